Background: an optimization exercise with open tools, aiming at small area and a short achievable clock period. Do not read the settings as production practice. The RTL was checked by simulation tests, not by an equivalence proof against the original design. Runs are listed by start time; runs that overlapped did not see each other's results, and the first one shown may already differ from the original design. Some runs may be left out. An edit can pass the tests and still lose a function that they never use. Power figures rest on the tool's default switching activity, not on a simulated workload.

==> flow/design.v <==
package ram_peri_pkg;
  typedef enum logic {INIT, RUN} state_e;
  localparam int CFillSeed = 1;
  function automatic logic [31:0] lfsr_taps(input int w);
    lfsr_taps = (w == 2)  ? 32'h0000_0003 :
                (w == 3)  ? 32'h0000_0006 :
                (w == 4)  ? 32'h0000_000C :
                (w == 5)  ? 32'h0000_0014 :
                (w == 6)  ? 32'h0000_0030 :
                (w == 7)  ? 32'h0000_0060 :
                (w == 8)  ? 32'h0000_00B8 :
                (w == 16) ? 32'h0000_B400 :
                (w == 32) ? 32'hA300_0000 :
                            32'h0000_00B8;
  endfunction
endpackage
module ram_peri_rd_pipe #(
  parameter int CDataLen = 8,
  parameter int CLat = 1
) (
  input  logic                clk,
  input  logic                rst,
  input  logic                en,
  input  logic                vld_in,
  input  logic [CDataLen-1:0] data_in,
  output logic                vld_out,
  output logic [CDataLen-1:0] data_out
);
  logic [CLat-1:0]               vld_q, vld_d;
  logic [CLat-1:0][CDataLen-1:0] data_q, data_d;
  always_comb begin
    vld_d = vld_q;
    data_d = data_q;
    if (en) begin
      vld_d[0] = vld_in;
      data_d[0] = vld_in ? data_in : data_q[0];
      for (int k = 1; k < CLat; k++) begin
        vld_d[k] = vld_q[k-1];
        data_d[k] = vld_q[k-1] ? data_q[k-1] : data_q[k];
      end
    end
  end
  always_ff @(posedge clk) begin
    if (rst) begin
      vld_q <= '0;
      data_q <= '0;
    end else begin
      vld_q <= vld_d;
      data_q <= data_d;
    end
  end
  assign vld_out = vld_q[CLat-1];
  assign data_out = data_q[CLat-1];
endmodule
import ram_peri_pkg::*;
module ram_peri_dp #(
  parameter int CAddrLen = 8,
  parameter int CDataLen = 16,
  parameter int CDepth = 224,
  parameter int CRdLat = 2,
  parameter int CWrFirst = 1
) (
  input  logic                AClkH,
  input  logic                AResetH,
  input  logic                AClkHEn,
  input  logic [CAddrLen-1:0] AAddrWr,
  input  logic [CDataLen-1:0] AMosi,
  input  logic                AWrEn,
  input  logic [CAddrLen-1:0] AAddrRd,
  input  logic                ARdEn,
  output logic [CDataLen-1:0] AMiso,
  output logic                AMisoVld,
  output logic                ABusy
);
  localparam logic [CAddrLen:0] CDepthW = (CAddrLen+1)'(CDepth);
  localparam logic [CAddrLen:0] CLast = (CAddrLen+1)'(CDepth - 1);
  ram_peri_pkg::state_e  state_q, state_d;
  logic [CAddrLen:0]     cnt_q, cnt_d;
  logic [CDataLen-1:0]   mem_q [CDepth];
  logic [CDataLen-1:0]   fill, rd_data, wr_data;
  logic [CAddrLen-1:0]   wr_idx;
  logic                  run, wr_hit, rd_hit, coll, wr_en, rd_vld;
  localparam logic [CDataLen-1:0] CTaps = CDataLen'(ram_peri_pkg::lfsr_taps(CDataLen));
  logic [CDataLen-1:0] lfsr_q, lfsr_d;
  always_comb lfsr_d = (AClkHEn && !run) ? ((lfsr_q >> 1) ^ (lfsr_q[0] ? CTaps : '0)) : lfsr_q;
  always_ff @(posedge AClkH) lfsr_q <= AResetH ? CDataLen'(CFillSeed) : lfsr_d;
  assign fill = lfsr_q;
  assign run = state_q == RUN;
  assign ABusy = !run;
  assign wr_hit = {1'b0, AAddrWr} < CDepthW;
  assign rd_hit = {1'b0, AAddrRd} < CDepthW;
  assign coll = AWrEn && wr_hit && AAddrWr == AAddrRd;
  assign rd_data = !rd_hit ? '0 : (coll && CWrFirst != 0) ? AMosi : mem_q[AAddrRd];
  assign rd_vld = run && ARdEn;
  assign wr_en = !AResetH && AClkHEn && (run ? AWrEn && wr_hit : 1'b1);
  assign wr_idx = run ? AAddrWr : cnt_q[CAddrLen-1:0];
  assign wr_data = run ? AMosi : fill;
  always_comb begin
    state_d = state_q;
    cnt_d = cnt_q;
    if (AClkHEn && !run) begin
      cnt_d = cnt_q + 1'b1;
      state_d = cnt_q == CLast ? RUN : INIT;
    end
  end
  always_ff @(posedge AClkH) begin
    if (AResetH) begin
      state_q <= INIT;
      cnt_q <= '0;
    end else begin
      state_q <= state_d;
      cnt_q <= cnt_d;
    end
  end
  always_ff @(posedge AClkH) if (wr_en) mem_q[wr_idx] <= wr_data;
  ram_peri_rd_pipe #(.CDataLen(CDataLen), .CLat(CRdLat)) u_rd_pipe (
    .clk     (AClkH),
    .rst     (AResetH),
    .en      (AClkHEn),
    .vld_in  (rd_vld),
    .data_in (rd_data),
    .vld_out (AMisoVld),
    .data_out(AMiso)
  );
endmodule
==> flow/run.sh <==
#!/bin/bash
# synth_recipe.tcl (not shown) runs the flow's synth.tcl, then flattens the netlist and writes it again
# the make line also repeats each setting of config.mk as NAME=value (left out here)
make -C /OpenROAD-flow-scripts/flow DESIGN_CONFIG=/design/flow/config.mk WORK_HOME=/design/flow/orfs CLKGATE_MAP_FILE= SYNTH_SCRIPT=/design/flow/synth_recipe.tcl finish
==> flow/config.mk <==
export PLATFORM = sky130hd
export DESIGN_NAME = ram_peri_dp
export DESIGN_NICKNAME = ram_peri_dp
export VERILOG_FILES = /design/flow/design.v
export SDC_FILE = /design/flow/constraint.sdc
export NUM_CORES = 4
export LEC_CHECK = 0
export CAP_MARGIN = 20
export CORE_MARGIN = 2
export CORE_UTILIZATION = 40
export SLEW_MARGIN = 20
==> flow/constraint.sdc <==
create_clock -name core_clock -period 3.6 [get_ports {AClkH}]
set_input_delay 0.7200 -clock core_clock [delete_from_list [all_inputs] [get_ports {AClkH}]]
set_output_delay 0.7200 -clock core_clock [all_outputs]
set_load 0.01 [all_outputs]
==> reports/qor.tcl, run 1 <==
set qor(total_vias_in_the_final_route) 77780
set qor(vias_in_the_first_global_route) 75420
set qor(finalCritPeriodShare_pct) 93.89
set qor(crit_slowest_cell) {sky130_fd_sc_hd__a2111oi_0}
set qor(placement_cell_area_um2) 158100
set qor(detailedRoute.firstIterationViolations) 12220
set qor(final_nets) 7800
set qor(synth_edf_count) 3584
set qor(n_fill_cell) 27990
set qor(max_freq_ghz) 0.2958
set qor(placed_instance_count) 11990
set qor(top_level_ports) 55
set qor(critical_path.cell_chain) {buf_4 -> buf_4 -> and2_1 -> a31oi_1 -> o211a_1 -> a2111oi_0 -> a311oi_1 -> buf_4 -> o21a_1}
set qor(hold_buffer_count_at_cts) 0
set qor(numPortBuffers) 54
set qor(cp_launch_type) {primary input}
set qor(yosys.area.top_type) {sky130_fd_sc_hd__edfxtp_1}
set qor(power.net_switching_mw) 20.12
set qor(cts_tree) {done}
set qor(netlist_instances) 6673
set qor(die_h_um) 597.5
set qor(postCtsSetupRepairBufs) 0
set qor(wire_per_inst_um) 36.86
set qor(worstPathRequired_ns) 4.50
set qor(share_comb_of_total_power_pct) 6.0
set qor(layout-drive-gt1-share_pct) 32.99
set qor(holdWs_ns) 0.2586
set qor(synth.cell_area_um2) 140900
set qor(rsz_0062_raised_after_global_routing) {false}
set qor(floorplan.initialDensity_pct) 40.26
set qor(worst_setup_skew_after_layout_ns) 0.06344
set qor(detail_route.first_pass.iterations) 5
set qor(power_frac_clock_pct) 42.7
set qor(clkSlewWorstSetupHoldPaths_ns) 0.06
set qor(crit_path_frequent_cell) {sky130_fd_sc_hd__buf_4}
set qor(number_of_buffers_created_by_cts) 372
set qor(cts.repair.resized) 0
set qor(synth-main-ff-cell) {sky130_fd_sc_hd__edfxtp_1}
set qor(critPathMaxFanout) 12
set qor(seqPwrFrac_pct) 51.3
set qor(detail_route.wirelength_um) 467800
set qor(static-leakage-power_nw) 55.36
set qor(peakVddDrop_mv) 0.3979
set qor(root_buffer) {sky130_fd_sc_hd__clkbuf_16}
set qor(synth.yosys.warnings) 2
set qor(relSlewSlack_pct) 13.18
set qor(worst_slew_pin_slew_ns) 1.269
set qor(kind_of_end_point_of_the_critical_path) {flip-flop}
set qor(dp_hpwl_um) 309100
set qor(clk-insertion-delay-late_ns) 1.00
set qor(final_core_utilization_pct) 48.68
set qor(die_x_um) 597.5
set qor(count_of_pins_over_their_slew_limit) 0
set qor(gr-total-overflow) 0
set qor(grt_start_max_net_pins) 105
set qor(fp.dieArea_um2) 357000
set qor(antenna_violating_nets_post_route) 0
set qor(cts_sinks) 3644
set qor(power.internal_mw) 70.28
set qor(finalSetupViolations) 0
set qor(crit_type) {primary input to flip-flop}
set qor(sum_of_negative_setup_slack_ns) 0
set qor(async_set_reset_flop_share_out_of_synthesis_pct) 0
set qor(hold_path.class) {primary input to flip-flop}
set qor(design_area_um2) 170400
set qor(layout.cells.non_filler) 12690
set qor(drcViolationCount) 0
set qor(result_of_the_run) {complete, no violations}
set qor(fp.coreArea_um2) 350000
set qor(clock_tree.htree_level_count) 5
set qor(cellPowerDensity_nw_per_um2) 530.6
set qor(syn2layout_area_growth_pct) 20.92
set qor(netlist-cell-type-count) 70
set qor(yosys.cell_count.top_type) {sky130_fd_sc_hd__edfxtp_1}
set qor(synth_top_cells_by_count) {3584 x sky130_fd_sc_hd__edfxtp_1, 841 x sky130_fd_sc_hd__mux4_2, 320 x sky130_fd_sc_hd__nor2_1}
set qor(placementRows) 217
set qor(routed_via_density) 6.129
set qor(post_synth_main_area_contributors) {sky130_fd_sc_hd__edfxtp_1 76%, sky130_fd_sc_hd__mux4_2 13%, sky130_fd_sc_hd__mux2i_1 1.4%}
set qor(yosysSeqAreaShare_pct) 77.24
set qor(antenna_found_initial) 31
set qor(ys_ff_latch) 3644
set qor(p_sw_share_pct) 22.26
set qor(track_usage_pct) 25.99
set qor(ctsLongestPathBuffers) 4
set qor(fraction_of_post_synthesis_cell_area_in_the_top_cell_type_by_area_pct) 76.39
set qor(cp_data_arrival_time_ns) 4.28
set qor(gp_routability_congestion) 0.9596
set qor(maxCapViolations) 0
set qor(largest_stage_delay_on_the_critical_path_ns) 1.07
set qor(synth.avg_cell_area_um2) 21.11
set qor(final-hold-violation-count) 0
set qor(finalWorstPathRequiredPeriod_ns) 3.380
set qor(grt_first_pass_wirelength_um) 636200
## critical path, delay by kind of cell
family	cells	cell delay (ns)
AOI/OAI and AO/OA	5	2.00
buffers and inverters	3	0.85
and+or+nand+nor	1	0.63
## cell type report
class | instances | area (µm²) | share of cell area (%)
Clock inverter | 223 | 2412 | 1.416
Inverter | 12 | 52.55 | 0.03085
Multi-Input combinational cell | 2613 | 30400 | 17.84
Sequential cell | 3644 | 108800 | 63.88
Antenna cell | 13 | 32.53 | 0.01910
Timing Repair Buffer | 1119 | 13110 | 7.692
Clock buffer | 468 | 9783 | 5.742
Tap cell | 4599 | 5754 | 3.378
## worst paths after layout
check | start | end | slack, ns | cells after the start
min reg2reg | u_rd_pipe.data_q[17] | u_rd_pipe.data_q[17] | 0.46 | 2
max | AAddrRd[4] | u_rd_pipe.data_q[13] | 0.22 | 9
min | AResetH | cnt_q[3] | 0.26 | 3
max reg2reg | state_q | u_rd_pipe.data_q[2] | 0.24 | 9
## power by group through the flow
stage	Combinational (mW)	Clock, mW	Sequential [mW]
floorplan	2.40	0	47.3
detailed placement	5.25	0	47.3
finish	5.38	38.6	46.4
global route	5.44	40.6	46.4
global placement	5.21	0	47.3
CTS	5.27	39.0	46.4
## state kept, by name, summed over array words and instances (netlist names)
register and cells:
state_q 1, u_rd_pipe.data_q 32, mem_q 3584, cnt_q 9
lfsr_q 16, u_rd_pipe.vld_q 2
## placed cells by master (no fill, tap or decap), types with 24 or more instances in the layout
cell type                            n
sky130_fd_sc_hd__a21oi_1           124
sky130_fd_sc_hd__a22oi_1           163
sky130_fd_sc_hd__a31oi_1            33
sky130_fd_sc_hd__buf_12            365
sky130_fd_sc_hd__buf_4             702
sky130_fd_sc_hd__bufinv_16          34
sky130_fd_sc_hd__clkbuf_1           88
sky130_fd_sc_hd__clkbuf_16         375
sky130_fd_sc_hd__clkdlybuf4s50_1    45
sky130_fd_sc_hd__clkinv_1           74
sky130_fd_sc_hd__clkinv_2           68
sky130_fd_sc_hd__dfxtp_1            59
sky130_fd_sc_hd__edfxtp_1         3584
sky130_fd_sc_hd__mux2i_1           197
sky130_fd_sc_hd__mux4_2            841
sky130_fd_sc_hd__nand2_1           295
sky130_fd_sc_hd__nand3_1            60
sky130_fd_sc_hd__nand4_1            24
sky130_fd_sc_hd__nor2_1            161
sky130_fd_sc_hd__nor2_2            158
sky130_fd_sc_hd__nor3_1             48
sky130_fd_sc_hd__o21ai_0            55
sky130_fd_sc_hd__o22ai_1            78
## per-layer routing
layer	vias up	GRT usage [%]	part of all wire (%)
met5	-	0	0.023
met4	16	14.18	6.5
met3	1033	6.022	12
met2	5157	39.16	45
met1	41390	35.09	37
li1	30190	-	-
## cells by family (layout without fill, tap and decap cells)
logic type      after synthesis  in the layout  share of synthesized area, %
other cells                   0             13                             0
xor+xnor                     18             18                        0.1119
buf+inv                     416           1822                         1.700
flops                      3644           3644                         77.24
simple gates                879            879                         2.731
fa+ha+maj                     1              1                      0.008879
mux                        1065           1065                         15.06
compound gates              650            650                         3.147
## metrics by stage
step	total power [mW]	setup WS [ns]
after floorplan	49.73	0.08839
after global placement	52.50	-0.7329
after detailed placement	52.55	-0.5615
after CTS	90.67	0.3287
after global routing	92.46	0.2239
final	90.40	0.2199
==> inputs of run 2 (changes only) <==
==> flow/design.v (replaced) <==
package ram_peri_pkg;
  typedef enum logic {INIT, RUN} state_e;
  localparam int CFillSeed = 1;
  function automatic logic [31:0] lfsr_taps(input int w);
    lfsr_taps = (w == 2)  ? 32'h0000_0003 :
                (w == 3)  ? 32'h0000_0006 :
                (w == 4)  ? 32'h0000_000C :
                (w == 5)  ? 32'h0000_0014 :
                (w == 6)  ? 32'h0000_0030 :
                (w == 7)  ? 32'h0000_0060 :
                (w == 8)  ? 32'h0000_00B8 :
                (w == 16) ? 32'h0000_B400 :
                (w == 32) ? 32'hA300_0000 :
                            32'h0000_00B8;
  endfunction
endpackage
module ram_peri_rd_pipe #(
  parameter int CDataLen = 16
) (
  input  logic                clk,
  input  logic                rst,
  input  logic                en,
  input  logic                vld_in,
  input  logic [CDataLen-1:0] data_in,
  input  logic                coll_in,
  input  logic [CDataLen-1:0] wdata_in,
  output logic                vld_out,
  output logic [CDataLen-1:0] data_out
);
  logic                vld0_q, coll0_q;
  logic [CDataLen-1:0] data0_q, wdata0_q;
  always_ff @(posedge clk) begin
    if (en) begin
      data0_q <= data_in;
      wdata0_q <= wdata_in;
      coll0_q <= coll_in;
    end
  end
  always_ff @(posedge clk) begin
    if (rst) begin
      vld0_q <= 1'b0;
      vld_out <= 1'b0;
      data_out <= '0;
    end else if (en) begin
      vld0_q <= vld_in;
      vld_out <= vld0_q;
      if (vld0_q) data_out <= coll0_q ? wdata0_q : data0_q;
    end
  end
endmodule
import ram_peri_pkg::*;
module ram_peri_dp #(
  parameter int CAddrLen = 8,
  parameter int CDataLen = 16,
  parameter int CDepth = 224,
  parameter int CRdLat = 2,
  parameter int CWrFirst = 1
) (
  input  logic                AClkH,
  input  logic                AResetH,
  input  logic                AClkHEn,
  input  logic [CAddrLen-1:0] AAddrWr,
  input  logic [CDataLen-1:0] AMosi,
  input  logic                AWrEn,
  input  logic [CAddrLen-1:0] AAddrRd,
  input  logic                ARdEn,
  output logic [CDataLen-1:0] AMiso,
  output logic                AMisoVld,
  output logic                ABusy
);
  localparam logic [CAddrLen:0] CDepthW = (CAddrLen+1)'(CDepth);
  localparam logic [CAddrLen-1:0] CLast = CAddrLen'(CDepth - 1);
  logic                  run_q;
  logic [CAddrLen-1:0]   cnt_q;
  logic [CDataLen-1:0]   mem_q [CDepth];
  logic [CDataLen-1:0]   fill, wr_data, rd_data;
  logic [CAddrLen-1:0]   wr_idx;
  logic                  wr_hit, wr_en, coll;
  localparam logic [CDataLen-1:0] CTaps = CDataLen'(ram_peri_pkg::lfsr_taps(CDataLen));
  logic [CDataLen-1:0] lfsr_q;
  always_ff @(posedge AClkH)
    if (AResetH) lfsr_q <= CDataLen'(CFillSeed);
    else if (AClkHEn && !run_q) lfsr_q <= (lfsr_q >> 1) ^ (lfsr_q[0] ? CTaps : '0);
  assign fill = lfsr_q;
  assign ABusy = !run_q;
  always_ff @(posedge AClkH) begin
    if (AResetH) begin
      run_q <= 1'b0;
      cnt_q <= '0;
    end else if (AClkHEn && !run_q) begin
      cnt_q <= cnt_q + 1'b1;
      run_q <= cnt_q == CLast;
    end
  end
  assign wr_hit = {1'b0, AAddrWr} < CDepthW;
  assign wr_en = !AResetH && AClkHEn && (run_q ? AWrEn && wr_hit : 1'b1);
  assign wr_idx = run_q ? AAddrWr : cnt_q;
  assign wr_data = run_q ? AMosi : fill;
  for (genvar i = 0; i < CDepth; i++) begin : g_word
    always_ff @(posedge AClkH) if (wr_en && wr_idx == CAddrLen'(i)) mem_q[i] <= wr_data;
  end
  always_comb begin
    rd_data = '0;
    for (int i = 0; i < CDepth; i++)
      rd_data = rd_data | (mem_q[i] & {CDataLen{AAddrRd == CAddrLen'(i)}});
  end
  assign coll = AWrEn && wr_hit && AAddrWr == AAddrRd;
  ram_peri_rd_pipe #(.CDataLen(CDataLen)) u_rd_pipe (
    .clk     (AClkH),
    .rst     (AResetH),
    .en      (AClkHEn),
    .vld_in  (run_q && ARdEn),
    .data_in (rd_data),
    .coll_in (coll),
    .wdata_in(AMosi),
    .vld_out (AMisoVld),
    .data_out(AMiso)
  );
endmodule
--- a/flow/config.mk
+++ b/flow/config.mk
@@ -9,3 +9,4 @@
 export CORE_MARGIN = 2
-export CORE_UTILIZATION = 40
+export CORE_UTILIZATION = 55
+export SETUP_SLACK_MARGIN = 1.0
 export SLEW_MARGIN = 20
==> reports/qor.tcl, run 2 <==
set qor(antenna_found_initial) 195
set qor(placementRows) 181
set qor(die_h_um) 497.6
set qor(top_level_ports) 55
set qor(netlist-cell-type-count) 66
set qor(floorplan.initialDensity_pct) 55.19
set qor(gp_routability_congestion) 1.316
set qor(outcome.stop_stage) {5_1_grt}
set qor(ctsLongestPathBuffers) 4
set qor(synth.yosys.warnings) 3
set qor(grt-worst-endpoint) {u_rd_pipe.data0_q[1]$_DFFE_PP_/D}
set qor(dp_hpwl_um) 673300
set qor(number_of_buffers_created_by_cts) 378
set qor(gr-total-overflow) 4
set qor(result_of_the_run) {aborted with a tool error}
set qor(track_usage_pct) 79.83
set qor(yosys.cell_count.top_type) {sky130_fd_sc_hd__edfxtp_1}
set qor(numPortBuffers) 54
set qor(netlist_instances) 7597
set qor(yosysSeqAreaShare_pct) 81.70
set qor(clock_tree.htree_level_count) 5
set qor(synth_edf_count) 3617
set qor(post-place-ws_ns) -2.295
set qor(yosys.area.top_type) {sky130_fd_sc_hd__edfxtp_1}
set qor(synth.cell_area_um2) 134000
set qor(synth.avg_cell_area_um2) 17.64
set qor(async_set_reset_flop_share_out_of_synthesis_pct) 0
set qor(synth-main-ff-cell) {sky130_fd_sc_hd__edfxtp_1}
set qor(root_buffer) {sky130_fd_sc_hd__clkbuf_16}
set qor(placed_instance_count) 12820
set qor(fraction_of_post_synthesis_cell_area_in_the_top_cell_type_by_area_pct) 81.06
set qor(ys_ff_latch) 3660
set qor(worstEndpointType) {register data pin}
set qor(post_synth_main_area_contributors) {sky130_fd_sc_hd__edfxtp_1 81%, sky130_fd_sc_hd__a22oi_1 8.2%, sky130_fd_sc_hd__nor2_1 1.5%}
set qor(stop_error) {[ERROR GRT-0232] Routing congestion too high. Check the congestion heatmap in the GUI.}
set qor(hold_buffer_count_at_cts) 0
set qor(grt_start_max_net_pins) 88
set qor(die_x_um) 497.6
set qor(cts_sinks) 3660
set qor(synth_top_cells_by_count) {3617 x sky130_fd_sc_hd__edfxtp_1, 1466 x sky130_fd_sc_hd__a22oi_1, 519 x sky130_fd_sc_hd__nor2_1}
[run 2: cell types whose count changed after synthesis, sizes merged, moves of 73 or more]
cell	change
nor2	+199
buf	-176
nand2	+75
a22oi	+1303
mux2i	-163
mux4	-841
and3	+80
a21oi	-73
clkbuf	+206
nor4	+85
a222oi	+76
nand4	+164
[run 2: worst max-delay path by stage]
stage	endpoint	from	cells after the start	slack, ns
after detailed placement	u_rd_pipe.data0_q[1]	AAddrRd[1]	12	-2.30
after floorplan	u_rd_pipe.data0_q[0]	AAddrRd[3]	10	0.31
after CTS	u_rd_pipe.data0_q[1]	AAddrRd[5]	13	-0.47
after global placement	u_rd_pipe.data0_q[1]	AAddrRd[1]	12	-2.31
[run 2: per-layer routing]
| layer | GRT usage [%] | GRT overflow |
|---|---|---|
| met1 | 81.19 | 0 |
| met3 | 73.02 | 0 |
| met4 | 74.05 | 3 |
| met2 | 88.50 | 1 |
| met5 | 57.28 | 0 |
[run 2: power by group through the flow]
stage,clock [mW],sequential (mW),combinational (mW)
after floorplan,0,47.6,0.808
after global placement,0,47.7,2.75
after detailed placement,0,47.7,2.78
after CTS,37.9,46.8,3.00
[run 2: metrics by stage]
stage	cell area (µm²)	setup TNS, ns
floorplan	136500	0
global placement	166000	-37.95
detailed placement	166400	-31.27
CTS	182400	-0.6220
[run 2: repair_timing]
action	in CTS
gates resized for setup	570
setup buffers	132
endpoints found under the setup margin	1325
pin swaps	172
cloned	6
endpoints found under the hold margin	0
[run 2: logic make-up after synthesis]
family                   share of synthesized area [%]
flip-flops                                       81.70
AO/OA/AOI/OAI                                    10.97
buffers and inverters                            1.351
AND/OR/NAND/NOR                                  5.432
adder cells (fa/ha/maj)                       0.009337
multiplexers                                    0.4137
XOR/XNOR                                        0.1177
==> inputs of run 3 (changes only) <==
--- a/flow/design.v
+++ b/flow/design.v
@@ -17,19 +17,25 @@
 module ram_peri_rd_pipe #(
-  parameter int CDataLen = 16
+  parameter int CDataLen = 16,
+  parameter int CGrp = 4,
+  parameter int COffLen = 2
 ) (
-  input  logic                clk,
-  input  logic                rst,
-  input  logic                en,
-  input  logic                vld_in,
-  input  logic [CDataLen-1:0] data_in,
-  input  logic                coll_in,
-  input  logic [CDataLen-1:0] wdata_in,
-  output logic                vld_out,
-  output logic [CDataLen-1:0] data_out
+  input  logic                           clk,
+  input  logic                           rst,
+  input  logic                           en,
+  input  logic                           vld_in,
+  input  logic [CGrp-1:0][CDataLen-1:0]  grp_in,
+  input  logic [COffLen-1:0]             off_in,
+  input  logic                           coll_in,
+  input  logic [CDataLen-1:0]            wdata_in,
+  output logic                           vld_out,
+  output logic [CDataLen-1:0]            data_out
 );
-  logic                vld0_q, coll0_q;
-  logic [CDataLen-1:0] data0_q, wdata0_q;
+  logic                          vld0_q, coll0_q;
+  logic [CGrp-1:0][CDataLen-1:0] grp0_q;
+  logic [COffLen-1:0]            off0_q;
+  logic [CDataLen-1:0]           wdata0_q, word;
   always_ff @(posedge clk) begin
     if (en) begin
-      data0_q <= data_in;
+      grp0_q <= grp_in;
+      off0_q <= off_in;
       wdata0_q <= wdata_in;
@@ -38,2 +44,3 @@
   end
+  assign word = grp0_q[off0_q];
   always_ff @(posedge clk) begin
@@ -46,3 +53,3 @@
       vld_out <= vld0_q;
-      if (vld0_q) data_out <= coll0_q ? wdata0_q : data0_q;
+      if (vld0_q) data_out <= coll0_q ? wdata0_q : word;
     end
@@ -70,10 +77,15 @@
 );
+  localparam int COffLen = 2;
+  localparam int CGrp = 1 << COffLen;
+  localparam int CNGrp = CDepth / CGrp;
   localparam logic [CAddrLen:0] CDepthW = (CAddrLen+1)'(CDepth);
   localparam logic [CAddrLen-1:0] CLast = CAddrLen'(CDepth - 1);
-  logic                  run_q;
-  logic [CAddrLen-1:0]   cnt_q;
-  logic [CDataLen-1:0]   mem_q [CDepth];
-  logic [CDataLen-1:0]   fill, wr_data, rd_data;
-  logic [CAddrLen-1:0]   wr_idx;
-  logic                  wr_hit, wr_en, coll;
+  logic                          run_q;
+  logic [CAddrLen-1:0]           cnt_q;
+  logic [CDataLen-1:0]           mem_q [CDepth];
+  logic [CDataLen-1:0]           fill, wr_data;
+  logic [CGrp-1:0][CDataLen-1:0] rd_grp;
+  logic [CAddrLen-COffLen-1:0]   rd_gidx;
+  logic [CAddrLen-1:0]           wr_idx;
+  logic                          wr_hit, wr_en, coll;
   localparam logic [CDataLen-1:0] CTaps = CDataLen'(ram_peri_pkg::lfsr_taps(CDataLen));
@@ -101,9 +113,11 @@
   end
+  assign rd_gidx = AAddrRd[CAddrLen-1:COffLen];
   always_comb begin
-    rd_data = '0;
-    for (int i = 0; i < CDepth; i++)
-      rd_data = rd_data | (mem_q[i] & {CDataLen{AAddrRd == CAddrLen'(i)}});
+    rd_grp = '0;
+    for (int g = 0; g < CNGrp; g++)
+      for (int k = 0; k < CGrp; k++)
+        rd_grp[k] = rd_grp[k] | (mem_q[g*CGrp+k] & {CDataLen{rd_gidx == (CAddrLen-COffLen)'(g)}});
   end
   assign coll = AWrEn && wr_hit && AAddrWr == AAddrRd;
-  ram_peri_rd_pipe #(.CDataLen(CDataLen)) u_rd_pipe (
+  ram_peri_rd_pipe #(.CDataLen(CDataLen), .CGrp(CGrp), .COffLen(COffLen)) u_rd_pipe (
     .clk     (AClkH),
@@ -112,3 +126,4 @@
     .vld_in  (run_q && ARdEn),
-    .data_in (rd_data),
+    .grp_in  (rd_grp),
+    .off_in  (AAddrRd[COffLen-1:0]),
     .coll_in (coll),
--- a/flow/config.mk
+++ b/flow/config.mk
@@ -9,4 +9,3 @@
 export CORE_MARGIN = 2
-export CORE_UTILIZATION = 55
-export SETUP_SLACK_MARGIN = 1.0
+export CORE_UTILIZATION = 40
 export SLEW_MARGIN = 20
==> reports/qor.tcl, run 3 <==
set qor(clock_tree.htree_level_count) 5
set qor(cts_sinks) 3710
set qor(layout.cells.non_filler) 13460
set qor(groute.layer.met3.usage_pct) 12.84
set qor(track_usage_pct) 34.11
set qor(placed_instance_count) 12770
set qor(xor_and_xnor_area_share_after_synthesis_pct) 0.1033
set qor(root_buffer) {sky130_fd_sc_hd__clkbuf_16}
set qor(cp_data_arrival_time_ns) 3.78
set qor(worst_slew_pin_slew_ns) 1.373
set qor(fp.dieArea_um2) 343900
set qor(placementRows) 213
set qor(regToRegEndpoint) {mem_q[141][1]}
set qor(hold_buffer_count_at_cts) 0
set qor(last_element_of_the_critical_path) {u_rd_pipe.grp0_q[40]}
set qor(detail_route.wirelength_um) 596900
set qor(grt_first_pass_wirelength_um) 776000
set qor(synth.mux.area_fraction_pct) 1.870
set qor(ctsLongestPathBuffers) 4
set qor(worst-r2r-setup-slack_ns) 0.46
set qor(cp_launch_type) {primary input}
set qor(synth.yosys.warnings) 3
set qor(r2r-start) {cnt_q[0]}
set qor(fraction_of_post_synthesis_cell_area_in_the_top_cell_type_by_area_pct) 81.15
set qor(adder_cell_share_of_the_synthesized_area_pct) 0.009221
set qor(async_set_reset_flop_share_out_of_synthesis_pct) 0
set qor(cp-startpoint) {AAddrRd[7]}
set qor(vias_in_the_first_global_route) 83630
set qor(max_freq_ghz) 0.3148
set qor(grt_start_max_net_pins) 87
set qor(clk-insertion-delay-late_ns) 1.01
set qor(clkSlewWorstSetupHoldPaths_ns) 0.06
set qor(netlist-cell-type-count) 64
set qor(top_register) {mem_q}
set qor(result_of_the_run) {complete, no violations}
set qor(cts.repair.resized) 0
set qor(critPathMaxFanout) 15
set qor(wire_per_inst_um) 44.33
set qor(number_of_buffers_created_by_cts) 374
set qor(top_level_ports) 55
set qor(hold_path.class) {primary input to flip-flop}
set qor(relSlewSlack_pct) 8.436
set qor(finalWorstPathRequiredPeriod_ns) 3.177
set qor(synth-main-ff-cell) {sky130_fd_sc_hd__edfxtp_1}
set qor(final_nets) 8668
set qor(die_h_um) 586.4
set qor(largest_family_of_logic_cells_by_synthesized_area) {compound AO/OA/AOI/OAI gates}
set qor(dp_hpwl_um) 388800
set qor(yosysSeqAreaShare_pct) 81.78
set qor(fp.coreArea_um2) 337100
set qor(cellPowerDensity_nw_per_um2) 529.8
set qor(detail_route.first_pass.iterations) 8
set qor(static-leakage-power_nw) 55.00
set qor(cts_tree) {done}
set qor(post-place-ws_ns) -0.4215
set qor(peakVddDrop_mv) 0.4428
set qor(worst_slack_ns) 0.4232
set qor(detailedRoute.firstIterationViolations) 19000
set qor(maxCapViolations) 0
set qor(synth_top_cells_by_count) {3667 x sky130_fd_sc_hd__edfxtp_1, 1362 x sky130_fd_sc_hd__a22oi_1, 367 x sky130_fd_sc_hd__nor2_1}
set qor(antenna_violating_nets_post_route) 0
set qor(gp_routability_congestion) 0.9963
set qor(synth.cell_area_um2) 135700
set qor(synth_edf_count) 3667
set qor(yosys.cell_count.top_type) {sky130_fd_sc_hd__edfxtp_1}
set qor(gr-total-overflow) 0
set qor(routed_via_density) 6.729
set qor(total_vias_in_the_final_route) 90590
set qor(registers_with_the_most_flip_flops) {mem_q x3584, u_rd_pipe.grp0_q x64}
set qor(holdWs_ns) 0.1107
set qor(layout.cells.most_common_list) {3667 x sky130_fd_sc_hd__edfxtp_1, 1362 x sky130_fd_sc_hd__a22oi_1, 754 x sky130_fd_sc_hd__buf_4}
set qor(floorplan.initialDensity_pct) 40.25
set qor(crit_type) {primary input to flip-flop}
set qor(fin_total_pwr_mw) 88.40
set qor(die_x_um) 586.4
set qor(numPortBuffers) 54
set qor(largest_reg_flops) 3584
set qor(reg2reg_depth) 6
set qor(count_of_pins_over_their_slew_limit) 0
set qor(rsz_0062_raised_after_global_routing) {false}
set qor(n_fill_cell) 27280
set qor(worst_setup_skew_after_layout_ns) 0.09538
set qor(final-hold-violation-count) 0
set qor(post_synth_main_area_contributors) {sky130_fd_sc_hd__edfxtp_1 81%, sky130_fd_sc_hd__a22oi_1 7.5%, sky130_fd_sc_hd__nand4_1 1.0%}
set qor(netlist_instances) 7477
set qor(yosys.area.top_type) {sky130_fd_sc_hd__edfxtp_1}
set qor(layout-drive-gt1-share_pct) 22.98
set qor(layout_commonest_cell) {sky130_fd_sc_hd__edfxtp_1}
set qor(global_route.usage.met1_pct) 43.17
set qor(groute.layer.met2.usage_pct) 49.05
set qor(postCtsSetupRepairBufs) 0
set qor(kind_of_end_point_of_the_critical_path) {flip-flop}
set qor(synth-compound-area-share_pct) 10.05
set qor(finalCritPeriodShare_pct) 88.24
set qor(antenna_found_initial) 50
set qor(syn2layout_area_growth_pct) 22.97
set qor(synth.avg_cell_area_um2) 18.15
set qor(ys_ff_latch) 3710
set qor(drcViolationCount) 0
set qor(worstPathRequired_ns) 4.20
set qor(gr-max-usage-layer) {met2}
set qor(simple_gate_share_of_the_synthesized_area_pct) 4.703
set qor(finalSetupViolations) 0
==> run 3: cell count changes after synthesis, sizes merged, moves of 47 or more <==
cell / delta
buf: +167
mux2i: +107
nor2: -151
a222oi: -55
edfxtp: +50
o22ai: -51
clkbuf: -159
nand2: -47
nor4: -54
a22oi: -104
==> run 3: area by class of cell <==
cell class              instances  area (µm²)  share of cell area (%)
diodes                         32       80.08                 0.04799
clock buffers                 477        9829                   5.891
clock inverters               186        1752                   1.050
inverters                      13       48.80                 0.02924
multi-input cells            3312       24070                   14.42
flip-flops and latches       3710      111000                   66.51
well taps                    4515        5649                   3.386
repair buffers               1219       14460                   8.664
==> run 3: worst max-delay path, stage by stage <==
cell and delay [ns]:
sky130_fd_sc_hd__buf_2 0.10, sky130_fd_sc_hd__buf_12 0.15, sky130_fd_sc_hd__buf_4 0.18, sky130_fd_sc_hd__nand4bb_2 0.18
sky130_fd_sc_hd__buf_4 0.21, sky130_fd_sc_hd__nor2_4 0.21, sky130_fd_sc_hd__buf_12 0.28, sky130_fd_sc_hd__a22oi_1 0.24
sky130_fd_sc_hd__nand4_1 0.18, sky130_fd_sc_hd__nor4_1 0.82, sky130_fd_sc_hd__nand3_1 0.45
==> run 3: how the worst min path moves through the flow <==
stage,start,endpoint,slack [ns],depth (start not counted)
6_report,AClkHEn,u_rd_pipe.vld0_q,0.11,4
3_5_place_dp,u_rd_pipe.vld0_q,u_rd_pipe.vld0_q,0.47,2
3_3_place_gp,u_rd_pipe.vld0_q,u_rd_pipe.vld0_q,0.44,2
5_1_grt,AClkHEn,u_rd_pipe.vld0_q,0.15,4
2_1_floorplan,u_rd_pipe.vld0_q,u_rd_pipe.vld0_q,0.43,2
4_1_cts,AClkHEn,u_rd_pipe.vld0_q,0.09,4
==> run 3: power breakdown <==
group | internal (mW) | switching, mW | leakage (nW) | total [mW]
registers | 47.4 | 0.299 | 34.6 | 47.7
clock network | 20.7 | 16.9 | 5.60 | 37.6
logic | 0.899 | 2.16 | 14.8 | 3.06
total | 69.0 | 19.4 | 55.0 | 88.4
==> run 3: kinds of logic after synthesis <==
family	after synthesis
simple gates	1280
xor+xnor	16
buf+inv	455
fa+ha+maj	1
compound gates	1792
mux	223
flops	3710
==> run 3: layer usage <==
| layer | up-vias | part of all wire, % | wire, µm |
|---|---|---|---|
| li1 | 33470 | - | - |
| met1 | 46220 | 33 | 199800 |
| met2 | 8900 | 42 | 251000 |
| met3 | 1984 | 16 | 97510 |
| met4 | 26 | 8.1 | 48360 |
| met5 | - | 0.036 | 214 |
==> run 3: metrics by stage <==
stage | utilization, % | area, µm² | TNS (ns)
2_1_floorplan | - | 135700 | 0
3_3_place_gp | 46.02 | 155100 | -6.524
3_5_place_dp | 46.03 | 155200 | -4.536
4_1_cts | 49.47 | 166800 | 0
5_1_grt | 49.47 | 166800 | 0
6_report | 49.49 | 166900 | 0
==> inputs of run 4 (changes only) <==
--- a/flow/config.mk
+++ b/flow/config.mk
@@ -10,2 +10,3 @@
 export CORE_UTILIZATION = 40
+export SETUP_SLACK_MARGIN = 1.2
 export SLEW_MARGIN = 20
==> reports/qor.tcl, run 4 <==
set qor(largest_reg_flops) 3584
set qor(crit_slowest_cell) {sky130_fd_sc_hd__a222oi_1}
set qor(layout.cells.non_filler) 13830
set qor(global_route.usage.met1_pct) 44.78
set qor(grt_first_pass_wirelength_um) 812300
set qor(clk-insertion-delay-late_ns) 0.99
set qor(synth.avg_cell_area_um2) 18.15
set qor(worstPathRequired_ns) 4.31
set qor(floorplan.initialDensity_pct) 40.25
set qor(yosys.cell_count.top_type) {sky130_fd_sc_hd__edfxtp_1}
set qor(dp_hpwl_um) 381400
set qor(routed_via_density) 6.908
set qor(numPortBuffers) 54
set qor(grt_start_max_net_pins) 89
set qor(detail_route.wirelength_um) 644900
set qor(groute.layer.met2.usage_pct) 50.07
set qor(finalWorstPathRequiredPeriod_ns) 2.851
set qor(fp.dieArea_um2) 343900
set qor(die_x_um) 586.4
set qor(top_register) {mem_q}
set qor(maxCapViolations) 0
set qor(cp_launch_type) {flip-flop}
set qor(antenna_found_initial) 64
set qor(drcViolationCount) 0
set qor(layout.cells.most_common_list) {3667 x sky130_fd_sc_hd__edfxtp_1, 1284 x sky130_fd_sc_hd__a22oi_1, 708 x sky130_fd_sc_hd__buf_4}
set qor(netlist_instances) 7477
set qor(wire_per_inst_um) 46.63
set qor(placed_instance_count) 12670
set qor(layout-drive-gt1-share_pct) 29.14
set qor(total_vias_in_the_final_route) 95550
set qor(result_of_the_run) {complete, no violations}
set qor(clock_tree.htree_level_count) 5
set qor(kind_of_end_point_of_the_critical_path) {flip-flop}
set qor(cp_data_arrival_time_ns) 3.56
set qor(die_h_um) 586.4
set qor(synth_top_cells_by_count) {3667 x sky130_fd_sc_hd__edfxtp_1, 1362 x sky130_fd_sc_hd__a22oi_1, 367 x sky130_fd_sc_hd__nor2_1}
set qor(clkSlewWorstSetupHoldPaths_ns) 0.06
set qor(worst_setup_skew_after_layout_ns) 0.07038
set qor(largest_stage_delay_on_the_critical_path_ns) 0.55
set qor(netlist-cell-type-count) 64
set qor(rsz_0062_raised_after_global_routing) {true}
set qor(gr-total-overflow) 0
set qor(yosysSeqAreaShare_pct) 81.78
set qor(final_nets) 8998
set qor(layout_commonest_cell) {sky130_fd_sc_hd__edfxtp_1}
set qor(detail_route.first_pass.iterations) 7
set qor(root_buffer) {sky130_fd_sc_hd__clkbuf_16}
set qor(critical_path.cell_chain) {mux4_2 -> a222oi_1 -> nand3_1 -> or4_4 -> or4_1}
set qor(top_level_ports) 55
set qor(cellPowerDensity_nw_per_um2) 509.6
set qor(critPathMaxFanout) 1
set qor(cts_tree) {done}
set qor(antenna_violating_nets_post_route) 0
set qor(ctsLongestPathBuffers) 4
set qor(count_of_pins_over_their_slew_limit) 0
set qor(fraction_of_post_synthesis_cell_area_in_the_top_cell_type_by_area_pct) 81.15
set qor(placementRows) 213
set qor(ys_ff_latch) 3710
set qor(synth.cell_area_um2) 135700
set qor(syn2layout_area_growth_pct) 30.18
set qor(synth_edf_count) 3667
set qor(track_usage_pct) 35.87
set qor(relSlewSlack_pct) 21.54
set qor(synth-main-ff-cell) {sky130_fd_sc_hd__edfxtp_1}
set qor(number_of_buffers_created_by_cts) 372
set qor(groute.layer.met3.usage_pct) 15.64
set qor(post_synth_main_area_contributors) {sky130_fd_sc_hd__edfxtp_1 81%, sky130_fd_sc_hd__a22oi_1 7.5%, sky130_fd_sc_hd__nand4_1 1.0%}
set qor(yosys.area.top_type) {sky130_fd_sc_hd__edfxtp_1}
set qor(sum_of_negative_setup_slack_ns) 0
set qor(peakVddDrop_mv) 0.3947
set qor(gp_routability_congestion) 0.9752
set qor(final_core_utilization_pct) 52.40
set qor(cts_sinks) 3710
set qor(registers_with_the_most_flip_flops) {mem_q x3584, u_rd_pipe.grp0_q x64}
set qor(vias_in_the_first_global_route) 86310
set qor(final-hold-violation-count) 0
set qor(synth.yosys.warnings) 3
set qor(finalSetupViolations) 0
set qor(finalCritPeriodShare_pct) 79.20
set qor(fp.coreArea_um2) 337100
set qor(detailedRoute.firstIterationViolations) 21250
set qor(gr-max-usage-layer) {met2}
set qor(static-leakage-power_nw) 58.79
set qor(max_freq_ghz) 0.3507
set qor(hold_path.class) {primary input to flip-flop}
set qor(crit_type) {flip-flop to flip-flop}
set qor(fin_total_pwr_mw) 90.01
set qor(async_set_reset_flop_share_out_of_synthesis_pct) 0
set qor(worst_slew_pin_slew_ns) 1.173
## run 4: cell counts after synthesis
Identical to the previous run, type by type.
## run 4: cell families (layout without fill, tap and decap cells)
logic type,count (synthesis),in the layout,synth area share (%)
flip-flops,3710,3710,81.78
AO/OA/AOI/OAI,1792,1792,10.05
AND/OR/NAND/NOR,1280,1281,4.703
buffers and inverters,455,2221,1.477
multiplexers,223,235,1.870
XOR/XNOR,16,16,0.1033
adder cells (fa/ha/maj),1,1,0.009219
other,0,61,0
## run 4: critical path, delay by kind of cell (launching register included)
family,cells,cell delay (ns)
AND/OR/NAND/NOR,3,1.16
multiplexers,1,0.48
flip-flops,1,0.37
AO/OA/AOI/OAI,1,0.55
## run 4: routing by layer
metal  vias up  wire, µm
li1      34210         -
met1     47950    205900
met2     10710    262100
met3      2630    118700
met4        48     57810
met5         -       409
## run 4: cell type report
class / count / area [µm²]
multi-input combinational: 3325 / 27260
inverter: 13 / 52.55
sequential: 3710 / 111000
fill: 26340 / 160500
tap: 4515 / 5649
timing repair buffer: 1538 / 20620
clock inverter: 220 / 2172
antenna: 61 / 152.6
clock buffer: 450 / 9757
## run 4: where the power goes
group / switching [mW] / internal, mW
clock: 17.0 / 21.8
combinational: 2.29 / 1.10
sequential: 0.382 / 47.4
total: 19.7 / 70.3
## run 4: per-stage QoR
step	instance area, µm²	hold slack, ns	worst slack [ns]
finish	176600	0.1572	0.7489
global route	176500	0.1950	0.7627
CTS	172400	0.08648	0.8528
detailed placement	155800	0.4408	-0.5325
global placement	155700	0.4353	-0.6714
floorplan	138600	0.4273	0.6851
## run 4: worst paths after layout
kind,end,from,slack [ns],depth (start not counted)
max reg2reg,u_rd_pipe.grp0_q[21],mem_q[101][5],0.75,5
max,u_rd_pipe.grp0_q[21],mem_q[101][5],0.75,5
min reg2reg,u_rd_pipe.vld0_q,u_rd_pipe.vld0_q,0.45,2
min,u_rd_pipe.vld0_q,AClkHEn,0.16,4
## run 4: what timing repair did
action,4_1_cts,5_1_grt
hold buffers,0,0
pin swaps,106,147
setup buffers,194,152
setup endpoints to repair,3901,2736
gates cloned,45,43
hold endpoints to repair,0,0
resized for setup,365,355
==> inputs of run 5 (changes only) <==
--- a/flow/design.v
+++ b/flow/design.v
@@ -27,4 +27,6 @@
   input  logic [COffLen-1:0]             off_in,
-  input  logic                           coll_in,
-  input  logic [CDataLen-1:0]            wdata_in,
+  input  logic                           old_hit_in,
+  input  logic [CDataLen-1:0]            old_data_in,
+  input  logic                           new_hit_in,
+  input  logic [CDataLen-1:0]            new_data_in,
   output logic                           vld_out,
@@ -32,6 +34,6 @@
 );
-  logic                          vld0_q, coll0_q;
+  logic                          vld0_q, old_hit0_q, new_hit0_q;
   logic [CGrp-1:0][CDataLen-1:0] grp0_q;
   logic [COffLen-1:0]            off0_q;
-  logic [CDataLen-1:0]           wdata0_q, word;
+  logic [CDataLen-1:0]           old_data0_q, new_data0_q, word;
   always_ff @(posedge clk) begin
@@ -40,7 +42,9 @@
       off0_q <= off_in;
-      wdata0_q <= wdata_in;
-      coll0_q <= coll_in;
+      old_hit0_q <= old_hit_in;
+      old_data0_q <= old_data_in;
+      new_hit0_q <= new_hit_in;
+      new_data0_q <= new_data_in;
     end
   end
-  assign word = grp0_q[off0_q];
+  assign word = new_hit0_q ? new_data0_q : old_hit0_q ? old_data0_q : grp0_q[off0_q];
   always_ff @(posedge clk) begin
@@ -53,3 +57,3 @@
       vld_out <= vld0_q;
-      if (vld0_q) data_out <= coll0_q ? wdata0_q : word;
+      if (vld0_q) data_out <= word;
     end
@@ -58,2 +62,24 @@
 import ram_peri_pkg::*;
+module ram_peri_dec #(
+  parameter int CLen = 8,
+  parameter int CN = 224
+) (
+  input  logic            en,
+  input  logic [CLen-1:0] idx,
+  output logic [CN-1:0]   sel
+);
+  localparam int CHiLen = CLen / 2;
+  localparam int CLoLen = CLen - CHiLen;
+  logic [(1<<CHiLen)-1:0] hi;
+  logic [(1<<CLoLen)-1:0] lo;
+  for (genvar h = 0; h < (1 << CHiLen); h++) begin : g_hi
+    assign hi[h] = en && idx[CLen-1 -: CHiLen] == CHiLen'(h);
+  end
+  for (genvar l = 0; l < (1 << CLoLen); l++) begin : g_lo
+    assign lo[l] = idx[CLoLen-1:0] == CLoLen'(l);
+  end
+  for (genvar i = 0; i < CN; i++) begin : g_sel
+    assign sel[i] = hi[i >> CLoLen] && lo[i % (1 << CLoLen)];
+  end
+endmodule
 module ram_peri_dp #(
@@ -77,3 +103,3 @@
 );
-  localparam int COffLen = 2;
+  localparam int COffLen = 3;
   localparam int CGrp = 1 << COffLen;
@@ -82,3 +108,3 @@
   localparam logic [CAddrLen-1:0] CLast = CAddrLen'(CDepth - 1);
-  logic                          run_q;
+  logic                          run_q, busy_q;
   logic [CAddrLen-1:0]           cnt_q;
@@ -87,5 +113,9 @@
   logic [CGrp-1:0][CDataLen-1:0] rd_grp;
-  logic [CAddrLen-COffLen-1:0]   rd_gidx;
+  logic [CNGrp-1:0]              rd_sel;
+  logic [CDepth-1:0]             wr_sel;
   logic [CAddrLen-1:0]           wr_idx;
   logic                          wr_hit, wr_en, coll;
+  logic                          wb_vld_q;
+  logic [CAddrLen-1:0]           wb_addr_q;
+  logic [CDataLen-1:0]           wb_data_q;
   localparam logic [CDataLen-1:0] CTaps = CDataLen'(ram_peri_pkg::lfsr_taps(CDataLen));
@@ -96,3 +126,2 @@
   assign fill = lfsr_q;
-  assign ABusy = !run_q;
   always_ff @(posedge AClkH) begin
@@ -100,2 +129,3 @@
       run_q <= 1'b0;
+      busy_q <= 1'b1;
       cnt_q <= '0;
@@ -104,4 +134,6 @@
       run_q <= cnt_q == CLast;
+      busy_q <= cnt_q != CLast;
     end
   end
+  assign ABusy = busy_q;
   assign wr_hit = {1'b0, AAddrWr} < CDepthW;
@@ -110,6 +142,16 @@
   assign wr_data = run_q ? AMosi : fill;
+  always_ff @(posedge AClkH) begin
+    wb_vld_q <= wr_en;
+    wb_addr_q <= wr_idx;
+    wb_data_q <= wr_data;
+  end
+  ram_peri_dec #(.CLen(CAddrLen), .CN(CDepth)) u_wr_dec (.en(wb_vld_q), .idx(wb_addr_q), .sel(wr_sel));
   for (genvar i = 0; i < CDepth; i++) begin : g_word
-    always_ff @(posedge AClkH) if (wr_en && wr_idx == CAddrLen'(i)) mem_q[i] <= wr_data;
+    always_ff @(posedge AClkH) if (wr_sel[i]) mem_q[i] <= wb_data_q;
   end
-  assign rd_gidx = AAddrRd[CAddrLen-1:COffLen];
+  ram_peri_dec #(.CLen(CAddrLen-COffLen), .CN(CNGrp)) u_rd_dec (
+    .en (1'b1),
+    .idx(AAddrRd[CAddrLen-1:COffLen]),
+    .sel(rd_sel)
+  );
   always_comb begin
@@ -118,3 +160,3 @@
       for (int k = 0; k < CGrp; k++)
-        rd_grp[k] = rd_grp[k] | (mem_q[g*CGrp+k] & {CDataLen{rd_gidx == (CAddrLen-COffLen)'(g)}});
+        rd_grp[k] = rd_grp[k] | (mem_q[g*CGrp+k] & {CDataLen{rd_sel[g]}});
   end
@@ -128,4 +170,6 @@
     .off_in  (AAddrRd[COffLen-1:0]),
-    .coll_in (coll),
-    .wdata_in(AMosi),
+    .old_hit_in (wb_vld_q && wb_addr_q == AAddrRd),
+    .old_data_in(wb_data_q),
+    .new_hit_in (coll),
+    .new_data_in(AMosi),
     .vld_out (AMisoVld),
--- a/flow/config.mk
+++ b/flow/config.mk
@@ -9,4 +9,7 @@
 export CORE_MARGIN = 2
-export CORE_UTILIZATION = 40
+export CORE_UTILIZATION = 55
+export CTS_CLUSTER_DIAMETER = 60
+export CTS_CLUSTER_SIZE = 25
 export SETUP_SLACK_MARGIN = 1.2
 export SLEW_MARGIN = 20
+export SYNTH_HIERARCHICAL = 1
==> reports/qor.tcl, run 5 <==
set qor(netlist-cell-type-count) 49
set qor(gp_routability_congestion) 0.8710
set qor(dp_hpwl_um) 278100
set qor(numPortBuffers) 54
set qor(synth.avg_cell_area_um2) 18.75
set qor(fp.coreArea_um2) 250900
set qor(syn2layout_area_growth_pct) 14.90
set qor(clock_tree.htree_level_count) 4
set qor(count_of_pins_over_their_slew_limit) 0
set qor(synth.cell_area_um2) 138600
set qor(power.internal_mw) 61.75
set qor(synth-main-ff-cell) {sky130_fd_sc_hd__edfxtp_1}
set qor(fraction_of_post_synthesis_cell_area_in_the_top_cell_type_by_area_pct) 81.25
set qor(ctsLongestPathBuffers) 3
set qor(layout.cells.most_common_list) {3749 x sky130_fd_sc_hd__edfxtp_1, 1777 x sky130_fd_sc_hd__a22oi_1, 533 x sky130_fd_sc_hd__buf_4}
set qor(placementRows) 184
set qor(hold_path_startpoint) {AClkHEn}
set qor(synth_edf_count) 3749
set qor(yosysSeqAreaShare_pct) 82.25
set qor(relSlewSlack_pct) 17.42
set qor(worst_slew_pin_slew_ns) 1.239
set qor(design_area_um2) 159200
set qor(fp.dieArea_um2) 255900
set qor(netlist_instances) 7391
set qor(final-hold-violation-count) 0
set qor(result_of_the_run) {complete, no violations}
set qor(power.net_switching_mw) 17.16
set qor(kind_of_end_point_of_the_critical_path) {flip-flop}
set qor(worst_slack_ns) 1.019
set qor(total_vias_in_the_final_route) 83900
set qor(layout.cells.non_filler) 11530
set qor(detail_route.wirelength_um) 484500
set qor(p_sw_share_pct) 21.75
set qor(cts_tree) {done}
set qor(rsz_0062_raised_after_global_routing) {true}
set qor(placed_instance_count) 11070
set qor(root_buffer) {sky130_fd_sc_hd__clkbuf_16}
set qor(detail_route.first_pass.iterations) 6
set qor(finalSetupViolations) 0
set qor(reg2reg_depth) 4
set qor(vias_in_the_first_global_route) 78340
set qor(floorplan.initialDensity_pct) 55.21
set qor(hold-path-endpoint) {u_rd_pipe.grp0_q[67]}
set qor(placement_cell_area_um2) 150500
set qor(top_level_ports) 55
set qor(r2r-start) {wb_addr_q[6]}
set qor(worst-r2r-setup-slack_ns) 1.02
set qor(max_freq_ghz) 0.3875
set qor(track_usage_pct) 37.25
set qor(power_frac_clock_pct) 35.1
set qor(holdWs_ns) 0.2398
set qor(drcViolationCount) 0
set qor(number_of_buffers_created_by_cts) 207
set qor(cp_launch_type) {flip-flop}
set qor(finalWorstPathRequiredPeriod_ns) 2.581
set qor(antenna_violating_nets_post_route) 0
set qor(regToRegEndpoint) {mem_q[70][4]}
set qor(cp_data_arrival_time_ns) 3.16
set qor(yosys.area.top_type) {sky130_fd_sc_hd__edfxtp_1}
set qor(grt_first_pass_wirelength_um) 655100
set qor(share_comb_of_total_power_pct) 2.7
set qor(synth_top_cells_by_count) {3749 x sky130_fd_sc_hd__edfxtp_1, 1792 x sky130_fd_sc_hd__a22oi_1, 390 x sky130_fd_sc_hd__nand4_1}
set qor(crit_type) {flip-flop to flip-flop}
set qor(largest_reg_flops) 3584
set qor(worstPathRequired_ns) 4.18
set qor(post_synth_main_area_contributors) {sky130_fd_sc_hd__edfxtp_1 81%, sky130_fd_sc_hd__a22oi_1 9.7%, sky130_fd_sc_hd__nand4_1 1.8%}
set qor(synth.yosys.warnings) 9
set qor(gr-total-overflow) 0
set qor(clk-insertion-delay-late_ns) 0.94
set qor(routed_via_density) 7.276
set qor(peakVddDrop_mv) 0.5711
set qor(die_h_um) 505.9
set qor(worst_setup_skew_after_layout_ns) 0.04230
set qor(finalCritPeriodShare_pct) 71.69
set qor(hold_path.class) {primary input to flip-flop}
set qor(post-place-ws_ns) -0.1729
set qor(static-leakage-power_nw) 49.99
set qor(layout-drive-gt1-share_pct) 19.72
set qor(final_nets) 8048
set qor(cts_sinks) 3818
set qor(ys_ff_latch) 3818
set qor(die_x_um) 505.9
set qor(top_register) {mem_q}
set qor(async_set_reset_flop_share_out_of_synthesis_pct) 0
set qor(cellPowerDensity_nw_per_um2) 495.7
set qor(wire_per_inst_um) 42.02
set qor(layout_commonest_cell) {sky130_fd_sc_hd__edfxtp_1}
set qor(antenna_found_initial) 39
set qor(grt_start_max_net_pins) 142
set qor(timing.hold.worst_path_depth) 1
set qor(yosys.cell_count.top_type) {sky130_fd_sc_hd__edfxtp_1}
set qor(detailedRoute.firstIterationViolations) 16550
set qor(critPathMaxFanout) 64
set qor(registers_with_the_most_flip_flops) {mem_q x3584, u_rd_pipe.grp0_q x128}
set qor(clkSlewWorstSetupHoldPaths_ns) 0.10
set qor(maxCapViolations) 0
set qor(seqPwrFrac_pct) 62.2
==> run 5: layer usage <==
| layer | part of all wire (%) | GRT usage [%] | wire length (µm) |
|---|---|---|---|
| met5 | 0.038 | 0 | 183 |
| met4 | 4.0 | 12.77 | 19350 |
| met3 | 14 | 8.814 | 67190 |
| met2 | 45 | 55.94 | 219000 |
| met1 | 37 | 54.10 | 178800 |
==> run 5: power groups by stage <==
| stage | combinational, mW | clock (mW) | sequential (mW) |
|---|---|---|---|
| 2_1_floorplan | 0.727 | 0 | 50.0 |
| 3_5_place_dp | 2.00 | 0 | 50.1 |
| 3_3_place_gp | 1.97 | 0 | 50.1 |
| 5_1_grt | 2.17 | 29.2 | 49.1 |
| 4_1_cts | 2.04 | 27.7 | 49.1 |
| 6_report | 2.14 | 27.7 | 49.1 |
==> run 5: area by class of cell <==
| class | instances | area (µm²) |
|---|---|---|
| inverters | 4 | 15.01 |
| clock inverters | 146 | 1836 |
| diodes | 14 | 35.03 |
| clock buffers | 221 | 5285 |
| repair buffers | 909 | 10340 |
| multi-input cells | 3070 | 23420 |
| well taps | 3348 | 4189 |
| flip-flops and latches | 3818 | 114100 |
| fillers | 17360 | 91740 |
==> run 5: repair_timing <==
item                       in CTS  in global routing
gates resized for setup       169                 67
setup endpoints to repair    3147                952
cloned                          9                  4
setup buffers                  43                 20
pin swaps                      18                 18
hold buffers                    0                  0
==> run 5: cells by family after synthesis <==
family / after synthesis / synth area share (%)
multiplexers: 71 / 0.5762
buffers and inverters: 514 / 2.078
XOR/XNOR: 21 / 0.1328
AO/OA/AOI/OAI: 1920 / 10.44
other: 1 / 0.002707
adder cells (fa/ha/maj): 1 / 0.009029
flip-flops: 3818 / 82.25
AND/OR/NAND/NOR: 1045 / 4.509
==> run 5: worst max path at each step <==
stage	slack, ns	startpoint	end	cells past startpoint
after detailed placement	-0.17	AAddrRd[7]	u_rd_pipe.grp0_q[50]	8
after CTS	1.18	wb_addr_q[2]	mem_q[162][8]	5
after global placement	-0.16	AAddrRd[7]	u_rd_pipe.grp0_q[50]	8
final	1.02	wb_addr_q[6]	mem_q[70][4]	4
after global routing	1.15	AAddrRd[4]	u_rd_pipe.grp0_q[10]	11
after floorplan	0.96	wb_addr_q[4]	mem_q[3][0]	4
==> run 5: worst max-delay path, stage by stage (launching register included) <==
cell and delay [ns]:
sky130_fd_sc_hd__dfxtp_2 0.62, sky130_fd_sc_hd__nand3b_1 0.21, sky130_fd_sc_hd__buf_12 0.23, sky130_fd_sc_hd__nor3_2 0.42, sky130_fd_sc_hd__buf_4 0.42
==> run 5: through the flow <==
step                TNS (ns)  total power [mW]  util, %
floorplan                  0             50.73        -
global placement     -0.8832             52.06    59.96
detailed placement   -0.9858             52.09    59.96
CTS                        0             78.85    63.20
global route               0             80.43    63.43
finish                     0             78.91    63.44
==> inputs of run 6 (changes only) <==
--- a/flow/design.v
+++ b/flow/design.v
@@ -36,3 +36,3 @@
   logic [CGrp-1:0][CDataLen-1:0] grp0_q;
-  logic [COffLen-1:0]            off0_q;
+  logic [CGrp-1:0]               off0_q;    
   logic [CDataLen-1:0]           old_data0_q, new_data0_q, word;
@@ -41,3 +41,3 @@
       grp0_q <= grp_in;
-      off0_q <= off_in;
+      for (int k = 0; k < CGrp; k++) off0_q[k] <= off_in == COffLen'(k);
       old_hit0_q <= old_hit_in;
@@ -48,3 +48,8 @@
   end
-  assign word = new_hit0_q ? new_data0_q : old_hit0_q ? old_data0_q : grp0_q[off0_q];
+  always_comb begin
+    word = '0;
+    for (int k = 0; k < CGrp; k++) word = word | (grp0_q[k] & {CDataLen{off0_q[k]}});
+    if (old_hit0_q) word = old_data0_q;
+    if (new_hit0_q) word = new_data0_q;
+  end
   always_ff @(posedge clk) begin
@@ -118,2 +123,3 @@
   logic                          wb_vld_q;
+  logic [15:0]                   wb_hi_q, wb_lo_q;   
   logic [CAddrLen-1:0]           wb_addr_q;
@@ -146,5 +152,9 @@
     wb_data_q <= wr_data;
+    for (int h = 0; h < 16; h++) begin
+      wb_hi_q[h] <= wr_en && wr_idx[7:4] == 4'(h);
+      wb_lo_q[h] <= wr_idx[3:0] == 4'(h);
+    end
   end
-  ram_peri_dec #(.CLen(CAddrLen), .CN(CDepth)) u_wr_dec (.en(wb_vld_q), .idx(wb_addr_q), .sel(wr_sel));
   for (genvar i = 0; i < CDepth; i++) begin : g_word
+    assign wr_sel[i] = wb_hi_q[i/16] && wb_lo_q[i%16];
     always_ff @(posedge AClkH) if (wr_sel[i]) mem_q[i] <= wb_data_q;
==> reports/qor.tcl, run 6 <==
set qor(grt_start_max_net_pins) 226
set qor(cts_tree) {done}
set qor(placement_cell_area_um2) 148200
set qor(cp_data_arrival_time_ns) 3.17
set qor(worst_setup_skew_after_layout_ns) 0.04814
set qor(placed_instance_count) 10970
set qor(vias_in_the_first_global_route) 77140
set qor(finalCritPeriodShare_pct) 71.13
set qor(layout-drive-gt1-share_pct) 15.93
set qor(clkSlewWorstSetupHoldPaths_ns) 0.09
set qor(ys_ff_latch) 3853
set qor(hold_path.class) {primary input to flip-flop}
set qor(synth_edf_count) 3754
set qor(clk-insertion-delay-late_ns) 0.94
set qor(syn2layout_area_growth_pct) 13.58
set qor(kind_of_end_point_of_the_critical_path) {flip-flop}
set qor(largest_reg_flops) 3584
set qor(result_of_the_run) {complete, no violations}
set qor(netlist_instances) 7346
set qor(hold_buffer_count_at_cts) 0
set qor(last_element_of_the_critical_path) {mem_q[212][7]}
set qor(hold_path_startpoint) {AClkHEn}
set qor(gr-total-overflow) 0
set qor(die_x_um) 505.9
set qor(number_of_buffers_created_by_cts) 217
set qor(regToRegEndpoint) {mem_q[212][7]}
set qor(detailedRoute.firstIterationViolations) 17180
set qor(drcViolationCount) 0
set qor(wl_met3_um) 73130
set qor(yosys.area.top_type) {sky130_fd_sc_hd__edfxtp_1}
set qor(crit_type) {flip-flop to flip-flop}
set qor(synth.yosys.warnings) 9
set qor(fraction_of_post_synthesis_cell_area_in_the_top_cell_type_by_area_pct) 81.37
set qor(detail_route.wirelength_um) 487200
set qor(die_h_um) 505.9
set qor(design_area_um2) 157300
set qor(total_vias_in_the_final_route) 83550
set qor(peakVddDrop_mv) 0.5769
set qor(relSlewSlack_pct) 15.15
set qor(cellPowerDensity_nw_per_um2) 513.3
set qor(met1_length_um) 177600
set qor(path_buf_inv) 1
set qor(netlist-cell-type-count) 54
set qor(root_buffer) {sky130_fd_sc_hd__clkbuf_16}
set qor(ctsLongestPathBuffers) 3
set qor(synth.avg_cell_area_um2) 18.86
set qor(cts_sinks) 3853
set qor(worst-path-stages) 2
set qor(cp_launch_type) {flip-flop}
set qor(grt_first_pass_wirelength_um) 655400
set qor(final_nets) 7964
set qor(finalWorstPathRequiredPeriod_ns) 2.561
set qor(clock_tree.htree_level_count) 4
set qor(synth.cell_area_um2) 138500
set qor(yosys.cell_count.top_type) {sky130_fd_sc_hd__edfxtp_1}
set qor(met2_wire_length_um) 215300
set qor(critical_path.cell_chain) {and2_1 -> buf_4}
set qor(synth_top_cells_by_count) {3754 x sky130_fd_sc_hd__edfxtp_1, 1790 x sky130_fd_sc_hd__a22oi_1, 390 x sky130_fd_sc_hd__nand4_1}
set qor(max_freq_ghz) 0.3905
set qor(async_set_reset_flop_share_out_of_synthesis_pct) 0
set qor(layout.cells.most_common_list) {3754 x sky130_fd_sc_hd__edfxtp_1, 1764 x sky130_fd_sc_hd__a22oi_1, 549 x sky130_fd_sc_hd__buf_4}
set qor(yosysSeqAreaShare_pct) 82.80
set qor(dp_hpwl_um) 274800
set qor(post_synth_main_area_contributors) {sky130_fd_sc_hd__edfxtp_1 81%, sky130_fd_sc_hd__a22oi_1 9.7%, sky130_fd_sc_hd__nand4_1 1.8%}
set qor(largest_stage_delay_on_the_critical_path_ns) 1.13
set qor(rsz_0062_raised_after_global_routing) {false}
set qor(top_level_ports) 55
set qor(placementRows) 184
set qor(timing.hold.worst_path_depth) 1
set qor(layout.cells.non_filler) 11490
set qor(reg2reg_depth) 2
set qor(maxCapViolations) 0
set qor(fp.coreArea_um2) 250900
set qor(wire_per_inst_um) 42.41
set qor(worstPathRequired_ns) 4.21
set qor(antenna_found_initial) 51
set qor(numPortBuffers) 54
set qor(routed_via_density) 7.273
set qor(synth-main-ff-cell) {sky130_fd_sc_hd__edfxtp_1}
set qor(finalSetupViolations) 0
set qor(track_usage_pct) 37.54
set qor(worst-r2r-setup-slack_ns) 1.04
set qor(critPathMaxFanout) 10
set qor(static-leakage-power_nw) 50.16
set qor(worst_path_dominant_cell_family) {flip-flops}
set qor(cp-startpoint) {wb_hi_q[13]}
set qor(top_register) {mem_q}
set qor(gp_routability_congestion) 0.9169
set qor(top_layer_in_use) {met5}
set qor(r2r-start) {wb_hi_q[13]}
set qor(detail_route.first_pass.iterations) 6
set qor(worst_slew_pin_slew_ns) 1.273
set qor(registers_with_the_most_flip_flops) {mem_q x3584, u_rd_pipe.grp0_q x128}
set qor(layout_commonest_cell) {sky130_fd_sc_hd__edfxtp_1}
set qor(antenna_violating_nets_post_route) 0
set qor(sum_of_negative_setup_slack_ns) 0
set qor(crit_slowest_cell) {sky130_fd_sc_hd__dfxtp_1}
set qor(floorplan.initialDensity_pct) 55.20
set qor(final-hold-violation-count) 0
set qor(fp.dieArea_um2) 255900
set qor(count_of_pins_over_their_slew_limit) 0
-- run 6: changes by cell type after synthesis, sizes merged, moves of 17 or more --
cell    delta
nor3     -210
o31ai     -17
buf       -60
a221oi    +32
and2     +224
dfxtp     +30
and3      +18
nor2      +33
mux2      -53
-- run 6: power breakdown --
part | switching (mW) | total, mW | internal, mW
registers | 0.500 | 49.6 | 49.1
clock network | 15.6 | 29.2 | 13.6
logic | 1.34 | 1.93 | 0.597
-- run 6: cell families after synthesis --
| family | after synthesis | share of synthesized area, % |
|---|---|---|
| xor+xnor | 20 | 0.1264 |
| mux | 25 | 0.1987 |
| compound gates | 1919 | 10.51 |
| simple gates | 1057 | 4.512 |
| buf+inv | 470 | 1.838 |
| flops | 3853 | 82.80 |
| fa+ha+maj | 1 | 0.009031 |
| other cells | 1 | 0.002707 |
-- run 6: metal layers --
| metal | global-route usage [%] | up-vias |
|---|---|---|
| li1 | - | 31980 |
| met4 | 13.66 | 40 |
| met5 | 0 | - |
| met2 | 55.41 | 7133 |
| met3 | 9.850 | 1013 |
| met1 | 54.39 | 43380 |
-- run 6: through the flow --
step           util [%]  hold WS, ns  setup WS, ns  total power [mW]
5_1_grt           62.68       0.1659         1.210             82.36
3_5_place_dp      59.04       0.4628       -0.2703             52.42
4_1_cts           62.56       0.1378         1.140             80.63
3_3_place_gp      59.04       0.4506       -0.2869             52.39
2_1_floorplan         -       0.4426         1.184             51.10
6_report          62.70       0.2130         1.039             80.76
-- run 6: how the worst min path moves through the flow --
stage	slack, ns	endpoint
6_report	0.21	u_rd_pipe.off0_q[6]
5_1_grt	0.17	u_rd_pipe.off0_q[6]
4_1_cts	0.14	u_rd_pipe.off0_q[6]
3_5_place_dp	0.46	lfsr_q[1]
3_3_place_gp	0.45	lfsr_q[3]
2_1_floorplan	0.44	lfsr_q[1]
-- run 6: area by class of cell --
class	instances	area (µm²)
clock inverter	165	2166
inverter	12	47.55
fill	17640	93600
multi-input combinational	3030	21710
sequential	3853	114800
antenna	34	85.08
timing repair buffer	812	8817
clock buffer	234	5547
tap	3348	4189
-- run 6: what timing repair did --
item	CTS	global route
setup endpoints to repair	176	129
setup buffers	66	12
pin swaps	30	18
gates cloned	8	1
resized for setup	66	28
-- run 6: worst reg2reg max path, delay by kind of cell, from the launching register on --
kind	cells	cell delay, ns
flops	1	1.13
simple gates	1	0.71
buf+inv	1	0.40
==> inputs of run 7 (changes only) <==
--- a/flow/config.mk
+++ b/flow/config.mk
@@ -12,3 +12,3 @@
 export CTS_CLUSTER_SIZE = 25
-export SETUP_SLACK_MARGIN = 1.2
+export SETUP_SLACK_MARGIN = 1.5
 export SLEW_MARGIN = 20
==> reports/qor.tcl, run 7 <==
set qor(reg2reg_depth) 2
set qor(multiInputGateArea_um2) 23640
set qor(critPathMaxFanout) 8
set qor(sum_of_negative_setup_slack_ns) 0
set qor(n_fill_cell) 16840
set qor(layout.cells.most_common_list) {3754 x sky130_fd_sc_hd__edfxtp_1, 1420 x sky130_fd_sc_hd__a22oi_1, 578 x sky130_fd_sc_hd__buf_4}
set qor(registers_with_the_most_flip_flops) {mem_q x3584, u_rd_pipe.grp0_q x128}
set qor(total_vias_in_the_final_route) 86140
set qor(antenna_found_initial) 48
set qor(layout-drive-gt1-share_pct) 23.00
set qor(clk-insertion-delay-late_ns) 0.95
set qor(result_of_the_run) {complete, no violations}
set qor(floorplan.initialDensity_pct) 55.20
set qor(rsz_0062_raised_after_global_routing) {true}
set qor(cts_sinks) 3853
set qor(static-leakage-power_nw) 51.99
set qor(cp_launch_type) {primary input}
set qor(track_usage_pct) 40.14
set qor(die_h_um) 505.9
set qor(gr-total-overflow) 0
set qor(largest_reg_flops) 3584
set qor(placementRows) 184
set qor(cts_tree) {done}
set qor(regArea_um2) 114800
set qor(final_core_utilization_pct) 65.00
set qor(regToRegEndpoint) {mem_q[146][15]}
set qor(synth.yosys.warnings) 9
set qor(vias_in_the_first_global_route) 79410
set qor(async_set_reset_flop_share_out_of_synthesis_pct) 0
set qor(finalWorstPathRequiredPeriod_ns) 2.235
set qor(largest_stage_delay_on_the_critical_path_ns) 0.62
set qor(syn2layout_area_growth_pct) 17.75
set qor(number_of_buffers_created_by_cts) 205
set qor(detail_route.first_pass.iterations) 6
set qor(root_buffer) {sky130_fd_sc_hd__clkbuf_16}
set qor(yosysSeqAreaShare_pct) 82.80
set qor(synth.avg_cell_area_um2) 18.86
set qor(drcViolationCount) 0
set qor(worst-r2r-setup-slack_ns) 1.39
set qor(dp_hpwl_um) 269400
set qor(peakVddDrop_mv) 0.5893
set qor(cellPowerDensity_nw_per_um2) 486.7
set qor(hold-path-endpoint) {u_rd_pipe.grp0_q[42]}
set qor(gp_routability_congestion) 0.8948
set qor(ys_ff_latch) 3853
set qor(detailedRoute.firstIterationViolations) 17880
set qor(yosys.area.top_type) {sky130_fd_sc_hd__edfxtp_1}
set qor(final_nets) 8178
set qor(synth.cell_area_um2) 138500
set qor(finalCritPeriodShare_pct) 62.08
set qor(fp.coreArea_um2) 250900
set qor(maxCapViolations) 0
set qor(netlist-cell-type-count) 54
set qor(placed_instance_count) 10980
set qor(wire_per_inst_um) 45.02
set qor(crit_slowest_cell) {sky130_fd_sc_hd__nor2_4}
set qor(antenna_violating_nets_post_route) 0
set qor(clkSlewWorstSetupHoldPaths_ns) 0.09
set qor(crit_path_frequent_cell) {sky130_fd_sc_hd__buf_12}
set qor(hold_path.class) {primary input to flip-flop}
set qor(grt_start_max_net_pins) 114
set qor(netlist_instances) 7346
set qor(synth-main-ff-cell) {sky130_fd_sc_hd__edfxtp_1}
set qor(synth_top_cells_by_count) {3754 x sky130_fd_sc_hd__edfxtp_1, 1790 x sky130_fd_sc_hd__a22oi_1, 390 x sky130_fd_sc_hd__nand4_1}
set qor(ctsLongestPathBuffers) 3
set qor(worst_setup_skew_after_layout_ns) 0.06363
set qor(finalSetupViolations) 0
set qor(worstPathRequired_ns) 4.40
set qor(crit_type) {primary input to flip-flop}
set qor(hold_path_startpoint) {AClkHEn}
set qor(kind_of_end_point_of_the_critical_path) {flip-flop}
set qor(synth_edf_count) 3754
set qor(post_synth_main_area_contributors) {sky130_fd_sc_hd__edfxtp_1 81%, sky130_fd_sc_hd__a22oi_1 9.7%, sky130_fd_sc_hd__nand4_1 1.8%}
set qor(critical_path.cell_chain) {buf_12 -> buf_12 -> nand4b_1 -> buf_12 -> nor2_4 -> bufbuf_16 -> a22oi_1 -> buf_4 -> nand4_1 -> or4_1}
set qor(r2r-start) {wb_lo_q[2]}
set qor(routed_via_density) 7.383
set qor(grt_first_pass_wirelength_um) 692200
set qor(clock_tree.htree_level_count) 4
set qor(fraction_of_post_synthesis_cell_area_in_the_top_cell_type_by_area_pct) 81.37
set qor(top_register) {mem_q}
set qor(relSlewSlack_pct) 20.03
set qor(die_x_um) 505.9
set qor(final-hold-violation-count) 0
set qor(max_freq_ghz) 0.4474
set qor(yosys.cell_count.top_type) {sky130_fd_sc_hd__edfxtp_1}
set qor(count_of_pins_over_their_slew_limit) 0
set qor(layout_commonest_cell) {sky130_fd_sc_hd__edfxtp_1}
set qor(numPortBuffers) 54
set qor(fp.dieArea_um2) 255900
set qor(layout.cells.non_filler) 11670
set qor(detail_route.wirelength_um) 525300
set qor(cp_data_arrival_time_ns) 3.03
set qor(timing.hold.worst_path_depth) 1
set qor(worst_slew_pin_slew_ns) 1.200
set qor(top_level_ports) 55
set qor(hold_buffer_count_at_cts) 0
## run 7: cell counts after synthesis
Identical to the previous run, type by type.
## run 7: logic make-up after synthesis
logic type	count (synthesis)	share of synthesized area (%)
AND/OR/NAND/NOR	1057	4.512
AO/OA/AOI/OAI	1919	10.51
adder cells (fa/ha/maj)	1	0.009031
other	1	0.002707
multiplexers	25	0.1987
XOR/XNOR	20	0.1264
flip-flops	3853	82.80
buffers and inverters	470	1.838
## run 7: critical path: cells and delay by family
kind / cells / cell delay [ns]
buffers and inverters: 5 / 1.08
and+or+nand+nor: 4 / 1.06
AOI/OAI and AO/OA: 1 / 0.12
## run 7: per-layer routing
metal | up-vias | wire length (µm) | share of wire [%] | global-route usage, %
li1 | 32430 | - | - | -
met1 | 44510 | 183500 | 35 | 56.38
met2 | 7888 | 226000 | 43 | 57.66
met3 | 1281 | 86560 | 16 | 12.87
met4 | 35 | 28910 | 5.5 | 18.25
met5 | - | 358 | 0.068 | 0.2407
## run 7: worst max path at each step
stage                                      from                    end  slack, ns
after floorplan                      AAddrRd[7]   u_rd_pipe.grp0_q[74]       1.32
after global placement               AAddrRd[4]   u_rd_pipe.grp0_q[32]      -0.04
after detailed placement             AAddrRd[7]   u_rd_pipe.grp0_q[13]       -0.1
after CTS                 u_rd_pipe.data_out[4]               AMiso[4]       1.23
after global routing                 AAddrRd[3]   u_rd_pipe.grp0_q[13]       1.41
final                                AAddrRd[3]  u_rd_pipe.grp0_q[117]       1.37
## run 7: repair_timing
action                     in CTS  in global routing
gates resized for setup       425                299
setup buffers                 185                 33
setup endpoints to repair     686                161
pin swaps                     144                159
cloned                         74                 11
## run 7: layout make-up
| class | count | share of cell area, % |
|---|---|---|
| timing repair buffer | 1034 | 8.227 |
| antenna | 26 | 0.03989 |
| tap | 3348 | 2.568 |
| inverter | 12 | 0.02915 |
| clock inverter | 142 | 1.059 |
| clock buffer | 218 | 3.187 |
| sequential | 3853 | 70.40 |
| multi-input combinational | 3034 | 14.49 |
## run 7: report_power, final
| group | total, mW | internal [mW] | switching (mW) |
|---|---|---|---|
| Clock | 27.4 | 12.1 | 15.4 |
| Combinational | 2.29 | 0.783 | 1.51 |
| Sequential | 49.6 | 49.1 | 0.508 |
## run 7: per-stage QoR
step                      setup slack, ns  hold slack, ns  power [mW]  area, µm²
after detailed placement         -0.09936          0.4646       52.47     148700
final                               1.365          0.2134       79.39     163100
after floorplan                     1.325          0.4426       51.08     139200
after global placement           -0.04301          0.4526       52.44     148600
after global routing                1.407          0.1909       80.75     163100
after CTS                           1.228          0.1723       79.04     161100
==> inputs of run 8 (changes only) <==
--- a/flow/design.v
+++ b/flow/design.v
@@ -89,2 +89,30 @@
 endmodule
+module ram_peri_andor #(parameter int CN = 8) (
+  input  logic [CN-1:0] d,
+  input  logic [CN-1:0] s,
+  output logic          y
+);
+  assign y = |(d & s);
+endmodule
+module ram_peri_nor2 (input logic a, b, output logic y);
+  assign y = !(a || b);
+endmodule
+module ram_peri_nand2 (input logic a, b, output logic y);
+  assign y = !(a && b);
+endmodule
+module ram_peri_or28 (
+  input  logic [27:0] d,
+  input  logic [27:0] s,
+  output logic        y
+);
+  logic [3:0] l2;
+  logic [1:0] l3;
+  for (genvar j = 0; j < 3; j++) begin : g_l2
+    ram_peri_andor #(.CN(8)) u (.d(d[8*j +: 8]), .s(s[8*j +: 8]), .y(l2[j]));
+  end
+  ram_peri_andor #(.CN(4)) u_l2 (.d(d[27:24]), .s(s[27:24]), .y(l2[3]));
+  ram_peri_nor2 u_l3a (.a(l2[0]), .b(l2[1]), .y(l3[0]));
+  ram_peri_nor2 u_l3b (.a(l2[2]), .b(l2[3]), .y(l3[1]));
+  ram_peri_nand2 u_l4 (.a(l3[0]), .b(l3[1]), .y(y));
+endmodule
 module ram_peri_dp #(
@@ -108,3 +136,3 @@
 );
-  localparam int COffLen = 3;
+  localparam int COffLen = 3;    
   localparam int CGrp = 1 << COffLen;
@@ -166,7 +194,10 @@
   );
-  always_comb begin
-    rd_grp = '0;
-    for (int g = 0; g < CNGrp; g++)
-      for (int k = 0; k < CGrp; k++)
-        rd_grp[k] = rd_grp[k] | (mem_q[g*CGrp+k] & {CDataLen{rd_sel[g]}});
+  for (genvar k = 0; k < CGrp; k++) begin : g_k
+    for (genvar b = 0; b < CDataLen; b++) begin : g_b
+      logic [CNGrp-1:0] col;
+      for (genvar g = 0; g < CNGrp; g++) begin : g_g
+        assign col[g] = mem_q[g*CGrp+k][b];
+      end
+      ram_peri_or28 u_or (.d(col), .s(rd_sel), .y(rd_grp[k][b]));
+    end
   end
--- a/flow/config.mk
+++ b/flow/config.mk
@@ -12,3 +12,3 @@
 export CTS_CLUSTER_SIZE = 25
-export SETUP_SLACK_MARGIN = 1.5
+export SETUP_SLACK_MARGIN = 1.2
 export SLEW_MARGIN = 20
==> reports/qor.tcl, run 8 <==
set qor(result_of_the_run) {complete, no violations}
set qor(synth-main-ff-cell) {sky130_fd_sc_hd__edfxtp_1}
set qor(static-leakage-power_nw) 50.09
set qor(finalCritPeriodShare_pct) 69.09
set qor(dp_hpwl_um) 247400
set qor(reg2reg_depth) 1
set qor(grt_start_max_net_pins) 142
set qor(routed_via_density) 6.650
set qor(yosys.area.top_type) {sky130_fd_sc_hd__edfxtp_1}
set qor(netlist_instances) 7231
set qor(number_of_buffers_created_by_cts) 210
set qor(cts_sinks) 3853
set qor(synth.avg_cell_area_um2) 18.95
set qor(gp_routability_congestion) 0.9170
set qor(cts_tree) {done}
set qor(met1_length_um) 161600
set qor(drcViolationCount) 0
set qor(timing.hold.worst_path_depth) 1
set qor(clkSlewWorstSetupHoldPaths_ns) 0.10
set qor(design_area_um2) 156200
set qor(vias_in_the_first_global_route) 72720
set qor(final-hold-violation-count) 0
set qor(fp.dieArea_um2) 253100
set qor(floorplan.initialDensity_pct) 55.20
set qor(kind_of_end_point_of_the_critical_path) {flip-flop}
set qor(top_register) {mem_q}
set qor(track_usage_pct) 31.18
set qor(gr-total-overflow) 0
set qor(top_layer_in_use) {met5}
set qor(final_core_utilization_pct) 62.94
set qor(post_synth_main_area_contributors) {sky130_fd_sc_hd__edfxtp_1 82%, sky130_fd_sc_hd__a22oi_1 9.8%, sky130_fd_sc_hd__nand4_1 1.8%}
set qor(synth.cell_area_um2) 137000
set qor(synth.yosys.warnings) 9
set qor(detailedRoute.firstIterationViolations) 10950
set qor(maxCapViolations) 0
set qor(n_fill_cell) 17530
set qor(finalWorstPathRequiredPeriod_ns) 2.487
set qor(max_freq_ghz) 0.4020
set qor(final_nets) 8142
set qor(die_x_um) 503.1
set qor(met2_wire_length_um) 186700
set qor(worst_setup_skew_after_layout_ns) 0.05203
set qor(yosys.cell_count.top_type) {sky130_fd_sc_hd__edfxtp_1}
set qor(cp_data_arrival_time_ns) 3.15
set qor(clk-insertion-delay-late_ns) 0.92
set qor(die_h_um) 503.1
set qor(crit_type) {primary input to flip-flop}
set qor(synth_edf_count) 3754
set qor(async_set_reset_flop_share_out_of_synthesis_pct) 0
set qor(cp_launch_type) {primary input}
set qor(layout.cells.most_common_list) {3754 x sky130_fd_sc_hd__edfxtp_1, 1777 x sky130_fd_sc_hd__a22oi_1, 497 x sky130_fd_sc_hd__buf_4}
set qor(fp.coreArea_um2) 248200
set qor(count_of_pins_over_their_slew_limit) 0
set qor(yosysSeqAreaShare_pct) 83.73
set qor(layout-drive-gt1-share_pct) 14.68
set qor(relSlewSlack_pct) 19.42
set qor(layout.cells.non_filler) 11630
set qor(finalSetupViolations) 0
set qor(grt_first_pass_wirelength_um) 555000
set qor(syn2layout_area_growth_pct) 14.02
set qor(root_buffer) {sky130_fd_sc_hd__clkbuf_16}
set qor(peakVddDrop_mv) 0.4393
set qor(wire_per_inst_um) 34.22
set qor(total_vias_in_the_final_route) 77330
set qor(top_level_ports) 55
set qor(worst_slew_pin_slew_ns) 1.209
set qor(antenna_found_initial) 29
set qor(clock_tree.htree_level_count) 4
set qor(cellPowerDensity_nw_per_um2) 505.1
set qor(ys_ff_latch) 3853
set qor(antenna_violating_nets_post_route) 0
set qor(wl_met3_um) 35520
set qor(netlist-cell-type-count) 57
set qor(hold_path.class) {primary input to flip-flop}
set qor(fraction_of_post_synthesis_cell_area_in_the_top_cell_type_by_area_pct) 82.28
set qor(sum_of_negative_setup_slack_ns) 0
set qor(detail_route.wirelength_um) 397900
set qor(detail_route.first_pass.iterations) 6
set qor(ctsLongestPathBuffers) 3
set qor(placed_instance_count) 11210
set qor(placementRows) 183
set qor(registers_with_the_most_flip_flops) {mem_q x3584, u_rd_pipe.grp0_q x128}
set qor(critPathMaxFanout) 21
set qor(layout_commonest_cell) {sky130_fd_sc_hd__edfxtp_1}
set qor(largest_reg_flops) 3584
set qor(numPortBuffers) 54
set qor(placement_cell_area_um2) 148600
set qor(worstPathRequired_ns) 4.26
set qor(rsz_0062_raised_after_global_routing) {true}
set qor(synth_top_cells_by_count) {3754 x sky130_fd_sc_hd__edfxtp_1, 1792 x sky130_fd_sc_hd__a22oi_1, 388 x sky130_fd_sc_hd__nand4_1}
run 8: logic make-up after synthesis:
group / after synthesis / share of synthesized area, %
AOI/OAI and AO/OA: 1933 / 10.69
xor gates and xnor gates: 21 / 0.1343
adders and majority gates: 1 / 0.009131
buffers and inverters: 81 / 0.3151
DFF: 3853 / 83.73
muxes: 22 / 0.1781
other: 1 / 0.002737
and+or+nand+nor: 1319 / 4.939
run 8: critical path, cell delays in order:
cell	delay [ns]
sky130_fd_sc_hd__clkdlybuf4s50_1	0.45
sky130_fd_sc_hd__buf_4	0.17
sky130_fd_sc_hd__nand2b_1	0.17
sky130_fd_sc_hd__buf_12	0.17
sky130_fd_sc_hd__buf_4	0.13
sky130_fd_sc_hd__nor2_4	0.04
sky130_fd_sc_hd__buf_12	0.15
sky130_fd_sc_hd__buf_4	0.20
sky130_fd_sc_hd__a22oi_1	0.17
sky130_fd_sc_hd__nand4_1	0.26
sky130_fd_sc_hd__nor2_2	0.20
sky130_fd_sc_hd__buf_4	0.15
sky130_fd_sc_hd__nand2_1	0.05
run 8: final cells by class:
type                       instances  area (µm²)  area share [%]
antenna                           24       60.06         0.03845
inverter                          10       40.04         0.02563
clock inverter                   147        1649           1.056
clock buffer                     235        5485           3.511
sequential                      3853      114800           73.51
timing repair buffer             725        7669           4.909
tap                             3330        4167           2.667
multi-input combinational       3304       22310           14.28
run 8: timing repair:
| action | in CTS | in global routing |
|---|---|---|
| pin swaps | 9 | 25 |
| resized for setup | 95 | 47 |
| hold buffers | 0 | 0 |
| gates cloned | 0 | 1 |
| setup endpoints to repair | 437 | 101 |
| setup buffers | 1 | 6 |
run 8: report_power, final:
group	leakage [nW]	internal [mW]	switching, mW
Combinational	11.0	0.582	1.35
Clock	3.43	12.3	15.1
Sequential	35.6	49.1	0.458
Total	50.1	62.0	16.9
run 8: modules after synthesis (local to each module, per instance), a selection:
module / area, µm² / flops+latches
ram_peri_dp: 112100 / 3665
ram_peri_nand2: 3.754 / 0
ram_peri_nor2: 3.754 / 0
run 8: path summary, 6_finish.rpt:
| check | slack, ns | to | from |
|---|---|---|---|
| min | 0.18 | u_rd_pipe.grp0_q[8] | AClkHEn |
| min reg2reg | 0.48 | lfsr_q[4] | lfsr_q[4] |
| max reg2reg | 1.18 | mem_q[2][10] | wb_lo_q[2] |
| max | 1.11 | u_rd_pipe.grp0_q[127] | AAddrRd[6] |
run 8: per-layer routing:
| layer | up-vias | track usage (%) |
|---|---|---|
| li1 | 32350 | - |
| met1 | 40530 | 45.64 |
| met2 | 3931 | 48.21 |
| met3 | 518 | 5.192 |
| met4 | 6 | 10.46 |
| met5 | - | 0 |
run 8: per-stage QoR:
stage	power (mW)	setup slack [ns]	hold slack, ns
global route	80.80	1.129	0.1397
floorplan	51.05	0.1982	0.4426
global placement	52.45	0.02225	0.4595
detailed placement	52.47	-0.01771	0.4642
CTS	79.14	0.8859	0.1288
finish	78.91	1.113	0.1825
==> inputs of run 9 (changes only) <==
--- a/flow/design.v
+++ b/flow/design.v
@@ -34,3 +34,3 @@
 );
-  logic                          vld0_q, old_hit0_q, new_hit0_q;
+  logic                          vld0_q, old_sel0_q, new_sel0_q;
   logic [CGrp-1:0][CDataLen-1:0] grp0_q;
@@ -41,6 +41,6 @@
       grp0_q <= grp_in;
-      for (int k = 0; k < CGrp; k++) off0_q[k] <= off_in == COffLen'(k);
-      old_hit0_q <= old_hit_in;
+      for (int k = 0; k < CGrp; k++) off0_q[k] <= off_in == COffLen'(k) && !old_hit_in && !new_hit_in;
+      old_sel0_q <= old_hit_in && !new_hit_in;
       old_data0_q <= old_data_in;
-      new_hit0_q <= new_hit_in;
+      new_sel0_q <= new_hit_in;
       new_data0_q <= new_data_in;
@@ -48,7 +48,10 @@
   end
-  always_comb begin
-    word = '0;
-    for (int k = 0; k < CGrp; k++) word = word | (grp0_q[k] & {CDataLen{off0_q[k]}});
-    if (old_hit0_q) word = old_data0_q;
-    if (new_hit0_q) word = new_data0_q;
+  for (genvar b = 0; b < CDataLen; b++) begin : g_b
+    logic [CGrp+1:0] d;
+    for (genvar k = 0; k < CGrp; k++) begin : g_k
+      assign d[k] = grp0_q[k][b];
+    end
+    assign d[CGrp] = old_data0_q[b];
+    assign d[CGrp+1] = new_data0_q[b];
+    ram_peri_andor #(.CN(CGrp+2)) u_or (.d(d), .s({new_sel0_q, old_sel0_q, off0_q}), .y(word[b]));
   end
--- a/flow/config.mk
+++ b/flow/config.mk
@@ -12,3 +12,3 @@
 export CTS_CLUSTER_SIZE = 25
-export SETUP_SLACK_MARGIN = 1.2
+export SETUP_SLACK_MARGIN = 1.7
 export SLEW_MARGIN = 20
==> reports/qor.tcl, run 9 <==
set qor(synth-compound-area-share_pct) 10.77
set qor(hold_path.class) {primary input to flip-flop}
set qor(synth.mux.area_fraction_pct) 0.1854
set qor(regArea_um2) 114800
set qor(kind_of_end_point_of_the_critical_path) {output port}
set qor(count_of_pins_over_their_slew_limit) 0
set qor(largest_stage_delay_on_the_critical_path_ns) 0.43
set qor(largest_reg_flops) 3584
set qor(layout.cells.non_filler) 11620
set qor(critPathMaxFanout) 2
set qor(placementRows) 183
set qor(finalSetupViolations) 0
set qor(hold_buffer_count_at_cts) 0
set qor(numPortBuffers) 54
set qor(synth-main-ff-cell) {sky130_fd_sc_hd__edfxtp_1}
set qor(holdWs_ns) 0.2534
set qor(track_usage_pct) 32.59
set qor(top_register) {mem_q}
set qor(post_synth_main_area_contributors) {sky130_fd_sc_hd__edfxtp_1 82%, sky130_fd_sc_hd__a22oi_1 10%, sky130_fd_sc_hd__nand4_1 1.8%}
set qor(die_h_um) 503.0
set qor(synth.cell_area_um2) 137000
set qor(peakVddDrop_mv) 0.5351
set qor(clock_tree.htree_level_count) 4
set qor(clk-insertion-delay-late_ns) 0.91
set qor(adder_cell_share_of_the_synthesized_area_pct) 0.009135
set qor(met2_wire_length_um) 201400
set qor(drcViolationCount) 0
set qor(netlist_instances) 7234
set qor(floorplan.initialDensity_pct) 55.18
set qor(worst_path_dominant_cell_family) {flip-flops}
set qor(antenna_violating_nets_post_route) 0
set qor(detail_route.wirelength_um) 429200
set qor(finalCritPeriodShare_pct) 60.86
set qor(met1_length_um) 162500
set qor(worstPathRequired_ns) 2.88
set qor(final-hold-violation-count) 0
set qor(sum_of_negative_setup_slack_ns) 0
set qor(synth.yosys.warnings) 9
set qor(vias_in_the_first_global_route) 73350
set qor(ys_ff_latch) 3853
set qor(top_layer_in_use) {met5}
set qor(clkSlewWorstSetupHoldPaths_ns) 0.10
set qor(registers_with_the_most_flip_flops) {mem_q x3584, u_rd_pipe.grp0_q x128}
set qor(grt_start_max_net_pins) 149
set qor(layout_commonest_cell) {sky130_fd_sc_hd__edfxtp_1}
set qor(maxCapViolations) 0
set qor(simple_gate_share_of_the_synthesized_area_pct) 4.918
set qor(rsz_0062_raised_after_global_routing) {true}
set qor(layout-drive-gt1-share_pct) 20.10
set qor(xor_and_xnor_area_share_after_synthesis_pct) 0.1343
set qor(cp_launch_type) {flip-flop}
set qor(relSlewSlack_pct) 23.95
set qor(dp_hpwl_um) 243500
set qor(total_vias_in_the_final_route) 79120
set qor(layout.cells.most_common_list) {3754 x sky130_fd_sc_hd__edfxtp_1, 1679 x sky130_fd_sc_hd__a22oi_1, 404 x sky130_fd_sc_hd__nand4_1}
set qor(critical_path.cell_chain) {buf_6}
set qor(netlist-cell-type-count) 53
set qor(cellPowerDensity_nw_per_um2) 495.7
set qor(synth_top_cells_by_count) {3754 x sky130_fd_sc_hd__edfxtp_1, 1840 x sky130_fd_sc_hd__a22oi_1, 404 x sky130_fd_sc_hd__nand4_1}
set qor(yosys.area.top_type) {sky130_fd_sc_hd__edfxtp_1}
set qor(gp_routability_congestion) 0.8751
set qor(largest_family_of_logic_cells_by_synthesized_area) {compound AO/OA/AOI/OAI gates}
set qor(wire_per_inst_um) 36.92
set qor(async_set_reset_flop_share_out_of_synthesis_pct) 0
set qor(n_fill_cell) 17060
set qor(cp_data_arrival_time_ns) 1.47
set qor(crit_slowest_cell) {sky130_fd_sc_hd__dfxtp_4}
set qor(finalWorstPathRequiredPeriod_ns) 2.191
set qor(ctsLongestPathBuffers) 3
set qor(cts_sinks) 3853
set qor(die_x_um) 503.0
set qor(multiInputGateArea_um2) 24130
set qor(number_of_buffers_created_by_cts) 211
set qor(antenna_found_initial) 27
set qor(fraction_of_post_synthesis_cell_area_in_the_top_cell_type_by_area_pct) 82.31
set qor(post-place-ws_ns) -0.3164
set qor(final_nets) 8154
set qor(fp.coreArea_um2) 248200
set qor(worst_setup_skew_after_layout_ns) 0.04273
set qor(yosysSeqAreaShare_pct) 83.75
set qor(worst_slack_ns) 1.409
set qor(cts_tree) {done}
set qor(path_buf_inv) 1
set qor(gr-total-overflow) 0
set qor(top_level_ports) 55
set qor(result_of_the_run) {complete, no violations}
set qor(crit_type) {flip-flop to output port}
set qor(detail_route.first_pass.iterations) 6
set qor(static-leakage-power_nw) 51.03
set qor(synth_edf_count) 3754
set qor(fin_total_pwr_mw) 79.24
set qor(fp.dieArea_um2) 253000
set qor(yosys.cell_count.top_type) {sky130_fd_sc_hd__edfxtp_1}
set qor(wl_met3_um) 47180
set qor(syn2layout_area_growth_pct) 16.71
set qor(placed_instance_count) 11020
set qor(routed_via_density) 6.807
set qor(synth.avg_cell_area_um2) 18.93
set qor(grt_first_pass_wirelength_um) 574700
set qor(root_buffer) {sky130_fd_sc_hd__clkbuf_16}
set qor(max_freq_ghz) 0.4564
set qor(worst_slew_pin_slew_ns) 1.141
set qor(detailedRoute.firstIterationViolations) 12890
==> run 9: layout make-up <==
| class | count | area share, % |
|---|---|---|
| repair buffers | 720 | 6.009 |
| clock inverters | 153 | 1.021 |
| multi-input cells | 3322 | 15.09 |
| well taps | 3330 | 2.607 |
| flip-flops and latches | 3853 | 71.84 |
| inverters | 8 | 0.01879 |
| diodes | 11 | 0.01722 |
| clock buffers | 226 | 3.391 |
==> run 9: worst paths after layout <==
kind / startpoint / slack [ns] / end / depth (start not counted)
min: AClkHEn / 0.25 / u_rd_pipe.grp0_q[110] / 1
min reg2reg: lfsr_q[6] / 0.48 / lfsr_q[5] / 2
max reg2reg: u_rd_pipe.off0_q[7] / 1.50 / u_rd_pipe.data_out[5] / 7
max: u_rd_pipe.data_out[12] / 1.41 / AMiso[12] / 1
==> run 9: cell families after synthesis <==
| group | after synthesis |
|---|---|
| xor+xnor | 21 |
| compound gates | 1948 |
| mux | 23 |
| other cells | 1 |
| simple gates | 1321 |
| flops | 3853 |
| buf+inv | 66 |
| fa+ha+maj | 1 |
==> run 9: routing by layer <==
layer	vias to the layer above	GRT usage [%]
met4	2	12.12
met5	-	0
met3	594	5.629
li1	32390	-
met1	41350	46.82
met2	4795	50.66
==> run 9: per-module statistics from Yosys (local to each module, per instance), a selection <==
module / cells inside / times used / cell area (µm²) / flops+latches
ram_peri_dp: 4143 / 1 / 112100 / 3665
ram_peri_nand2: 1 / 128 / 3.754 / 0
ram_peri_nor2: 1 / 256 / 3.754 / 0
==> run 9: power by group <==
part / internal [mW] / switching [mW]
registers: 49.1 / 0.495
logic: 0.701 / 1.53
clock network: 12.1 / 15.3
total: 62.0 / 17.3
==> run 9: metrics by stage <==
stage | util, % | area [µm²]
after detailed placement | 59.10 | 146700
final | 64.40 | 159800
after floorplan | - | 137300
after CTS | 63.18 | 156800
after global placement | 59.10 | 146700
after global routing | 64.39 | 159800
==> run 9: timing repair <==
action | CTS | global route
endpoints found under the setup margin | 3205 | 264
resized for setup | 510 | 384
pin swaps | 74 | 280
gates cloned | 30 | 34
setup buffers | 78 | 71
==> inputs of run 10 (changes only) <==
--- a/flow/config.mk
+++ b/flow/config.mk
@@ -12,3 +12,3 @@
 export CTS_CLUSTER_SIZE = 25
-export SETUP_SLACK_MARGIN = 1.7
+export SETUP_SLACK_MARGIN = 2.0
 export SLEW_MARGIN = 20
==> reports/qor.tcl, run 10 <==
set qor(result_of_the_run) {complete, no violations}
set qor(synth_edf_count) 3754
set qor(cts_tree) {done}
set qor(rsz_0062_raised_after_global_routing) {true}
set qor(fp.coreArea_um2) 248200
set qor(wire_per_inst_um) 38.91
set qor(fp.dieArea_um2) 253000
set qor(die_x_um) 503.0
set qor(n_fill_cell) 16450
set qor(hold_buffer_count_at_cts) 0
set qor(grt_start_max_net_pins) 149
set qor(largest_family_of_logic_cells_by_synthesized_area) {compound AO/OA/AOI/OAI gates}
set qor(clock_tree.htree_level_count) 4
set qor(synth_top_cells_by_count) {3754 x sky130_fd_sc_hd__edfxtp_1, 1840 x sky130_fd_sc_hd__a22oi_1, 404 x sky130_fd_sc_hd__nand4_1}
set qor(floorplan.initialDensity_pct) 55.18
set qor(post_synth_main_area_contributors) {sky130_fd_sc_hd__edfxtp_1 82%, sky130_fd_sc_hd__a22oi_1 10%, sky130_fd_sc_hd__nand4_1 1.8%}
set qor(finalWorstPathRequiredPeriod_ns) 2.201
set qor(fin_total_pwr_mw) 79.55
set qor(gp_routability_congestion) 0.8751
set qor(detailedRoute.firstIterationViolations) 12800
set qor(clk-insertion-delay-late_ns) 0.91
set qor(critPathMaxFanout) 2
set qor(routed_via_density) 6.851
set qor(detail_route.first_pass.iterations) 7
set qor(numPortBuffers) 54
set qor(peakVddDrop_mv) 0.5284
set qor(die_h_um) 503.0
set qor(critical_path.cell_chain) {buf_6}
set qor(root_buffer) {sky130_fd_sc_hd__clkbuf_16}
set qor(synth.yosys.warnings) 9
set qor(antenna_violating_nets_post_route) 0
set qor(worstPathRequired_ns) 2.88
set qor(number_of_buffers_created_by_cts) 211
set qor(power_frac_clock_pct) 34.5
set qor(cp_launch_type) {flip-flop}
set qor(ctsLongestPathBuffers) 3
set qor(static-leakage-power_nw) 52.95
set qor(r2r-start) {u_rd_pipe.off0_q[7]}
set qor(worst-path-stages) 1
set qor(reg2reg_depth) 8
set qor(worst_slew_pin_slew_ns) 0.9740
set qor(cellPowerDensity_nw_per_um2) 482.1
set qor(cp_data_arrival_time_ns) 1.48
set qor(drcViolationCount) 0
set qor(registers_with_the_most_flip_flops) {mem_q x3584, u_rd_pipe.grp0_q x128}
set qor(seqPwrFrac_pct) 62.3
set qor(path_buf_inv) 1
set qor(vias_in_the_first_global_route) 75220
set qor(cp-startpoint) {u_rd_pipe.data_out[10]}
set qor(largest_reg_flops) 3584
set qor(crit_type) {flip-flop to output port}
set qor(top_register) {mem_q}
set qor(share_comb_of_total_power_pct) 3.1
set qor(placementRows) 183
set qor(gr-total-overflow) 0
set qor(yosys.cell_count.top_type) {sky130_fd_sc_hd__edfxtp_1}
set qor(hold_path_startpoint) {AClkHEn}
set qor(synth.avg_cell_area_um2) 18.93
set qor(dp_hpwl_um) 243500
set qor(relSlewSlack_pct) 35.07
set qor(layout-drive-gt1-share_pct) 25.32
set qor(synth.mux.area_fraction_pct) 0.1854
set qor(netlist_instances) 7234
set qor(worst_setup_skew_after_layout_ns) 0.04343
set qor(power.net_switching_mw) 17.48
set qor(power.internal_mw) 62.08
set qor(worst_path_dominant_cell_family) {flip-flops}
set qor(top_level_ports) 55
set qor(track_usage_pct) 35.08
set qor(grt_first_pass_wirelength_um) 610200
set qor(p_sw_share_pct) 21.97
set qor(adder_cell_share_of_the_synthesized_area_pct) 0.009135
set qor(cts_sinks) 3853
set qor(max_freq_ghz) 0.4543
set qor(placement_cell_area_um2) 146700
set qor(async_set_reset_flop_share_out_of_synthesis_pct) 0
set qor(ys_ff_latch) 3853
set qor(finalCritPeriodShare_pct) 61.14
set qor(simple_gate_share_of_the_synthesized_area_pct) 4.918
set qor(hold_path.class) {primary input to flip-flop}
set qor(fraction_of_post_synthesis_cell_area_in_the_top_cell_type_by_area_pct) 82.31
set qor(xor_and_xnor_area_share_after_synthesis_pct) 0.1343
set qor(layout.cells.most_common_list) {3754 x sky130_fd_sc_hd__edfxtp_1, 1463 x sky130_fd_sc_hd__a22oi_1, 404 x sky130_fd_sc_hd__nand4_1}
set qor(detail_route.wirelength_um) 459200
set qor(design_area_um2) 165000
set qor(synth.cell_area_um2) 137000
set qor(clkSlewWorstSetupHoldPaths_ns) 0.10
set qor(antenna_found_initial) 23
set qor(count_of_pins_over_their_slew_limit) 0
set qor(largest_stage_delay_on_the_critical_path_ns) 0.44
set qor(synth-compound-area-share_pct) 10.77
set qor(netlist-cell-type-count) 53
set qor(total_vias_in_the_final_route) 80840
set qor(crit_slowest_cell) {sky130_fd_sc_hd__dfxtp_4}
set qor(final_nets) 8333
set qor(timing.hold.worst_path_depth) 1
set qor(yosysSeqAreaShare_pct) 83.75
set qor(yosys.area.top_type) {sky130_fd_sc_hd__edfxtp_1}
set qor(finalSetupViolations) 0
set qor(final-hold-violation-count) 0
set qor(syn2layout_area_growth_pct) 20.48
set qor(synth-main-ff-cell) {sky130_fd_sc_hd__edfxtp_1}
set qor(layout_commonest_cell) {sky130_fd_sc_hd__edfxtp_1}
set qor(maxCapViolations) 0
set qor(kind_of_end_point_of_the_critical_path) {output port}
-- run 10: worst paths after layout --
path | slack (ns) | to
worst min-delay path | 0.24 | u_rd_pipe.new_sel0_q
worst min register to register | 0.48 | lfsr_q[15]
worst max register to register | 1.47 | u_rd_pipe.data_out[12]
worst max-delay path | 1.40 | AMiso[10]
-- run 10: metrics by stage --
step                      worst slack (ns)  hold slack [ns]  setup TNS, ns  std cells  util [%]
after floorplan                     0.2332           0.4426              0       7241         -
after global placement             -0.2276           0.4536        -0.8714      11020     59.10
after detailed placement           -0.3164           0.4635         -1.182      11020     59.10
after CTS                            1.366           0.1885              0      11680     65.29
after global routing                 1.370           0.2134              0      11790     66.47
final                                1.399           0.2370              0      11800     66.48
-- run 10: layout make-up --
type,instances,area (µm²),area share (%)
diodes,9,22.52,0.01365
flip-flops and latches,3853,114900,69.61
inverters,8,30.03,0.01820
clock buffers,226,5420,3.285
well taps,3330,4167,2.525
repair buffers,899,13230,8.016
clock inverters,153,1633,0.9895
multi-input cells,3322,25640,15.54
-- run 10: power by group through the flow --
stage	clock network (mW)	registers [mW]	logic, mW
after floorplan	0	50.4	0.629
after global placement	0	50.6	1.82
after detailed placement	0	50.6	1.85
after CTS	27.6	49.5	2.32
after global routing	29.1	49.6	2.56
final	27.5	49.6	2.50
-- run 10: timing repair --
| item | in CTS | in global routing |
|---|---|---|
| setup endpoints to repair | 5176 | 879 |
| gates cloned | 82 | 35 |
| hold endpoints to repair | 0 | 0 |
| pin swaps | 400 | 334 |
| gates resized for setup | 1224 | 333 |
| setup buffers | 194 | 81 |
-- run 10: Yosys stat by module, one instance, submodules excluded, a selection --
module / cell area (µm²) / times used / cells
ram_peri_dp: 112100 / 1 / 4143
ram_peri_nand2: 3.754 / 128 / 1
ram_peri_nor2: 3.754 / 256 / 1
-- run 10: kinds of logic after synthesis --
logic type	Yosys count
AOI/OAI and AO/OA	1948
buffers and inverters	66
and+or+nand+nor	1321
other	1
DFF	3853
muxes	23
xor gates and xnor gates	21
adders and majority gates	1
-- run 10: routing by layer --
metal,vias to the layer above,GRT usage (%),part of all wire [%]
li1,32770,-,-
met1,42250,48.71,36
met2,5052,53.89,46
met3,758,7.978,12
met4,16,15.20,5.6
met5,-,0,0.020
==> inputs of run 11 (changes only) <==
--- a/flow/config.mk
+++ b/flow/config.mk
@@ -9,6 +9,6 @@
 export CORE_MARGIN = 2
-export CORE_UTILIZATION = 55
+export CORE_UTILIZATION = 62
 export CTS_CLUSTER_DIAMETER = 60
 export CTS_CLUSTER_SIZE = 25
-export SETUP_SLACK_MARGIN = 2.0
+export SETUP_SLACK_MARGIN = 1.8
 export SLEW_MARGIN = 20
==> reports/qor.tcl, run 11 <==
set qor(result_of_the_run) {complete, no violations}
set qor(cts_tree) {done}
set qor(detailedRoute.firstIterationViolations) 13100
set qor(layout.cells.most_common_list) {3754 x sky130_fd_sc_hd__edfxtp_1, 1486 x sky130_fd_sc_hd__a22oi_1, 416 x sky130_fd_sc_hd__buf_4}
set qor(design_area_um2) 163800
set qor(power.internal_mw) 61.86
set qor(total_vias_in_the_final_route) 80950
set qor(hold_path_startpoint) {AClkHEn}
set qor(hold_path.class) {primary input to flip-flop}
set qor(synth.yosys.warnings) 9
set qor(track_usage_pct) 37.84
set qor(clock_tree.htree_level_count) 4
set qor(cp-startpoint) {AAddrRd[5]}
set qor(synth_edf_count) 3754
set qor(fin_total_pwr_mw) 78.82
set qor(kind_of_end_point_of_the_critical_path) {flip-flop}
set qor(numPortBuffers) 54
set qor(layout_commonest_cell) {sky130_fd_sc_hd__edfxtp_1}
set qor(seqPwrFrac_pct) 62.9
set qor(netlist_instances) 7234
set qor(post_synth_main_area_contributors) {sky130_fd_sc_hd__edfxtp_1 82%, sky130_fd_sc_hd__a22oi_1 10%, sky130_fd_sc_hd__nand4_1 1.8%}
set qor(critPathMaxFanout) 6
set qor(drcViolationCount) 0
set qor(cellPowerDensity_nw_per_um2) 481.2
set qor(finalWorstPathRequiredPeriod_ns) 2.252
set qor(peakVddDrop_mv) 0.5446
set qor(detail_route.wirelength_um) 429700
set qor(p_sw_share_pct) 21.52
set qor(detail_route.first_pass.iterations) 7
set qor(holdWs_ns) 0.2654
set qor(yosysSeqAreaShare_pct) 83.75
set qor(worst-r2r-setup-slack_ns) 1.35
set qor(grt_first_pass_wirelength_um) 589100
set qor(hold-path-endpoint) {u_rd_pipe.grp0_q[105]}
set qor(post-place-ws_ns) -0.2847
set qor(cp_launch_type) {primary input}
set qor(clkSlewWorstSetupHoldPaths_ns) 0.09
set qor(ctsLongestPathBuffers) 3
set qor(registers_with_the_most_flip_flops) {mem_q x3584, u_rd_pipe.grp0_q x128}
set qor(cts_sinks) 3853
set qor(yosys.cell_count.top_type) {sky130_fd_sc_hd__edfxtp_1}
set qor(die_h_um) 474.0
set qor(netlist-cell-type-count) 53
set qor(vias_in_the_first_global_route) 75480
set qor(number_of_buffers_created_by_cts) 206
set qor(synth.cell_area_um2) 137000
set qor(worstPathRequired_ns) 4.22
set qor(finalSetupViolations) 0
set qor(antenna_violating_nets_post_route) 0
set qor(top_level_ports) 55
set qor(ys_ff_latch) 3853
set qor(dp_hpwl_um) 236500
set qor(gp_routability_congestion) 0.9051
set qor(synth_top_cells_by_count) {3754 x sky130_fd_sc_hd__edfxtp_1, 1840 x sky130_fd_sc_hd__a22oi_1, 404 x sky130_fd_sc_hd__nand4_1}
set qor(clk-insertion-delay-late_ns) 0.91
set qor(layout-drive-gt1-share_pct) 25.15
set qor(root_buffer) {sky130_fd_sc_hd__clkbuf_16}
set qor(syn2layout_area_growth_pct) 19.60
set qor(worst_setup_skew_after_layout_ns) 0.04457
set qor(sum_of_negative_setup_slack_ns) 0
set qor(r2r-start) {u_rd_pipe.off0_q[7]}
set qor(wire_per_inst_um) 37.51
set qor(regToRegEndpoint) {u_rd_pipe.data_out[0]}
set qor(timing.hold.worst_path_depth) 1
set qor(hold_buffer_count_at_cts) 0
set qor(gr-total-overflow) 0
set qor(top_register) {mem_q}
set qor(synth-main-ff-cell) {sky130_fd_sc_hd__edfxtp_1}
set qor(grt_start_max_net_pins) 114
set qor(reg2reg_depth) 7
set qor(synth.avg_cell_area_um2) 18.93
set qor(largest_reg_flops) 3584
set qor(count_of_pins_over_their_slew_limit) 0
set qor(yosys.area.top_type) {sky130_fd_sc_hd__edfxtp_1}
set qor(async_set_reset_flop_share_out_of_synthesis_pct) 0
set qor(placementRows) 172
set qor(routed_via_density) 7.065
set qor(worst_slack_ns) 1.348
set qor(share_comb_of_total_power_pct) 3.1
set qor(antenna_found_initial) 24
set qor(fp.coreArea_um2) 219700
set qor(floorplan.initialDensity_pct) 62.33
set qor(worst_slew_pin_slew_ns) 1.087
set qor(max_freq_ghz) 0.4441
set qor(die_x_um) 474.0
set qor(cp_data_arrival_time_ns) 2.87
set qor(maxCapViolations) 0
set qor(placement_cell_area_um2) 147000
set qor(final-hold-violation-count) 0
set qor(rsz_0062_raised_after_global_routing) {true}
set qor(relSlewSlack_pct) 27.54
set qor(finalCritPeriodShare_pct) 62.55
set qor(power.net_switching_mw) 16.96
set qor(power_frac_clock_pct) 34.0
set qor(crit_type) {primary input to flip-flop}
set qor(fp.dieArea_um2) 224700
set qor(static-leakage-power_nw) 52.73
set qor(fraction_of_post_synthesis_cell_area_in_the_top_cell_type_by_area_pct) 82.31
set qor(final_nets) 8371
[run 11: changes by cell type in the layout (fill, tap and decap cells not counted), moves of 9 or more]
| cell | previous run | this run |
|---|---|---|
| sky130_fd_sc_hd__and2_4 | 137 | 22 |
| sky130_fd_sc_hd__buf_16 | 108 | 96 |
| sky130_fd_sc_hd__clkdlybuf4s50_1 | 18 | 27 |
| sky130_fd_sc_hd__clkbuf_16 | 245 | 220 |
| sky130_fd_sc_hd__a22oi_1 | 1463 | 1486 |
| sky130_fd_sc_hd__nor2_2 | 70 | 80 |
| sky130_fd_sc_hd__buf_4 | 340 | 416 |
| sky130_fd_sc_hd__buf_12 | 192 | 208 |
| sky130_fd_sc_hd__buf_6 | 134 | 123 |
| sky130_fd_sc_hd__nand2_2 | 68 | 56 |
| sky130_fd_sc_hd__a22oi_2 | 377 | 354 |
| sky130_fd_sc_hd__and2_2 | 21 | 149 |
| sky130_fd_sc_hd__and2_1 | 67 | 54 |
[run 11: stage by stage]
step,std cells,utilization [%]
finish,11460,74.55
global route,11450,74.54
CTS,11400,73.79
detailed placement,10700,66.91
global placement,10690,66.90
floorplan,7241,-
[run 11: routing by layer]
metal  track usage, %  vias up  part of all wire [%]
li1                 -    32830                     -
met1            52.84    41810                    36
met2            59.04     5419                    47
met3            7.629      879                    12
met4            15.92       10                   5.2
met5                0        -                 0.020
[run 11: power groups by stage]
stage,combinational (mW),sequential (mW),clock [mW]
global placement,1.87,50.6,0
CTS,2.31,49.5,26.8
finish,2.43,49.6,26.8
detailed placement,1.91,50.6,0
global route,2.50,49.6,28.3
floorplan,0.629,50.4,0
[run 11: cells by family after synthesis]
kind of cell	share of synthesized area (%)
multiplexers	0.1855
AND/OR/NAND/NOR	4.918
AO/OA/AOI/OAI	10.77
adder cells (fa/ha/maj)	0.009134
other	0.002738
flip-flops	83.75
buffers and inverters	0.2284
XOR/XNOR	0.1343
[run 11: worst max path at each step]
| stage | to | slack (ns) | depth (start not counted) |
|---|---|---|---|
| floorplan | u_rd_pipe.grp0_q[0] | 0.23 | 6 |
| global placement | u_rd_pipe.grp0_q[74] | -0.29 | 9 |
| detailed placement | u_rd_pipe.grp0_q[74] | -0.28 | 9 |
| CTS | AMiso[11] | 1.40 | 1 |
| global route | u_rd_pipe.grp0_q[54] | 1.37 | 15 |
| finish | u_rd_pipe.grp0_q[49] | 1.35 | 16 |
[run 11: area by class of cell]
cell class | instances | area, µm²
Clock buffer | 227 | 5361
Timing Repair Buffer | 942 | 13070
Clock inverter | 136 | 1418
Inverter | 8 | 30.03
Sequential cell | 3853 | 114800
Fill cell | 12820 | 55920
Multi-Input combinational cell | 3322 | 25350
Tap cell | 2958 | 3701
Antenna cell | 11 | 27.53
[run 11: repair_timing]
item,4_1_cts,5_1_grt
pin swaps,481,325
hold endpoints to repair,0,0
gates cloned,87,9
endpoints found under the setup margin,3563,673
setup buffers,250,42
resized for setup,1070,262
[run 11: worst max-delay path, stage by stage]
cell	delay (ns)
sky130_fd_sc_hd__buf_6	0.10
sky130_fd_sc_hd__buf_8	0.13
sky130_fd_sc_hd__buf_6	0.11
sky130_fd_sc_hd__buf_6	0.10
sky130_fd_sc_hd__buf_6	0.11
sky130_fd_sc_hd__nand4bb_4	0.09
sky130_fd_sc_hd__buf_6	0.13
sky130_fd_sc_hd__nor2_4	0.05
sky130_fd_sc_hd__buf_6	0.11
sky130_fd_sc_hd__buf_12	0.14
sky130_fd_sc_hd__buf_12	0.13
sky130_fd_sc_hd__buf_16	0.13
sky130_fd_sc_hd__a22oi_2	0.15
sky130_fd_sc_hd__nand4_1	0.28
sky130_fd_sc_hd__nor2_4	0.29
sky130_fd_sc_hd__nand2_2	0.08
[run 11: modules after synthesis, one instance, submodules excluded, a selection]
module / flops+latches / area [µm²] / copies in the design / cells
ram_peri_nand2: 0 / 3.754 / 128 / 1
ram_peri_nor2: 0 / 3.754 / 256 / 1
ram_peri_dp: 3665 / 112100 / 1 / 4143
==> inputs of run 12 (changes only) <==
--- a/flow/config.mk
+++ b/flow/config.mk
@@ -9,6 +9,6 @@
 export CORE_MARGIN = 2
-export CORE_UTILIZATION = 62
+export CORE_UTILIZATION = 55
 export CTS_CLUSTER_DIAMETER = 60
 export CTS_CLUSTER_SIZE = 25
-export SETUP_SLACK_MARGIN = 1.8
+export SETUP_SLACK_MARGIN = 1.55
 export SLEW_MARGIN = 20
==> reports/qor.tcl, run 12 <==
set qor(post-place-ws_ns) -0.3164
set qor(static-leakage-power_nw) 49.30
set qor(worst_path_dominant_cell_family) {flip-flops}
set qor(finalWorstPathRequiredPeriod_ns) 2.183
set qor(floorplan.initialDensity_pct) 55.18
set qor(final_nets) 7984
set qor(hold_buffer_count_at_cts) 0
set qor(yosys.cell_count.top_type) {sky130_fd_sc_hd__edfxtp_1}
set qor(relSlewSlack_pct) 24.21
set qor(antenna_violating_nets_post_route) 0
set qor(clk-insertion-delay-late_ns) 0.91
set qor(antenna_found_initial) 20
set qor(cts_sinks) 3853
set qor(root_buffer) {sky130_fd_sc_hd__clkbuf_16}
set qor(cp_data_arrival_time_ns) 1.46
set qor(fraction_of_post_synthesis_cell_area_in_the_top_cell_type_by_area_pct) 82.31
set qor(drcViolationCount) 0
set qor(grt_first_pass_wirelength_um) 562100
set qor(track_usage_pct) 31.69
set qor(syn2layout_area_growth_pct) 13.24
set qor(cp_launch_type) {flip-flop}
set qor(finalCritPeriodShare_pct) 60.63
set qor(fin_total_pwr_mw) 78.91
set qor(rsz_0062_raised_after_global_routing) {true}
set qor(worstPathRequired_ns) 2.88
set qor(async_set_reset_flop_share_out_of_synthesis_pct) 0
set qor(largest_stage_delay_on_the_critical_path_ns) 0.43
set qor(registers_with_the_most_flip_flops) {mem_q x3584, u_rd_pipe.grp0_q x128}
set qor(critPathMaxFanout) 2
set qor(netlist-cell-type-count) 53
set qor(multiInputGateArea_um2) 22710
set qor(regToRegEndpoint) {mem_q[201][3]}
set qor(final-hold-violation-count) 0
set qor(detail_route.first_pass.iterations) 6
set qor(top_register) {mem_q}
set qor(top_level_ports) 55
set qor(wire_per_inst_um) 35.18
set qor(max_freq_ghz) 0.4581
set qor(worst_slew_pin_slew_ns) 1.137
set qor(clkSlewWorstSetupHoldPaths_ns) 0.10
set qor(finalSetupViolations) 0
set qor(cts_tree) {done}
set qor(synth.avg_cell_area_um2) 18.93
set qor(fp.dieArea_um2) 253000
set qor(layout.cells.most_common_list) {3754 x sky130_fd_sc_hd__edfxtp_1, 1836 x sky130_fd_sc_hd__a22oi_1, 404 x sky130_fd_sc_hd__nand4_1}
set qor(critical_path.cell_chain) {buf_6}
set qor(ctsLongestPathBuffers) 3
set qor(clock_tree.htree_level_count) 4
set qor(gr-total-overflow) 0
set qor(result_of_the_run) {complete, no violations}
set qor(path_buf_inv) 1
set qor(die_h_um) 503.0
set qor(numPortBuffers) 54
set qor(worst_setup_skew_after_layout_ns) 0.04685
set qor(cellPowerDensity_nw_per_um2) 508.8
set qor(r2r-start) {wb_hi_q[12]}
set qor(crit_slowest_cell) {sky130_fd_sc_hd__dfxtp_4}
set qor(maxCapViolations) 0
set qor(synth.yosys.warnings) 9
set qor(last_element_of_the_critical_path) {AMiso[8]}
set qor(n_fill_cell) 17620
set qor(kind_of_end_point_of_the_critical_path) {output port}
set qor(worst_slack_ns) 1.417
set qor(placementRows) 183
set qor(post_synth_main_area_contributors) {sky130_fd_sc_hd__edfxtp_1 82%, sky130_fd_sc_hd__a22oi_1 10%, sky130_fd_sc_hd__nand4_1 1.8%}
set qor(synth_top_cells_by_count) {3754 x sky130_fd_sc_hd__edfxtp_1, 1840 x sky130_fd_sc_hd__a22oi_1, 404 x sky130_fd_sc_hd__nand4_1}
set qor(total_vias_in_the_final_route) 76840
set qor(worst-path-stages) 1
set qor(crit_type) {flip-flop to output port}
set qor(layout_commonest_cell) {sky130_fd_sc_hd__edfxtp_1}
set qor(count_of_pins_over_their_slew_limit) 0
set qor(reg2reg_depth) 2
set qor(synth.cell_area_um2) 137000
set qor(largest_reg_flops) 3584
set qor(netlist_instances) 7234
set qor(detailedRoute.firstIterationViolations) 11380
set qor(ys_ff_latch) 3853
set qor(regArea_um2) 114800
set qor(number_of_buffers_created_by_cts) 211
set qor(routed_via_density) 6.707
set qor(final_core_utilization_pct) 62.49
set qor(worst-r2r-setup-slack_ns) 1.51
set qor(yosysSeqAreaShare_pct) 83.75
set qor(vias_in_the_first_global_route) 72710
set qor(peakVddDrop_mv) 0.5282
set qor(cp-startpoint) {u_rd_pipe.data_out[8]}
set qor(gp_routability_congestion) 0.8751
set qor(dp_hpwl_um) 243500
set qor(grt_start_max_net_pins) 149
set qor(die_x_um) 503.0
set qor(layout-drive-gt1-share_pct) 14.36
set qor(fp.coreArea_um2) 248200
set qor(detail_route.wirelength_um) 403100
set qor(synth-main-ff-cell) {sky130_fd_sc_hd__edfxtp_1}
set qor(hold_path.class) {primary input to flip-flop}
set qor(synth_edf_count) 3754
set qor(yosys.area.top_type) {sky130_fd_sc_hd__edfxtp_1}
-- run 12: area by class of cell --
type / count / share of cell area (%)
Clock buffer: 226 / 3.495
Sequential cell: 3853 / 74.04
Inverter: 8 / 0.01936
Tap cell: 3330 / 2.686
Clock inverter: 153 / 1.053
Antenna cell: 15 / 0.02420
Multi-Input combinational cell: 3322 / 14.64
Timing Repair Buffer: 550 / 4.043
-- run 12: timing repair --
item	in CTS	in global routing
cloned	9	1
endpoints found under the hold margin	0	0
pin swaps	22	12
setup buffers	26	7
resized for setup	285	68
setup endpoints to repair	2021	408
-- run 12: stage by stage --
stage / setup TNS, ns / hold slack (ns) / instances / area [µm²]
after CTS: 0 / 0.1851 / 11430 / 154800
after floorplan: 0 / 0.4426 / 7241 / 137300
after detailed placement: -1.182 / 0.4635 / 11020 / 146700
after global routing: 0 / 0.2162 / 11450 / 155100
final: 0 / 0.2582 / 11460 / 155100
after global placement: -0.8714 / 0.4536 / 11020 / 146700
-- run 12: how the worst min path moves through the flow --
stage,from,endpoint,slack (ns),cells after the start
6_report,AClkHEn,u_rd_pipe.grp0_q[110],0.26,1
5_1_grt,AClkHEn,u_rd_pipe.grp0_q[110],0.22,1
4_1_cts,AClkHEn,u_rd_pipe.grp0_q[98],0.19,1
3_5_place_dp,lfsr_q[6],lfsr_q[5],0.46,2
2_1_floorplan,lfsr_q[2],lfsr_q[1],0.44,2
3_3_place_gp,lfsr_q[3],lfsr_q[2],0.45,2
-- run 12: routing by layer --
metal | track usage (%) | wire length (µm)
met1 | 45.84 | 158700
met2 | 49.50 | 190400
met3 | 5.528 | 40210
met4 | 10.46 | 13770
met5 | 0 | 44
-- run 12: per-module statistics from Yosys, one instance, submodules excluded, excerpt --
module / copies in the design / flops+latches / cell area [µm²] / cells
ram_peri_nor2: 256 / 0 / 3.754 / 1
ram_peri_nand2: 128 / 0 / 3.754 / 1
ram_peri_dp: 1 / 3665 / 112100 / 4143
-- run 12: cells by family after synthesis --
group | share of synthesized area (%)
flops | 83.75
compound gates | 10.77
simple gates | 4.918
xor+xnor | 0.1343
mux | 0.1855
fa+ha+maj | 0.009134
other cells | 0.002738
buf+inv | 0.2284
-- run 12: report_power, final --
group | switching, mW | internal, mW
Sequential | 0.493 | 49.1
Combinational | 1.41 | 0.574
Clock | 15.2 | 12.1
Total | 17.1 | 61.8
==> inputs of run 13 (changes only) <==
--- a/flow/config.mk
+++ b/flow/config.mk
@@ -12,3 +12,3 @@
 export CTS_CLUSTER_SIZE = 25
-export SETUP_SLACK_MARGIN = 1.55
+export SETUP_SLACK_MARGIN = 1.45
 export SLEW_MARGIN = 20
==> reports/qor.tcl, run 13 <==
set qor(result_of_the_run) {complete, no violations}
set qor(routed_via_density) 6.715
set qor(synth.cell_area_um2) 137000
set qor(finalWorstPathRequiredPeriod_ns) 2.267
set qor(design_area_um2) 154800
set qor(clkSlewWorstSetupHoldPaths_ns) 0.09
set qor(count_of_pins_over_their_slew_limit) 0
set qor(synth-compound-area-share_pct) 10.77
set qor(finalCritPeriodShare_pct) 62.98
set qor(largest_stage_delay_on_the_critical_path_ns) 1.05
set qor(critical_path.cell_chain) {buf_4 -> and2_1}
set qor(cts_sinks) 3853
set qor(cp_launch_type) {flip-flop}
set qor(reg2reg_depth) 2
set qor(static-leakage-power_nw) 49.17
set qor(final-hold-violation-count) 0
set qor(detail_route.wirelength_um) 402500
set qor(drcViolationCount) 0
set qor(async_set_reset_flop_share_out_of_synthesis_pct) 0
set qor(hold_path.class) {primary input to flip-flop}
set qor(fp.dieArea_um2) 253000
set qor(grt_start_max_net_pins) 149
set qor(antenna_found_initial) 18
set qor(gp_routability_congestion) 0.8751
set qor(gr-total-overflow) 0
set qor(hold_buffer_count_at_cts) 0
set qor(total_vias_in_the_final_route) 76920
set qor(critPathMaxFanout) 16
set qor(cp-startpoint) {wb_hi_q[8]}
set qor(post_synth_main_area_contributors) {sky130_fd_sc_hd__edfxtp_1 82%, sky130_fd_sc_hd__a22oi_1 10%, sky130_fd_sc_hd__nand4_1 1.8%}
set qor(synth.avg_cell_area_um2) 18.93
set qor(synth.yosys.warnings) 9
set qor(max_freq_ghz) 0.4411
set qor(placement_cell_area_um2) 146700
set qor(synth.mux.area_fraction_pct) 0.1854
set qor(floorplan.initialDensity_pct) 55.18
set qor(vias_in_the_first_global_route) 72550
set qor(registers_with_the_most_flip_flops) {mem_q x3584, u_rd_pipe.grp0_q x128}
set qor(yosysSeqAreaShare_pct) 83.75
set qor(die_h_um) 503.0
set qor(clk-insertion-delay-late_ns) 0.91
set qor(timing.hold.worst_path_depth) 1
set qor(track_usage_pct) 31.50
set qor(fp.coreArea_um2) 248200
set qor(finalSetupViolations) 0
set qor(layout.cells.non_filler) 11450
set qor(crit_slowest_cell) {sky130_fd_sc_hd__and2_1}
set qor(dp_hpwl_um) 243500
set qor(clock_tree.htree_level_count) 4
set qor(layout-drive-gt1-share_pct) 13.73
set qor(ctsLongestPathBuffers) 3
set qor(final_nets) 7971
set qor(crit_type) {flip-flop to flip-flop}
set qor(synth-main-ff-cell) {sky130_fd_sc_hd__edfxtp_1}
set qor(worst_slew_pin_slew_ns) 1.237
set qor(synth_edf_count) 3754
set qor(cellPowerDensity_nw_per_um2) 509.5
set qor(number_of_buffers_created_by_cts) 211
set qor(antenna_violating_nets_post_route) 0
set qor(yosys.cell_count.top_type) {sky130_fd_sc_hd__edfxtp_1}
set qor(maxCapViolations) 0
set qor(ys_ff_latch) 3853
set qor(top_level_ports) 55
set qor(peakVddDrop_mv) 0.5279
set qor(largest_family_of_logic_cells_by_synthesized_area) {compound AO/OA/AOI/OAI gates}
set qor(layout.cells.most_common_list) {3754 x sky130_fd_sc_hd__edfxtp_1, 1833 x sky130_fd_sc_hd__a22oi_1, 404 x sky130_fd_sc_hd__nand4_1}
set qor(wire_per_inst_um) 35.14
set qor(r2r-start) {wb_hi_q[8]}
set qor(hold_path_startpoint) {AClkHEn}
set qor(placed_instance_count) 11020
set qor(detailedRoute.firstIterationViolations) 11100
set qor(simple_gate_share_of_the_synthesized_area_pct) 4.918
set qor(top_register) {mem_q}
set qor(worst_setup_skew_after_layout_ns) 0.04271
set qor(kind_of_end_point_of_the_critical_path) {flip-flop}
set qor(largest_reg_flops) 3584
set qor(netlist-cell-type-count) 53
set qor(root_buffer) {sky130_fd_sc_hd__clkbuf_16}
set qor(cp_data_arrival_time_ns) 2.78
set qor(detail_route.first_pass.iterations) 6
set qor(worstPathRequired_ns) 4.11
set qor(die_x_um) 503.0
set qor(yosys.area.top_type) {sky130_fd_sc_hd__edfxtp_1}
set qor(numPortBuffers) 54
set qor(syn2layout_area_growth_pct) 13.05
set qor(synth_top_cells_by_count) {3754 x sky130_fd_sc_hd__edfxtp_1, 1840 x sky130_fd_sc_hd__a22oi_1, 404 x sky130_fd_sc_hd__nand4_1}
set qor(rsz_0062_raised_after_global_routing) {true}
set qor(xor_and_xnor_area_share_after_synthesis_pct) 0.1343
set qor(netlist_instances) 7234
set qor(relSlewSlack_pct) 17.56
set qor(cts_tree) {done}
set qor(placementRows) 183
set qor(layout_commonest_cell) {sky130_fd_sc_hd__edfxtp_1}
set qor(adder_cell_share_of_the_synthesized_area_pct) 0.009135
set qor(fraction_of_post_synthesis_cell_area_in_the_top_cell_type_by_area_pct) 82.31
set qor(holdWs_ns) 0.2522
set qor(grt_first_pass_wirelength_um) 559300
-- run 13: per-module statistics from Yosys (local to each module, per instance), a selection --
module,times used,cell area [µm²],cells,flops+latches
ram_peri_dp,1,112100,4143,3665
ram_peri_nor2,256,3.754,1,0
ram_peri_nand2,128,3.754,1,0
-- run 13: cell type report --
| class | count | area [µm²] |
|---|---|---|
| fill | 17650 | 93360 |
| multi-input combinational | 3322 | 22660 |
| tap | 3330 | 4167 |
| antenna | 25 | 62.56 |
| clock buffer | 226 | 5420 |
| inverter | 8 | 30.03 |
| clock inverter | 153 | 1633 |
| timing repair buffer | 537 | 6048 |
| sequential | 3853 | 114800 |
-- run 13: cell families (layout without fill, tap and decap cells) --
group / after synthesis / count (layout)
AOI/OAI and AO/OA: 1948 / 1948
xor gates and xnor gates: 21 / 21
adders and majority gates: 1 / 1
buffers and inverters: 66 / 924
DFF: 3853 / 3853
muxes: 23 / 23
other: 1 / 33
and+or+nand+nor: 1321 / 1321
-- run 13: where the power goes --
group	leakage [nW]	switching, mW	total, mW	internal, mW
sequential	35.6	0.496	49.6	49.1
combinational	10.1	1.40	1.96	0.564
clock	3.44	15.2	27.3	12.1
total	49.2	17.1	78.9	61.8
-- run 13: final timing paths --
check | to | slack (ns)
max | mem_q[130][11] | 1.33
min reg2reg | lfsr_q[5] | 0.47
max reg2reg | mem_q[130][11] | 1.33
min | u_rd_pipe.new_sel0_q | 0.25
-- run 13: metal layers --
metal  share of wire [%]  global-route usage, %
met4                 3.6                  10.12
met2                  47                  49.26
met1                  39                  45.68
met5              0.0055                      0
met3                 9.9                  5.413
-- run 13: worst max-delay path, delay by kind of cell (launching register included) --
kind                   cells  cell delay [ns]
buffers and inverters      1             0.48
DFF                        1             0.32
and+or+nand+nor            1             1.05
-- run 13: timing repair --
item	CTS	global route
gates cloned	6	3
gates resized for setup	227	61
endpoints found under the setup margin	1421	193
pin swaps	10	25
setup buffers	15	5
-- run 13: metrics by stage --
step | total power, mW | setup slack [ns] | setup TNS [ns] | util, %
2_1_floorplan | 51.05 | 0.2332 | 0 | -
3_3_place_gp | 52.43 | -0.2276 | -0.8714 | 59.10
3_5_place_dp | 52.46 | -0.3164 | -1.182 | 59.10
4_1_cts | 79.11 | 1.338 | 0 | 62.22
5_1_grt | 80.78 | 1.368 | 0 | 62.37
6_report | 78.89 | 1.333 | 0 | 62.38
==> inputs of run 14 (changes only) <==
--- a/flow/config.mk
+++ b/flow/config.mk
@@ -9,6 +9,6 @@
 export CORE_MARGIN = 2
-export CORE_UTILIZATION = 55
+export CORE_UTILIZATION = 50
 export CTS_CLUSTER_DIAMETER = 60
 export CTS_CLUSTER_SIZE = 25
-export SETUP_SLACK_MARGIN = 1.45
+export SETUP_SLACK_MARGIN = 1.55
 export SLEW_MARGIN = 20
==> reports/qor.tcl, run 14 <==
set qor(detail_route.first_pass.iterations) 6
set qor(number_of_buffers_created_by_cts) 222
set qor(clock_tree.htree_level_count) 4
set qor(final_nets) 8144
set qor(top_level_ports) 55
set qor(track_usage_pct) 29.00
set qor(peakVddDrop_mv) 0.4133
set qor(synth.cell_area_um2) 137000
set qor(drcViolationCount) 0
set qor(worst_slew_pin_slew_ns) 1.226
set qor(routed_via_density) 6.565
set qor(static-leakage-power_nw) 50.67
set qor(kind_of_end_point_of_the_critical_path) {flip-flop}
set qor(async_set_reset_flop_share_out_of_synthesis_pct) 0
set qor(dp_hpwl_um) 241900
set qor(finalSetupViolations) 0
set qor(registers_with_the_most_flip_flops) {mem_q x3584, u_rd_pipe.grp0_q x128}
set qor(worst-r2r-setup-slack_ns) 1.19
set qor(yosys.cell_count.top_type) {sky130_fd_sc_hd__edfxtp_1}
set qor(clkSlewWorstSetupHoldPaths_ns) 0.09
set qor(critPathMaxFanout) 6
set qor(fp.dieArea_um2) 278100
set qor(maxCapViolations) 0
set qor(worst_slack_ns) 1.193
set qor(cts_tree) {done}
set qor(vias_in_the_first_global_route) 73530
set qor(grt_first_pass_wirelength_um) 573000
set qor(antenna_found_initial) 20
set qor(syn2layout_area_growth_pct) 15.68
set qor(ys_ff_latch) 3853
set qor(placement_cell_area_um2) 146900
set qor(post_synth_main_area_contributors) {sky130_fd_sc_hd__edfxtp_1 82%, sky130_fd_sc_hd__a22oi_1 10%, sky130_fd_sc_hd__nand4_1 1.8%}
set qor(fraction_of_post_synthesis_cell_area_in_the_top_cell_type_by_area_pct) 82.31
set qor(floorplan.initialDensity_pct) 50.14
set qor(layout-drive-gt1-share_pct) 16.97
set qor(grt_start_max_net_pins) 146
set qor(final-hold-violation-count) 0
set qor(largest_reg_flops) 3584
set qor(top_register) {mem_q}
set qor(synth-main-ff-cell) {sky130_fd_sc_hd__edfxtp_1}
set qor(layout_commonest_cell) {sky130_fd_sc_hd__edfxtp_1}
set qor(ctsLongestPathBuffers) 4
set qor(root_buffer) {sky130_fd_sc_hd__clkbuf_16}
set qor(result_of_the_run) {complete, no violations}
set qor(finalWorstPathRequiredPeriod_ns) 2.407
set qor(crit_type) {flip-flop to flip-flop}
set qor(die_h_um) 527.4
set qor(gp_routability_congestion) 0.9182
set qor(netlist_instances) 7234
set qor(netlist-cell-type-count) 53
set qor(detailedRoute.firstIterationViolations) 12040
set qor(antenna_violating_nets_post_route) 0
set qor(finalCritPeriodShare_pct) 66.87
set qor(clk-insertion-delay-late_ns) 0.95
set qor(max_freq_ghz) 0.4154
set qor(detail_route.wirelength_um) 415300
set qor(wire_per_inst_um) 34.91
set qor(count_of_pins_over_their_slew_limit) 0
set qor(yosys.area.top_type) {sky130_fd_sc_hd__edfxtp_1}
set qor(synth_top_cells_by_count) {3754 x sky130_fd_sc_hd__edfxtp_1, 1840 x sky130_fd_sc_hd__a22oi_1, 404 x sky130_fd_sc_hd__nand4_1}
set qor(numPortBuffers) 54
set qor(cts_sinks) 3853
set qor(yosysSeqAreaShare_pct) 83.75
set qor(relSlewSlack_pct) 18.28
set qor(cp_data_arrival_time_ns) 3.20
set qor(hold_path.class) {primary input to flip-flop}
set qor(post-place-ws_ns) -0.2487
set qor(synth.yosys.warnings) 9
set qor(synth.avg_cell_area_um2) 18.93
set qor(die_x_um) 527.4
set qor(synth_edf_count) 3754
set qor(layout.cells.most_common_list) {3754 x sky130_fd_sc_hd__edfxtp_1, 1815 x sky130_fd_sc_hd__a22oi_1, 413 x sky130_fd_sc_hd__buf_4}
set qor(cp_launch_type) {flip-flop}
set qor(total_vias_in_the_final_route) 78100
set qor(fp.coreArea_um2) 273100
set qor(design_area_um2) 158400
set qor(placementRows) 192
set qor(worst_setup_skew_after_layout_ns) 0.07240
set qor(rsz_0062_raised_after_global_routing) {true}
set qor(cellPowerDensity_nw_per_um2) 510.9
set qor(gr-total-overflow) 0
set qor(worstPathRequired_ns) 4.39
## run 14: worst max-delay path: stages, from the launching register on
cell and delay [ns]:
sky130_fd_sc_hd__edfxtp_1 0.43, sky130_fd_sc_hd__buf_8 0.17, sky130_fd_sc_hd__a22o_4 0.25, sky130_fd_sc_hd__a221oi_4 0.59
sky130_fd_sc_hd__nand4_1 0.50, sky130_fd_sc_hd__nand3_2 0.24, sky130_fd_sc_hd__a21oi_2 0.06
## run 14: layout make-up
class	instances	area, µm²
multi-input cells	3322	23050
fillers	20110	114700
flip-flops and latches	3853	114800
inverters	8	30.03
well taps	3589	4491
clock inverters	165	2143
clock buffers	244	5690
repair buffers	699	8192
diodes	17	42.54
## run 14: what timing repair did
action / 4_1_cts / 5_1_grt
setup endpoints to repair: 2061 / 609
gates cloned: 19 / 16
setup buffers: 97 / 44
gates resized for setup: 369 / 151
endpoints found under the hold margin: 0 / 0
pin swaps: 58 / 73
hold buffers: 0 / 0
## run 14: Yosys stat by module (local to each module, per instance), a selection
module / area, µm² / times used
ram_peri_nand2: 3.754 / 128
ram_peri_dp: 112100 / 1
ram_peri_nor2: 3.754 / 256
## run 14: per-stage QoR
| stage | power, mW | cells | hold WS (ns) | TNS (ns) | util (%) |
|---|---|---|---|---|---|
| 2_1_floorplan | 51.05 | 7241 | 0.4426 | 0 | - |
| 5_1_grt | 82.84 | 11880 | 0.1760 | 0 | 57.99 |
| 3_3_place_gp | 52.41 | 11300 | 0.4518 | -5.689 | 53.76 |
| 3_5_place_dp | 52.44 | 11300 | 0.4635 | -5.866 | 53.76 |
| 4_1_cts | 81.12 | 11820 | 0.1140 | 0 | 57.52 |
| 6_report | 80.94 | 11900 | 0.1536 | 0 | 58.01 |
## run 14: per-layer routing
| metal | GRT usage, % | up-vias | wire, µm |
|---|---|---|---|
| met3 | 4.465 | 577 | 41430 |
| li1 | - | 32320 | - |
| met4 | 10.84 | 2 | 17430 |
| met1 | 41.95 | 40880 | 163200 |
| met5 | 0 | - | 13 |
| met2 | 44.83 | 4318 | 193300 |
## run 14: report_power, final
part | switching (mW) | total [mW] | internal, mW | leakage, nW
clock network | 15.6 | 29.2 | 13.7 | 3.74
logic | 1.47 | 2.11 | 0.645 | 11.3
registers | 0.482 | 49.6 | 49.1 | 35.6
## run 14: cell families after synthesis
family	count (synthesis)	share of synthesized area (%)
and+or+nand+nor	1321	4.918
DFF	3853	83.75
muxes	23	0.1855
xor gates and xnor gates	21	0.1343
buffers and inverters	66	0.2284
AOI/OAI and AO/OA	1948	10.77
other	1	0.002738
adders and majority gates	1	0.009134
## run 14: worst paths after layout
path                       start                     to  depth (start not counted)
max          u_rd_pipe.off0_q[7]  u_rd_pipe.data_out[0]                          6
max reg2reg  u_rd_pipe.off0_q[7]  u_rd_pipe.data_out[0]                          6
min                      AResetH               wb_vld_q                          3
min reg2reg            lfsr_q[3]              lfsr_q[2]                          2
==> inputs of run 15 (changes only) <==
--- a/flow/config.mk
+++ b/flow/config.mk
@@ -9,6 +9,6 @@
 export CORE_MARGIN = 2
-export CORE_UTILIZATION = 50
+export CORE_UTILIZATION = 55
 export CTS_CLUSTER_DIAMETER = 60
 export CTS_CLUSTER_SIZE = 25
-export SETUP_SLACK_MARGIN = 1.55
+export SETUP_SLACK_MARGIN = 1.6
 export SLEW_MARGIN = 20
==> reports/qor.tcl, run 15 <==
set qor(result_of_the_run) {complete, no violations}
set qor(critPathMaxFanout) 2
set qor(routed_via_density) 6.731
set qor(layout.cells.non_filler) 11450
set qor(root_buffer) {sky130_fd_sc_hd__clkbuf_16}
set qor(post_synth_main_area_contributors) {sky130_fd_sc_hd__edfxtp_1 82%, sky130_fd_sc_hd__a22oi_1 10%, sky130_fd_sc_hd__nand4_1 1.8%}
set qor(path_buf_inv) 1
set qor(design_area_um2) 155300
set qor(worst_slew_pin_slew_ns) 1.120
set qor(finalSetupViolations) 0
set qor(detail_route.wirelength_um) 403400
set qor(detailedRoute.firstIterationViolations) 11640
set qor(finalWorstPathRequiredPeriod_ns) 2.181
set qor(relSlewSlack_pct) 25.31
set qor(power_frac_clock_pct) 34.6
set qor(worst_setup_skew_after_layout_ns) 0.04325
set qor(synth-main-ff-cell) {sky130_fd_sc_hd__edfxtp_1}
set qor(worstPathRequired_ns) 2.88
set qor(floorplan.initialDensity_pct) 55.18
set qor(netlist-cell-type-count) 53
set qor(total_vias_in_the_final_route) 77080
set qor(layout.cells.most_common_list) {3754 x sky130_fd_sc_hd__edfxtp_1, 1830 x sky130_fd_sc_hd__a22oi_1, 404 x sky130_fd_sc_hd__nand4_1}
set qor(hold_path_startpoint) {AClkHEn}
set qor(kind_of_end_point_of_the_critical_path) {output port}
set qor(clkSlewWorstSetupHoldPaths_ns) 0.10
set qor(gr-max-usage-layer) {met2}
set qor(cp-startpoint) {u_rd_pipe.data_out[8]}
set qor(final-hold-violation-count) 0
set qor(power.net_switching_mw) 17.10
set qor(netlist_instances) 7234
set qor(gp_routability_congestion) 0.8751
set qor(count_of_pins_over_their_slew_limit) 0
set qor(seqPwrFrac_pct) 62.8
set qor(drcViolationCount) 0
set qor(yosys.cell_count.top_type) {sky130_fd_sc_hd__edfxtp_1}
set qor(fin_total_pwr_mw) 78.94
set qor(cp_data_arrival_time_ns) 1.46
set qor(syn2layout_area_growth_pct) 13.37
set qor(top_register) {mem_q}
set qor(placementRows) 183
set qor(grt_start_max_net_pins) 149
set qor(registers_with_the_most_flip_flops) {mem_q x3584, u_rd_pipe.grp0_q x128}
set qor(top_level_ports) 55
set qor(grt_first_pass_wirelength_um) 559600
set qor(clock_tree.htree_level_count) 4
set qor(share_comb_of_total_power_pct) 2.5
set qor(global_route.usage.met1_pct) 45.77
set qor(maxCapViolations) 0
set qor(power.internal_mw) 61.84
set qor(antenna_found_initial) 21
set qor(die_h_um) 503.0
set qor(cts_sinks) 3853
set qor(placement_cell_area_um2) 146700
set qor(layout_commonest_cell) {sky130_fd_sc_hd__edfxtp_1}
set qor(fp.coreArea_um2) 248200
set qor(final_core_utilization_pct) 62.56
set qor(ctsLongestPathBuffers) 3
set qor(largest_stage_delay_on_the_critical_path_ns) 0.43
set qor(post-place-ws_ns) -0.3164
set qor(crit_slowest_cell) {sky130_fd_sc_hd__dfxtp_4}
set qor(fraction_of_post_synthesis_cell_area_in_the_top_cell_type_by_area_pct) 82.31
set qor(number_of_buffers_created_by_cts) 211
set qor(layout-drive-gt1-share_pct) 14.83
set qor(clk-insertion-delay-late_ns) 0.91
set qor(worst_path_dominant_cell_family) {flip-flops}
set qor(vias_in_the_first_global_route) 72670
set qor(groute.layer.met2.usage_pct) 49.26
set qor(cellPowerDensity_nw_per_um2) 508.4
set qor(fp.dieArea_um2) 253000
set qor(placed_instance_count) 11020
set qor(p_sw_share_pct) 21.67
set qor(gr-total-overflow) 0
set qor(ys_ff_latch) 3853
set qor(peakVddDrop_mv) 0.5278
set qor(yosysSeqAreaShare_pct) 83.75
set qor(rsz_0062_raised_after_global_routing) {true}
set qor(final_nets) 7984
set qor(die_x_um) 503.0
set qor(numPortBuffers) 54
set qor(r2r-start) {wb_hi_q[3]}
set qor(dp_hpwl_um) 243500
set qor(antenna_violating_nets_post_route) 0
set qor(track_usage_pct) 31.51
set qor(synth_top_cells_by_count) {3754 x sky130_fd_sc_hd__edfxtp_1, 1840 x sky130_fd_sc_hd__a22oi_1, 404 x sky130_fd_sc_hd__nand4_1}
set qor(async_set_reset_flop_share_out_of_synthesis_pct) 0
set qor(static-leakage-power_nw) 49.35
set qor(critical_path.cell_chain) {buf_6}
set qor(wire_per_inst_um) 35.23
set qor(crit_type) {flip-flop to output port}
set qor(synth_edf_count) 3754
set qor(largest_reg_flops) 3584
set qor(max_freq_ghz) 0.4585
set qor(cp_launch_type) {flip-flop}
set qor(synth.avg_cell_area_um2) 18.93
set qor(cts_tree) {done}
set qor(synth.cell_area_um2) 137000
set qor(yosys.area.top_type) {sky130_fd_sc_hd__edfxtp_1}
set qor(hold_path.class) {primary input to flip-flop}
set qor(detail_route.first_pass.iterations) 7
set qor(groute.layer.met3.usage_pct) 5.377
set qor(worst_slack_ns) 1.419
set qor(finalCritPeriodShare_pct) 60.59
set qor(synth.yosys.warnings) 9
## run 15: cell counts after synthesis
Identical to the previous run, type by type.
## run 15: cell families (layout without fill, tap and decap cells)
kind of cell	Yosys count	count (layout)	synth area share (%)
other cells	1	17	0.002738
compound gates	1948	1948	10.77
xor+xnor	21	21	0.1343
buf+inv	66	937	0.2284
simple gates	1321	1321	4.918
mux	23	23	0.1855
flops	3853	3853	83.75
fa+ha+maj	1	1	0.009134
## run 15: path summary, 6_finish.rpt
path                               end  slack (ns)  depth (start not counted)
setup / recovery              AMiso[8]        1.42                          1
hold / removal    u_rd_pipe.new_sel0_q        0.26                          1
setup reg to reg          mem_q[58][1]        1.53                          3
hold reg to reg              lfsr_q[5]        0.47                          2
## run 15: through the flow
| stage | hold WS (ns) | setup TNS [ns] |
|---|---|---|
| 6_report | 0.2583 | 0 |
| 5_1_grt | 0.2090 | 0 |
| 4_1_cts | 0.1851 | 0 |
| 3_5_place_dp | 0.4635 | -1.182 |
| 3_3_place_gp | 0.4536 | -0.8714 |
| 2_1_floorplan | 0.4426 | 0 |
## run 15: timing repair
| item | in CTS | in global routing |
|---|---|---|
| gates resized for setup | 335 | 73 |
| endpoints found under the setup margin | 2571 | 517 |
| setup buffers | 24 | 7 |
| gates cloned | 6 | 6 |
| pin swaps | 20 | 20 |
| hold buffers | 0 | 0 |
## run 15: cell type report
class / instances / area [µm²]
inverters: 8 / 30.03
fillers: 17590 / 92930
repair buffers: 550 / 6360
flip-flops and latches: 3853 / 114800
multi-input cells: 3322 / 22810
well taps: 3330 / 4167
diodes: 9 / 22.52
clock inverters: 153 / 1633
clock buffers: 226 / 5420
## run 15: modules after synthesis (local to each module, per instance), a selection
module          cells  times used
ram_peri_dp      4143           1
ram_peri_nand2      1         128
ram_peri_nor2       1         256
## run 15: power by group through the flow
stage	clock, mW	sequential [mW]	combinational (mW)
after global placement	0	50.6	1.82
after floorplan	0	50.4	0.629
final	27.3	49.6	1.99
after global routing	29.1	49.6	2.08
after detailed placement	0	50.6	1.85
after CTS	27.6	49.6	1.95
## run 15: metal layers
layer / wire length (µm) / part of all wire [%] / up-vias
met5: 29 / 0.0072 / -
met3: 41440 / 10 / 517
li1: - / - / 32000
met1: 158400 / 39 / 40280
met2: 189400 / 47 / 4280
met4: 14160 / 3.5 / 6
==> inputs of run 16 (changes only) <==
--- a/flow/config.mk
+++ b/flow/config.mk
@@ -10,5 +10,5 @@
 export CORE_UTILIZATION = 55
-export CTS_CLUSTER_DIAMETER = 60
-export CTS_CLUSTER_SIZE = 25
-export SETUP_SLACK_MARGIN = 1.6
+export CTS_CLUSTER_DIAMETER = 50
+export CTS_CLUSTER_SIZE = 20
+export SETUP_SLACK_MARGIN = 1.55
 export SLEW_MARGIN = 20
==> reports/qor.tcl, run 16 <==
set qor(result_of_the_run) {complete, no violations}
set qor(largest_stage_delay_on_the_critical_path_ns) 0.43
set qor(layout-drive-gt1-share_pct) 16.97
set qor(detailedRoute.firstIterationViolations) 11150
set qor(total_vias_in_the_final_route) 78080
set qor(root_buffer) {sky130_fd_sc_hd__clkbuf_16}
set qor(placementRows) 183
set qor(wire_per_inst_um) 35.07
set qor(regToRegEndpoint) {mem_q[215][2]}
set qor(routed_via_density) 6.678
set qor(netlist_instances) 7234
set qor(groute.layer.met3.usage_pct) 5.741
set qor(drcViolationCount) 0
set qor(registers_with_the_most_flip_flops) {mem_q x3584, u_rd_pipe.grp0_q x128}
set qor(worst_slew_pin_slew_ns) 1.154
set qor(layout.cells.most_common_list) {3754 x sky130_fd_sc_hd__edfxtp_1, 1824 x sky130_fd_sc_hd__a22oi_1, 404 x sky130_fd_sc_hd__nand4_1}
set qor(crit_type) {flip-flop to output port}
set qor(gr-max-usage-layer) {met2}
set qor(worst-r2r-setup-slack_ns) 1.53
set qor(synth.avg_cell_area_um2) 18.93
set qor(dp_hpwl_um) 243500
set qor(hold_path.class) {primary input to flip-flop}
set qor(top_level_ports) 55
set qor(synth.yosys.warnings) 9
set qor(async_set_reset_flop_share_out_of_synthesis_pct) 0
set qor(cts_tree) {done}
set qor(global_route.usage.met1_pct) 45.95
set qor(relSlewSlack_pct) 23.09
set qor(cellPowerDensity_nw_per_um2) 560.9
set qor(die_h_um) 503.0
set qor(detail_route.first_pass.iterations) 5
set qor(yosys.area.top_type) {sky130_fd_sc_hd__edfxtp_1}
set qor(synth-main-ff-cell) {sky130_fd_sc_hd__edfxtp_1}
set qor(cp_data_arrival_time_ns) 1.49
set qor(clk-insertion-delay-late_ns) 0.96
set qor(finalSetupViolations) 0
set qor(top_register) {mem_q}
set qor(yosysSeqAreaShare_pct) 83.75
set qor(finalCritPeriodShare_pct) 61.42
set qor(hold_path_startpoint) {AClkHEn}
set qor(numPortBuffers) 54
set qor(placement_cell_area_um2) 146700
set qor(reg2reg_depth) 2
set qor(worst_setup_skew_after_layout_ns) 0.04616
set qor(antenna_found_initial) 20
set qor(layout_commonest_cell) {sky130_fd_sc_hd__edfxtp_1}
set qor(synth_edf_count) 3754
set qor(grt_first_pass_wirelength_um) 569000
set qor(finalWorstPathRequiredPeriod_ns) 2.211
set qor(hold_buffer_count_at_cts) 0
set qor(fp.coreArea_um2) 248200
set qor(yosys.cell_count.top_type) {sky130_fd_sc_hd__edfxtp_1}
set qor(ctsLongestPathBuffers) 4
set qor(holdWs_ns) 0.2115
set qor(ys_ff_latch) 3853
set qor(sum_of_negative_setup_slack_ns) 0
set qor(floorplan.initialDensity_pct) 55.18
set qor(gp_routability_congestion) 0.8751
set qor(largest_reg_flops) 3584
set qor(design_area_um2) 160100
set qor(groute.layer.met2.usage_pct) 49.78
set qor(post_synth_main_area_contributors) {sky130_fd_sc_hd__edfxtp_1 82%, sky130_fd_sc_hd__a22oi_1 10%, sky130_fd_sc_hd__nand4_1 1.8%}
set qor(worstPathRequired_ns) 2.88
set qor(cp-startpoint) {u_rd_pipe.data_out[9]}
set qor(r2r-start) {wb_hi_q[13]}
set qor(syn2layout_area_growth_pct) 16.89
set qor(number_of_buffers_created_by_cts) 343
set qor(peakVddDrop_mv) 0.5128
set qor(antenna_violating_nets_post_route) 0
set qor(worst_path_dominant_cell_family) {flip-flops}
set qor(clkSlewWorstSetupHoldPaths_ns) 0.07
set qor(fraction_of_post_synthesis_cell_area_in_the_top_cell_type_by_area_pct) 82.31
set qor(crit_slowest_cell) {sky130_fd_sc_hd__dfxtp_4}
set qor(synth.cell_area_um2) 137000
set qor(final-hold-violation-count) 0
set qor(die_x_um) 503.0
set qor(vias_in_the_first_global_route) 74180
set qor(netlist-cell-type-count) 53
set qor(synth_top_cells_by_count) {3754 x sky130_fd_sc_hd__edfxtp_1, 1840 x sky130_fd_sc_hd__a22oi_1, 404 x sky130_fd_sc_hd__nand4_1}
set qor(kind_of_end_point_of_the_critical_path) {output port}
set qor(gr-total-overflow) 0
set qor(timing.hold.worst_path_depth) 1
set qor(rsz_0062_raised_after_global_routing) {true}
set qor(max_freq_ghz) 0.4523
set qor(clock_tree.htree_level_count) 5
set qor(grt_start_max_net_pins) 149
set qor(fp.dieArea_um2) 253000
set qor(track_usage_pct) 32.05
set qor(critPathMaxFanout) 3
set qor(path_buf_inv) 1
set qor(n_fill_cell) 17130
set qor(hold-path-endpoint) {u_rd_pipe.new_sel0_q}
set qor(critical_path.cell_chain) {buf_6}
set qor(cp_launch_type) {flip-flop}
set qor(count_of_pins_over_their_slew_limit) 0
set qor(final_nets) 8123
set qor(detail_route.wirelength_um) 410100
set qor(maxCapViolations) 0
set qor(cts_sinks) 3853
set qor(static-leakage-power_nw) 51.66
run 16: power by group:
part	internal, mW	leakage (nW)	switching, mW	total (mW)
clock	20.5	5.71	17.7	38.2
combinational	0.577	10.3	1.42	1.99
sequential	49.1	35.6	0.495	49.6
run 16: per-layer routing:
| layer | vias up | share of wire [%] |
|---|---|---|
| li1 | 32440 | - |
| met1 | 40570 | 39 |
| met2 | 4385 | 47 |
| met3 | 687 | 10 |
| met4 | 6 | 4.1 |
| met5 | - | 0.011 |
run 16: cell families (layout without fill, tap and decap cells):
| kind of cell | Yosys count | after routing | synth area share, % |
|---|---|---|---|
| buffers and inverters | 66 | 1173 | 0.2284 |
| XOR/XNOR | 21 | 21 | 0.1343 |
| other | 1 | 22 | 0.002738 |
| AO/OA/AOI/OAI | 1948 | 1948 | 10.77 |
| adder cells (fa/ha/maj) | 1 | 1 | 0.009134 |
| AND/OR/NAND/NOR | 1321 | 1321 | 4.918 |
| flip-flops | 3853 | 3853 | 83.75 |
| multiplexers | 23 | 23 | 0.1855 |
run 16: worst max path at each step:
stage          cells after the start                   end  slack [ns]
2_1_floorplan                      6   u_rd_pipe.grp0_q[0]        0.23
3_3_place_gp                      11  u_rd_pipe.grp0_q[31]       -0.23
3_5_place_dp                      11  u_rd_pipe.grp0_q[31]       -0.32
4_1_cts                            1              AMiso[9]        1.36
5_1_grt                            1              AMiso[8]        1.33
6_report                           1              AMiso[9]        1.39
run 16: per-stage QoR:
step / std cells / utilization [%] / total power [mW] / setup WS (ns)
2_1_floorplan: 7241 / - / 51.05 / 0.2332
3_3_place_gp: 11020 / 59.10 / 52.43 / -0.2276
3_5_place_dp: 11020 / 59.10 / 52.46 / -0.3164
4_1_cts: 11660 / 64.27 / 90.09 / 1.356
5_1_grt: 11680 / 64.49 / 91.85 / 1.335
6_report: 11690 / 64.50 / 89.79 / 1.389
run 16: per-module statistics from Yosys, one instance, submodules excluded, excerpt:
module	cells	flip-flops and latches
ram_peri_nor2	1	0
ram_peri_dp	4143	3665
ram_peri_nand2	1	0
run 16: cell type report:
type                    count  area, µm²  share of cell area (%)
multi-input cells        3322      22800                   14.24
flip-flops and latches   3853     114800                   71.73
diodes                     14      35.03                 0.02188
well taps                3330       4167                   2.603
clock inverters           247       2993                   1.870
clock buffers             361       8778                   5.483
repair buffers            557       6464                   4.038
inverters                   8      30.03                 0.01876
run 16: what timing repair did:
action / in CTS / in global routing
gates cloned: 11 / 6
pin swaps: 17 / 30
endpoints found under the setup margin: 2110 / 363
setup buffers: 24 / 9
gates resized for setup: 304 / 89
run 16: worst reg2reg max path, cell delays in order (launching register included):
cell,delay [ns]
sky130_fd_sc_hd__dfxtp_1,0.33
sky130_fd_sc_hd__buf_4,0.51
sky130_fd_sc_hd__and2_1,0.84

-- afterwards: timing with drivers on the ports --
In the flow no input, the clock included, has a driving cell. The finished layouts below were timed again as built, in two steps. Step 1, drivers: a clkbuf_16 drives AClkH and a buf_2 each remaining input, both assumed. Step 2, shift: input delay + t, output delay - t, t = (earliest + latest rising clock arrival at the registers) / 2. This alone moves slack from input paths to output paths. Three values: ideal ports, drivers, drivers and shift; two values: the first two.
run | t, ns | setup WS [ns] | hold slack, ns
run 1 | 1.063 | 0.220 / 0.243 / -0.785 | 0.259 / 0.200 / 0.456
run 3 | 1.070 | 0.423 / 0.409 / -0.661 | 0.111 / 0.038 / 0.477
run 4 | 1.061 | 0.749 / 0.732 / -0.329 | 0.157 / 0.084 / 0.451
run 5 | 1.011 | 1.019 / 1.019 / 0.177 | 0.240 / 0.218 / 0.471
run 6 | 1.033 | 1.039 / 1.039 / 0.224 | 0.213 / 0.152 / 0.478
run 7 | 1.008 | 1.365 / 1.339 / 0.404 | 0.213 / 0.162 / 0.472
run 8 | 0.985 | 1.113 / 1.142 / 0.176 | 0.182 / 0.147 / 0.483
run 9 | 0.990 | 1.409 / 1.316 / 0.576 | 0.253 / 0.199 / 0.476
run 10 | 0.993 | 1.399 / 1.305 / 0.601 | 0.237 / 0.181 / 0.479
run 11 | 0.968 | 1.348 / 1.333 / 0.429 | 0.265 / 0.222 / 0.469
run 12 | 0.981 | 1.417 / 1.325 / 0.596 | 0.258 / 0.205 / 0.473
run 13 | 0.982 | 1.333 / 1.326 / 0.488 | 0.252 / 0.199 / 0.473
run 14 | 1.037 | 1.193 / 1.193 / 0.526 | 0.154 / 0.059 / 0.474
run 15 | 0.986 | 1.419 / 1.325 / 0.576 | 0.258 / 0.203 / 0.474
run 16 | 1.052 | 1.389 / 1.284 / 0.540 | 0.211 / 0.145 / 0.470
With both steps, setup timing fails in run 1, run 3 and run 4, where it was met with ideal ports. For run 3, which loses most, drivers alone change the setup slack by -0.014 ns; drivers and shift together by -1.084 ns.
